This is an optimization exercise on Yosys and OpenROAD, whose aim is small area and a short achievable clock period, not a production implementation. At most, simulation tests tie the RTL to the original design; equivalence was not proved. Order is by start time. A run may have started before the one above it ended, and the first run may already hold edits. The series may have gaps, and a smaller design here may also do less where the tests do not look. Only the layout flow was run in runs 13, 14 and 23; the RTL was not checked for function there. The clock port is modelled as an ideal driver; clocking choices that lean on that would not hold on a real chip.

==> flow/design.v <==
package gpio_axis_pkg;
    localparam int MAX_CH = 16;
    typedef logic [3:0] ch_idx_t;
    function automatic integer clog2(input integer v);
        integer r, i;
        begin
            r = 0;
            for (i = 0; i < 31; i = i + 1)
                if ((1 << i) < v) r = i + 1;
            clog2 = r;
        end
    endfunction
    function automatic integer ch_width(input integer n);
        ch_width = (n <= 1) ? 1 : clog2(n);
    endfunction
    function automatic integer addr_width(input integer depth);
        addr_width = (depth <= 1) ? 1 : clog2(depth);
    endfunction
endpackage
module gpio_axis_chan_fifo #(
    parameter int DATA_WIDTH = 32,
    parameter int DEPTH      = 16,
    parameter int WEN_EDGE   = 1
) (
    input  logic                  clk,
    input  logic                  rst_n,
    input  logic                  clr,
    input  logic                  wen,
    input  logic [DATA_WIDTH-1:0] wdata,
    input  logic                  pop,
    output logic [DATA_WIDTH-1:0] rd_data,
    output logic                  empty,
    output logic                  overflow
);
    localparam int AW = gpio_axis_pkg::addr_width(DEPTH);
    localparam int CW = gpio_axis_pkg::clog2(DEPTH + 1);
    logic [DATA_WIDTH-1:0] mem [DEPTH];
    logic [AW-1:0]         wptr, rptr;
    logic [CW-1:0]         count;
    logic                  wen_q;
    logic                  push, full, wr_en;
    assign push    = (WEN_EDGE != 0) ? (wen & ~wen_q) : wen;
    assign full    = (count == CW'(DEPTH));
    assign empty   = (count == '0);
    assign wr_en   = push & ~full;
    assign rd_data = mem[rptr];
    always_ff @(posedge clk) begin
        if (rst_n && !clr && wr_en)
            mem[wptr] <= wdata;
    end
    always_ff @(posedge clk) begin
        if (!rst_n) begin
            wen_q    <= 1'b0;
            wptr     <= '0;
            rptr     <= '0;
            count    <= '0;
            overflow <= 1'b0;
        end else if (clr) begin
            wen_q    <= wen;
            wptr     <= '0;
            rptr     <= '0;
            count    <= '0;
            overflow <= 1'b0;
        end else begin
            wen_q <= wen;
            if (wr_en)
                wptr <= (wptr == AW'(DEPTH - 1)) ? '0 : wptr + 1'b1;
            if (push && full)
                overflow <= 1'b1;
            if (pop)
                rptr <= (rptr == AW'(DEPTH - 1)) ? '0 : rptr + 1'b1;
            case ({wr_en, pop})
                2'b10:   count <= count + 1'b1;
                2'b01:   count <= count - 1'b1;
                default: ;
            endcase
        end
    end
endmodule
module gpio_to_axis_mux_fifo #(
    parameter int NUM_CH     = 4,
    parameter int DATA_WIDTH = 32,
    parameter int DEPTH      = 16,
    parameter int WEN_EDGE   = 1,
    parameter int BURST_LEN  = 8
) (
    input  logic                         clk,
    input  logic                         rst_n,
    input  logic                         clr,
    input  logic [NUM_CH-1:0]            wen,
    input  logic [NUM_CH*DATA_WIDTH-1:0] wdata,
    output logic [NUM_CH-1:0]            overflow,
    output logic [DATA_WIDTH-1:0]        m_axis_tdata,
    output logic [gpio_axis_pkg::ch_width(NUM_CH)-1:0] m_axis_tdest,
    output logic                         m_axis_tlast,
    output logic                         m_axis_tvalid,
    input  logic                         m_axis_tready
);
    localparam int CH_W = gpio_axis_pkg::ch_width(NUM_CH);
    logic [NUM_CH-1:0]                 empty;
    logic [NUM_CH-1:0]                 pop;
    logic [NUM_CH-1:0][DATA_WIDTH-1:0] dout;
    logic [CH_W-1:0] rr_ptr;    
    logic [CH_W-1:0] gnt, cand;
    logic            gnt_vld, load, beat_last;
    int              idx;
    for (genvar i = 0; i < NUM_CH; i++) begin : g_ch
        gpio_axis_chan_fifo #(
            .DATA_WIDTH (DATA_WIDTH),
            .DEPTH      (DEPTH),
            .WEN_EDGE   (WEN_EDGE)
        ) u_fifo (
            .clk      (clk),
            .rst_n    (rst_n),
            .clr      (clr),
            .wen      (wen[i]),
            .wdata    (wdata[(i)*(DATA_WIDTH) +: (DATA_WIDTH)]),
            .pop      (pop[i]),
            .rd_data  (dout[i]),
            .empty    (empty[i]),
            .overflow (overflow[i])
        );
    end
    assign beat_last = (BURST_LEN >= 1);
    always_comb begin
        gnt_vld = 1'b0;
        gnt     = '0;
        cand    = '0;
        idx     = 0;
        for (int k = NUM_CH - 1; k >= 0; k--) begin
            idx = int'(rr_ptr) + k;
            if (idx >= NUM_CH) idx = idx - NUM_CH;
            cand = CH_W'(idx);
            if (!empty[cand]) begin
                gnt_vld = 1'b1;
                gnt     = cand;
            end
        end
    end
    assign load = gnt_vld & (~m_axis_tvalid | m_axis_tready);
    always_comb begin
        pop = '0;
        if (load) pop[gnt] = 1'b1;
    end
    always_ff @(posedge clk) begin
        if (!rst_n || clr) begin
            m_axis_tvalid <= 1'b0;
            m_axis_tdata  <= '0;
            m_axis_tdest  <= '0;
            m_axis_tlast  <= 1'b0;
            rr_ptr        <= '0;
        end else if (load) begin
            m_axis_tvalid <= 1'b1;
            m_axis_tdata  <= dout[gnt];
            m_axis_tdest  <= gnt;
            m_axis_tlast  <= beat_last;
            rr_ptr        <= (gnt == CH_W'(NUM_CH - 1)) ? '0 : gnt + 1'b1;
        end else if (m_axis_tready) begin
            m_axis_tvalid <= 1'b0;
        end
    end
endmodule
==> flow/run.sh <==
#!/bin/bash
# synth_recipe.tcl (not shown) runs the flow's synth.tcl, then flattens the netlist and writes it again
# the make line also repeats each setting of config.mk as NAME=value (left out here)
make -C /OpenROAD-flow-scripts/flow DESIGN_CONFIG=/design/flow/config.mk WORK_HOME=/design/flow/orfs CLKGATE_MAP_FILE= SYNTH_SCRIPT=/design/flow/synth_recipe.tcl finish
==> flow/config.mk <==
export PLATFORM = sky130hd
export DESIGN_NAME = gpio_to_axis_mux_fifo
export DESIGN_NICKNAME = gpio_to_axis_mux_fifo
export VERILOG_FILES = /design/flow/design.v
export SDC_FILE = /design/flow/constraint.sdc
export NUM_CORES = 4
export LEC_CHECK = 0
export CAP_MARGIN = 20
export CORE_MARGIN = 2
export CORE_UTILIZATION = 40
export SLEW_MARGIN = 20
==> flow/constraint.sdc <==
create_clock -name core_clock -period 5.0 [get_ports {clk}]
set_input_delay 1.0000 -clock core_clock [delete_from_list [all_inputs] [get_ports {clk}]]
set_output_delay 1.0000 -clock core_clock [all_outputs]
set_load 0.01 [all_outputs]
==> flow_metrics.env, run 1 <==
export IMPL_hold_depth=2
export IMPL_synth_warnings=2
export IMPL_cts_path_max_buffers=3
export IMPL_synth_xor_area_share_pct=0.264
export IMPL_first_pass_iters=5
export IMPL_dieHeight_microns=460
export IMPL_drt_iter0_drc=4364
export IMPL_synth_fa_ha_area_share_pct=0.542
export IMPL_ys_flop_type="edfxtp_1"
export IMPL_slew_headroom_pct=25.3
export IMPL_ys_ff_latch=2162
export IMPL_core_sq_um=207000
export IMPL_startpoint_type="flip-flop"
export IMPL_yosys_area_share_simple_pct=1.94
export IMPL_grt_pass1_vias=40178
export IMPL_hpwl_microns=121000
export IMPL_die_w_microns=460
export IMPL_tightest_slew_ps=1120
export IMPL_synth_top_cells_by_area="edfxtp_1 74%, mux4_2 16%, dfxtp_1 2.7%, a22oi_1 0.86%, clkbuf_1 0.56%"
export IMPL_fin_area_sq_um=96100
export IMPL_clock_fmax_mhz=219
export IMPL_synth_distinct_cells=64
export IMPL_drv_cap=0
export IMPL_tritoncts="done"
export IMPL_hold_path_class="reg -> reg"
export IMPL_grt_pass1_wl_microns=295000
export IMPL_yosys_top_cells_count="2,048 x edfxtp_1, 576 x mux4_2, 125 x clkbuf_1"
export IMPL_path_class="reg -> reg"
export IMPL_io_pins=176
export IMPL_clock_latency_ps=850
export IMPL_placed_area_sq_um=89100
export IMPL_grt_usage_pct=19.5
export IMPL_synth_nets=3926
export IMPL_cp_required_ps=5730
export IMPL_synth_compound_area_share_pct=2.99
export IMPL_synthArstFlopShare_pct=0
export IMPL_clkSinkCount=2162
export IMPL_via_per_inst=5.71
export IMPL_r2r_end="g_ch[3].u_fifo.count[4]$_SDFFE_PP0P_"
export IMPL_grt_max_degree=64
export IMPL_design_die_area_sq_um=211000
export IMPL_yosysSeqAreaShare_pct=76.8
export IMPL_rows=167
export IMPL_cts_hold_buf=0
export IMPL_portBuffers=175
export IMPL_min_period_ps=4560
export IMPL_final_max_slew_viol_count=0
export IMPL_slowest_stage="or3_1"
export IMPL_rsz0062_at_grt="false"
export IMPL_path_delay_family="simple AND/OR/NAND/NOR gates"
export IMPL_synth_cells=3754
export IMPL_cp_arrival_ps=5290
export IMPL_path_cells="nor4_2 > and2b_1 > a21oi_1 > or3_1 > inv_1 > ha_1 > nand2_1 > inv_1 > ha_1 > xor2_1 > ha_1 > o21a_1 > o22a_1 > a21oi_1 > xor2_1 > or3_1 > a21oi_1"
export IMPL_routabilityCongestion=0.834
export IMPL_synth_comb_area_leader="multiplexers"
export IMPL_path_max_fanout=12
export IMPL_min_delay_start="g_ch[3].u_fifo.rptr[0]$_SDFFE_PP0N_"
export IMPL_syn_area_sq_um=83100
export IMPL_htreeDepth=4
export IMPL_crit_cells=17
export IMPL_gr_total_overflow=0
export IMPL_yosysTopAreaCellShare_pct=74.0
export IMPL_clockRootBuffer="clkbuf_16"
export IMPL_wl_per_cell_microns=29.6
export IMPL_fin_skew_ps=48.6
export IMPL_fin_crit_sh_pct=91.3
export IMPL_routed_via_count=39802
export IMPL_postCtsSetupBuffers=0
export IMPL_cts_resized=0
export IMPL_cts_made_buffers=213
export IMPL_yosysMostFrequentCell="edfxtp_1"
export IMPL_r2r_cells=17
export IMPL_fin_util_pct=46.4
export IMPL_antenna_left=0
export IMPL_nNetsFinal=4245
export IMPL_synth_avg_cell_area_sq_um=22.1
export IMPL_hold_violations=0
export IMPL_startpoint="g_ch[1].u_fifo.count[1]$_SDFFE_PP0P_"
export IMPL_muxShareOfSynthArea_pct=16.2
export IMPL_routed_wl_microns=206000
export IMPL_start_util_pct=40.2
export IMPL_syn_to_final_growth_pct=15.6
export IMPL_grt_antenna_before_repair=33
export IMPL_synth_edff_count=2048
export IMPL_r2r_start="g_ch[1].u_fifo.count[1]$_SDFFE_PP0P_"
export IMPL_endpoint_kind="flip-flop"
export IMPL_drcViolationCount=0
export IMPL_worst_path_largest_cell_delay_ps=610
export IMPL_setup_viol=0
export IMPL_status="timing/DRC/antenna clean"
export IMPL_crit_buf_inv=2
export IMPL_r2r_slack_ps=440
export IMPL_yosysTopAreaCell="edfxtp_1"
export IMPL_drive_above_1_share_pct=27.0
export IMPL_clkTransAtPathRegs_ps=60
logic make-up after synthesis:
family,Yosys count
buffers and inverters,245
DFF,2162
AOI/OAI and AO/OA,351
muxes,617
xor gates and xnor gates,25
adders and majority gates,36
and+or+nand+nor,318
worst min-delay path: stages (launching register included):
cell and delay (ps):
dfxtp_1 330, nand2_1 60, a21oi_1 70
flip-flops by register name (all words and copies together) (netlist names), named ones only:
register              count
rr_ptr                    2
m_axis_tvalid             1
g_ch.u_fifo.count        20
g_ch.u_fifo.overflow      4
m_axis_tlast              1
g_ch.u_fifo.mem        2048
m_axis_tdest              2
g_ch.u_fifo.rptr         16
g_ch.u_fifo.wptr         16
g_ch.u_fifo.wen_q         4
m_axis_tdata             32
per-layer routing:
layer	vias up	part of all wire [%]	GRT usage [%]
met3	328	7.0	3.68
li1	16572	-	-
met4	24	3.6	6.98
met5	-	0.070	0
met2	1440	48	30.9
met1	21438	42	27.1
layout make-up:
type / instances / area (sq um)
Antenna cell: 13 / 32.5
Clock buffer: 259 / 5580
Clock inverter: 137 / 1320
Fill cell: 16978 / 111000
Inverter: 31 / 116
Multi-Input combinational cell: 1347 / 18700
Sequential cell: 2162 / 63800
Tap cell: 2704 / 3380
Timing Repair Buffer: 318 / 3140
worst max-delay path by stage:
stage	to	slack [ps]
floorplan	g_ch[0].u_fifo.mem[1][0]$_DFFE_PP_	-410
global placement	g_ch[1].u_fifo.count[4]$_SDFFE_PP0P_	330
detailed placement	g_ch[1].u_fifo.count[4]$_SDFFE_PP0P_	360
CTS	g_ch[3].u_fifo.count[4]$_SDFFE_PP0P_	470
global route	g_ch[3].u_fifo.count[4]$_SDFFE_PP0P_	140
finish	g_ch[3].u_fifo.count[4]$_SDFFE_PP0P_	440
per-stage QoR:
stage / hold WS (ps) / setup TNS (ps) / cells / setup WS (ps)
after floorplan: 438 / -52200 / 3754 / -408
after detailed placement: 494 / 0 / 6562 / 358
after global routing: 543 / 0 / 6960 / 138
after CTS: 505 / 0 / 6958 / 470
after global placement: 492 / 0 / 6562 / 333
final: 504 / 0 / 6971 / 437
placed cells by master (no fill, tap or decap), types with 23 or more instances in the layout:
cell | Yosys | layout
inv_1 | 31 | 31
mux4_2 | 576 | 576
edfxtp_1 | 2048 | 2048
nand2_1 | 86 | 86
dfxtp_1 | 114 | 101
clkbuf_1 | 125 | 42
clkinv_2 | 0 | 36
o21ai_0 | 55 | 55
buf_4 | 4 | 118
clkinv_1 | 0 | 54
ha_1 | 36 | 36
nor2_1 | 67 | 52
and2_2 | 0 | 23
nand3_1 | 49 | 49
a221o_1 | 32 | 32
clkbuf_16 | 0 | 216
buf_12 | 0 | 25
a21oi_1 | 75 | 75
a22oi_1 | 95 | 95
clkdlybuf4s50_1 | 0 | 175
Power of run 1 is not shown: the default activity estimate is doubtful for this run.
==> inputs of run 2 (changes only) <==
--- a/flow/design.v
+++ b/flow/design.v
@@ -35,16 +35,28 @@
     localparam int AW = gpio_axis_pkg::addr_width(DEPTH);
-    localparam int CW = gpio_axis_pkg::clog2(DEPTH + 1);
     logic [DATA_WIDTH-1:0] mem [DEPTH];
-    logic [AW-1:0]         wptr, rptr;
-    logic [CW-1:0]         count;
+    logic [AW:0]           wptr, rptr;    
     logic                  wen_q;
-    logic                  push, full, wr_en;
-    assign push    = (WEN_EDGE != 0) ? (wen & ~wen_q) : wen;
-    assign full    = (count == CW'(DEPTH));
-    assign empty   = (count == '0);
-    assign wr_en   = push & ~full;
-    assign rd_data = mem[rptr];
-    always_ff @(posedge clk) begin
-        if (rst_n && !clr && wr_en)
-            mem[wptr] <= wdata;
+    logic                  push, full, wr_en, same;
+    logic [DEPTH-1:0]      wsel, rsel;
+    assign push  = (WEN_EDGE != 0) ? (wen & ~wen_q) : wen;
+    assign same  = (wptr[AW-1:0] == rptr[AW-1:0]);
+    assign empty = same & (wptr[AW] == rptr[AW]);
+    assign full  = same & (wptr[AW] != rptr[AW]);
+    assign wr_en = push & ~full;
+    always_comb begin
+        for (int i = 0; i < DEPTH; i++) begin
+            wsel[i] = (wptr[AW-1:0] == AW'(i));
+            rsel[i] = (rptr[AW-1:0] == AW'(i));
+        end
+    end
+    for (genvar i = 0; i < DEPTH; i++) begin : g_mem
+        always_ff @(posedge clk) begin
+            if (wr_en && wsel[i])
+                mem[i] <= wdata;
+        end
+    end
+    always_comb begin
+        rd_data = '0;
+        for (int i = 0; i < DEPTH; i++)
+            rd_data = rd_data | (mem[i] & {DATA_WIDTH{rsel[i]}});
     end
@@ -55,3 +67,2 @@
             rptr     <= '0;
-            count    <= '0;
             overflow <= 1'b0;
@@ -61,3 +72,2 @@
             rptr     <= '0;
-            count    <= '0;
             overflow <= 1'b0;
@@ -66,3 +76,3 @@
             if (wr_en)
-                wptr <= (wptr == AW'(DEPTH - 1)) ? '0 : wptr + 1'b1;
+                wptr <= wptr + 1'b1;
             if (push && full)
@@ -70,8 +80,3 @@
             if (pop)
-                rptr <= (rptr == AW'(DEPTH - 1)) ? '0 : rptr + 1'b1;
-            case ({wr_en, pop})
-                2'b10:   count <= count + 1'b1;
-                2'b01:   count <= count - 1'b1;
-                default: ;
-            endcase
+                rptr <= rptr + 1'b1;
         end
@@ -102,6 +107,7 @@
     logic [NUM_CH-1:0][DATA_WIDTH-1:0] dout;
-    logic [CH_W-1:0] rr_ptr;    
-    logic [CH_W-1:0] gnt, cand;
-    logic            gnt_vld, load, beat_last;
-    int              idx;
+    logic [NUM_CH-1:0]     rr_oh;     
+    logic [NUM_CH-1:0]     gnt_oh;
+    logic [CH_W-1:0]       gnt;
+    logic [DATA_WIDTH-1:0] gnt_data;
+    logic                  gnt_vld, load;
     for (genvar i = 0; i < NUM_CH; i++) begin : g_ch
@@ -123,22 +129,25 @@
     end
-    assign beat_last = (BURST_LEN >= 1);
     always_comb begin
-        gnt_vld = 1'b0;
-        gnt     = '0;
-        cand    = '0;
-        idx     = 0;
-        for (int k = NUM_CH - 1; k >= 0; k--) begin
-            idx = int'(rr_ptr) + k;
-            if (idx >= NUM_CH) idx = idx - NUM_CH;
-            cand = CH_W'(idx);
-            if (!empty[cand]) begin
-                gnt_vld = 1'b1;
-                gnt     = cand;
+        logic blocked;
+        int   j;
+        for (int c = 0; c < NUM_CH; c++) begin
+            blocked = 1'b0;
+            for (int k = 1; k < NUM_CH; k++) begin
+                j = (c - k + NUM_CH) % NUM_CH;
+                for (int m = 0; m < k; m++)
+                    if (rr_oh[j] && !empty[(j + m) % NUM_CH]) blocked = 1'b1;
             end
+            gnt_oh[c] = !empty[c] && !blocked;
         end
     end
-    assign load = gnt_vld & (~m_axis_tvalid | m_axis_tready);
+    assign gnt_vld = |(~empty);
+    assign load    = gnt_vld & (~m_axis_tvalid | m_axis_tready);
+    assign pop     = gnt_oh & {NUM_CH{load}};
     always_comb begin
-        pop = '0;
-        if (load) pop[gnt] = 1'b1;
+        gnt      = '0;
+        gnt_data = '0;
+        for (int c = 0; c < NUM_CH; c++) begin
+            if (gnt_oh[c]) gnt = gnt | CH_W'(c);
+            gnt_data = gnt_data | (dout[c] & {DATA_WIDTH{gnt_oh[c]}});
+        end
     end
@@ -150,9 +159,9 @@
             m_axis_tlast  <= 1'b0;
-            rr_ptr        <= '0;
+            rr_oh         <= NUM_CH'(1);
         end else if (load) begin
             m_axis_tvalid <= 1'b1;
-            m_axis_tdata  <= dout[gnt];
+            m_axis_tdata  <= gnt_data;
             m_axis_tdest  <= gnt;
-            m_axis_tlast  <= beat_last;
-            rr_ptr        <= (gnt == CH_W'(NUM_CH - 1)) ? '0 : gnt + 1'b1;
+            m_axis_tlast  <= (BURST_LEN >= 1);
+            rr_oh         <= {gnt_oh[NUM_CH-2:0], gnt_oh[NUM_CH-1]};
         end else if (m_axis_tready) begin
--- a/flow/config.mk
+++ b/flow/config.mk
@@ -7,2 +7,3 @@
 export LEC_CHECK = 0
+export ABC_CLOCK_PERIOD_IN_PS = 2400
 export CAP_MARGIN = 20
@@ -10,2 +11,3 @@
 export CORE_UTILIZATION = 40
+export SETUP_SLACK_MARGIN = 2.6
 export SLEW_MARGIN = 20
==> run 2 against run 1 <==
Compared with the run above: critical path type unchanged; still clean on timing, DRC and antenna; wire length increased by 38%; register-to-register slack improved by 1700 ps; hold slack improved by 49 ps.
==> flow_metrics.env, run 2 <==
export IMPL_tightest_slew_ps=954
export IMPL_startpoint_type="flip-flop"
export IMPL_wl_per_cell_microns=34.5
export IMPL_drv_cap=0
export IMPL_rows=164
export IMPL_clkSinkCount=2136
export IMPL_yosysTopAreaCellShare_pct=76.9
export IMPL_final_common_cell="edfxtp_1"
export IMPL_routed_via_count=52367
export IMPL_synth_distinct_cells=74
export IMPL_clkTransAtPathRegs_ps=70
export IMPL_r2r_slack_ps=2180
export IMPL_via_per_inst=6.34
export IMPL_hold_path_class="reg -> reg"
export IMPL_yosys_top_cells_count="2,048 x edfxtp_1, 395 x a22oi_1, 207 x clkbuf_1"
export IMPL_synth_warnings=3
export IMPL_path_cells="inv_4 > ha_4 > buf_12 > and2_4 > buf_12 > a222oi_1 > nand4_1 > nand2_1 > o211ai_1 > o31a_1"
export IMPL_yosysSeqAreaShare_pct=79.1
export IMPL_grt_usage_pct=25.4
export IMPL_crit_buf_inv=3
export IMPL_finalWorstSetupSlack_ps=2180
export IMPL_hpwl_microns=152000
export IMPL_setup_viol=0
export IMPL_synth_nets=4812
export IMPL_design_die_area_sq_um=204000
export IMPL_syn_area_sq_um=80000
export IMPL_min_period_ps=2820
export IMPL_endpoint_kind="flip-flop"
export IMPL_routed_wl_microns=285000
export IMPL_ys_flop_type="edfxtp_1"
export IMPL_core_sq_um=199000
export IMPL_synth_avg_cell_area_sq_um=17.2
export IMPL_regMostFlops="g_ch.u_fifo.mem"
export IMPL_cts_hold_buf=0
export IMPL_final_max_slew_viol_count=0
export IMPL_clock_fmax_mhz=354
export IMPL_worst_path_largest_cell_delay_ps=450
export IMPL_slowest_stage="nand4_1"
export IMPL_dieHeight_microns=451
export IMPL_drcViolationCount=0
export IMPL_slew_headroom_pct=36.2
export IMPL_io_pins=176
export IMPL_most_common_layout_cells="2,048 x edfxtp_1, 382 x a22oi_1, 284 x buf_4, 279 x clkbuf_16, 163 x buf_12"
export IMPL_status="timing/DRC/antenna clean"
export IMPL_cp_arrival_ps=3580
export IMPL_routabilityCongestion=0.867
export IMPL_cp_required_ps=5760
export IMPL_grt_pass1_wl_microns=369000
export IMPL_fin_skew_ps=45.4
export IMPL_path_class="reg -> reg"
export IMPL_synthArstFlopShare_pct=0
export IMPL_drt_iter0_drc=9127
export IMPL_gr_total_overflow=0
export IMPL_antenna_left=0
export IMPL_reg_largest_list="g_ch.u_fifo.mem x2048, m_axis_tdata x32"
export IMPL_grt_max_degree=35
export IMPL_cts_path_max_buffers=3
export IMPL_hold_violations=0
export IMPL_grt_pass1_vias=47908
export IMPL_htreeDepth=4
export IMPL_tns_ps=0
export IMPL_fin_crit_sh_pct=56.4
export IMPL_portBuffers=175
export IMPL_first_pass_iters=9
export IMPL_largest_reg_flops=2048
export IMPL_grt_antenna_before_repair=20
export IMPL_ys_ff_latch=2136
export IMPL_dpl_worst_slack_ps=959
export IMPL_clockRootBuffer="clkbuf_16"
export IMPL_path_max_fanout=9
export IMPL_nNetsFinal=5601
export IMPL_synth_top_cells_by_area="edfxtp_1 77%, a22oi_1 3.7%, dfxtp_1 2.2%, a222oi_1 1.7%, a221oi_1 1.4%"
export IMPL_cts_made_buffers=211
export IMPL_tritoncts="done"
export IMPL_yosysMostFrequentCell="edfxtp_1"
export IMPL_synth_cells=4644
export IMPL_rsz0062_at_grt="true"
export IMPL_clock_latency_ps=880
export IMPL_cpMostUsedCell="buf_12"
export IMPL_synth_edff_count=2048
export IMPL_die_w_microns=451
export IMPL_yosysTopAreaCell="edfxtp_1"
export IMPL_path_delay_family="simple AND/OR/NAND/NOR gates"
export IMPL_start_util_pct=40.1
export IMPL_syn_to_final_growth_pct=29.2
export IMPL_drive_above_1_share_pct=27.7
[run 2: changes by cell type after synthesis, moves of 80 or more]
cell,previous run,this run
mux4_2,576,7
a22oi_1,95,395
a222oi_1,1,139
o21ai_0,55,180
nor2_1,67,181
a221oi_1,19,126
nand2_1,86,193
mux2i_1,18,102
clkbuf_1,125,207
nand4_1,0,80
[run 2: final timing paths]
check                                            from                           end  depth (start not counted)
setup / recovery  g_ch[0].u_fifo.rptr[1]$_SDFFE_PP0P_  m_axis_tdata[2]$_SDFFE_PP0P_                         10
hold / removal              m_axis_tlast$_SDFFE_PP0P_     m_axis_tlast$_SDFFE_PP0P_                          2
setup reg to reg  g_ch[0].u_fifo.rptr[1]$_SDFFE_PP0P_  m_axis_tdata[2]$_SDFFE_PP0P_                         10
hold reg to reg             m_axis_tlast$_SDFFE_PP0P_     m_axis_tlast$_SDFFE_PP0P_                          2
[run 2: layout make-up]
type,count,area [sq um]
clock buffer,263,5530
sequential,2136,63500
multi-input combinational,2186,18100
antenna,6,15.0
timing repair buffer,871,11600
inverter,27,139
tap,2656,3320
clock inverter,119,1080
fill,15471,95900
[run 2: kinds of logic after synthesis]
| logic type | share of synthesized area (%) |
|---|---|
| multiplexers | 1.88 |
| flip-flops | 79.1 |
| buffers and inverters | 1.78 |
| adder cells (fa/ha/maj) | 0.501 |
| AND/OR/NAND/NOR | 4.63 |
| AO/OA/AOI/OAI | 11.6 |
| XOR/XNOR | 0.537 |
[run 2: worst register-to-register path: stages (launching register included)]
cell and delay, ps:
dfxtp_4 410, inv_4 80, ha_4 180, buf_12 150
and2_4 190, buf_12 130, a222oi_1 400, nand4_1 450
nand2_1 270, o211ai_1 150, o31a_1 310
[run 2: per-layer routing]
metal	vias up	wire length [microns]	part of all wire, %	track usage, %
met5	-	77	0.027	0
met4	12	17900	6.3	12.5
met3	713	34800	12	4.71
met2	4062	127000	45	38.7
met1	26746	105000	37	35.2
li1	20834	-	-	-
[run 2: stage by stage]
stage | std cells | utilization, % | hold WS (ps) | area, sq um
after global routing | 8263 | 51.9 | 560 | 103000
after global placement | 7361 | 43.2 | 486 | 86100
final | 8264 | 51.9 | 553 | 103000
after CTS | 8035 | 49.5 | 541 | 98700
after detailed placement | 7361 | 43.2 | 500 | 86100
after floorplan | 4644 | - | 438 | 80500
[run 2: timing repair]
item,4_1_cts,5_1_grt
endpoints found under the setup margin,2157,1623
pin swaps,214,174
setup buffers,259,137
gates resized for setup,973,306
cloned,33,86
Power of run 2 is not shown: the default activity estimate is doubtful for this run.
==> inputs of run 3 (changes only) <==
--- a/flow/config.mk
+++ b/flow/config.mk
@@ -10,3 +10,3 @@
 export CORE_MARGIN = 2
-export CORE_UTILIZATION = 40
+export CORE_UTILIZATION = 60
 export SETUP_SLACK_MARGIN = 2.6
==> run 3 against run 2 <==
Compared with the run above: hold slack lost 12 ps; fmax down 16%; non-clock buffer count up 47; design area decreased by 0.57%; register-to-register slack worse by 520 ps; clock-buffer cell count grew 12; critical path depth unchanged; synthesized cell count unchanged; clock skew shrank 21 ps; global-route usage rose by 14 points; setup slack got worse by 520 ps; critical endpoint is now m_axis_tdata[6]$_SDFFE_PP0P_.
==> flow_metrics.env, run 3 <==
export IMPL_n_fill_cell=7093
export IMPL_placed_area_sq_um=85100
export IMPL_fin_util_pct=77.9
export IMPL_tritoncts="done"
export IMPL_synth_warnings=3
export IMPL_first_pass_iters=10
export IMPL_slew_headroom_pct=26.8
export IMPL_htreeDepth=4
export IMPL_ys_ff_latch=2136
export IMPL_hold_path_class="reg -> reg"
export IMPL_ys_flop_type="edfxtp_1"
export IMPL_fin_crit_sh_pct=66.9
export IMPL_yosysSeqAreaShare_pct=79.1
export IMPL_grt_pass1_vias=48440
export IMPL_grt_pass1_wl_microns=374000
export IMPL_drv_cap=0
export IMPL_synth_top_cells_by_area="edfxtp_1 77%, a22oi_1 3.7%, dfxtp_1 2.2%, a222oi_1 1.7%, a221oi_1 1.4%"
export IMPL_regMostFlops="g_ch.u_fifo.mem"
export IMPL_clkSinkCount=2136
export IMPL_tightest_slew_ps=1090
export IMPL_routabilityCongestion=0.939
export IMPL_rows=133
export IMPL_most_common_layout_cells="2,048 x edfxtp_1, 384 x a22oi_1, 273 x clkbuf_16, 264 x buf_4, 174 x buf_12"
export IMPL_synthArstFlopShare_pct=0
export IMPL_start_util_pct=60.6
export IMPL_dieHeight_microns=369
export IMPL_clock_fmax_mhz=299
export IMPL_via_per_inst=7.25
export IMPL_final_common_cell="edfxtp_1"
export IMPL_setup_viol=0
export IMPL_tns_ps=0
export IMPL_clock_latency_ps=830
export IMPL_path_class="reg -> reg"
export IMPL_reg_largest_list="g_ch.u_fifo.mem x2048, m_axis_tdata x32"
export IMPL_drive_above_1_share_pct=27.0
export IMPL_portBuffers=175
export IMPL_grt_usage_pct=39.5
export IMPL_status="timing/DRC/antenna clean"
export IMPL_clockRootBuffer="clkbuf_16"
export IMPL_grt_antenna_before_repair=17
export IMPL_drcViolationCount=0
export IMPL_synth_nets=4812
export IMPL_yosys_top_cells_count="2,048 x edfxtp_1, 395 x a22oi_1, 207 x clkbuf_1"
export IMPL_grt_max_degree=38
export IMPL_r2r_end="m_axis_tdata[6]$_SDFFE_PP0P_"
export IMPL_synth_distinct_cells=74
export IMPL_final_max_slew_viol_count=0
export IMPL_die_w_microns=369
export IMPL_hold_violations=0
export IMPL_multi_input_area_sq_um=17800
export IMPL_nNetsFinal=5634
export IMPL_cp_required_ps=5670
export IMPL_antenna_left=0
export IMPL_worst_path_largest_cell_delay_ps=840
export IMPL_fin_area_sq_um=103000
export IMPL_path_cells="inv_4 > ha_4 > buf_12 > buf_12 > a222oi_1 > o211ai_1 > o21ai_1 > nand4_1 > a222oi_1 > a31oi_1"
export IMPL_crit_path_end="m_axis_tdata[6]$_SDFFE_PP0P_"
export IMPL_min_period_ps=3340
export IMPL_cp_arrival_ps=4010
export IMPL_r2r_cells=10
export IMPL_endpoint_kind="flip-flop"
export IMPL_yosysTopAreaCell="edfxtp_1"
export IMPL_cts_made_buffers=205
export IMPL_synth_avg_cell_area_sq_um=17.2
export IMPL_register_area_sq_um=63500
export IMPL_synth_edff_count=2048
export IMPL_cts_path_max_buffers=3
export IMPL_syn_to_final_growth_pct=28.5
export IMPL_min_delay_start="g_ch[3].u_fifo.overflow$_SDFFE_PP0P_"
export IMPL_startpoint="g_ch[2].u_fifo.rptr[0]$_SDFFE_PP0P_"
export IMPL_synth_cells=4644
export IMPL_r2r_slack_ps=1660
export IMPL_gr_total_overflow=0
export IMPL_hpwl_microns=150000
export IMPL_yosysTopAreaCellShare_pct=76.9
export IMPL_wl_per_cell_microns=39.5
export IMPL_drt_iter0_drc=10533
export IMPL_routed_wl_microns=292000
export IMPL_core_sq_um=132000
export IMPL_startpoint_type="flip-flop"
export IMPL_path_max_fanout=6
export IMPL_syn_area_sq_um=80000
export IMPL_crit_buf_inv=3
export IMPL_r2r_start="g_ch[2].u_fifo.rptr[0]$_SDFFE_PP0P_"
export IMPL_yosysMostFrequentCell="edfxtp_1"
export IMPL_crit_cells=10
export IMPL_rsz0062_at_grt="true"
export IMPL_fin_skew_ps=24.5
export IMPL_io_pins=176
export IMPL_largest_reg_flops=2048
export IMPL_clkTransAtPathRegs_ps=60
export IMPL_routed_via_count=53598
export IMPL_slowest_stage="a222oi_1"
export IMPL_design_die_area_sq_um=136000
export IMPL_path_delay_family="compound AO/OA/AOI/OAI gates"
==> run 3: worst min path at each step <==
stage | end | slack, ps | cells past startpoint
floorplan | g_ch[0].u_fifo.overflow$_SDFFE_PP0P_ | 440 | 2
global placement | g_ch[2].u_fifo.wptr[4]$_SDFFE_PP0P_ | 490 | 2
detailed placement | g_ch[2].u_fifo.wptr[4]$_SDFFE_PP0P_ | 510 | 2
CTS | g_ch[3].u_fifo.overflow$_SDFFE_PP0P_ | 500 | 2
global route | g_ch[3].u_fifo.overflow$_SDFFE_PP0P_ | 550 | 2
finish | g_ch[3].u_fifo.overflow$_SDFFE_PP0P_ | 540 | 2
==> run 3: final cells by class <==
cell class	instances	share of cell area (%)
Antenna cell	8	0.0195
Timing Repair Buffer	918	12.4
Multi-Input combinational cell	2178	17.3
Inverter	27	0.127
Tap cell	1755	2.14
Sequential cell	2136	61.8
Clock inverter	96	0.890
Clock buffer	275	5.36
==> run 3: timing repair <==
action	CTS	global route
gates cloned	54	84
hold buffers	0	0
gates resized for setup	908	345
pin swaps	172	155
setup buffers	270	127
endpoints found under the setup margin	2157	2022
==> run 3: metrics by stage <==
step | hold slack [ps] | setup WS, ps | cells
final | 541 | 1660 | 7393
after global routing | 547 | 1680 | 7387
after CTS | 502 | 2050 | 7174
after detailed placement | 510 | 910 | 6479
after global placement | 486 | 967 | 6478
after floorplan | 438 | 2130 | 4644
==> run 3: cell families after synthesis <==
kind of cell	share of synthesized area, %
flip-flops	79.1
AO/OA/AOI/OAI	11.6
AND/OR/NAND/NOR	4.63
buffers and inverters	1.78
multiplexers	1.88
XOR/XNOR	0.537
adder cells (fa/ha/maj)	0.501
==> run 3: tightest hold or removal path, stage by stage, from the launching register on <==
cell and delay [ps]:
dfxtp_2 360, a31oi_1 60, nor2_1 90
==> run 3: per-layer routing <==
| layer | track usage (%) | vias up | part of all wire [%] |
|---|---|---|---|
| li1 | - | 20861 | - |
| met1 | 54.7 | 26988 | 34 |
| met4 | 17.5 | 12 | 6.3 |
| met2 | 58.1 | 4763 | 44 |
| met3 | 12.4 | 974 | 15 |
| met5 | 1.60 | - | 0.039 |
Power of run 3 is not shown: the default activity estimate is doubtful for this run.
==> inputs of run 4 (changes only) <==
--- a/flow/design.v
+++ b/flow/design.v
@@ -31,3 +31,4 @@
     output logic [DATA_WIDTH-1:0] rd_data,
-    output logic                  empty,
+    output logic                  nonempty,
+    output logic                  nonempty_nx,
     output logic                  overflow
@@ -37,10 +38,11 @@
     logic [AW:0]           wptr, rptr;    
+    logic [AW:0]           used;
     logic                  wen_q;
-    logic                  push, full, wr_en, same;
+    logic                  push, full, wr_en, one_left;
     logic [DEPTH-1:0]      wsel, rsel;
-    assign push  = (WEN_EDGE != 0) ? (wen & ~wen_q) : wen;
-    assign same  = (wptr[AW-1:0] == rptr[AW-1:0]);
-    assign empty = same & (wptr[AW] == rptr[AW]);
-    assign full  = same & (wptr[AW] != rptr[AW]);
-    assign wr_en = push & ~full;
+    assign push     = (WEN_EDGE != 0) ? (wen & ~wen_q) : wen;
+    assign used     = wptr - rptr;
+    assign full     = (used == (AW+1)'(DEPTH));
+    assign one_left = (used == (AW+1)'(1));
+    assign wr_en    = push & ~full;
     always_comb begin
@@ -61,2 +63,11 @@
             rd_data = rd_data | (mem[i] & {DATA_WIDTH{rsel[i]}});
+    end
+    always_comb begin
+        if (!rst_n || clr)
+            nonempty_nx = 1'b0;
+        else
+            nonempty_nx = wr_en | (nonempty & ~(pop & one_left));
+    end
+    always_ff @(posedge clk) begin
+        nonempty <= nonempty_nx;
     end
@@ -104,10 +115,10 @@
     localparam int CH_W = gpio_axis_pkg::ch_width(NUM_CH);
-    logic [NUM_CH-1:0]                 empty;
+    logic [NUM_CH-1:0]                 nonempty, nonempty_nx;
     logic [NUM_CH-1:0]                 pop;
     logic [NUM_CH-1:0][DATA_WIDTH-1:0] dout;
-    logic [NUM_CH-1:0]     rr_oh;     
-    logic [NUM_CH-1:0]     gnt_oh;
+    logic [NUM_CH-1:0]     rr_oh, rr_nx;    
+    logic [NUM_CH-1:0]     gnt_oh, gnt_nx;  
     logic [CH_W-1:0]       gnt;
     logic [DATA_WIDTH-1:0] gnt_data;
-    logic                  gnt_vld, load;
+    logic                  gnt_vld, load, flush;
     for (genvar i = 0; i < NUM_CH; i++) begin : g_ch
@@ -118,13 +129,18 @@
         ) u_fifo (
-            .clk      (clk),
-            .rst_n    (rst_n),
-            .clr      (clr),
-            .wen      (wen[i]),
-            .wdata    (wdata[(i)*(DATA_WIDTH) +: (DATA_WIDTH)]),
-            .pop      (pop[i]),
-            .rd_data  (dout[i]),
-            .empty    (empty[i]),
-            .overflow (overflow[i])
+            .clk         (clk),
+            .rst_n       (rst_n),
+            .clr         (clr),
+            .wen         (wen[i]),
+            .wdata       (wdata[(i)*(DATA_WIDTH) +: (DATA_WIDTH)]),
+            .pop         (pop[i]),
+            .rd_data     (dout[i]),
+            .nonempty    (nonempty[i]),
+            .nonempty_nx (nonempty_nx[i]),
+            .overflow    (overflow[i])
         );
     end
+    assign flush   = !rst_n || clr;
+    assign gnt_vld = |nonempty;
+    assign load    = gnt_vld & (~m_axis_tvalid | m_axis_tready);
+    assign pop     = gnt_oh & {NUM_CH{load}};
     always_comb begin
@@ -132,2 +148,3 @@
         int   j;
+        rr_nx = flush ? NUM_CH'(1) : load ? {gnt_oh[NUM_CH-2:0], gnt_oh[NUM_CH-1]} : rr_oh;
         for (int c = 0; c < NUM_CH; c++) begin
@@ -137,10 +154,11 @@
                 for (int m = 0; m < k; m++)
-                    if (rr_oh[j] && !empty[(j + m) % NUM_CH]) blocked = 1'b1;
+                    if (rr_nx[j] && nonempty_nx[(j + m) % NUM_CH]) blocked = 1'b1;
             end
-            gnt_oh[c] = !empty[c] && !blocked;
+            gnt_nx[c] = nonempty_nx[c] && !blocked;
         end
     end
-    assign gnt_vld = |(~empty);
-    assign load    = gnt_vld & (~m_axis_tvalid | m_axis_tready);
-    assign pop     = gnt_oh & {NUM_CH{load}};
+    always_ff @(posedge clk) begin
+        rr_oh  <= rr_nx;
+        gnt_oh <= gnt_nx;
+    end
     always_comb begin
@@ -154,3 +172,3 @@
     always_ff @(posedge clk) begin
-        if (!rst_n || clr) begin
+        if (flush) begin
             m_axis_tvalid <= 1'b0;
@@ -159,3 +177,2 @@
             m_axis_tlast  <= 1'b0;
-            rr_oh         <= NUM_CH'(1);
         end else if (load) begin
@@ -165,3 +182,2 @@
             m_axis_tlast  <= (BURST_LEN >= 1);
-            rr_oh         <= {gnt_oh[NUM_CH-2:0], gnt_oh[NUM_CH-1]};
         end else if (m_axis_tready) begin
--- a/flow/config.mk
+++ b/flow/config.mk
@@ -10,4 +10,5 @@
 export CORE_MARGIN = 2
-export CORE_UTILIZATION = 60
+export CORE_UTILIZATION = 40
 export SETUP_SLACK_MARGIN = 2.6
 export SLEW_MARGIN = 20
+export TNS_END_PERCENT = 0
==> run 4 against run 3 <==
Compared with the run above: via count is 15% lower; sequential cell count is 8 higher; highest routed layer unchanged; clock skew up 3.5 ps; synthesized area is 1.9% lower; cell count is essentially flat; global-route usage down 16 points; critical path depth decreased by 1; setup slack improved by 250 ps; core utilization fell by 30 points; critical path type unchanged.
==> flow_metrics.env, run 4 <==
export IMPL_status="timing/DRC/antenna clean"
export IMPL_core_sq_um=195000
export IMPL_portBuffers=175
export IMPL_io_pins=176
export IMPL_ys_flop_type="edfxtp_1"
export IMPL_final_max_slew_viol_count=0
export IMPL_cp_arrival_ps=3780
export IMPL_fin_crit_sh_pct=61.9
export IMPL_min_period_ps=3100
export IMPL_design_die_area_sq_um=200000
export IMPL_synth_top_cells_by_area="edfxtp_1 78%, a221oi_1 5.7%, a22o_1 5.7%, dfxtp_1 2.4%, clkbuf_1 1.1%"
export IMPL_regMostFlops="g_ch.u_fifo.mem"
export IMPL_clkTransAtPathRegs_ps=70
export IMPL_ys_ff_latch=2144
export IMPL_rows=162
export IMPL_yosysSeqAreaShare_pct=80.8
export IMPL_cts_path_max_buffers=3
export IMPL_routed_via_count=45370
export IMPL_routabilityCongestion=0.859
export IMPL_tightest_slew_ps=1170
export IMPL_drcViolationCount=0
export IMPL_largest_reg_flops=2048
export IMPL_synth_edff_count=2048
export IMPL_gr_total_overflow=0
export IMPL_via_per_inst=6.14
export IMPL_final_common_cell="edfxtp_1"
export IMPL_yosysTopAreaCellShare_pct=78.3
export IMPL_htreeDepth=4
export IMPL_grt_antenna_before_repair=20
export IMPL_first_pass_iters=8
export IMPL_synthArstFlopShare_pct=0
export IMPL_synth_nets=4397
export IMPL_yosysTopAreaCell="edfxtp_1"
export IMPL_clkSinkCount=2144
export IMPL_grt_pass1_vias=43427
export IMPL_grt_pass1_wl_microns=332000
export IMPL_synth_avg_cell_area_sq_um=18.6
export IMPL_n_fill_cell=16185
export IMPL_cts_hold_buf=0
export IMPL_die_w_microns=447
export IMPL_synth_distinct_cells=66
export IMPL_rsz0062_at_grt="true"
export IMPL_worst_path_largest_cell_delay_ps=600
export IMPL_crit_buf_inv=2
export IMPL_syn_to_final_growth_pct=19.2
export IMPL_antenna_left=0
export IMPL_grt_max_degree=39
export IMPL_drv_cap=0
export IMPL_reg_largest_list="g_ch.u_fifo.mem x2048, m_axis_tdata x32"
export IMPL_cts_made_buffers=200
export IMPL_path_delay_family="compound AO/OA/AOI/OAI gates"
export IMPL_min_delay_start="m_axis_tlast$_SDFFE_PN0P_"
export IMPL_clock_fmax_mhz=323
export IMPL_clock_latency_ps=830
export IMPL_slew_headroom_pct=21.8
export IMPL_fin_skew_ps=27.9
export IMPL_slowest_stage="a22oi_2"
export IMPL_routed_wl_microns=242000
export IMPL_startpoint="g_ch[0].u_fifo.rptr[1]$_SDFFE_PN0P_"
export IMPL_startpoint_type="flip-flop"
export IMPL_setup_viol=0
export IMPL_hold_path_class="reg -> reg"
export IMPL_yosys_top_cells_count="2,048 x edfxtp_1, 512 x a221oi_1, 512 x a22o_1"
export IMPL_worst_hold_slack_ps=478
export IMPL_tns_ps=0
export IMPL_tritoncts="done"
export IMPL_endpoint_kind="flip-flop"
export IMPL_path_max_fanout=23
export IMPL_synth_cells=4209
export IMPL_hpwl_microns=135000
export IMPL_syn_area_sq_um=78500
export IMPL_start_util_pct=40.3
export IMPL_clockRootBuffer="clkbuf_16"
export IMPL_fin_util_pct=48.0
export IMPL_nNetsFinal=4778
export IMPL_path_class="reg -> reg"
export IMPL_drt_iter0_drc=6302
export IMPL_grt_usage_pct=23.3
export IMPL_hold_violations=0
export IMPL_cp_required_ps=5690
export IMPL_wl_per_cell_microns=32.8
export IMPL_synth_warnings=3
export IMPL_r2r_start="g_ch[0].u_fifo.rptr[1]$_SDFFE_PN0P_"
export IMPL_yosysMostFrequentCell="edfxtp_1"
export IMPL_dieHeight_microns=447
export IMPL_most_common_layout_cells="2,048 x edfxtp_1, 512 x a22o_1, 500 x a221oi_1, 210 x clkbuf_16"
export IMPL_drive_above_1_share_pct=17.8
export IMPL_path_cells="inv_1 > ha_2 > and3_4 > buf_4 > a22o_1 > a221oi_1 > nand4_1 > a22oi_2 > a311oi_1"
## run 4: timing repair
item	CTS	global route
setup buffers	80	25
setup endpoints to repair	2156	2150
resized for setup	211	87
gates cloned	13	24
pin swaps	76	68
## run 4: final timing paths
kind	slack, ps	cells after the start	end
setup / recovery	1900	9	m_axis_tdata[1]$_SDFFE_PN0P_
hold / removal	480	2	m_axis_tlast$_SDFFE_PN0P_
setup reg to reg	1900	9	m_axis_tdata[1]$_SDFFE_PN0P_
hold reg to reg	480	2	m_axis_tlast$_SDFFE_PN0P_
## run 4: cell families after synthesis
| family | share of synthesized area, % |
|---|---|
| compound gates | 13.0 |
| xor+xnor | 0.467 |
| fa+ha+maj | 0.867 |
| buf+inv | 1.77 |
| flops | 80.8 |
| mux | 0.0383 |
| simple gates | 3.05 |
## run 4: layout make-up
type / instances / area, sq um / share of cell area, %
Clock inverter: 107 / 1000 / 1.07
Multi-Input combinational cell: 1742 / 15200 / 16.2
Tap cell: 2624 / 3280 / 3.51
Antenna cell: 9 / 22.5 / 0.0241
Timing Repair Buffer: 468 / 5250 / 5.60
Sequential cell: 2144 / 63500 / 67.8
Clock buffer: 259 / 5260 / 5.62
Inverter: 34 / 138 / 0.147
## run 4: through the flow
step	setup slack [ps]	instances	instance area, sq um
after floorplan	1600	4209	79100
after global placement	1060	6870	84600
after detailed placement	1040	6870	84600
after CTS	1950	7329	92700
after global routing	1890	7386	93600
final	1900	7387	93600
## run 4: per-layer routing
metal	share of wire, %	routed length (microns)	vias up	track usage (%)
met5	0.016	38	-	0
met4	4.5	10900	8	10.4
met3	8.6	20800	413	3.74
met2	48	116000	2494	37.4
met1	39	94000	23709	31.4
li1	-	-	18746	-
## run 4: worst min-delay path: stages, from the launching register on
cell and delay (ps):
dfxtp_1 330, nor2_1 50, nor2_1 70
Power of run 4 is not shown: the default activity estimate is doubtful for this run.
==> inputs of run 5 (changes only) <==
--- a/flow/config.mk
+++ b/flow/config.mk
@@ -11,2 +11,4 @@
 export CORE_UTILIZATION = 40
+export CTS_CLUSTER_DIAMETER = 100
+export CTS_CLUSTER_SIZE = 30
 export SETUP_SLACK_MARGIN = 2.6
==> run 5 against run 4 <==
Compared with the run above: synthesized cell count is the same; critical path depth is the same; die area is the same; global-route usage shrank 0.40 points; critical path type unchanged; fmax shrank 0.62%; synthesized area is the same; non-clock buffer count shrank 12.
==> flow_metrics.env, run 5 <==
export IMPL_hold_violations=0
export IMPL_synthArstFlopShare_pct=0
export IMPL_status="timing/DRC/antenna clean"
export IMPL_regMostFlops="g_ch.u_fifo.mem"
export IMPL_clockRootBuffer="clkbuf_16"
export IMPL_antenna_left=0
export IMPL_syn_area_sq_um=78500
export IMPL_synth_cells=4209
export IMPL_drv_cap=0
export IMPL_design_die_area_sq_um=200000
export IMPL_setup_viol=0
export IMPL_drt_iter0_drc=5876
export IMPL_cts_hold_buf=0
export IMPL_htreeDepth=3
export IMPL_startpoint="g_ch[1].u_fifo.rptr[1]$_SDFFE_PN0P_"
export IMPL_ys_flop_type="edfxtp_1"
export IMPL_routed_wl_microns=237000
export IMPL_start_util_pct=40.3
export IMPL_cp_required_ps=5610
export IMPL_via_per_inst=6.19
export IMPL_wl_per_cell_microns=33.1
export IMPL_min_period_ps=3120
export IMPL_path_class="reg -> reg"
export IMPL_yosysTopAreaCell="edfxtp_1"
export IMPL_grt_antenna_before_repair=23
export IMPL_die_w_microns=447
export IMPL_yosysSeqAreaShare_pct=80.8
export IMPL_synth_avg_cell_area_sq_um=18.6
export IMPL_fin_skew_ps=23.0
export IMPL_io_pins=176
export IMPL_hpwl_microns=135000
export IMPL_clock_fmax_mhz=321
export IMPL_synth_warnings=3
export IMPL_most_common_layout_cells="2,048 x edfxtp_1, 512 x a22o_1, 502 x a221oi_1, 176 x buf_4, 175 x clkdlybuf4s50_1"
export IMPL_grt_max_degree=39
export IMPL_rows=162
export IMPL_core_sq_um=195000
export IMPL_yosys_top_cells_count="2,048 x edfxtp_1, 512 x a221oi_1, 512 x a22o_1"
export IMPL_gr_total_overflow=0
export IMPL_nNetsFinal=4643
export IMPL_routabilityCongestion=0.859
export IMPL_endpoint_kind="flip-flop"
export IMPL_n_fill_cell=16532
export IMPL_yosysTopAreaCellShare_pct=78.3
export IMPL_hold_path_class="reg -> reg"
export IMPL_ys_ff_latch=2144
export IMPL_grt_usage_pct=22.9
export IMPL_clock_latency_ps=760
export IMPL_hold_depth=2
export IMPL_startpoint_type="flip-flop"
export IMPL_path_max_fanout=8
export IMPL_largest_reg_flops=2048
export IMPL_final_max_slew_viol_count=0
export IMPL_r2r_start="g_ch[1].u_fifo.rptr[1]$_SDFFE_PN0P_"
export IMPL_tightest_slew_ps=1130
export IMPL_dieHeight_microns=447
export IMPL_tns_ps=0
export IMPL_slew_headroom_pct=24.8
export IMPL_yosysMostFrequentCell="edfxtp_1"
export IMPL_synth_edff_count=2048
export IMPL_drcViolationCount=0
export IMPL_final_common_cell="edfxtp_1"
export IMPL_fin_crit_sh_pct=62.3
export IMPL_r2r_cells=9
export IMPL_r2r_slack_ps=1880
export IMPL_clkTransAtPathRegs_ps=120
export IMPL_grt_pass1_vias=42223
export IMPL_synth_top_cells_by_area="edfxtp_1 78%, a221oi_1 5.7%, a22o_1 5.7%, dfxtp_1 2.4%, clkbuf_1 1.1%"
export IMPL_tritoncts="done"
export IMPL_reg_largest_list="g_ch.u_fifo.mem x2048, m_axis_tdata x32"
export IMPL_drive_above_1_share_pct=14.2
export IMPL_synth_nets=4397
export IMPL_cp_arrival_ps=3730
export IMPL_syn_to_final_growth_pct=14.0
export IMPL_cts_path_max_buffers=3
export IMPL_min_delay_start="m_axis_tlast$_SDFFE_PN0P_"
export IMPL_cts_made_buffers=81
export IMPL_routed_via_count=44330
export IMPL_rsz0062_at_grt="true"
export IMPL_clkSinkCount=2144
export IMPL_grt_pass1_wl_microns=326000
export IMPL_first_pass_iters=5
export IMPL_portBuffers=175
export IMPL_synth_distinct_cells=66
-- run 5: changes by cell type in the layout (fill, tap and decap cells not counted), sizes merged --
cell / previous run / this run
clkbuf: 268 / 151
clkinv: 80 / 1
bufinv: 14 / 0
buf: 282 / 274
inv: 42 / 36
clkinvlp: 5 / 0
and3: 82 / 78
diode: 9 / 12
bufbuf: 2 / 3
-- run 5: kinds of logic after synthesis --
logic type	share of synthesized area [%]
flops	80.8
compound gates	13.0
simple gates	3.05
buf+inv	1.77
fa+ha+maj	0.867
xor+xnor	0.467
mux	0.0383
-- run 5: worst max-delay path, stage by stage (launching register included) --
cell      delay, ps
dfxtp_2         390
inv_1           120
ha_1            350
and3_4          280
buf_4           210
a22o_1          240
a221oi_1        240
nand4_1         300
a22oi_2         650
a311oi_1        180
-- run 5: through the flow --
step,hold WS (ps),setup WS (ps),instances,utilization (%),area (sq um)
5_1_grt,517,1880,7155,45.9,89500
6_report,490,1880,7158,45.9,89500
3_5_place_dp,465,1040,6870,43.4,84600
4_1_cts,491,1960,7117,45.6,88900
3_3_place_gp,453,1060,6870,43.4,84600
2_1_floorplan,442,1600,4209,-,79100
-- run 5: metal layers --
metal / GRT usage [%] / vias to the layer above / share of wire [%] / wire length [microns]
met5: 0 / - / 0.023 / 55
met4: 9.57 / 10 / 4.5 / 10600
met3: 3.07 / 312 / 8.0 / 18900
met2: 37.1 / 2251 / 48 / 114000
met1: 31.1 / 23411 / 40 / 93600
li1: - / 18346 / - / -
-- run 5: final timing paths --
check,end
max,m_axis_tdata[1]$_SDFFE_PN0P_
min,m_axis_tlast$_SDFFE_PN0P_
max reg2reg,m_axis_tdata[1]$_SDFFE_PN0P_
min reg2reg,m_axis_tlast$_SDFFE_PN0P_
-- run 5: area by class of cell --
type	instances	area, sq um	share of cell area, %
Antenna cell	12	30.0	0.0335
Multi-Input combinational cell	1738	15100	16.8
Tap cell	2624	3280	3.67
Timing Repair Buffer	456	5110	5.71
Inverter	34	139	0.155
Sequential cell	2144	63500	70.9
Clock buffer	147	2380	2.66
Clock inverter	3	28.8	0.0321
-- run 5: what timing repair did --
item / in CTS / in global routing
resized for setup: 220 / 53
setup endpoints to repair: 2157 / 2151
setup buffers: 84 / 15
gates cloned: 13 / 14
pin swaps: 72 / 43
Power of run 5 is not shown: the default activity estimate is doubtful for this run.
==> inputs of run 6 (changes only) <==
--- a/flow/design.v
+++ b/flow/design.v
@@ -36,22 +36,16 @@
     localparam int AW = gpio_axis_pkg::addr_width(DEPTH);
+    localparam int CW = gpio_axis_pkg::clog2(DEPTH + 1);
     logic [DATA_WIDTH-1:0] mem [DEPTH];
-    logic [AW:0]           wptr, rptr;    
-    logic [AW:0]           used;
+    logic [AW-1:0]         wptr;
+    logic [DEPTH-1:0]      rsel;      
+    logic [CW-1:0]         count;
     logic                  wen_q;
     logic                  push, full, wr_en, one_left;
-    logic [DEPTH-1:0]      wsel, rsel;
     assign push     = (WEN_EDGE != 0) ? (wen & ~wen_q) : wen;
-    assign used     = wptr - rptr;
-    assign full     = (used == (AW+1)'(DEPTH));
-    assign one_left = (used == (AW+1)'(1));
+    assign full     = (count == CW'(DEPTH));
+    assign one_left = (count == CW'(1));
     assign wr_en    = push & ~full;
-    always_comb begin
-        for (int i = 0; i < DEPTH; i++) begin
-            wsel[i] = (wptr[AW-1:0] == AW'(i));
-            rsel[i] = (rptr[AW-1:0] == AW'(i));
-        end
-    end
     for (genvar i = 0; i < DEPTH; i++) begin : g_mem
         always_ff @(posedge clk) begin
-            if (wr_en && wsel[i])
+            if (wr_en && wptr == AW'(i))
                 mem[i] <= wdata;
@@ -68,3 +62,3 @@
         else
-            nonempty_nx = wr_en | (nonempty & ~(pop & one_left));
+            nonempty_nx = wr_en | (pop ? (nonempty & ~one_left) : nonempty);
     end
@@ -77,3 +71,4 @@
             wptr     <= '0;
-            rptr     <= '0;
+            rsel     <= DEPTH'(1);
+            count    <= '0;
             overflow <= 1'b0;
@@ -82,3 +77,4 @@
             wptr     <= '0;
-            rptr     <= '0;
+            rsel     <= DEPTH'(1);
+            count    <= '0;
             overflow <= 1'b0;
@@ -87,3 +83,3 @@
             if (wr_en)
-                wptr <= wptr + 1'b1;
+                wptr <= (wptr == AW'(DEPTH - 1)) ? '0 : wptr + 1'b1;
             if (push && full)
@@ -91,3 +87,8 @@
             if (pop)
-                rptr <= rptr + 1'b1;
+                rsel <= {rsel[DEPTH-2:0], rsel[DEPTH-1]};
+            case ({wr_en, pop})
+                2'b10:   count <= count + 1'b1;
+                2'b01:   count <= count - 1'b1;
+                default: ;
+            endcase
         end
--- a/flow/config.mk
+++ b/flow/config.mk
@@ -12,5 +12,4 @@
 export CTS_CLUSTER_DIAMETER = 100
-export CTS_CLUSTER_SIZE = 30
+export CTS_CLUSTER_SIZE = 25
 export SETUP_SLACK_MARGIN = 2.6
 export SLEW_MARGIN = 20
-export TNS_END_PERCENT = 0
==> run 6 against run 5 <==
Compared with the run above: critical path type unchanged; sequential share of layout area down 0.22 points; still clean; design area rose by 2.6%; clock skew increased by 23 ps; wire length increased by 1.1%; core utilization increased by 0.63 points.
==> flow_metrics.env, run 6 <==
export IMPL_use_met1_pct=32.0
export IMPL_ys_ff_latch=2204
export IMPL_cts_path_max_buffers=3
export IMPL_start_util_pct=40.3
export IMPL_dieHeight_microns=450
export IMPL_routed_via_count=45393
export IMPL_synth_edff_count=2048
export IMPL_htreeDepth=3
export IMPL_nNetsFinal=4805
export IMPL_use_met3_pct=3.07
export IMPL_routabilityCongestion=0.845
export IMPL_yosysMostFrequentCell="edfxtp_1"
export IMPL_most_common_layout_cells="2,048 x edfxtp_1, 512 x a22o_1, 398 x a221oi_1, 188 x buf_4"
export IMPL_cts_hold_buf=0
export IMPL_core_sq_um=197000
export IMPL_grt_max_degree=53
export IMPL_reg_largest_list="g_ch.u_fifo.mem x2048, g_ch.u_fifo.rsel x64, m_axis_tdata x32"
export IMPL_design_die_area_sq_um=202000
export IMPL_clkSinkCount=2204
export IMPL_status="timing/DRC/antenna clean"
export IMPL_grt_busiest_layer="met2"
export IMPL_r2r_cells=6
export IMPL_endpoint_kind="flip-flop"
export IMPL_path_cells="buf_12 > a22o_1 > a221oi_2 > nand4_1 > a222oi_1 > a21oi_1"
export IMPL_final_max_slew_viol_count=0
export IMPL_slew_headroom_pct=29.7
export IMPL_portBuffers=175
export IMPL_final_common_cell="edfxtp_1"
export IMPL_tns_ps=0
export IMPL_syn_to_final_growth_pct=15.5
export IMPL_clock_fmax_mhz=366
export IMPL_synth_warnings=3
export IMPL_synth_avg_cell_area_sq_um=18.3
export IMPL_clockRootBuffer="clkbuf_16"
export IMPL_path_class="reg -> reg"
export IMPL_synth_top_cells_by_area="edfxtp_1 77%, a221oi_1 5.6%, a22o_1 5.6%, dfxtp_1 3.9%, clkbuf_1 1.2%"
export IMPL_tightest_slew_ps=1060
export IMPL_clkTransAtPathRegs_ps=100
export IMPL_grt_pass1_wl_microns=335000
export IMPL_synth_nets=4524
export IMPL_drive_above_1_share_pct=17.7
export IMPL_hpwl_microns=138000
export IMPL_yosysTopAreaCell="edfxtp_1"
export IMPL_via_per_inst=6.17
export IMPL_drcViolationCount=0
export IMPL_path_max_fanout=11
export IMPL_min_to="g_ch[3].u_fifo.rsel[14]$_SDFFE_PN0P_"
export IMPL_startpoint_type="flip-flop"
export IMPL_antenna_left=0
export IMPL_io_pins=176
export IMPL_hold_violations=0
export IMPL_regMostFlops="g_ch.u_fifo.mem"
export IMPL_min_delay_start="g_ch[3].u_fifo.rsel[13]$_SDFFE_PN0P_"
export IMPL_rows=163
export IMPL_r2r_end="m_axis_tdata[8]$_SDFFE_PN0P_"
export IMPL_clock_latency_ps=800
export IMPL_cp_required_ps=5660
export IMPL_gr_total_overflow=0
export IMPL_setup_viol=0
export IMPL_min_period_ps=2730
export IMPL_r2r_slack_ps=2270
export IMPL_synthArstFlopShare_pct=0
export IMPL_fin_skew_ps=45.5
export IMPL_tritoncts="done"
export IMPL_r2r_start="g_ch[1].u_fifo.rsel[3]$_SDFFE_PN0P_"
export IMPL_grt_pass1_vias=42874
export IMPL_worst_path_largest_cell_delay_ps=900
export IMPL_drv_cap=0
export IMPL_drt_iter0_drc=6042
export IMPL_first_pass_iters=6
export IMPL_synth_distinct_cells=51
export IMPL_largest_reg_flops=2048
export IMPL_slowest_stage="a222oi_1"
export IMPL_routed_wl_microns=239000
export IMPL_fin_crit_sh_pct=54.7
export IMPL_yosys_top_cells_count="2,048 x edfxtp_1, 512 x a221oi_1, 512 x a22o_1"
export IMPL_grt_usage_pct=22.9
export IMPL_hold_depth=2
export IMPL_rsz0062_at_grt="true"
export IMPL_syn_area_sq_um=79500
export IMPL_grtUsageMet2_pct=36.0
export IMPL_hold_path_class="reg -> reg"
export IMPL_yosysSeqAreaShare_pct=81.3
export IMPL_wl_per_cell_microns=32.5
export IMPL_die_w_microns=450
export IMPL_ys_flop_type="edfxtp_1"
export IMPL_cp_arrival_ps=3390
export IMPL_yosysTopAreaCellShare_pct=77.3
export IMPL_cts_made_buffers=102
export IMPL_grt_antenna_before_repair=27
export IMPL_synth_cells=4356
[run 6: changes by cell type after synthesis, moves of 22 or more]
cell | before | now
a21oi_1 | 22 | 143
nor2_1 | 131 | 104
a311oi_1 | 32 | 1
a22oi_1 | 64 | 1
and3_1 | 66 | 0
a222oi_1 | 0 | 32
o21ai_0 | 6 | 43
dfxtp_1 | 96 | 156
nand2_1 | 40 | 151
clkbuf_1 | 228 | 250
[run 6: per-stage QoR]
| step | instances | instance area, sq um | util [%] | setup slack [ps] | hold WS, ps |
|---|---|---|---|---|---|
| 2_1_floorplan | 4356 | 80300 | - | 1960 | 442 |
| 3_3_place_gp | 7001 | 85500 | 43.3 | 1030 | 447 |
| 3_5_place_dp | 7001 | 85500 | 43.3 | 989 | 457 |
| 4_1_cts | 7296 | 91000 | 46.1 | 2350 | 480 |
| 5_1_grt | 7351 | 91900 | 46.5 | 2350 | 504 |
| 6_report | 7355 | 91900 | 46.5 | 2270 | 480 |
[run 6: how the worst max path moves through the flow]
stage / startpoint / to / slack [ps] / depth (start not counted)
after global routing: g_ch[2].u_fifo.rsel[11]$_SDFFE_PN0P_ / m_axis_tdata[22]$_SDFFE_PN0P_ / 2350 / 8
final: g_ch[1].u_fifo.rsel[3]$_SDFFE_PN0P_ / m_axis_tdata[8]$_SDFFE_PN0P_ / 2270 / 6
after floorplan: wen[1] / g_ch[1].u_fifo.mem[10][0]$_DFFE_PP_ / 1960 / 4
after global placement: wen[1] / g_ch[1].u_fifo.mem[14][2]$_DFFE_PP_ / 1030 / 6
after CTS: g_ch[2].u_fifo.rsel[12]$_SDFFE_PN0P_ / m_axis_tdata[31]$_SDFFE_PN0P_ / 2350 / 6
after detailed placement: wen[1] / g_ch[1].u_fifo.mem[14][18]$_DFFE_PP_ / 990 / 6
[run 6: area by class of cell]
| type | count | area (sq um) |
|---|---|---|
| well taps | 2640 | 3300 |
| diodes | 11 | 27.5 |
| multi-input cells | 1809 | 15200 |
| repair buffers | 490 | 5170 |
| fillers | 16702 | 106000 |
| flip-flops and latches | 2204 | 64900 |
| clock buffers | 154 | 2790 |
| inverters | 30 | 140 |
| clock inverters | 17 | 300 |
[run 6: layer usage]
layer	up-vias	routed length (microns)
met5	-	67
met4	10	11700
met3	353	19300
met2	2226	112000
met1	23964	96000
li1	18840	-
[run 6: cells by family (layout without fill, tap and decap cells)]
family,after synthesis,in the layout,synth area share [%]
mux,4,4,0.0503
fa+ha+maj,32,32,0.503
xor+xnor,28,28,0.308
simple gates,471,475,2.93
compound gates,1270,1270,13.2
buf+inv,347,691,1.73
other cells,0,11,0
flops,2204,2204,81.3
[run 6: timing repair]
| item | in CTS | in global routing |
|---|---|---|
| cloned | 10 | 2 |
| pin swaps | 129 | 92 |
| setup buffers | 114 | 46 |
| hold endpoints to repair | 0 | 0 |
| setup endpoints to repair | 2015 | 498 |
| resized for setup | 498 | 96 |
[run 6: worst max-delay path: cells and delay by family, from the launching register on]
kind / cells / cell delay (ps)
AO/OA/AOI/OAI: 4 / 1520
AND/OR/NAND/NOR: 1 / 520
flip-flops: 1 / 400
buffers and inverters: 1 / 160
Power of run 6 is not shown: the default activity estimate is doubtful for this run.
==> inputs of run 7 (changes only) <==
--- a/flow/config.mk
+++ b/flow/config.mk
@@ -15 +15,2 @@
 export SLEW_MARGIN = 20
+export TNS_END_PERCENT = 20
==> run 7 against run 6 <==
Compared with the run above: synthesized area stayed put; critical path depth down 1; via count fell by 0.75%; clock-buffer cell count up 14; fmax is 3.8% lower; cell count shrank 0.71%; wire length down 2.3%; sequential share of layout area grew 1.3 points; hold slack got worse by 1.2 ps; design area fell by 1.9%; first-iteration DRC count rose by 0.60%; critical endpoint is now m_axis_tdata[10]$_SDFFE_PN0P_; highest routed layer unchanged.
==> flow_metrics.env, run 7 <==
export IMPL_status="timing/DRC/antenna clean"
export IMPL_crit_buf_inv=0
export IMPL_path_delay_family="compound AO/OA/AOI/OAI gates"
export IMPL_rsz0062_at_grt="true"
export IMPL_final_common_cell="edfxtp_1"
export IMPL_nNetsFinal=4741
export IMPL_drcViolationCount=0
export IMPL_routabilityCongestion=0.843
export IMPL_synth_distinct_cells=51
export IMPL_drive_above_1_share_pct=13.6
export IMPL_setup_viol=0
export IMPL_clock_fmax_mhz=352
export IMPL_fin_crit_sh_pct=56.8
export IMPL_routed_via_count=45053
export IMPL_grt_pass1_vias=42605
export IMPL_grt_usage_pct=22.4
export IMPL_clkTransAtPathRegs_ps=100
export IMPL_cts_hold_buf=0
export IMPL_first_pass_iters=6
export IMPL_routed_wl_microns=234000
export IMPL_rows=163
export IMPL_yosysMostFrequentCell="edfxtp_1"
export IMPL_min_period_ps=2840
export IMPL_ys_flop_type="edfxtp_1"
export IMPL_regMostFlops="g_ch.u_fifo.mem"
export IMPL_synth_edff_count=2048
export IMPL_startpoint_type="flip-flop"
export IMPL_r2r_cells=5
export IMPL_cts_made_buffers=100
export IMPL_path_cells="a22o_1 > a221oi_2 > nand4_1 > a222oi_1 > a21oi_1"
export IMPL_final_max_slew_viol_count=0
export IMPL_grt_antenna_before_repair=23
export IMPL_syn_to_final_growth_pct=13.3
export IMPL_antenna_left=0
export IMPL_clkSinkCount=2204
export IMPL_core_sq_um=197000
export IMPL_gr_total_overflow=0
export IMPL_clock_latency_ps=810
export IMPL_cp_required_ps=5640
export IMPL_synth_top_cells_by_area="edfxtp_1 77%, a221oi_1 5.6%, a22o_1 5.6%, dfxtp_1 3.9%, clkbuf_1 1.2%"
export IMPL_slew_headroom_pct=18.8
export IMPL_slowest_stage="a222oi_1"
export IMPL_yosys_top_cells_count="2,048 x edfxtp_1, 512 x a221oi_1, 512 x a22o_1"
export IMPL_synth_avg_cell_area_sq_um=18.3
export IMPL_via_per_inst=6.17
export IMPL_drt_iter0_drc=6078
export IMPL_dpl_worst_slack_ps=880
export IMPL_endpoint_kind="flip-flop"
export IMPL_cp_arrival_ps=3480
export IMPL_grt_pass1_wl_microns=327000
export IMPL_htreeDepth=3
export IMPL_fin_util_pct=45.7
export IMPL_dieHeight_microns=450
export IMPL_path_class="reg -> reg"
export IMPL_hold_path_class="reg -> reg"
export IMPL_grt_max_degree=58
export IMPL_synthArstFlopShare_pct=0
export IMPL_synth_nets=4524
export IMPL_portBuffers=175
export IMPL_clockRootBuffer="clkbuf_16"
export IMPL_hpwl_microns=141000
export IMPL_worst_path_largest_cell_delay_ps=1170
export IMPL_ys_ff_latch=2204
export IMPL_io_pins=176
export IMPL_start_util_pct=40.3
export IMPL_tns_ps=0
export IMPL_yosysSeqAreaShare_pct=81.3
export IMPL_drv_cap=0
export IMPL_tritoncts="done"
export IMPL_crit_cells=5
export IMPL_design_die_area_sq_um=202000
export IMPL_path_max_fanout=5
export IMPL_yosysTopAreaCell="edfxtp_1"
export IMPL_hold_violations=0
export IMPL_syn_area_sq_um=79500
export IMPL_most_common_layout_cells="2,048 x edfxtp_1, 512 x a22o_1, 490 x a221oi_1, 172 x buf_4, 143 x a21oi_1"
export IMPL_tightest_slew_ps=1220
export IMPL_synth_warnings=3
export IMPL_finalWorstSetupSlack_ps=2160
export IMPL_yosysTopAreaCellShare_pct=77.3
export IMPL_reg_largest_list="g_ch.u_fifo.mem x2048, g_ch.u_fifo.rsel x64, m_axis_tdata x32"
export IMPL_hold_depth=2
export IMPL_fin_skew_ps=58.5
export IMPL_cts_path_max_buffers=3
export IMPL_wl_per_cell_microns=32.0
export IMPL_largest_reg_flops=2048
export IMPL_synth_cells=4356
export IMPL_die_w_microns=450
## run 7: cell counts after synthesis
No cell type changed its count.
## run 7: timing repair
| action | in CTS | in global routing |
|---|---|---|
| cloned | 1 | 4 |
| setup buffers | 58 | 41 |
| resized for setup | 231 | 79 |
| endpoints found under the setup margin | 2084 | 1539 |
| pin swaps | 30 | 29 |
## run 7: cell type report
cell class / count / area [sq um]
inverter: 30 / 149
antenna: 11 / 27.5
clock buffer: 168 / 2780
sequential: 2204 / 64900
multi-input combinational: 1808 / 14400
tap: 2640 / 3300
clock inverter: 13 / 219
timing repair buffer: 429 / 4330
fill: 16854 / 107000
## run 7: worst paths after layout
| kind | start | to | slack, ps |
|---|---|---|---|
| worst max-delay path | g_ch[2].u_fifo.rsel[0]$_SDFFE_PN1P_ | m_axis_tdata[10]$_SDFFE_PN0P_ | 2160 |
| worst max register to register | g_ch[2].u_fifo.rsel[0]$_SDFFE_PN1P_ | m_axis_tdata[10]$_SDFFE_PN0P_ | 2160 |
| worst min register to register | g_ch[0].u_fifo.rsel[3]$_SDFFE_PN0P_ | g_ch[0].u_fifo.rsel[3]$_SDFFE_PN0P_ | 480 |
| worst min-delay path | g_ch[0].u_fifo.rsel[3]$_SDFFE_PN0P_ | g_ch[0].u_fifo.rsel[3]$_SDFFE_PN0P_ | 480 |
## run 7: logic make-up after synthesis
family,Yosys count,share of synthesized area (%)
xor+xnor,28,0.308
simple gates,471,2.93
buf+inv,347,1.73
flops,2204,81.3
mux,4,0.0503
fa+ha+maj,32,0.503
compound gates,1270,13.2
## run 7: routing by layer
layer | part of all wire [%] | vias to the layer above | track usage, %
met5 | 0.033 | - | 0
met4 | 4.3 | 12 | 8.81
met3 | 7.8 | 322 | 2.67
met2 | 47 | 2300 | 35.7
met1 | 41 | 23721 | 31.6
li1 | - | 18698 | -
## run 7: through the flow
stage / hold WS [ps] / instance area (sq um) / std cells
final: 478 / 90100 / 7303
after global routing: 489 / 90100 / 7301
after CTS: 478 / 89400 / 7247
after floorplan: 442 / 80000 / 4356
after detailed placement: 458 / 85500 / 7007
after global placement: 452 / 85500 / 7007
## run 7: worst register-to-register path, cell delays in order (launching register included)
cell	delay, ps
dfxtp_4	420
a22o_1	260
a221oi_2	280
nand4_1	430
a222oi_1	1180
a21oi_1	120
Power of run 7 is not shown: the default activity estimate is doubtful for this run.
==> inputs of run 8 (changes only) <==
==> flow/flow/run.sh (new file) <==
#!/bin/bash
# Standard ORFS layout (standard.sh, standard synthesis unchanged) with
# two knobs passed through the environment:
#  - port buffers are plain buf_4 cells instead of the delay-cell buffers that
#    buffer_ports picks by default;
#  - clock tree synthesis without dummy loads, with larger sink clusters.
set -euo pipefail
export BUFFER_PORTS_ARGS="-buffer_cell sky130_fd_sc_hd__buf_4"
export CTS_ARGS="-sink_clustering_enable -repair_clock_nets -dont_use_dummy_load -sink_clustering_size 25 -sink_clustering_max_diameter 100"
bash standard.sh > standard_flow.log 2>&1
==> flow/standard.sh (new file) <==
#!/bin/bash
# synth_recipe.tcl (not shown) runs the flow's synth.tcl, then flattens the netlist and writes it again
# the make line also repeats each setting of config.mk as NAME=value (left out here)
make -C /OpenROAD-flow-scripts/flow DESIGN_CONFIG=/design/flow/config.mk WORK_HOME=/design/flow/orfs CLKGATE_MAP_FILE= SYNTH_SCRIPT=/design/flow/synth_recipe.tcl "${@:-finish}"
--- a/flow/config.mk
+++ b/flow/config.mk
@@ -15,2 +15 @@
 export SLEW_MARGIN = 20
-export TNS_END_PERCENT = 20
removed: flow/run.sh
==> run 8 against run 7 <==
Compared with the run above: via count rose by 2.5%; core utilization grew 0.65 points; register-to-register slack gained 140 ps; die area unchanged; largest cell class unchanged; setup slack gained 140 ps; still clean on timing, DRC and antenna; wire length grew 5.2%; critical path depth did not move; cell count grew 0.27%; non-clock buffer count increased by 87; synthesized area stayed put.
==> flow_metrics.env, run 8 <==
export IMPL_startpoint_type="flip-flop"
export IMPL_drcViolationCount=0
export IMPL_hpwl_microns=144000
export IMPL_syn_to_final_growth_pct=14.9
export IMPL_cts_path_max_buffers=3
export IMPL_r2r_start="g_ch[2].u_fifo.rsel[4]$_SDFFE_PN0P_"
export IMPL_rows=163
export IMPL_clock_fmax_mhz=371
export IMPL_met1Wirelength_microns=97000
export IMPL_most_common_layout_cells="2,048 x edfxtp_1, 511 x a22o_1, 412 x a221oi_1, 378 x buf_4, 141 x a21oi_1"
export IMPL_ys_ff_latch=2204
export IMPL_via_per_inst=6.30
export IMPL_grt_max_degree=64
export IMPL_setup_viol=0
export IMPL_path_max_fanout=4
export IMPL_core_sq_um=197000
export IMPL_ys_flop_type="edfxtp_1"
export IMPL_largest_reg_flops=2048
export IMPL_min_delay_start="g_ch[1].u_fifo.rsel[3]$_SDFFE_PN0P_"
export IMPL_routed_via_count=46161
export IMPL_drt_iter0_drc=6405
export IMPL_path_class="reg -> reg"
export IMPL_path_cells="a22o_1 > a221oi_2 > nand4_1 > a222oi_1 > a21oi_1"
export IMPL_clkSinkCount=2204
export IMPL_worst_path_largest_cell_delay_ps=930
export IMPL_cp_arrival_ps=3290
export IMPL_met2_length_microns=114000
export IMPL_yosysTopAreaCellShare_pct=77.3
export IMPL_tns_ps=0
export IMPL_routabilityCongestion=0.852
export IMPL_min_period_ps=2700
export IMPL_first_pass_iters=7
export IMPL_yosys_top_cells_count="2,048 x edfxtp_1, 512 x a221oi_1, 512 x a22o_1"
export IMPL_routed_wl_microns=246000
export IMPL_cts_made_buffers=100
export IMPL_syn_area_sq_um=79500
export IMPL_antenna_left=0
export IMPL_clkTransAtPathRegs_ps=100
export IMPL_synth_warnings=3
export IMPL_tightest_slew_ps=979
export IMPL_wl_per_cell_microns=33.6
export IMPL_fin_skew_ps=67.9
export IMPL_r2r_end="m_axis_tdata[22]$_SDFFE_PN0P_"
export IMPL_gr_total_overflow=0
export IMPL_start_util_pct=40.3
export IMPL_drive_above_1_share_pct=21.2
export IMPL_r2r_slack_ps=2300
export IMPL_die_w_microns=450
export IMPL_cp_required_ps=5590
export IMPL_final_max_slew_viol_count=0
export IMPL_endpoint_kind="flip-flop"
export IMPL_yosysSeqAreaShare_pct=81.3
export IMPL_grt_pass1_vias=43190
export IMPL_synth_nets=4524
export IMPL_tritoncts="done"
export IMPL_grt_pass1_wl_microns=342000
export IMPL_nNetsFinal=4848
export IMPL_regMostFlops="g_ch.u_fifo.mem"
export IMPL_reg_largest_list="g_ch.u_fifo.mem x2048, g_ch.u_fifo.rsel x64, m_axis_tdata x32"
export IMPL_hold_violations=0
export IMPL_crit_path_end="m_axis_tdata[22]$_SDFFE_PN0P_"
export IMPL_synth_cells=4356
export IMPL_cts_hold_buf=0
export IMPL_yosysMostFrequentCell="edfxtp_1"
export IMPL_htreeDepth=3
export IMPL_top_layer="met5"
export IMPL_clock_latency_ps=760
export IMPL_slowest_stage="a222oi_1"
export IMPL_crit_cells=5
export IMPL_synth_avg_cell_area_sq_um=18.3
export IMPL_clockRootBuffer="clkbuf_16"
export IMPL_portBuffers=175
export IMPL_io_pins=176
export IMPL_grt_antenna_before_repair=13
export IMPL_design_die_area_sq_um=202000
export IMPL_final_common_cell="edfxtp_1"
export IMPL_grt_usage_pct=23.6
export IMPL_r2r_cells=5
export IMPL_path_delay_family="compound AO/OA/AOI/OAI gates"
export IMPL_drv_cap=0
export IMPL_startpoint="g_ch[2].u_fifo.rsel[4]$_SDFFE_PN0P_"
export IMPL_hold_path_class="reg -> reg"
export IMPL_wl_met3_microns=22700
export IMPL_synthArstFlopShare_pct=0
export IMPL_yosysTopAreaCell="edfxtp_1"
export IMPL_slew_headroom_pct=34.8
export IMPL_dieHeight_microns=450
export IMPL_synth_top_cells_by_area="edfxtp_1 77%, a221oi_1 5.6%, a22o_1 5.6%, dfxtp_1 3.9%, clkbuf_1 1.2%"
export IMPL_crit_buf_inv=0
export IMPL_status="timing/DRC/antenna clean"
export IMPL_synth_distinct_cells=51
export IMPL_synth_edff_count=2048
export IMPL_fin_crit_sh_pct=54.0
export IMPL_worst_hold_slack_ps=488
export IMPL_rsz0062_at_grt="true"
[run 8: cell counts after synthesis]
No cell type changed its count.
[run 8: layout make-up]
cell class,instances,area (sq um)
fillers,16607,106000
flip-flops and latches,2204,64900
multi-input cells,1828,15300
repair buffers,516,5200
well taps,2640,3300
clock buffers,100,2500
inverters,30,148
diodes,5,12.5
[run 8: through the flow]
| step | setup slack (ps) | std cells | util, % | instance area [sq um] |
|---|---|---|---|---|
| after floorplan | 1960 | 4356 | - | 80300 |
| after global placement | 1330 | 6985 | 43.0 | 84800 |
| after detailed placement | 1230 | 6994 | 43.1 | 85100 |
| after CTS | 2410 | 7283 | 45.9 | 90500 |
| after global routing | 2250 | 7321 | 46.3 | 91400 |
| final | 2300 | 7323 | 46.3 | 91400 |
[run 8: worst min-delay path: cells and delay by family, from the launching register on]
family | cells | cell delay (ps)
compound gates | 1 | 50
flops | 1 | 350
simple gates | 1 | 60
[run 8: worst min path at each step]
stage | end | cells after the start | slack [ps]
final | g_ch[1].u_fifo.rsel[4]$_SDFFE_PN0P_ | 2 | 490
after global routing | g_ch[2].u_fifo.wen_q$_SDFF_PN0_ | 2 | 490
after CTS | g_ch[0].u_fifo.wen_q$_SDFF_PN0_ | 2 | 460
after detailed placement | g_ch[1].u_fifo.rsel[4]$_SDFFE_PN0P_ | 2 | 450
after global placement | g_ch[1].u_fifo.rsel[3]$_SDFFE_PN0P_ | 2 | 450
after floorplan | g_ch[1].u_fifo.overflow$_SDFFE_PN0P_ | 2 | 440
[run 8: logic make-up after synthesis]
logic type	count (synthesis)	share of synthesized area, %
AO/OA/AOI/OAI	1270	13.2
adder cells (fa/ha/maj)	32	0.503
flip-flops	2204	81.3
XOR/XNOR	28	0.308
buffers and inverters	347	1.73
AND/OR/NAND/NOR	471	2.93
multiplexers	4	0.0503
[run 8: timing repair]
action | in CTS | in global routing
gates resized for setup | 291 | 97
setup buffers | 160 | 30
cloned | 29 | 5
setup endpoints to repair | 2078 | 610
pin swaps | 131 | 72
[run 8: routing by layer]
layer	up-vias	global-route usage, %
met2	2658	36.8
li1	18905	-
met5	-	0
met1	24231	32.9
met3	359	3.42
met4	8	10.3
Power of run 8 is not shown: the default activity estimate is doubtful for this run.
==> inputs of run 9 (changes only) <==
--- a/flow/design.v
+++ b/flow/design.v
@@ -24,12 +24,13 @@
 ) (
-    input  logic                  clk,
-    input  logic                  rst_n,
-    input  logic                  clr,
-    input  logic                  wen,
-    input  logic [DATA_WIDTH-1:0] wdata,
-    input  logic                  pop,
-    output logic [DATA_WIDTH-1:0] rd_data,
-    output logic                  nonempty,
-    output logic                  nonempty_nx,
-    output logic                  overflow
+    input  logic                        clk,
+    input  logic                        rst_n,
+    input  logic                        clr,
+    input  logic                        wen,
+    input  logic [DATA_WIDTH-1:0]       wdata,
+    input  logic                        pop,
+    output logic [DEPTH*DATA_WIDTH-1:0] mem_flat,
+    output logic [DEPTH-1:0]            rsel,
+    output logic                        nonempty,
+    output logic                        nonempty_nx,
+    output logic                        overflow
 );
@@ -38,4 +39,3 @@
     logic [DATA_WIDTH-1:0] mem [DEPTH];
-    logic [AW-1:0]         wptr;
-    logic [DEPTH-1:0]      rsel;      
+    logic [AW-1:0]         wptr, rptr;
     logic [CW-1:0]         count;
@@ -52,7 +52,4 @@
         end
-    end
-    always_comb begin
-        rd_data = '0;
-        for (int i = 0; i < DEPTH; i++)
-            rd_data = rd_data | (mem[i] & {DATA_WIDTH{rsel[i]}});
+        assign mem_flat[i*DATA_WIDTH +: DATA_WIDTH] = mem[i];
+        assign rsel[i] = (rptr == AW'(i));
     end
@@ -71,3 +68,3 @@
             wptr     <= '0;
-            rsel     <= DEPTH'(1);
+            rptr     <= '0;
             count    <= '0;
@@ -77,3 +74,3 @@
             wptr     <= '0;
-            rsel     <= DEPTH'(1);
+            rptr     <= '0;
             count    <= '0;
@@ -87,3 +84,3 @@
             if (pop)
-                rsel <= {rsel[DEPTH-2:0], rsel[DEPTH-1]};
+                rptr <= (rptr == AW'(DEPTH - 1)) ? '0 : rptr + 1'b1;
             case ({wr_en, pop})
@@ -116,5 +113,7 @@
     localparam int CH_W = gpio_axis_pkg::ch_width(NUM_CH);
-    logic [NUM_CH-1:0]                 nonempty, nonempty_nx;
-    logic [NUM_CH-1:0]                 pop;
-    logic [NUM_CH-1:0][DATA_WIDTH-1:0] dout;
+    logic [NUM_CH-1:0]                        nonempty, nonempty_nx;
+    logic [NUM_CH-1:0]                        pop;
+    logic [NUM_CH-1:0][DEPTH*DATA_WIDTH-1:0]  mem_flat;
+    logic [NUM_CH-1:0][DEPTH-1:0]             rsel, rsel_nx;
+    logic [NUM_CH-1:0][DEPTH-1:0]             sel;      
     logic [NUM_CH-1:0]     rr_oh, rr_nx;    
@@ -136,3 +135,4 @@
             .pop         (pop[i]),
-            .rd_data     (dout[i]),
+            .mem_flat    (mem_flat[i]),
+            .rsel        (rsel[i]),
             .nonempty    (nonempty[i]),
@@ -141,2 +141,3 @@
         );
+        assign rsel_nx[i] = pop[i] ? {rsel[i][DEPTH-2:0], rsel[i][DEPTH-1]} : rsel[i];
     end
@@ -163,2 +164,4 @@
         gnt_oh <= gnt_nx;
+        for (int c = 0; c < NUM_CH; c++)
+            sel[c] <= rsel_nx[c] & {DEPTH{gnt_nx[c]}};
     end
@@ -169,3 +172,4 @@
             if (gnt_oh[c]) gnt = gnt | CH_W'(c);
-            gnt_data = gnt_data | (dout[c] & {DATA_WIDTH{gnt_oh[c]}});
+            for (int i = 0; i < DEPTH; i++)
+                gnt_data = gnt_data | (mem_flat[c][i*DATA_WIDTH +: DATA_WIDTH] & {DATA_WIDTH{sel[c][i]}});
         end
==> run 9 against run 8 <==
Compared with the run above: largest cell class unchanged; register-to-register slack better by 200 ps; clock skew is 64 ps higher; wire length increased by 44%; design area down 0.44%; still clean; global-route usage increased by 10 points; core utilization fell by 0.63 points; critical endpoint is now g_ch[2].u_fifo.mem[8][4]$_DFFE_PP_.
==> flow_metrics.env, run 9 <==
export IMPL_hold_violations=0
export IMPL_synth_cells=4451
export IMPL_first_pass_iters=6
export IMPL_hold_path_class="reg -> reg"
export IMPL_r2r_slack_ps=2500
export IMPL_yosysTopAreaCellShare_pct=76.9
export IMPL_synthArstFlopShare_pct=0
export IMPL_r2r_start="g_ch[2].u_fifo.wptr[3]$_SDFFE_PP0P_"
export IMPL_r2r_end="g_ch[2].u_fifo.mem[8][4]$_DFFE_PP_"
export IMPL_grt_pass1_wl_microns=461000
export IMPL_status="timing/DRC/antenna clean"
export IMPL_final_max_slew_viol_count=0
export IMPL_setup_viol=0
export IMPL_nNetsFinal=4958
export IMPL_path_max_fanout=32
export IMPL_portBuffers=175
export IMPL_clock_latency_ps=820
export IMPL_synth_nets=4635
export IMPL_drive_above_1_share_pct=17.7
export IMPL_syn_to_final_growth_pct=13.7
export IMPL_slowest_stage="dfxtp_1"
export IMPL_hpwl_microns=205000
export IMPL_die_w_microns=451
export IMPL_io_pins=176
export IMPL_clkTransAtPathRegs_ps=100
export IMPL_final_common_cell="edfxtp_1"
export IMPL_synth_top_cells_by_area="edfxtp_1 77%, a22oi_1 5.4%, dfxtp_1 4.3%, a22o_1 2.5%, a221oi_1 2.5%"
export IMPL_cts_hold_buf=0
export IMPL_wl_per_cell_microns=47.6
export IMPL_worst_hold_slack_ps=483
export IMPL_cts_path_max_buffers=3
export IMPL_yosysTopAreaCell="edfxtp_1"
export IMPL_htreeDepth=3
export IMPL_ys_ff_latch=2220
export IMPL_yosys_top_cells_count="2,048 x edfxtp_1, 576 x a22oi_1, 225 x a22o_1"
export IMPL_tns_ps=0
export IMPL_clock_fmax_mhz=400
export IMPL_synth_distinct_cells=66
export IMPL_startpoint_type="flip-flop"
export IMPL_drcViolationCount=0
export IMPL_core_sq_um=199000
export IMPL_syn_area_sq_um=80000
export IMPL_grt_antenna_before_repair=35
export IMPL_min_to="sel[28]$_DFF_P_"
export IMPL_yosysSeqAreaShare_pct=81.2
export IMPL_routed_wl_microns=355000
export IMPL_endpoint_kind="flip-flop"
export IMPL_reg_largest_list="g_ch.u_fifo.mem x2048, sel x64, m_axis_tdata x32"
export IMPL_largest_reg_flops=2048
export IMPL_grt_pass1_vias=49281
export IMPL_design_die_area_sq_um=204000
export IMPL_synth_edff_count=2048
export IMPL_routed_via_count=53932
export IMPL_tightest_slew_ps=1170
export IMPL_synth_avg_cell_area_sq_um=18.0
export IMPL_clkSinkCount=2220
export IMPL_ys_flop_type="edfxtp_1"
export IMPL_r2r_cells=3
export IMPL_gr_total_overflow=0
export IMPL_fin_skew_ps=132
export IMPL_slew_headroom_pct=22.3
export IMPL_cts_made_buffers=101
export IMPL_worst_path_largest_cell_delay_ps=770
export IMPL_tritoncts="done"
export IMPL_dieHeight_microns=451
export IMPL_antenna_left=0
export IMPL_routabilityCongestion=0.927
export IMPL_regMostFlops="g_ch.u_fifo.mem"
export IMPL_grt_max_degree=35
export IMPL_drt_iter0_drc=12005
export IMPL_cp_arrival_ps=2870
export IMPL_fin_crit_sh_pct=50.0
export IMPL_start_util_pct=40.2
export IMPL_via_per_inst=7.24
export IMPL_drv_cap=0
export IMPL_hold_depth=2
export IMPL_cp_required_ps=5370
export IMPL_min_delay_start="g_ch[1].u_fifo.rptr[3]$_SDFFE_PP0P_"
export IMPL_synth_warnings=3
export IMPL_most_common_layout_cells="2,048 x edfxtp_1, 576 x a22oi_1, 362 x buf_4, 225 x a22o_1, 211 x a221oi_1"
export IMPL_grt_usage_pct=33.9
export IMPL_rows=164
export IMPL_min_period_ps=2500
export IMPL_path_class="reg -> reg"
export IMPL_rsz0062_at_grt="true"
export IMPL_yosysMostFrequentCell="edfxtp_1"
export IMPL_path_cells="nand2b_1 > nor2_4 > buf_6"
export IMPL_clockRootBuffer="clkbuf_16"
==> run 9: cell types whose count changed after synthesis, sizes merged, moves of 16 or more <==
cell,before,now
a22oi,1,577
a22o,512,225
a221oi,512,226
nand2,155,79
a21oi,144,69
nand3,16,78
nor4,1,63
clkbuf,250,191
nor3,18,72
nand4,133,167
a222oi,32,0
nor2,108,125
dfxtp,156,172
ha,32,48
==> run 9: final cells by class <==
class | instances | area [sq um]
multi-input combinational | 1949 | 15300
sequential | 2220 | 65100
antenna | 22 | 55.1
tap | 2656 | 3320
clock buffer | 101 | 2530
timing repair buffer | 462 | 4520
inverter | 40 | 175
fill | 16827 | 108000
==> run 9: cell families (layout without fill, tap and decap cells) <==
family | count (synthesis) | in the layout | share of synthesized area [%]
xor+xnor | 32 | 32 | 0.350
compound gates | 1189 | 1191 | 11.6
mux | 14 | 14 | 0.184
simple gates | 664 | 664 | 4.48
fa+ha+maj | 48 | 48 | 0.750
buf+inv | 284 | 603 | 1.44
other cells | 0 | 22 | 0
flops | 2220 | 2220 | 81.2
==> run 9: per-stage QoR <==
stage / std cells / worst slack, ps / util, % / area (sq um)
finish: 7450 / 2500 / 45.7 / 91000
global route: 7430 / 2490 / 45.7 / 91000
CTS: 7415 / 2590 / 45.4 / 90400
detailed placement: 7242 / 1280 / 43.5 / 86600
global placement: 7242 / 1300 / 43.5 / 86600
floorplan: 4451 / 2090 / - / 81000
==> run 9: how the worst max path moves through the flow <==
stage	start	slack (ps)	endpoint	depth (start not counted)
floorplan	wen[0]	2090	g_ch[0].u_fifo.mem[10][0]$_DFFE_PP_	4
global placement	wen[2]	1300	g_ch[2].u_fifo.mem[9][2]$_DFFE_PP_	6
detailed placement	wen[2]	1280	g_ch[2].u_fifo.mem[9][15]$_DFFE_PP_	6
CTS	g_ch[2].u_fifo.count[0]$_SDFFE_PP0P_	2590	g_ch[2].u_fifo.mem[3][1]$_DFFE_PP_	8
global route	g_ch[3].u_fifo.count[1]$_SDFFE_PP0P_	2490	sel[12]$_DFF_P_	7
finish	g_ch[2].u_fifo.wptr[3]$_SDFFE_PP0P_	2500	g_ch[2].u_fifo.mem[8][4]$_DFFE_PP_	3
==> run 9: metal layers <==
metal	part of all wire [%]	global-route usage [%]
met1	34	44.8
met5	0.10	0.0473
met4	6.9	17.8
met2	41	47.9
met3	18	13.7
==> run 9: what timing repair did <==
| action | CTS | global route |
|---|---|---|
| cloned | 4 | 1 |
| pin swaps | 37 | 7 |
| setup buffers | 68 | 12 |
| setup endpoints to repair | 2051 | 524 |
| gates resized for setup | 95 | 81 |
==> run 9: worst max-delay path, delay by kind of cell, from the launching register on <==
kind                   cells  cell delay (ps)
buffers and inverters      1              660
and+or+nand+nor            2              690
DFF                        1              770
Power of run 9 is not shown: the default activity estimate is doubtful for this run.
==> inputs of run 10 (changes only) <==
--- a/flow/config.mk
+++ b/flow/config.mk
@@ -13,3 +13,3 @@
 export CTS_CLUSTER_SIZE = 25
-export SETUP_SLACK_MARGIN = 2.6
+export SETUP_SLACK_MARGIN = 2.9
 export SLEW_MARGIN = 20
==> run 10 against run 9 <==
Compared with the run above: still clean on timing, DRC and antenna; synthesized area is the same; global-route usage grew 2.1 points; sequential share of layout area shrank 5.2 points; cell count grew 4.3%; first-iteration DRC count grew 12%; highest routed layer unchanged.
==> flow_metrics.env, run 10 <==
export IMPL_synth_warnings=3
export IMPL_synthArstFlopShare_pct=0
export IMPL_dieHeight_microns=451
export IMPL_r2r_slack_ps=2520
export IMPL_startpoint="g_ch[3].u_fifo.wptr[2]$_SDFFE_PP0P_"
export IMPL_nNetsFinal=5270
export IMPL_status="timing/DRC/antenna clean"
export IMPL_first_pass_iters=9
export IMPL_yosysMostFrequentCell="edfxtp_1"
export IMPL_n_fill_cell=15851
export IMPL_htreeDepth=3
export IMPL_startpoint_type="flip-flop"
export IMPL_core_sq_um=199000
export IMPL_grt_antenna_before_repair=36
export IMPL_drt_iter0_drc=13442
export IMPL_path_class="reg -> reg"
export IMPL_rows=164
export IMPL_largest_reg_flops=2048
export IMPL_rsz0062_at_grt="true"
export IMPL_hold_violations=0
export IMPL_grt_usage_pct=36.0
export IMPL_setup_viol=0
export IMPL_cp_required_ps=5490
export IMPL_dp_cells=7244
export IMPL_gr_total_overflow=0
export IMPL_grt_pass1_wl_microns=486000
export IMPL_r2r_start="g_ch[3].u_fifo.wptr[2]$_SDFFE_PP0P_"
export IMPL_synth_avg_cell_area_sq_um=18.0
export IMPL_clockRootBuffer="clkbuf_16"
export IMPL_drcViolationCount=0
export IMPL_drive_above_1_share_pct=25.7
export IMPL_die_w_microns=451
export IMPL_slew_headroom_pct=17.3
export IMPL_yosys_top_cells_count="2,048 x edfxtp_1, 576 x a22oi_1, 225 x a22o_1"
export IMPL_wl_per_cell_microns=49.7
export IMPL_drv_cap=0
export IMPL_tritoncts="done"
export IMPL_finalWorstSetupSlack_ps=2520
export IMPL_clkSinkCount=2220
export IMPL_crit_path_end="g_ch[3].u_fifo.mem[6][10]$_DFFE_PP_"
export IMPL_antenna_left=0
export IMPL_yosysTopAreaCellShare_pct=76.9
export IMPL_cts_path_max_buffers=3
export IMPL_grt_pass1_vias=51217
export IMPL_routabilityCongestion=0.912
export IMPL_hold_path_class="in -> reg"
export IMPL_cts_made_buffers=102
export IMPL_final_max_slew_viol_count=0
export IMPL_finalNonFillerCells=7770
export IMPL_clkTransAtPathRegs_ps=100
export IMPL_regMostFlops="g_ch.u_fifo.mem"
export IMPL_via_per_inst=7.34
export IMPL_tightest_slew_ps=1240
export IMPL_yosysTopAreaCell="edfxtp_1"
export IMPL_syn_to_final_growth_pct=23.0
export IMPL_syn_area_sq_um=80000
export IMPL_cp_arrival_ps=2970
export IMPL_r2r_end="g_ch[3].u_fifo.mem[6][10]$_DFFE_PP_"
export IMPL_ys_flop_type="edfxtp_1"
export IMPL_routed_via_count=57010
export IMPL_clock_latency_ps=840
export IMPL_portBuffers=175
export IMPL_r2r_cells=5
export IMPL_reg_largest_list="g_ch.u_fifo.mem x2048, sel x64, m_axis_tdata x32"
export IMPL_most_common_layout_cells="2,048 x edfxtp_1, 576 x a22oi_1, 353 x buf_4, 224 x a22o_1, 184 x a221oi_1"
export IMPL_fin_crit_sh_pct=49.6
export IMPL_start_util_pct=40.2
export IMPL_io_pins=176
export IMPL_fin_util_pct=49.4
export IMPL_path_max_fanout=10
export IMPL_yosysSeqAreaShare_pct=81.2
export IMPL_hpwl_microns=207000
export IMPL_synth_distinct_cells=66
export IMPL_cts_hold_buf=0
export IMPL_final_common_cell="edfxtp_1"
export IMPL_min_period_ps=2480
export IMPL_synth_edff_count=2048
export IMPL_synth_cells=4451
export IMPL_routed_wl_microns=386000
export IMPL_clock_fmax_mhz=403
export IMPL_ys_ff_latch=2220
export IMPL_synth_nets=4635
export IMPL_design_die_area_sq_um=204000
export IMPL_endpoint_kind="flip-flop"
export IMPL_dpl_worst_slack_ps=1310
export IMPL_fin_skew_ps=144
export IMPL_synth_top_cells_by_area="edfxtp_1 77%, a22oi_1 5.4%, dfxtp_1 4.3%, a22o_1 2.5%, a221oi_1 2.5%"
export IMPL_tns_ps=0
export IMPL_grt_max_degree=34
==> run 10: cell counts after synthesis <==
No cell type changed its count.
==> run 10: area by class of cell <==
cell class	count	area (sq um)	share of cell area, %
antenna	30	75.1	0.0763
clock buffer	102	2550	2.59
inverter	40	213	0.216
multi-input combinational	1948	16400	16.7
sequential	2220	65300	66.3
tap	2656	3320	3.38
timing repair buffer	774	10600	10.7
==> run 10: cells by family after synthesis <==
| logic type | after synthesis | synth area share (%) |
|---|---|---|
| flip-flops | 2220 | 81.2 |
| AO/OA/AOI/OAI | 1189 | 11.6 |
| AND/OR/NAND/NOR | 664 | 4.48 |
| buffers and inverters | 284 | 1.44 |
| adder cells (fa/ha/maj) | 48 | 0.750 |
| XOR/XNOR | 32 | 0.350 |
| multiplexers | 14 | 0.184 |
==> run 10: worst max-delay path, cell delays in order, from the launching register on <==
cell      delay (ps)
dfxtp_1          900
nand2b_1         560
nor2_4           270
buf_12           160
buf_6            110
buf_12           170
==> run 10: what timing repair did <==
item | CTS | global route
gates resized for setup | 587 | 195
endpoints found under the setup margin | 2228 | 1201
pin swaps | 116 | 74
setup buffers | 224 | 82
gates cloned | 61 | 27
hold endpoints to repair | 0 | 0
==> run 10: worst min path at each step <==
stage / slack, ps / from / cells after the start / to
5_1_grt: 470 / wen[3] / 2 / g_ch[3].u_fifo.wen_q$_SDFF_PN0_
4_1_cts: 440 / wen[3] / 2 / g_ch[3].u_fifo.wen_q$_SDFF_PN0_
6_report: 480 / wen[3] / 2 / g_ch[3].u_fifo.wen_q$_SDFF_PN0_
3_3_place_gp: 470 / g_ch[1].u_fifo.overflow$_SDFFE_PP0P_ / 1 / g_ch[1].u_fifo.overflow$_SDFFE_PP0P_
2_1_floorplan: 440 / g_ch[3].u_fifo.overflow$_SDFFE_PP0P_ / 2 / g_ch[3].u_fifo.overflow$_SDFFE_PP0P_
3_5_place_dp: 480 / g_ch[1].u_fifo.overflow$_SDFFE_PP0P_ / 1 / g_ch[1].u_fifo.overflow$_SDFFE_PP0P_
==> run 10: metal layers <==
layer | global-route usage, % | share of wire (%)
met1 | 44.7 | 31
met2 | 50.2 | 40
met3 | 17.3 | 19
met4 | 22.7 | 8.8
met5 | 0.616 | 0.082
==> run 10: through the flow <==
stage / hold slack [ps] / instance area [sq um]
after global routing: 472 / 98400
final: 480 / 98400
after detailed placement: 476 / 86700
after floorplan: 438 / 81100
after CTS: 444 / 95800
after global placement: 472 / 86700
Power of run 10 is not shown: the default activity estimate is doubtful for this run.
==> inputs of run 11 (changes only) <==
--- a/flow/config.mk
+++ b/flow/config.mk
@@ -13,3 +13,3 @@
 export CTS_CLUSTER_SIZE = 25
-export SETUP_SLACK_MARGIN = 2.9
+export SETUP_SLACK_MARGIN = 2.4
 export SLEW_MARGIN = 20
==> run 11 against run 10 <==
Compared with the run above: synthesized cell count unchanged; hold slack lost 0.69 ps; synthesized area unchanged; first-iteration DRC count is 10% lower; setup slack got worse by 270 ps; design area is 8.1% lower; critical path depth rose by 2; largest cell class unchanged; global-route usage is 1.4 points lower; register-to-register slack got worse by 270 ps; clock-buffer cell count down 2.
==> flow_metrics.env, run 11 <==
export IMPL_tritoncts="done"
export IMPL_most_common_layout_cells="2,048 x edfxtp_1, 576 x a22oi_1, 392 x buf_4, 225 x a22o_1, 222 x a221oi_1"
export IMPL_synth_warnings=3
export IMPL_startpoint_type="flip-flop"
export IMPL_grtUsageMet2_pct=48.0
export IMPL_wl_per_cell_microns=48.5
export IMPL_synth_avg_cell_area_sq_um=18.0
export IMPL_start_util_pct=40.2
export IMPL_synth_nets=4635
export IMPL_endpoint_kind="flip-flop"
export IMPL_grt_busiest_layer="met2"
export IMPL_grt_pass1_vias=49721
export IMPL_reg_largest_list="g_ch.u_fifo.mem x2048, sel x64, m_axis_tdata x32"
export IMPL_hpwl_microns=206000
export IMPL_antenna_left=0
export IMPL_placed_area_sq_um=86600
export IMPL_r2r_cells=7
export IMPL_gr_total_overflow=0
export IMPL_setup_viol=0
export IMPL_n_fill_cell=16921
export IMPL_clkTransAtPathRegs_ps=100
export IMPL_yosysTopAreaCell="edfxtp_1"
export IMPL_synth_top_cells_by_area="edfxtp_1 77%, a22oi_1 5.4%, dfxtp_1 4.3%, a22o_1 2.5%, a221oi_1 2.5%"
export IMPL_fin_util_pct=45.4
export IMPL_ys_flop_type="edfxtp_1"
export IMPL_routabilityCongestion=0.914
export IMPL_drive_above_1_share_pct=16.4
export IMPL_final_common_cell="edfxtp_1"
export IMPL_min_delay_start="wen[3]"
export IMPL_r2r_end="m_axis_tdata[0]$_SDFFE_PP0P_"
export IMPL_via_per_inst=7.32
export IMPL_synth_cells=4451
export IMPL_yosysSeqAreaShare_pct=81.2
export IMPL_status="timing/DRC/antenna clean"
export IMPL_grt_pass1_wl_microns=469000
export IMPL_worst_hold_slack_ps=479
export IMPL_hold_path_class="in -> reg"
export IMPL_yosysMostFrequentCell="edfxtp_1"
export IMPL_fin_skew_ps=123
export IMPL_use_met1_pct=45.8
export IMPL_core_sq_um=199000
export IMPL_largest_reg_flops=2048
export IMPL_cp_arrival_ps=3360
export IMPL_grt_max_degree=37
export IMPL_final_max_slew_viol_count=0
export IMPL_fin_crit_sh_pct=55.1
export IMPL_drv_cap=0
export IMPL_grt_antenna_before_repair=26
export IMPL_htreeDepth=3
export IMPL_drt_iter0_drc=12066
export IMPL_syn_to_final_growth_pct=13.0
export IMPL_clockRootBuffer="clkbuf_16"
export IMPL_hold_violations=0
export IMPL_cts_hold_buf=0
export IMPL_rsz0062_at_grt="false"
export IMPL_clock_latency_ps=820
export IMPL_io_pins=176
export IMPL_grt_usage_pct=34.6
export IMPL_die_w_microns=451
export IMPL_nNetsFinal=4967
export IMPL_multi_input_area_sq_um=14900
export IMPL_tightest_slew_ps=1380
export IMPL_synthArstFlopShare_pct=0
export IMPL_register_area_sq_um=65000
export IMPL_routed_via_count=54618
export IMPL_routed_wl_microns=362000
export IMPL_clkSinkCount=2220
export IMPL_rows=164
export IMPL_cp_required_ps=5600
export IMPL_crit_path_end="m_axis_tdata[0]$_SDFFE_PP0P_"
export IMPL_portBuffers=175
export IMPL_clock_fmax_mhz=363
export IMPL_min_period_ps=2750
export IMPL_design_die_area_sq_um=204000
export IMPL_first_pass_iters=6
export IMPL_synth_edff_count=2048
export IMPL_r2r_start="sel[17]$_DFF_P_"
export IMPL_startpoint="sel[17]$_DFF_P_"
export IMPL_ys_ff_latch=2220
export IMPL_path_max_fanout=14
export IMPL_regMostFlops="g_ch.u_fifo.mem"
export IMPL_cts_made_buffers=100
export IMPL_slew_headroom_pct=7.97
export IMPL_r2r_slack_ps=2250
export IMPL_path_class="reg -> reg"
export IMPL_dieHeight_microns=451
export IMPL_use_met3_pct=14.9
export IMPL_fin_area_sq_um=90400
export IMPL_yosysTopAreaCellShare_pct=76.9
export IMPL_drcViolationCount=0
export IMPL_syn_area_sq_um=80000
export IMPL_yosys_top_cells_count="2,048 x edfxtp_1, 576 x a22oi_1, 225 x a22o_1"
export IMPL_synth_distinct_cells=66
export IMPL_cts_path_max_buffers=3
export IMPL_tns_ps=0
## run 11: cell counts after synthesis
No cell type changed its count.
## run 11: layout make-up
cell class,instances,area share (%)
Antenna cell,20,0.0553
Timing Repair Buffer,472,4.89
Tap cell,2656,3.67
Inverter,40,0.185
Multi-Input combinational cell,1949,16.5
Clock buffer,100,2.77
Sequential cell,2220,71.9
## run 11: timing repair
item,CTS,global route
cloned,2,3
resized for setup,41,28
hold endpoints to repair,0,0
setup buffers,61,19
pin swaps,30,7
endpoints found under the setup margin,1679,597
## run 11: critical path, cell delays in order, from the launching register on
cell      delay (ps)
dfxtp_2          500
buf_4            350
buf_4            320
a22o_1           260
a221oi_1         220
nand3_1          260
nor4_1           570
a21oi_1          140
## run 11: through the flow
step / instances / setup slack, ps
2_1_floorplan: 4451 / 2090
3_3_place_gp: 7252 / 1470
3_5_place_dp: 7252 / 1380
4_1_cts: 7415 / 2400
5_1_grt: 7437 / 2390
6_report: 7457 / 2250
## run 11: layer usage
metal | part of all wire (%) | up-vias | wire (microns)
met2 | 40 | 6469 | 146000
met4 | 6.9 | 42 | 25100
met1 | 33 | 27585 | 121000
li1 | - | 19142 | -
met3 | 19 | 1380 | 69000
met5 | 0.083 | - | 299
## run 11: cell families after synthesis
group                    count (synthesis)  synth area share, %
adder cells (fa/ha/maj)                 48                0.750
flip-flops                            2220                 81.2
multiplexers                            14                0.184
buffers and inverters                  284                 1.44
AO/OA/AOI/OAI                         1189                 11.6
XOR/XNOR                                32                0.350
AND/OR/NAND/NOR                        664                 4.48
## run 11: how the worst min path moves through the flow
stage | end | slack [ps] | cells past startpoint
after detailed placement | g_ch[1].u_fifo.overflow$_SDFFE_PP0P_ | 460 | 1
after CTS | g_ch[3].u_fifo.wen_q$_SDFF_PN0_ | 440 | 2
final | g_ch[3].u_fifo.wen_q$_SDFF_PN0_ | 480 | 2
after global routing | g_ch[3].u_fifo.wen_q$_SDFF_PN0_ | 460 | 2
after global placement | g_ch[1].u_fifo.overflow$_SDFFE_PP0P_ | 460 | 1
after floorplan | g_ch[3].u_fifo.overflow$_SDFFE_PP0P_ | 440 | 2
Power of run 11 is not shown: the default activity estimate is doubtful for this run.
==> inputs of run 12 (changes only) <==
==> flow/flow/run.sh (replaced) <==
#!/bin/bash
# Standard ORFS layout (standard.sh, standard synthesis unchanged) with
# knobs passed through the environment:
#  - port buffers are plain buf_4 cells instead of the delay-cell buffers that
#    buffer_ports picks by default;
#  - clock tree synthesis without dummy loads, with larger sink clusters;
#  - a second setup-repair pass after CTS (flow/post_cts.tcl).
set -euo pipefail
export BUFFER_PORTS_ARGS="-buffer_cell sky130_fd_sc_hd__buf_4"
export CTS_ARGS="-sink_clustering_enable -repair_clock_nets -dont_use_dummy_load -sink_clustering_size 25 -sink_clustering_max_diameter 100"
export POST_CTS_TCL="$PWD/flow/post_cts.tcl"
bash standard.sh > standard_flow.log 2>&1
==> flow/flow/post_cts.tcl (new file) <==
# Extra setup repair after CTS: a second pass of the same repair_timing call
# that cts.tcl makes, then legalise the placement again.
log_cmd estimate_parasitics -placement
repair_timing_helper
detailed_placement
check_placement -verbose
--- a/flow/config.mk
+++ b/flow/config.mk
@@ -13,3 +13,3 @@
 export CTS_CLUSTER_SIZE = 25
-export SETUP_SLACK_MARGIN = 2.4
+export SETUP_SLACK_MARGIN = 2.6
 export SLEW_MARGIN = 20
==> run 12 against run 11 <==
Compared with the run above: sequential cell count is the same; sequential share of layout area shrank 0.40 points; largest cell class unchanged; fmax grew 7.7%; synthesized area is the same; first-iteration DRC count shrank 0.80%; still clean on timing, DRC and antenna; critical endpoint is now m_axis_tdata[9]$_SDFFE_PP0P_.
==> flow_metrics.env, run 12 <==
export IMPL_gr_total_overflow=0
export IMPL_clock_latency_ps=830
export IMPL_routabilityCongestion=0.927
export IMPL_register_area_sq_um=65100
export IMPL_cp_required_ps=5670
export IMPL_ys_ff_latch=2220
export IMPL_synth_distinct_cells=66
export IMPL_drv_cap=0
export IMPL_fin_crit_sh_pct=51.2
export IMPL_worst_hold_slack_ps=486
export IMPL_fin_util_pct=45.7
export IMPL_yosys_top_cells_count="2,048 x edfxtp_1, 576 x a22oi_1, 225 x a22o_1"
export IMPL_slew_headroom_pct=24.6
export IMPL_path_cells="buf_4 > a22o_1 > a221oi_1 > nand4_1 > nor4_1 > a21oi_1"
export IMPL_setup_viol=0
export IMPL_start_util_pct=40.2
export IMPL_wl_per_cell_microns=47.6
export IMPL_grt_antenna_before_repair=33
export IMPL_yosysSeqAreaShare_pct=81.2
export IMPL_reg_largest_list="g_ch.u_fifo.mem x2048, sel x64, m_axis_tdata x32"
export IMPL_synth_warnings=3
export IMPL_synth_edff_count=2048
export IMPL_min_to="g_ch[0].u_fifo.overflow$_SDFFE_PP0P_"
export IMPL_synth_top_cells_by_area="edfxtp_1 77%, a22oi_1 5.4%, dfxtp_1 4.3%, a22o_1 2.5%, a221oi_1 2.5%"
export IMPL_crit_buf_inv=1
export IMPL_drt_iter0_drc=11969
export IMPL_routed_wl_microns=355000
export IMPL_synthArstFlopShare_pct=0
export IMPL_path_max_fanout=20
export IMPL_synth_nets=4635
export IMPL_via_per_inst=7.25
export IMPL_path_class="reg -> reg"
export IMPL_yosysTopAreaCell="edfxtp_1"
export IMPL_regMostFlops="g_ch.u_fifo.mem"
export IMPL_first_pass_iters=8
export IMPL_rsz0062_at_grt="true"
export IMPL_yosysTopAreaCellShare_pct=76.9
export IMPL_clkSinkCount=2220
export IMPL_multi_input_area_sq_um=15300
export IMPL_min_period_ps=2560
export IMPL_worst_path_largest_cell_delay_ps=560
export IMPL_dieHeight_microns=451
export IMPL_drcViolationCount=0
export IMPL_grt_pass1_vias=49286
export IMPL_dp_cells=7242
export IMPL_final_max_slew_viol_count=0
export IMPL_hpwl_microns=205000
export IMPL_r2r_end="m_axis_tdata[9]$_SDFFE_PP0P_"
export IMPL_cp_arrival_ps=3220
export IMPL_clock_fmax_mhz=391
export IMPL_path_delay_family="compound AO/OA/AOI/OAI gates"
export IMPL_r2r_slack_ps=2440
export IMPL_endpoint_kind="flip-flop"
export IMPL_tightest_slew_ps=1130
export IMPL_largest_reg_flops=2048
export IMPL_portBuffers=175
export IMPL_syn_area_sq_um=80000
export IMPL_startpoint_type="flip-flop"
export IMPL_tritoncts="done"
export IMPL_syn_to_final_growth_pct=13.8
export IMPL_final_common_cell="edfxtp_1"
export IMPL_grt_pass1_wl_microns=460000
export IMPL_n_fill_cell=16822
export IMPL_hold_violations=0
export IMPL_drive_above_1_share_pct=17.7
export IMPL_die_w_microns=451
export IMPL_core_sq_um=199000
export IMPL_grt_usage_pct=33.9
export IMPL_synth_avg_cell_area_sq_um=18.0
export IMPL_rows=164
export IMPL_ys_flop_type="edfxtp_1"
export IMPL_min_delay_start="g_ch[0].u_fifo.overflow$_SDFFE_PP0P_"
export IMPL_grt_max_degree=35
export IMPL_yosysMostFrequentCell="edfxtp_1"
export IMPL_most_common_layout_cells="2,048 x edfxtp_1, 576 x a22oi_1, 362 x buf_4, 225 x a22o_1, 211 x a221oi_1"
export IMPL_nNetsFinal=4958
export IMPL_tns_ps=0
export IMPL_clkTransAtPathRegs_ps=110
export IMPL_antenna_left=0
export IMPL_r2r_cells=6
export IMPL_hold_depth=1
export IMPL_design_die_area_sq_um=204000
export IMPL_r2r_start="sel[51]$_DFF_P_"
export IMPL_fin_skew_ps=135
export IMPL_io_pins=176
export IMPL_slowest_stage="dfxtp_2"
export IMPL_synth_cells=4451
export IMPL_status="timing/DRC/antenna clean"
export IMPL_routed_via_count=54103
export IMPL_hold_path_class="reg -> reg"
export IMPL_finalNonFillerCells=7458
-- run 12: cell counts after synthesis --
Identical to the previous run, type by type.
-- run 12: final cells by class --
| class | instances | share of cell area (%) |
|---|---|---|
| sequential | 2220 | 71.5 |
| multi-input combinational | 1949 | 16.8 |
| timing repair buffer | 462 | 4.96 |
| tap | 2656 | 3.65 |
| clock buffer | 101 | 2.78 |
| inverter | 40 | 0.192 |
| antenna | 30 | 0.0825 |
-- run 12: metal layers --
| metal | global-route usage, % | wire, microns |
|---|---|---|
| met1 | 44.7 | 119000 |
| met2 | 47.9 | 146000 |
| met3 | 13.7 | 65100 |
| met4 | 17.8 | 24400 |
| met5 | 0.0473 | 223 |
-- run 12: worst reg2reg max path: cells and delay by family, from the launching register on --
| kind | cells | cell delay, ps |
|---|---|---|
| flip-flops | 1 | 560 |
| buffers and inverters | 1 | 470 |
| AO/OA/AOI/OAI | 3 | 760 |
| AND/OR/NAND/NOR | 2 | 710 |
-- run 12: kinds of logic (layout without fill, tap and decap cells) --
group	after synthesis	after routing	share of synthesized area (%)
DFF	2220	2220	81.2
AOI/OAI and AO/OA	1189	1191	11.6
and+or+nand+nor	664	664	4.48
buffers and inverters	284	603	1.44
adders and majority gates	48	48	0.750
xor gates and xnor gates	32	32	0.350
muxes	14	14	0.184
other	0	30	0
-- run 12: how the worst max path moves through the flow --
stage / from / end / slack (ps) / depth (start not counted)
after global placement: wen[2] / g_ch[2].u_fifo.mem[9][2]$_DFFE_PP_ / 1300 / 6
after global routing: g_ch[3].u_fifo.count[1]$_SDFFE_PP0P_ / sel[12]$_DFF_P_ / 2490 / 7
final: sel[51]$_DFF_P_ / m_axis_tdata[9]$_SDFFE_PP0P_ / 2440 / 6
after floorplan: wen[0] / g_ch[0].u_fifo.mem[10][0]$_DFFE_PP_ / 2090 / 4
after detailed placement: wen[2] / g_ch[2].u_fifo.mem[9][15]$_DFFE_PP_ / 1280 / 6
-- run 12: metrics by stage --
step | area, sq um | worst slack (ps)
detailed placement | 86600 | 1280
finish | 91000 | 2440
global route | 91000 | 2490
global placement | 86600 | 1300
floorplan | 81000 | 2090
Power of run 12 is not shown: the default activity estimate is doubtful for this run.
==> inputs of run 13 (changes only) <==
--- a/flow/design.v
+++ b/flow/design.v
@@ -39,3 +39,4 @@
     logic [DATA_WIDTH-1:0] mem [DEPTH];
-    logic [AW-1:0]         wptr, rptr;
+    logic [DEPTH-1:0]      wsel;     
+    logic [AW-1:0]         rptr;
     logic [CW-1:0]         count;
@@ -49,3 +50,3 @@
         always_ff @(posedge clk) begin
-            if (wr_en && wptr == AW'(i))
+            if (wr_en && wsel[i])
                 mem[i] <= wdata;
@@ -67,3 +68,3 @@
             wen_q    <= 1'b0;
-            wptr     <= '0;
+            wsel     <= DEPTH'(1);
             rptr     <= '0;
@@ -73,3 +74,3 @@
             wen_q    <= wen;
-            wptr     <= '0;
+            wsel     <= DEPTH'(1);
             rptr     <= '0;
@@ -80,3 +81,3 @@
             if (wr_en)
-                wptr <= (wptr == AW'(DEPTH - 1)) ? '0 : wptr + 1'b1;
+                wsel <= {wsel[DEPTH-2:0], wsel[DEPTH-1]};
             if (push && full)
==> flow/flow/run.sh (replaced) <==
#!/bin/bash
# Standard ORFS layout (standard.sh, standard synthesis unchanged) with
# two knobs passed through the environment:
#  - port buffers are plain buf_4 cells instead of the delay-cell buffers that
#    buffer_ports picks by default;
#  - clock tree synthesis without dummy loads, with larger sink clusters.
set -euo pipefail
export BUFFER_PORTS_ARGS="-buffer_cell sky130_fd_sc_hd__buf_4"
export CTS_ARGS="-sink_clustering_enable -repair_clock_nets -dont_use_dummy_load -sink_clustering_size 25 -sink_clustering_max_diameter 100"
bash standard.sh > standard_flow.log 2>&1
removed: flow/flow/post_cts.tcl
==> run 13 against run 12 <==
Compared with the run above: highest routed layer unchanged; sequential share of layout area down 0.30 points; setup slack better by 8.8 ps; hold slack worse by 49 ps; fmax up 0.34%; register-to-register slack about the same; synthesized area up 1.6%; first-iteration DRC count up 10%; core utilization up 0.20 points; clock-buffer cell count up 1; cell count up 3.3%; wire length up 5.5%; clock skew down 68 ps.
==> flow_metrics.env, run 13 <==
export IMPL_clock_fmax_mhz=392
export IMPL_fin_crit_sh_pct=51.0
export IMPL_startpoint="sel[35]$_DFF_P_"
export IMPL_clockRootBuffer="clkbuf_16"
export IMPL_wl_per_cell_microns=48.6
export IMPL_cts_made_buffers=102
export IMPL_via_per_inst=7.34
export IMPL_slew_headroom_pct=18.8
export IMPL_die_w_microns=455
export IMPL_path_class="reg -> reg"
export IMPL_routed_wl_microns=374000
export IMPL_synthArstFlopShare_pct=0
export IMPL_synth_top_cells_by_area="edfxtp_1 76%, dfxtp_1 5.4%, a22oi_1 5.3%, a221oi_1 2.4%, a22o_1 2.4%"
export IMPL_syn_to_final_growth_pct=14.1
export IMPL_cts_path_max_buffers=3
export IMPL_crit_path_end="m_axis_tdata[26]$_SDFFE_PP0P_"
export IMPL_multi_input_area_sq_um=14800
export IMPL_grt_usage_pct=35.3
export IMPL_final_max_slew_viol_count=0
export IMPL_start_util_pct=40.2
export IMPL_ys_flop_type="edfxtp_1"
export IMPL_io_pins=176
export IMPL_crit_cells=5
export IMPL_drv_cap=0
export IMPL_design_die_area_sq_um=207000
export IMPL_drt_iter0_drc=13171
export IMPL_antenna_left=0
export IMPL_routed_via_count=56543
export IMPL_r2r_cells=5
export IMPL_status="timing/DRC/antenna clean"
export IMPL_clkSinkCount=2268
export IMPL_reg_largest_list="g_ch.u_fifo.mem x2048, g_ch.u_fifo.wsel x64, sel x64"
export IMPL_grt_antenna_before_repair=29
export IMPL_synth_edff_count=2048
export IMPL_cp_required_ps=5630
export IMPL_setup_viol=0
export IMPL_htreeDepth=3
export IMPL_synth_distinct_cells=73
export IMPL_drive_above_1_share_pct=19.2
export IMPL_yosys_top_cells_count="2,048 x edfxtp_1, 576 x a22oi_1, 224 x a221oi_1, 224 x a22o_1, 220 x dfxtp_1"
export IMPL_n_fill_cell=17033
export IMPL_startpoint_type="flip-flop"
export IMPL_gr_total_overflow=0
export IMPL_tns_ps=0
export IMPL_core_sq_um=202000
export IMPL_final_common_cell="edfxtp_1"
export IMPL_fin_skew_ps=66.9
export IMPL_yosysTopAreaCell="edfxtp_1"
export IMPL_drcViolationCount=0
export IMPL_regMostFlops="g_ch.u_fifo.mem"
export IMPL_grt_pass1_vias=50915
export IMPL_syn_area_sq_um=81300
export IMPL_hold_path_class="in -> reg"
export IMPL_tightest_slew_ps=1220
export IMPL_tritoncts="done"
export IMPL_cp_arrival_ps=3180
export IMPL_path_cells="buf_4 > a221oi_1 > nand3_1 > nor4_4 > a21oi_1"
export IMPL_nNetsFinal=5169
export IMPL_yosysTopAreaCellShare_pct=75.7
export IMPL_ys_ff_latch=2268
export IMPL_r2r_slack_ps=2450
export IMPL_rsz0062_at_grt="true"
export IMPL_min_delay_start="wen[3]"
export IMPL_first_pass_iters=7
export IMPL_clkTransAtPathRegs_ps=100
export IMPL_cts_hold_buf=0
export IMPL_hold_violations=0
export IMPL_most_common_layout_cells="2,048 x edfxtp_1, 575 x a22oi_1, 429 x buf_4, 224 x a22o_1, 213 x a221oi_1"
export IMPL_worst_path_largest_cell_delay_ps=570
export IMPL_grt_pass1_wl_microns=484000
export IMPL_largest_reg_flops=2048
export IMPL_portBuffers=175
export IMPL_synth_warnings=3
export IMPL_routabilityCongestion=0.918
export IMPL_grt_max_degree=69
export IMPL_slowest_stage="a221oi_1"
export IMPL_yosysSeqAreaShare_pct=81.1
export IMPL_dieHeight_microns=455
export IMPL_synth_avg_cell_area_sq_um=17.7
export IMPL_r2r_start="sel[35]$_DFF_P_"
export IMPL_path_delay_family="simple AND/OR/NAND/NOR gates"
export IMPL_clock_latency_ps=780
export IMPL_synth_nets=4760
export IMPL_r2r_end="m_axis_tdata[26]$_SDFFE_PP0P_"
export IMPL_synth_cells=4592
export IMPL_crit_buf_inv=1
export IMPL_yosysMostFrequentCell="edfxtp_1"
export IMPL_register_area_sq_um=66100
export IMPL_path_max_fanout=13
export IMPL_rows=165
export IMPL_hpwl_microns=216000
export IMPL_min_period_ps=2550
export IMPL_endpoint_kind="flip-flop"
run 13: changes by cell type after synthesis, sizes merged, moves of 48 or more:
cell	delta
nand2	+97
nor2	-71
inv	+49
dfxtp	+48
a21oi	+56
run 13: cells by family (layout without fill, tap and decap cells):
kind of cell | Yosys count | in the layout | share of synthesized area [%]
adder cells (fa/ha/maj) | 32 | 32 | 0.493
other | 0 | 32 | 0
AND/OR/NAND/NOR | 670 | 674 | 4.46
multiplexers | 13 | 13 | 0.169
flip-flops | 2268 | 2268 | 81.1
AO/OA/AOI/OAI | 1246 | 1246 | 11.9
XOR/XNOR | 20 | 20 | 0.216
buffers and inverters | 343 | 746 | 1.71
run 13: repair_timing:
| action | in CTS | in global routing |
|---|---|---|
| resized for setup | 106 | 74 |
| endpoints found under the setup margin | 2113 | 745 |
| cloned | 10 | 1 |
| pin swaps | 12 | 10 |
| setup buffers | 130 | 29 |
run 13: per-layer routing:
layer  part of all wire, %  track usage, %
met1                    32            45.5
met3                    19            14.7
met4                   8.1            22.0
met5                 0.045          0.0689
met2                    41            49.3
run 13: through the flow:
stage,hold slack [ps],instance area (sq um),setup slack [ps],std cells,utilization [%]
2_1_floorplan,432,82000,2360,4592,-
3_3_place_gp,443,87500,1410,7393,43.3
3_5_place_dp,449,87600,1410,7399,43.3
4_1_cts,405,92100,2550,7641,45.6
5_1_grt,457,92700,2530,7673,45.9
6_report,437,92800,2450,7703,45.9
run 13: cell type report:
class / instances / share of cell area [%]
Antenna cell: 32 / 0.0863
Multi-Input combinational cell: 1985 / 15.9
Inverter: 92 / 0.669
Tap cell: 2672 / 3.60
Sequential cell: 2268 / 71.2
Timing Repair Buffer: 547 / 5.67
Timing Repair inverter: 5 / 0.0405
Clock buffer: 102 / 2.75
run 13: how the worst min path moves through the flow:
stage,end,cells after the start
finish,g_ch[3].u_fifo.wen_q$_SDFF_PN0_,2
global route,g_ch[3].u_fifo.wen_q$_SDFF_PN0_,2
CTS,g_ch[3].u_fifo.wen_q$_SDFF_PN0_,2
detailed placement,g_ch[0].u_fifo.wsel[13]$_SDFFE_PP0P_,2
global placement,g_ch[1].u_fifo.wsel[15]$_SDFFE_PP0P_,2
floorplan,g_ch[0].u_fifo.wsel[15]$_SDFFE_PP0P_,2
Power of run 13 is not shown: the default activity estimate is doubtful for this run.
==> inputs of run 14 (changes only) <==
--- a/flow/design.v
+++ b/flow/design.v
@@ -30,3 +30,4 @@
     input  logic                        pop,
-    output logic [DEPTH*DATA_WIDTH-1:0] mem_flat,
+    input  logic [DEPTH-1:0]            sel,
+    output logic [DATA_WIDTH-1:0]       rd_data,
     output logic [DEPTH-1:0]            rsel,
@@ -39,4 +40,3 @@
     logic [DATA_WIDTH-1:0] mem [DEPTH];
-    logic [DEPTH-1:0]      wsel;     
-    logic [AW-1:0]         rptr;
+    logic [AW-1:0]         wptr, rptr;
     logic [CW-1:0]         count;
@@ -50,7 +50,11 @@
         always_ff @(posedge clk) begin
-            if (wr_en && wsel[i])
+            if (wr_en && wptr == AW'(i))
                 mem[i] <= wdata;
         end
-        assign mem_flat[i*DATA_WIDTH +: DATA_WIDTH] = mem[i];
         assign rsel[i] = (rptr == AW'(i));
+    end
+    always_comb begin
+        rd_data = '0;
+        for (int i = 0; i < DEPTH; i++)
+            rd_data = rd_data | (mem[i] & {DATA_WIDTH{sel[i]}});
     end
@@ -68,3 +72,3 @@
             wen_q    <= 1'b0;
-            wsel     <= DEPTH'(1);
+            wptr     <= '0;
             rptr     <= '0;
@@ -74,3 +78,3 @@
             wen_q    <= wen;
-            wsel     <= DEPTH'(1);
+            wptr     <= '0;
             rptr     <= '0;
@@ -81,3 +85,3 @@
             if (wr_en)
-                wsel <= {wsel[DEPTH-2:0], wsel[DEPTH-1]};
+                wptr <= (wptr == AW'(DEPTH - 1)) ? '0 : wptr + 1'b1;
             if (push && full)
@@ -116,3 +120,3 @@
     logic [NUM_CH-1:0]                        pop;
-    logic [NUM_CH-1:0][DEPTH*DATA_WIDTH-1:0]  mem_flat;
+    logic [NUM_CH-1:0][DATA_WIDTH-1:0]        dout;
     logic [NUM_CH-1:0][DEPTH-1:0]             rsel, rsel_nx;
@@ -136,3 +140,4 @@
             .pop         (pop[i]),
-            .mem_flat    (mem_flat[i]),
+            .sel         (sel[i]),
+            .rd_data     (dout[i]),
             .rsel        (rsel[i]),
@@ -173,4 +178,3 @@
             if (gnt_oh[c]) gnt = gnt | CH_W'(c);
-            for (int i = 0; i < DEPTH; i++)
-                gnt_data = gnt_data | (mem_flat[c][i*DATA_WIDTH +: DATA_WIDTH] & {DATA_WIDTH{sel[c][i]}});
+            gnt_data = gnt_data | dout[c];
         end
--- a/flow/config.mk
+++ b/flow/config.mk
@@ -7,3 +7,2 @@
 export LEC_CHECK = 0
-export ABC_CLOCK_PERIOD_IN_PS = 2400
 export CAP_MARGIN = 20
@@ -15 +14,3 @@
 export SLEW_MARGIN = 20
+export SYNTH_HIERARCHICAL = 1
+export SYNTH_MINIMUM_KEEP_SIZE = 0
==> run 14 against run 13 <==
Compared with the run above: fmax shrank 12%; first-iteration DRC count decreased by 53%; clock skew increased by 39 ps; wire length decreased by 34%; register-to-register slack got worse by 350 ps; clock-buffer cell count decreased by 1; design area rose by 0.32%; highest routed layer unchanged.
==> flow_metrics.env, run 14 <==
export IMPL_tritoncts="done"
export IMPL_dieHeight_microns=453
export IMPL_cp_arrival_ps=3590
export IMPL_yosysSeqAreaShare_pct=80.5
export IMPL_syn_to_final_growth_pct=15.3
export IMPL_min_to="g_ch[0].u_fifo.wen_q$_SDFF_PN0_"
export IMPL_synth_cells=4410
export IMPL_path_max_fanout=8
export IMPL_start_util_pct=40.3
export IMPL_n_fill_cell=16793
export IMPL_dpl_worst_slack_ps=1210
export IMPL_rsz0062_at_grt="true"
export IMPL_synth_avg_cell_area_sq_um=18.3
export IMPL_reg_largest_list="g_ch.u_fifo.mem x2048, sel x64, m_axis_tdata x32"
export IMPL_final_max_slew_viol_count=0
export IMPL_synth_top_cells_by_area="edfxtp_1 76%, a221oi_1 5.6%, a22o_1 5.6%, dfxtp_1 4.3%, clkbuf_1 1.1%"
export IMPL_path_class="reg -> reg"
export IMPL_placed_area_sq_um=86400
export IMPL_r2r_end="sel[0]$_DFF_P_"
export IMPL_clkSinkCount=2220
export IMPL_synth_edff_count=2048
export IMPL_clockRootBuffer="clkbuf_16"
export IMPL_fin_area_sq_um=93000
export IMPL_hold_path_class="in -> reg"
export IMPL_cts_hold_buf=0
export IMPL_grt_antenna_before_repair=24
export IMPL_cp_required_ps=5690
export IMPL_r2r_start="g_ch[1].u_fifo.nonempty$_DFF_P_"
export IMPL_hold_violations=0
export IMPL_path_cells="or4_4 > and3_4 > nand2_2 > o41ai_2 > a21oi_2 > buf_4 > nand3b_1 > o211ai_1 > buf_4 > buf_6 > buf_6 > buf_6 > o21ai_4 > nand3_4 > nor2_1"
export IMPL_hold_depth=2
export IMPL_drt_iter0_drc=6206
export IMPL_grt_pass1_vias=44714
export IMPL_fin_crit_sh_pct=58.0
export IMPL_io_pins=176
export IMPL_tns_ps=0
export IMPL_min_delay_start="wen[0]"
export IMPL_r2r_cells=15
export IMPL_first_pass_iters=6
export IMPL_htreeDepth=3
export IMPL_synth_distinct_cells=52
export IMPL_worst_hold_slack_ps=426
export IMPL_r2r_slack_ps=2100
export IMPL_tightest_slew_ps=1000
export IMPL_drcViolationCount=0
export IMPL_gr_total_overflow=0
export IMPL_clock_fmax_mhz=345
export IMPL_yosysTopAreaCell="edfxtp_1"
export IMPL_largest_reg_flops=2048
export IMPL_status="timing/DRC/antenna clean"
export IMPL_min_period_ps=2900
export IMPL_fin_skew_ps=106
export IMPL_clock_latency_ps=810
export IMPL_routabilityCongestion=0.810
export IMPL_ys_ff_latch=2220
export IMPL_yosysTopAreaCellShare_pct=76.2
export IMPL_cts_path_max_buffers=3
export IMPL_finalWorstSetupSlack_ps=2100
export IMPL_slowest_stage="or4_4"
export IMPL_most_common_layout_cells="2,048 x edfxtp_1, 512 x a22o_1, 472 x a221oi_1, 388 x buf_4, 128 x nand4_1"
export IMPL_design_die_area_sq_um=205000
export IMPL_yosys_top_cells_count="2,048 x edfxtp_1, 512 x a221oi_1, 512 x a22o_1"
export IMPL_setup_viol=0
export IMPL_synth_nets=4594
export IMPL_cts_made_buffers=101
export IMPL_startpoint_type="flip-flop"
export IMPL_drv_cap=0
export IMPL_grt_usage_pct=23.5
export IMPL_worst_path_largest_cell_delay_ps=560
export IMPL_endpoint_kind="flip-flop"
export IMPL_drive_above_1_share_pct=21.3
export IMPL_routed_via_count=46845
export IMPL_synthArstFlopShare_pct=0
export IMPL_startpoint="g_ch[1].u_fifo.nonempty$_DFF_P_"
export IMPL_cpMostUsedCell="buf_6"
export IMPL_nNetsFinal=4993
export IMPL_synth_warnings=9
export IMPL_yosysMostFrequentCell="edfxtp_1"
export IMPL_antenna_left=0
export IMPL_portBuffers=175
export IMPL_core_sq_um=200000
export IMPL_ys_flop_type="edfxtp_1"
export IMPL_grt_pass1_wl_microns=345000
export IMPL_routed_wl_microns=247000
export IMPL_slew_headroom_pct=33.1
export IMPL_die_w_microns=453
export IMPL_syn_area_sq_um=80700
export IMPL_rows=164
export IMPL_hpwl_microns=140000
export IMPL_clkTransAtPathRegs_ps=100
export IMPL_grt_max_degree=53
export IMPL_final_common_cell="edfxtp_1"
export IMPL_via_per_inst=6.27
export IMPL_regMostFlops="g_ch.u_fifo.mem"
export IMPL_wl_per_cell_microns=33.1
[run 14: cell types whose count changed in the layout (fill, tap and decap cells not counted), sizes merged, moves of 32 or more]
cell	delta
a22oi	-561
nand3	-41
o41ai	+35
clkinvlp	-65
mux2i	+37
nor4	-59
dfxtp	-48
nand2	-97
a22o	+288
nor3	-32
nor2	+97
a221oi	+287
nand4	-35
and2	+37
[run 14: worst max-delay path, delay by kind of cell (launching register included)]
kind / cells / cell delay (ps)
flip-flops: 1 / 340
AO/OA/AOI/OAI: 4 / 650
buffers and inverters: 5 / 590
AND/OR/NAND/NOR: 6 / 1200
[run 14: worst max-delay path by stage]
stage	endpoint	slack (ps)	depth (start not counted)
finish	sel[0]$_DFF_P_	2100	15
global route	sel[0]$_DFF_P_	1960	15
CTS	sel[16]$_DFF_P_	2220	14
detailed placement	sel[44]$_DFF_P_	1210	12
global placement	sel[46]$_DFF_P_	1270	12
floorplan	sel[61]$_DFF_P_	1730	14
[run 14: area by class of cell]
| cell class | count | area (sq um) | share of cell area (%) |
|---|---|---|---|
| timing repair buffer | 520 | 4950 | 5.32 |
| clock buffer | 101 | 2530 | 2.72 |
| inverter | 34 | 140 | 0.151 |
| multi-input combinational | 1932 | 16900 | 18.1 |
| tap | 2656 | 3320 | 3.57 |
| sequential | 2220 | 65200 | 70.1 |
| antenna | 12 | 30.0 | 0.0323 |
[run 14: metrics by stage]
step                      util, %  cells
after floorplan                 -   4410
after global placement       43.2   7135
after detailed placement     43.2   7135
after CTS                    46.0   7418
after global routing         46.5   7470
final                        46.5   7475
[run 14: cells by family after synthesis]
family          Yosys count  share of synthesized area, %
buf+inv                 279                          1.36
simple gates            563                          3.82
xor+xnor                 12                         0.130
compound gates         1244                          12.9
flops                  2220                          80.5
mux                      44                         0.546
fa+ha+maj                48                         0.744
[run 14: what timing repair did]
action                                  4_1_cts  5_1_grt
pin swaps                                   153       83
resized for setup                           335      136
endpoints found under the setup margin     2142      615
gates cloned                                 26        1
setup buffers                               156       44
[run 14: routing by layer]
metal / wire length (microns) / track usage (%) / part of all wire (%)
met4: 11000 / 9.68 / 4.4
met5: 112 / 0 / 0.045
met2: 116000 / 37.1 / 47
met1: 98300 / 32.5 / 40
met3: 22200 / 3.90 / 9.0
Power of run 14 is not shown: the default activity estimate is doubtful for this run.
==> inputs of run 15 (changes only) <==
--- a/flow/design.v
+++ b/flow/design.v
@@ -30,4 +30,3 @@
     input  logic                        pop,
-    input  logic [DEPTH-1:0]            sel,
-    output logic [DATA_WIDTH-1:0]       rd_data,
+    output logic [DEPTH*DATA_WIDTH-1:0] mem_flat,
     output logic [DEPTH-1:0]            rsel,
@@ -53,8 +52,4 @@
         end
+        assign mem_flat[i*DATA_WIDTH +: DATA_WIDTH] = mem[i];
         assign rsel[i] = (rptr == AW'(i));
-    end
-    always_comb begin
-        rd_data = '0;
-        for (int i = 0; i < DEPTH; i++)
-            rd_data = rd_data | (mem[i] & {DATA_WIDTH{sel[i]}});
     end
@@ -120,3 +115,3 @@
     logic [NUM_CH-1:0]                        pop;
-    logic [NUM_CH-1:0][DATA_WIDTH-1:0]        dout;
+    logic [NUM_CH-1:0][DEPTH*DATA_WIDTH-1:0]  mem_flat;
     logic [NUM_CH-1:0][DEPTH-1:0]             rsel, rsel_nx;
@@ -140,4 +135,3 @@
             .pop         (pop[i]),
-            .sel         (sel[i]),
-            .rd_data     (dout[i]),
+            .mem_flat    (mem_flat[i]),
             .rsel        (rsel[i]),
@@ -178,3 +172,4 @@
             if (gnt_oh[c]) gnt = gnt | CH_W'(c);
-            gnt_data = gnt_data | dout[c];
+            for (int i = 0; i < DEPTH; i++)
+                gnt_data = gnt_data | (mem_flat[c][i*DATA_WIDTH +: DATA_WIDTH] & {DATA_WIDTH{sel[c][i]}});
         end
==> flow/flow/run.sh (replaced) <==
#!/bin/bash
# Standard ORFS layout (standard.sh, standard synthesis unchanged) with
# knobs passed through the environment:
#  - port buffers are plain buf_4 cells instead of the delay-cell buffers that
#    buffer_ports picks by default;
#  - clock tree synthesis without dummy loads, with larger sink clusters;
#  - one more setup-repair pass after global routing (flow/post_grt.tcl).
set -euo pipefail
export BUFFER_PORTS_ARGS="-buffer_cell sky130_fd_sc_hd__buf_4"
export CTS_ARGS="-sink_clustering_enable -repair_clock_nets -dont_use_dummy_load -sink_clustering_size 25 -sink_clustering_max_diameter 100"
export POST_GLOBAL_ROUTE_TCL="$PWD/flow/post_grt.tcl"
export FLOW_GRT_MARGIN=2.75
export FLOW_GRT_TNS=20
bash standard.sh > standard_flow.log 2>&1
==> flow/flow/post_grt.tcl (new file) <==
# Extra setup repair after global routing, on global-route parasitics, with a
# larger margin than the stage's own repair (detailed routing loses about
# 0.1 ns on the worst paths), done the way global_route.tcl does its repair;
# then the route guides are written again for detailed routing.
log_cmd estimate_parasitics -global_routing
log_cmd repair_timing -setup -setup_margin $::env(FLOW_GRT_MARGIN) -repair_tns $::env(FLOW_GRT_TNS) -verbose
log_cmd global_route -start_incremental
log_cmd detailed_placement
log_cmd global_route -end_incremental
log_cmd estimate_parasitics -global_routing
write_guides $::env(RESULTS_DIR)/route.guide
--- a/flow/config.mk
+++ b/flow/config.mk
@@ -7,2 +7,3 @@
 export LEC_CHECK = 0
+export ABC_CLOCK_PERIOD_IN_PS = 2400
 export CAP_MARGIN = 20
@@ -14,3 +15 @@
 export SLEW_MARGIN = 20
-export SYNTH_HIERARCHICAL = 1
-export SYNTH_MINIMUM_KEEP_SIZE = 0
==> run 15 against run 14 <==
Compared with the run above: clock-buffer cell count unchanged; synthesized area fell by 0.83%; setup slack improved by 520 ps; design area shrank 0.56%; global-route usage rose by 10 points; cell count rose by 0.54%; first-iteration DRC count up 86%.
==> flow_metrics.env, run 15 <==
export IMPL_startpoint_type="flip-flop"
export IMPL_tightest_slew_ps=1150
export IMPL_clkTransAtPathRegs_ps=100
export IMPL_cp_required_ps=5700
export IMPL_cts_hold_buf=0
export IMPL_reg_largest_list="g_ch.u_fifo.mem x2048, sel x64, m_axis_tdata x32"
export IMPL_hpwl_microns=205000
export IMPL_most_common_layout_cells="2,048 x edfxtp_1, 575 x a22oi_1, 362 x buf_4, 225 x a22o_1, 202 x a221oi_1"
export IMPL_dieHeight_microns=451
export IMPL_yosysTopAreaCell="edfxtp_1"
export IMPL_synth_edff_count=2048
export IMPL_path_cells="buf_4 > a22o_1 > a221oi_2 > nand3_1 > nor3_2 > a21oi_1"
export IMPL_synthArstFlopShare_pct=0
export IMPL_path_class="reg -> reg"
export IMPL_wl_per_cell_microns=47.7
export IMPL_yosysMostFrequentCell="edfxtp_1"
export IMPL_grt_max_degree=35
export IMPL_grt_usage_pct=33.9
export IMPL_synth_top_cells_by_area="edfxtp_1 77%, a22oi_1 5.4%, dfxtp_1 4.3%, a22o_1 2.5%, a221oi_1 2.5%"
export IMPL_rows=164
export IMPL_hold_path_class="in -> reg"
export IMPL_cts_made_buffers=101
export IMPL_tritoncts="done"
export IMPL_die_w_microns=451
export IMPL_r2r_cells=6
export IMPL_regMostFlops="g_ch.u_fifo.mem"
export IMPL_drcViolationCount=0
export IMPL_hold_violations=0
export IMPL_drt_iter0_drc=11550
export IMPL_tns_ps=0
export IMPL_io_pins=176
export IMPL_syn_area_sq_um=80000
export IMPL_slew_headroom_pct=23.4
export IMPL_clock_fmax_mhz=420
export IMPL_cts_path_max_buffers=3
export IMPL_slowest_stage="dfxtp_2"
export IMPL_endpoint_kind="flip-flop"
export IMPL_routed_wl_microns=358000
export IMPL_synth_nets=4635
export IMPL_status="timing/DRC/antenna clean"
export IMPL_nNetsFinal=5021
export IMPL_final_max_slew_viol_count=0
export IMPL_clockRootBuffer="clkbuf_16"
export IMPL_syn_to_final_growth_pct=15.6
export IMPL_final_common_cell="edfxtp_1"
export IMPL_gr_total_overflow=0
export IMPL_min_period_ps=2380
export IMPL_clkSinkCount=2220
export IMPL_htreeDepth=3
export IMPL_synth_distinct_cells=66
export IMPL_routabilityCongestion=0.927
export IMPL_dp_cells=7242
export IMPL_start_util_pct=40.2
export IMPL_drive_above_1_share_pct=20.2
export IMPL_cp_arrival_ps=3080
export IMPL_grt_pass1_vias=49281
export IMPL_synth_avg_cell_area_sq_um=18.0
export IMPL_drv_cap=0
export IMPL_hold_depth=2
export IMPL_postCtsSetupBuffers=68
export IMPL_grt_pass1_wl_microns=461000
export IMPL_portBuffers=175
export IMPL_fin_skew_ps=135
export IMPL_yosysTopAreaCellShare_pct=76.9
export IMPL_antenna_left=0
export IMPL_dpl_worst_slack_ps=1280
export IMPL_routed_via_count=54163
export IMPL_synth_cells=4451
export IMPL_worst_path_largest_cell_delay_ps=540
export IMPL_first_pass_iters=7
export IMPL_fin_crit_sh_pct=47.6
export IMPL_clock_latency_ps=820
export IMPL_path_max_fanout=24
export IMPL_yosys_top_cells_count="2,048 x edfxtp_1, 576 x a22oi_1, 225 x a22o_1"
export IMPL_yosysSeqAreaShare_pct=81.2
export IMPL_cts_resized=95
export IMPL_ys_ff_latch=2220
export IMPL_finalNonFillerCells=7515
export IMPL_grt_antenna_before_repair=35
export IMPL_core_sq_um=199000
export IMPL_setup_viol=0
export IMPL_design_die_area_sq_um=204000
export IMPL_finalWorstSetupSlack_ps=2620
export IMPL_largest_reg_flops=2048
export IMPL_synth_warnings=3
export IMPL_via_per_inst=7.21
export IMPL_ys_flop_type="edfxtp_1"
-- run 15: cell families after synthesis --
family,after synthesis,synth area share (%)
AO/OA/AOI/OAI,1189,11.6
multiplexers,14,0.184
flip-flops,2220,81.2
buffers and inverters,284,1.44
AND/OR/NAND/NOR,664,4.48
XOR/XNOR,32,0.350
adder cells (fa/ha/maj),48,0.750
-- run 15: worst paths after layout --
kind                                   startpoint  slack [ps]                                   end
max                               sel[53]$_DFF_P_        2620         m_axis_tdata[10]$_SDFFE_PP0P_
min                                        wen[3]         490       g_ch[3].u_fifo.wen_q$_SDFF_PN0_
max reg2reg                       sel[53]$_DFF_P_        2620         m_axis_tdata[10]$_SDFFE_PP0P_
min reg2reg  g_ch[0].u_fifo.overflow$_SDFFE_PP0P_         490  g_ch[0].u_fifo.overflow$_SDFFE_PP0P_
-- run 15: area by class of cell --
| type | instances | area [sq um] |
|---|---|---|
| Fill cell | 16683 | 107000 |
| Sequential cell | 2220 | 65200 |
| Multi-Input combinational cell | 1950 | 15800 |
| Timing Repair Buffer | 524 | 5440 |
| Tap cell | 2656 | 3320 |
| Clock buffer | 101 | 2530 |
| Inverter | 40 | 193 |
| Antenna cell | 24 | 60.1 |
-- run 15: metal layers --
metal / share of wire [%] / vias to the layer above / GRT usage, %
met5: 0.046 / - / 0.0473
met4: 7.1 / 26 / 17.8
met3: 18 / 1297 / 13.7
met2: 41 / 6341 / 47.9
met1: 33 / 27224 / 44.8
li1: - / 19275 / -
-- run 15: critical path, delay by kind of cell (launching register included) --
kind	cells	cell delay (ps)
flops	1	540
compound gates	3	770
simple gates	2	530
buf+inv	1	460
-- run 15: metrics by stage --
stage / utilization (%) / hold slack, ps / area, sq um
2_1_floorplan: - / 438 / 81000
3_3_place_gp: 43.5 / 474 / 86600
3_5_place_dp: 43.5 / 468 / 86600
4_1_cts: 45.4 / 457 / 90400
6_report: 46.4 / 485 / 92500
Power of run 15 is not shown: the default activity estimate is doubtful for this run.
==> inputs of run 16 (changes only) <==
--- a/flow/flow/run.sh
+++ b/flow/flow/run.sh
@@ -11,3 +11,3 @@
 export POST_GLOBAL_ROUTE_TCL="$PWD/flow/post_grt.tcl"
-export FLOW_GRT_MARGIN=2.75
+export FLOW_GRT_MARGIN=2.9
 export FLOW_GRT_TNS=20
==> run 16 against run 15 <==
Compared with the run above: synthesized cell count is the same; register-to-register slack is essentially flat; non-clock buffer count grew 58; critical path depth grew 4; clock-buffer cell count is the same; core utilization grew 0.73 points; global-route usage is the same; die area is the same; critical endpoint is now g_ch[3].u_fifo.mem[0][19]$_DFFE_PP_; highest routed layer unchanged.
==> flow_metrics.env, run 16 <==
export IMPL_core_sq_um=199000
export IMPL_fin_crit_sh_pct=47.9
export IMPL_synth_compound_area_share_pct=11.6
export IMPL_routed_via_count=54848
export IMPL_worst_path_largest_cell_delay_ps=380
export IMPL_first_pass_iters=6
export IMPL_hold_path_class="reg -> reg"
export IMPL_path_delay_family="buffers and inverters"
export IMPL_nNetsFinal=5079
export IMPL_synth_edff_count=2048
export IMPL_wl_per_cell_microns=47.9
export IMPL_yosysMostFrequentCell="edfxtp_1"
export IMPL_cts_made_buffers=101
export IMPL_synth_comb_area_leader="compound AO/OA/AOI/OAI gates"
export IMPL_clkSinkCount=2220
export IMPL_synth_nets=4635
export IMPL_grt_pass1_vias=49281
export IMPL_endpoint_kind="flip-flop"
export IMPL_startpoint="g_ch[3].u_fifo.count[0]$_SDFFE_PP0P_"
export IMPL_most_common_layout_cells="2,048 x edfxtp_1, 574 x a22oi_1, 351 x buf_4, 225 x a22o_1, 189 x a221oi_1"
export IMPL_hpwl_microns=205000
export IMPL_design_die_area_sq_um=204000
export IMPL_grt_max_degree=35
export IMPL_fin_skew_ps=137
export IMPL_final_common_cell="edfxtp_1"
export IMPL_cp_arrival_ps=2880
export IMPL_muxShareOfSynthArea_pct=0.184
export IMPL_cpMostUsedCell="buf_12"
export IMPL_r2r_start="g_ch[3].u_fifo.count[0]$_SDFFE_PP0P_"
export IMPL_ys_flop_type="edfxtp_1"
export IMPL_grt_pass1_wl_microns=461000
export IMPL_hold_violations=0
export IMPL_reg_largest_list="g_ch.u_fifo.mem x2048, sel x64, m_axis_tdata x32"
export IMPL_startpoint_type="flip-flop"
export IMPL_portBuffers=175
export IMPL_synth_xor_area_share_pct=0.350
export IMPL_min_delay_start="g_ch[0].u_fifo.overflow$_SDFFE_PP0P_"
export IMPL_tritoncts="done"
export IMPL_regMostFlops="g_ch.u_fifo.mem"
export IMPL_clockRootBuffer="clkbuf_16"
export IMPL_synth_warnings=3
export IMPL_clock_latency_ps=830
export IMPL_dpl_worst_slack_ps=1280
export IMPL_drv_cap=0
export IMPL_synth_cells=4451
export IMPL_die_w_microns=451
export IMPL_cts_hold_buf=0
export IMPL_cts_path_max_buffers=3
export IMPL_postCtsSetupBuffers=68
export IMPL_drt_iter0_drc=12056
export IMPL_routed_wl_microns=363000
export IMPL_tns_ps=0
export IMPL_path_max_fanout=16
export IMPL_grt_usage_pct=33.9
export IMPL_syn_to_final_growth_pct=17.4
export IMPL_slew_headroom_pct=23.5
export IMPL_min_period_ps=2400
export IMPL_yosysSeqAreaShare_pct=81.2
export IMPL_synthArstFlopShare_pct=0
export IMPL_synth_avg_cell_area_sq_um=18.0
export IMPL_cp_required_ps=5480
export IMPL_worst_hold_slack_ps=485
export IMPL_io_pins=176
export IMPL_register_area_sq_um=65300
export IMPL_finalNonFillerCells=7579
export IMPL_gr_total_overflow=0
export IMPL_antenna_left=0
export IMPL_ys_ff_latch=2220
export IMPL_cts_resized=95
export IMPL_rows=164
export IMPL_final_max_slew_viol_count=0
export IMPL_htreeDepth=3
export IMPL_syn_area_sq_um=80000
export IMPL_yosysTopAreaCellShare_pct=76.9
export IMPL_drcViolationCount=0
export IMPL_path_cells="inv_4 > ha_4 > nor4bb_4 > nor3b_4 > buf_12 > buf_12 > nand2_8 > nor3_4 > buf_12 > buf_6"
export IMPL_yosys_area_share_simple_pct=4.48
export IMPL_yosysTopAreaCell="edfxtp_1"
export IMPL_drive_above_1_share_pct=22.0
export IMPL_path_class="reg -> reg"
export IMPL_clkTransAtPathRegs_ps=100
export IMPL_clock_fmax_mhz=417
export IMPL_multi_input_area_sq_um=16100
export IMPL_crit_buf_inv=5
export IMPL_routabilityCongestion=0.927
export IMPL_via_per_inst=7.24
export IMPL_synth_distinct_cells=66
export IMPL_setup_viol=0
export IMPL_status="timing/DRC/antenna clean"
export IMPL_grt_antenna_before_repair=35
export IMPL_synth_fa_ha_area_share_pct=0.750
export IMPL_tightest_slew_ps=1150
export IMPL_n_fill_cell=16500
export IMPL_largest_reg_flops=2048
export IMPL_yosys_top_cells_count="2,048 x edfxtp_1, 576 x a22oi_1, 225 x a22o_1"
export IMPL_start_util_pct=40.2
export IMPL_dp_cells=7242
export IMPL_finalWorstSetupSlack_ps=2600
export IMPL_synth_top_cells_by_area="edfxtp_1 77%, a22oi_1 5.4%, dfxtp_1 4.3%, a22o_1 2.5%, a221oi_1 2.5%"
export IMPL_dieHeight_microns=451
export IMPL_slowest_stage="dfxtp_4"
-- run 16: cell families after synthesis --
kind of cell             count (synthesis)
AO/OA/AOI/OAI                         1189
XOR/XNOR                                32
adder cells (fa/ha/maj)                 48
buffers and inverters                  284
flip-flops                            2220
multiplexers                            14
AND/OR/NAND/NOR                        664
-- run 16: path summary, 6_finish.rpt --
path / endpoint / slack (ps) / cells after the start
worst max-delay path: g_ch[3].u_fifo.mem[0][19]$_DFFE_PP_ / 2600 / 10
worst min register to register: g_ch[0].u_fifo.overflow$_SDFFE_PP0P_ / 490 / 1
worst min-delay path: g_ch[0].u_fifo.overflow$_SDFFE_PP0P_ / 490 / 1
worst max register to register: g_ch[3].u_fifo.mem[0][19]$_DFFE_PP_ / 2600 / 10
-- run 16: area by class of cell --
| class | instances | area share [%] |
|---|---|---|
| antenna | 30 | 0.0799 |
| clock buffer | 101 | 2.69 |
| inverter | 40 | 0.221 |
| multi-input combinational | 1950 | 17.2 |
| sequential | 2220 | 69.4 |
| tap | 2656 | 3.54 |
| timing repair buffer | 582 | 6.87 |
-- run 16: metal layers --
metal,global-route usage (%),up-vias,part of all wire (%)
met5,0.0473,-,0.065
met4,17.8,28,7.3
met3,13.7,1387,18
met2,47.9,6402,41
met1,44.8,27627,33
li1,-,19404,-
-- run 16: metrics by stage --
stage	instance area [sq um]	utilization, %
finish	94000	47.2
CTS	90400	45.4
detailed placement	86600	43.5
global placement	86600	43.5
floorplan	81000	-
Power of run 16 is not shown: the default activity estimate is doubtful for this run.
==> inputs of run 17 (changes only) <==
--- a/flow/flow/run.sh
+++ b/flow/flow/run.sh
@@ -11,3 +11,3 @@
 export POST_GLOBAL_ROUTE_TCL="$PWD/flow/post_grt.tcl"
-export FLOW_GRT_MARGIN=2.9
+export FLOW_GRT_MARGIN=2.75
 export FLOW_GRT_TNS=20
--- a/flow/config.mk
+++ b/flow/config.mk
@@ -8,3 +8,3 @@
 export ABC_CLOCK_PERIOD_IN_PS = 2400
-export CAP_MARGIN = 20
+export CAP_MARGIN = 5
 export CORE_MARGIN = 2
@@ -14,2 +14,2 @@
 export SETUP_SLACK_MARGIN = 2.6
-export SLEW_MARGIN = 20
+export SLEW_MARGIN = 5
==> run 17 against run 16 <==
Compared with the run above: wire length is 1.4% lower; largest cell class unchanged; synthesized cell count is the same; critical endpoint is now m_axis_tdata[10]$_SDFFE_PP0P_; non-clock buffer count is 58 lower; clock skew down 2.9 ps; still clean; fmax rose by 0.62%.
==> flow_metrics.env, run 17 <==
export IMPL_finalWorstSetupSlack_ps=2620
export IMPL_startpoint_type="flip-flop"
export IMPL_grt_pass1_vias=49281
export IMPL_min_period_ps=2380
export IMPL_finalNonFillerCells=7515
export IMPL_nNetsFinal=5021
export IMPL_synth_fa_ha_area_share_pct=0.750
export IMPL_drv_cap=0
export IMPL_hold_violations=0
export IMPL_endpoint_kind="flip-flop"
export IMPL_drt_iter0_drc=11550
export IMPL_clock_latency_ps=820
export IMPL_fin_skew_ps=135
export IMPL_fin_crit_sh_pct=47.6
export IMPL_grt_pass1_wl_microns=461000
export IMPL_synth_edff_count=2048
export IMPL_final_max_slew_viol_count=0
export IMPL_dieHeight_microns=451
export IMPL_yosysTopAreaCell="edfxtp_1"
export IMPL_setup_viol=0
export IMPL_die_w_microns=451
export IMPL_hpwl_microns=205000
export IMPL_cts_hold_buf=0
export IMPL_ys_flop_type="edfxtp_1"
export IMPL_yosys_area_share_simple_pct=4.48
export IMPL_hold_path_class="in -> reg"
export IMPL_path_class="reg -> reg"
export IMPL_synth_avg_cell_area_sq_um=18.0
export IMPL_cp_required_ps=5700
export IMPL_synth_xor_area_share_pct=0.350
export IMPL_grt_usage_pct=33.9
export IMPL_most_common_layout_cells="2,048 x edfxtp_1, 575 x a22oi_1, 362 x buf_4, 225 x a22o_1, 202 x a221oi_1"
export IMPL_synth_cells=4451
export IMPL_slew_headroom_pct=23.4
export IMPL_drive_above_1_share_pct=20.2
export IMPL_reg_largest_list="g_ch.u_fifo.mem x2048, sel x64, m_axis_tdata x32"
export IMPL_dp_cells=7242
export IMPL_clock_fmax_mhz=420
export IMPL_antenna_left=0
export IMPL_placed_area_sq_um=86600
export IMPL_grt_antenna_before_repair=35
export IMPL_routed_via_count=54163
export IMPL_path_max_fanout=24
export IMPL_start_util_pct=40.2
export IMPL_drcViolationCount=0
export IMPL_cts_made_buffers=101
export IMPL_clkTransAtPathRegs_ps=100
export IMPL_synth_compound_area_share_pct=11.6
export IMPL_clkSinkCount=2220
export IMPL_yosysTopAreaCellShare_pct=76.9
export IMPL_synth_top_cells_by_area="edfxtp_1 77%, a22oi_1 5.4%, dfxtp_1 4.3%, a22o_1 2.5%, a221oi_1 2.5%"
export IMPL_final_common_cell="edfxtp_1"
export IMPL_synth_comb_area_leader="compound AO/OA/AOI/OAI gates"
export IMPL_portBuffers=175
export IMPL_fin_area_sq_um=92500
export IMPL_htreeDepth=3
export IMPL_wl_per_cell_microns=47.7
export IMPL_via_per_inst=7.21
export IMPL_cp_arrival_ps=3080
export IMPL_grt_max_degree=35
export IMPL_routabilityCongestion=0.927
export IMPL_synth_nets=4635
export IMPL_syn_to_final_growth_pct=15.6
export IMPL_rows=164
export IMPL_gr_total_overflow=0
export IMPL_synthArstFlopShare_pct=0
export IMPL_first_pass_iters=7
export IMPL_yosysMostFrequentCell="edfxtp_1"
export IMPL_tns_ps=0
export IMPL_regMostFlops="g_ch.u_fifo.mem"
export IMPL_postCtsSetupBuffers=68
export IMPL_dpl_worst_slack_ps=1280
export IMPL_status="timing/DRC/antenna clean"
export IMPL_synth_warnings=3
export IMPL_synth_distinct_cells=66
export IMPL_syn_area_sq_um=80000
export IMPL_ys_ff_latch=2220
export IMPL_tritoncts="done"
export IMPL_yosys_top_cells_count="2,048 x edfxtp_1, 576 x a22oi_1, 225 x a22o_1"
export IMPL_largest_reg_flops=2048
export IMPL_n_fill_cell=16683
export IMPL_core_sq_um=199000
export IMPL_io_pins=176
export IMPL_tightest_slew_ps=1150
export IMPL_cts_resized=95
export IMPL_cts_path_max_buffers=3
export IMPL_yosysSeqAreaShare_pct=81.2
export IMPL_clockRootBuffer="clkbuf_16"
export IMPL_design_die_area_sq_um=204000
export IMPL_muxShareOfSynthArea_pct=0.184
export IMPL_routed_wl_microns=358000
## run 17: cell counts after synthesis
Identical to the previous run, type by type.
## run 17: final cells by class
type                            count  area (sq um)  area share (%)
Antenna cell                       24          60.1          0.0649
Clock buffer                      101          2530            2.73
Inverter                           40           193           0.208
Multi-Input combinational cell   1950         15800            17.1
Sequential cell                  2220         65200            70.5
Tap cell                         2656          3320            3.59
Timing Repair Buffer              524          5440            5.88
## run 17: path summary, 6_finish.rpt
check / from / endpoint / slack [ps] / cells past startpoint
max: sel[53]$_DFF_P_ / m_axis_tdata[10]$_SDFFE_PP0P_ / 2620 / 6
min: wen[3] / g_ch[3].u_fifo.wen_q$_SDFF_PN0_ / 490 / 2
max reg2reg: sel[53]$_DFF_P_ / m_axis_tdata[10]$_SDFFE_PP0P_ / 2620 / 6
min reg2reg: g_ch[0].u_fifo.overflow$_SDFFE_PP0P_ / g_ch[0].u_fifo.overflow$_SDFFE_PP0P_ / 490 / 1
## run 17: routing by layer
layer	vias to the layer above	global-route usage, %	share of wire [%]
li1	19275	-	-
met1	27224	44.8	33
met2	6341	47.9	41
met3	1297	13.7	18
met4	26	17.8	7.1
met5	-	0.0473	0.046
## run 17: metrics by stage
step           hold slack, ps  util, %
4_1_cts                   457     45.4
6_report                  485     46.4
3_5_place_dp              468     43.5
2_1_floorplan             438        -
3_3_place_gp              474     43.5
## run 17: kinds of logic after synthesis
logic type      after synthesis
fa+ha+maj                    48
flops                      2220
mux                          14
compound gates             1189
xor+xnor                     32
buf+inv                     284
simple gates                664
## run 17: worst max-delay path: stages, from the launching register on
cell      delay [ps]
dfxtp_2          540
buf_4            460
a22o_1           330
a221oi_2         330
nand3_1          190
nor3_2           340
a21oi_1          110
Power of run 17 is not shown: the default activity estimate is doubtful for this run.
==> inputs of run 18 (changes only) <==
--- a/flow/config.mk
+++ b/flow/config.mk
@@ -8,5 +8,5 @@
 export ABC_CLOCK_PERIOD_IN_PS = 2400
-export CAP_MARGIN = 5
+export CAP_MARGIN = 20
 export CORE_MARGIN = 2
-export CORE_UTILIZATION = 40
+export CORE_UTILIZATION = 50
 export CTS_CLUSTER_DIAMETER = 100
@@ -14,2 +14,2 @@
 export SETUP_SLACK_MARGIN = 2.6
-export SLEW_MARGIN = 5
+export SLEW_MARGIN = 20
==> run 18 against run 17 <==
Compared with the run above: synthesized area stayed put; critical path depth is 1 lower; synthesized cell count stayed put; clock-buffer cell count is 2 lower; wire length is 0.84% lower; largest cell class unchanged; sequential cell count stayed put; highest routed layer unchanged; die area is 20% lower; register-to-register slack worse by 70 ps.
==> flow_metrics.env, run 18 <==
export IMPL_hold_violations=0
export IMPL_cp_required_ps=5680
export IMPL_portBuffers=175
export IMPL_synthArstFlopShare_pct=0
export IMPL_yosysTopAreaCell="edfxtp_1"
export IMPL_syn_area_sq_um=80000
export IMPL_tritoncts="done"
export IMPL_worst_hold_slack_ps=435
export IMPL_cp_arrival_ps=3130
export IMPL_synth_top_cells_by_area="edfxtp_1 77%, a22oi_1 5.4%, dfxtp_1 4.3%, a22o_1 2.5%, a221oi_1 2.5%"
export IMPL_start_util_pct=50.4
export IMPL_antenna_left=0
export IMPL_muxShareOfSynthArea_pct=0.184
export IMPL_tns_ps=0
export IMPL_grt_antenna_before_repair=21
export IMPL_yosysSeqAreaShare_pct=81.2
export IMPL_synth_edff_count=2048
export IMPL_worst_path_largest_cell_delay_ps=990
export IMPL_path_class="reg -> reg"
export IMPL_reg_largest_list="g_ch.u_fifo.mem x2048, sel x64, m_axis_tdata x32"
export IMPL_status="timing/DRC/antenna clean"
export IMPL_most_common_layout_cells="2,048 x edfxtp_1, 574 x a22oi_1, 367 x buf_4, 225 x a22o_1, 212 x a221oi_1"
export IMPL_setup_viol=0
export IMPL_grt_pass1_vias=48787
export IMPL_dieHeight_microns=404
export IMPL_gr_total_overflow=0
export IMPL_synth_comb_area_leader="compound AO/OA/AOI/OAI gates"
export IMPL_endpoint_kind="flip-flop"
export IMPL_fin_util_pct=57.8
export IMPL_regMostFlops="g_ch.u_fifo.mem"
export IMPL_yosys_top_cells_count="2,048 x edfxtp_1, 576 x a22oi_1, 225 x a22o_1"
export IMPL_first_pass_iters=7
export IMPL_nNetsFinal=5022
export IMPL_cts_resized=99
export IMPL_fin_crit_sh_pct=48.9
export IMPL_routed_wl_microns=355000
export IMPL_yosysMostFrequentCell="edfxtp_1"
export IMPL_via_per_inst=7.88
export IMPL_ys_ff_latch=2220
export IMPL_clkSinkCount=2220
export IMPL_die_w_microns=404
export IMPL_hpwl_microns=196000
export IMPL_routed_via_count=54570
export IMPL_design_die_area_sq_um=163000
export IMPL_clock_fmax_mhz=409
export IMPL_largest_reg_flops=2048
export IMPL_grt_pass1_wl_microns=454000
export IMPL_core_sq_um=159000
export IMPL_synth_compound_area_share_pct=11.6
export IMPL_synth_distinct_cells=66
export IMPL_slowest_stage="dfxtp_2"
export IMPL_drt_iter0_drc=11724
export IMPL_synth_xor_area_share_pct=0.350
export IMPL_synth_warnings=3
export IMPL_yosys_area_share_simple_pct=4.48
export IMPL_slew_headroom_pct=11.2
export IMPL_rows=146
export IMPL_ys_flop_type="edfxtp_1"
export IMPL_synth_avg_cell_area_sq_um=18.0
export IMPL_final_max_slew_viol_count=0
export IMPL_routabilityCongestion=0.888
export IMPL_io_pins=176
export IMPL_path_max_fanout=18
export IMPL_grt_max_degree=64
export IMPL_clockRootBuffer="clkbuf_16"
export IMPL_synth_nets=4635
export IMPL_cts_made_buffers=99
export IMPL_tightest_slew_ps=1330
export IMPL_wl_per_cell_microns=51.3
export IMPL_drive_above_1_share_pct=19.8
export IMPL_drv_cap=0
export IMPL_fin_skew_ps=89.0
export IMPL_drcViolationCount=0
export IMPL_grt_usage_pct=42.3
export IMPL_clkTransAtPathRegs_ps=110
export IMPL_n_fill_cell=11856
export IMPL_final_common_cell="edfxtp_1"
export IMPL_min_period_ps=2450
export IMPL_synth_cells=4451
export IMPL_clock_latency_ps=810
export IMPL_syn_to_final_growth_pct=14.7
export IMPL_htreeDepth=3
export IMPL_synth_fa_ha_area_share_pct=0.750
export IMPL_yosysTopAreaCellShare_pct=76.9
export IMPL_cts_hold_buf=0
export IMPL_startpoint_type="flip-flop"
export IMPL_path_cells="buf_4 > a22oi_1 > nand4_1 > nor3_1 > a21oi_1"
export IMPL_hold_path_class="in -> reg"
export IMPL_postCtsSetupBuffers=66
export IMPL_cts_path_max_buffers=3
==> run 18: changes by cell type in the layout (fill, tap and decap cells not counted), moves of 4 or more <==
cell	delta
buf_4	+5
diode_2	-10
dfxtp_1	+16
a221oi_1	+10
dfxtp_2	-15
nor4b_2	-4
nor3_1	-7
nor3_2	+4
buf_16	+7
nor4_4	-4
buf_6	-13
a221oi_2	-8
==> run 18: layout make-up <==
class,count,area (sq um),share of cell area [%]
Clock buffer,99,2480,2.70
Timing Repair Buffer,525,5580,6.07
Tap cell,2072,2590,2.82
Multi-Input combinational cell,1952,15800,17.2
Inverter,40,200,0.218
Antenna cell,14,35.0,0.0382
Sequential cell,2220,65200,71.0
==> run 18: worst max-delay path, delay by kind of cell (launching register included) <==
family | cells | cell delay [ps]
simple gates | 2 | 390
buf+inv | 1 | 620
compound gates | 2 | 350
flops | 1 | 990
==> run 18: cell families (layout without fill, tap and decap cells) <==
family,Yosys count,after routing
other,0,14
muxes,14,14
AOI/OAI and AO/OA,1189,1193
xor gates and xnor gates,32,32
buffers and inverters,284,664
DFF,2220,2220
adders and majority gates,48,48
and+or+nand+nor,664,665
==> run 18: routing by layer <==
layer  GRT usage, %  vias to the layer above  share of wire [%]  wire length, microns
li1               -                    19263                  -                     -
met1           57.2                    27667                 33                117000
met2           59.9                     6361                 41                147000
met3           16.1                     1258                 19                 66600
met4           21.4                       21                6.9                 24600
met5         0.0595                        -              0.049                   174
==> run 18: final timing paths <==
kind,startpoint,end,slack (ps),cells after the start
max,sel[7]$_DFF_P_,m_axis_tdata[22]$_SDFFE_PP0P_,2550,5
min,wen[3],g_ch[3].u_fifo.wen_q$_SDFF_PN0_,440,2
max reg2reg,sel[7]$_DFF_P_,m_axis_tdata[22]$_SDFFE_PP0P_,2550,5
min reg2reg,g_ch[0].u_fifo.overflow$_SDFFE_PP0P_,g_ch[0].u_fifo.overflow$_SDFFE_PP0P_,490,1
==> run 18: per-stage QoR <==
| stage | std cells | area [sq um] | setup slack (ps) |
|---|---|---|---|
| after global placement | 6650 | 85900 | 1470 |
| after CTS | 6823 | 89700 | 2570 |
| after detailed placement | 6650 | 85900 | 1430 |
| after floorplan | 4451 | 81000 | 2090 |
| final | 6922 | 91800 | 2550 |
Power of run 18 is not shown: the default activity estimate is doubtful for this run.
==> inputs of run 19 (changes only) <==
--- a/flow/design.v
+++ b/flow/design.v
@@ -30,6 +30,9 @@
     input  logic                        pop,
-    output logic [DEPTH*DATA_WIDTH-1:0] mem_flat,
+    input  logic [DEPTH-1:0]            sel,
+    output logic [DATA_WIDTH-1:0]       rd_data_n,
     output logic [DEPTH-1:0]            rsel,
+    input  logic                        nonempty_nx,
     output logic                        nonempty,
-    output logic                        nonempty_nx,
+    output logic                        wr_en,
+    output logic                        one_left,
     output logic                        overflow
@@ -42,3 +45,3 @@
     logic                  wen_q;
-    logic                  push, full, wr_en, one_left;
+    logic                  push, full;
     assign push     = (WEN_EDGE != 0) ? (wen & ~wen_q) : wen;
@@ -52,10 +55,22 @@
         end
-        assign mem_flat[i*DATA_WIDTH +: DATA_WIDTH] = mem[i];
         assign rsel[i] = (rptr == AW'(i));
     end
-    always_comb begin
-        if (!rst_n || clr)
-            nonempty_nx = 1'b0;
-        else
-            nonempty_nx = wr_en | (pop ? (nonempty & ~one_left) : nonempty);
+    localparam int NG = (DEPTH + 2) / 3;
+    for (genvar b = 0; b < DATA_WIDTH; b++) begin : g_rd
+        logic [NG-1:0] grp_n;
+        for (genvar g = 0; g < NG; g++) begin : g_grp
+            if (3*g + 2 < DEPTH) begin : g_aoi
+                gpio_axis_aoi222 u_aoi (
+                    .a1 (sel[3*g]),     .a2 (mem[3*g][b]),
+                    .b1 (sel[3*g + 1]), .b2 (mem[3*g + 1][b]),
+                    .c1 (sel[3*g + 2]), .c2 (mem[3*g + 2][b]),
+                    .y  (grp_n[g])
+                );
+            end else if (3*g + 1 < DEPTH) begin : g_aoi2
+                assign grp_n[g] = ~((sel[3*g] & mem[3*g][b]) | (sel[3*g + 1] & mem[3*g + 1][b]));
+            end else begin : g_nand
+                assign grp_n[g] = ~(sel[3*g] & mem[3*g][b]);
+            end
+        end
+        assign rd_data_n[b] = &grp_n;
     end
@@ -93,2 +108,8 @@
 endmodule
+module gpio_axis_aoi222 (
+    input  logic a1, a2, b1, b2, c1, c2,
+    output logic y
+);
+    assign y = ~((a1 & a2) | (b1 & b2) | (c1 & c2));
+endmodule
 module gpio_to_axis_mux_fifo #(
@@ -114,4 +135,5 @@
     logic [NUM_CH-1:0]                        nonempty, nonempty_nx;
+    logic [NUM_CH-1:0]                        wr_en, one_left;
     logic [NUM_CH-1:0]                        pop;
-    logic [NUM_CH-1:0][DEPTH*DATA_WIDTH-1:0]  mem_flat;
+    logic [NUM_CH-1:0][DATA_WIDTH-1:0]        dout_n;
     logic [NUM_CH-1:0][DEPTH-1:0]             rsel, rsel_nx;
@@ -135,8 +157,12 @@
             .pop         (pop[i]),
-            .mem_flat    (mem_flat[i]),
+            .sel         (sel[i]),
+            .rd_data_n   (dout_n[i]),
             .rsel        (rsel[i]),
+            .nonempty_nx (nonempty_nx[i]),
             .nonempty    (nonempty[i]),
-            .nonempty_nx (nonempty_nx[i]),
+            .wr_en       (wr_en[i]),
+            .one_left    (one_left[i]),
             .overflow    (overflow[i])
         );
+        assign nonempty_nx[i] = !flush && (wr_en[i] || (pop[i] ? (nonempty[i] && !one_left[i]) : nonempty[i]));
         assign rsel_nx[i] = pop[i] ? {rsel[i][DEPTH-2:0], rsel[i][DEPTH-1]} : rsel[i];
@@ -169,7 +195,6 @@
         gnt      = '0;
-        gnt_data = '0;
+        gnt_data = '1;
         for (int c = 0; c < NUM_CH; c++) begin
             if (gnt_oh[c]) gnt = gnt | CH_W'(c);
-            for (int i = 0; i < DEPTH; i++)
-                gnt_data = gnt_data | (mem_flat[c][i*DATA_WIDTH +: DATA_WIDTH] & {DATA_WIDTH{sel[c][i]}});
+            gnt_data = gnt_data & dout_n[c];
         end
@@ -184,3 +209,3 @@
             m_axis_tvalid <= 1'b1;
-            m_axis_tdata  <= gnt_data;
+            m_axis_tdata  <= ~gnt_data;
             m_axis_tdest  <= gnt;
--- a/flow/config.mk
+++ b/flow/config.mk
@@ -7,6 +7,5 @@
 export LEC_CHECK = 0
-export ABC_CLOCK_PERIOD_IN_PS = 2400
 export CAP_MARGIN = 20
 export CORE_MARGIN = 2
-export CORE_UTILIZATION = 50
+export CORE_UTILIZATION = 40
 export CTS_CLUSTER_DIAMETER = 100
@@ -15 +14,3 @@
 export SLEW_MARGIN = 20
+export SYNTH_HIERARCHICAL = 1
+export SYNTH_MINIMUM_KEEP_SIZE = 0
==> run 19 against run 18 <==
Compared with the run above: still clean on timing, DRC and antenna; hold slack better by 51 ps; critical path depth is 1 higher; setup slack improved by 25 ps; non-clock buffer count is 47 lower; wire length is 40% lower; register-to-register slack better by 30 ps; clock-buffer cell count is 2 higher; largest cell class unchanged.
==> flow_metrics.env, run 19 <==
export IMPL_first_pass_iters=8
export IMPL_final_common_cell="edfxtp_1"
export IMPL_design_die_area_sq_um=201000
export IMPL_routed_wl_microns=213000
export IMPL_syn_area_sq_um=79100
export IMPL_tightest_slew_ps=1060
export IMPL_io_pins=176
export IMPL_fin_area_sq_um=92100
export IMPL_most_common_layout_cells="2,048 x edfxtp_1, 640 x a222oi_1, 365 x buf_4, 184 x nand2_1, 141 x dfxtp_1"
export IMPL_endpoint_kind="flip-flop"
export IMPL_synth_warnings=10
export IMPL_synth_avg_cell_area_sq_um=19.1
export IMPL_hold_path_class="reg -> reg"
export IMPL_yosysMostFrequentCell="edfxtp_1"
export IMPL_min_period_ps=2420
export IMPL_synth_top_cells_by_area="edfxtp_1 78%, a222oi_1 8.1%, dfxtp_1 4.4%, a211oi_1 1.3%, nand3_1 0.97%"
export IMPL_path_cells="or4_4 > and3_4 > a21o_1 > a2111o_2 > clkbuf_16 > nor3_1"
export IMPL_fin_crit_sh_pct=48.4
export IMPL_wl_per_cell_microns=29.1
export IMPL_grt_usage_pct=19.9
export IMPL_synth_nets=4330
export IMPL_dieHeight_microns=449
export IMPL_grt_pass1_wl_microns=296000
export IMPL_synth_distinct_cells=56
export IMPL_clkTransAtPathRegs_ps=110
export IMPL_synth_cells=4142
export IMPL_regMostFlops="g_ch.u_fifo.mem"
export IMPL_setup_viol=0
export IMPL_dpl_worst_slack_ps=1490
export IMPL_clockRootBuffer="clkbuf_16"
export IMPL_cts_made_buffers=101
export IMPL_core_sq_um=197000
export IMPL_synthArstFlopShare_pct=0
export IMPL_drt_iter0_drc=7683
export IMPL_grt_max_degree=67
export IMPL_slowest_stage="or4_4"
export IMPL_gr_total_overflow=0
export IMPL_synth_edff_count=2048
export IMPL_fin_util_pct=46.8
export IMPL_worst_path_largest_cell_delay_ps=630
export IMPL_drcViolationCount=0
export IMPL_rows=163
export IMPL_yosys_top_cells_count="2,048 x edfxtp_1, 640 x a222oi_1, 195 x nand2_1"
export IMPL_yosysTopAreaCell="edfxtp_1"
export IMPL_clock_fmax_mhz=413
export IMPL_ys_ff_latch=2220
export IMPL_cp_required_ps=5680
export IMPL_largest_reg_flops=2048
export IMPL_clkSinkCount=2220
export IMPL_hold_violations=0
export IMPL_path_delay_family="simple AND/OR/NAND/NOR gates"
export IMPL_startpoint_type="flip-flop"
export IMPL_postCtsSetupBuffers=35
export IMPL_htreeDepth=3
export IMPL_finalWorstSetupSlack_ps=2580
export IMPL_tns_ps=0
export IMPL_yosysSeqAreaShare_pct=82.1
export IMPL_routabilityCongestion=0.840
export IMPL_routed_via_count=44773
export IMPL_start_util_pct=40.2
export IMPL_final_max_slew_viol_count=0
export IMPL_crit_buf_inv=1
export IMPL_drv_cap=0
export IMPL_fin_skew_ps=97.1
export IMPL_die_w_microns=449
export IMPL_status="timing/DRC/antenna clean"
export IMPL_nNetsFinal=4857
export IMPL_placed_area_sq_um=85400
export IMPL_cts_resized=145
export IMPL_via_per_inst=6.12
export IMPL_slew_headroom_pct=29.3
export IMPL_clock_latency_ps=760
export IMPL_cts_path_max_buffers=3
export IMPL_portBuffers=175
export IMPL_hpwl_microns=123000
export IMPL_n_fill_cell=16347
export IMPL_reg_largest_list="g_ch.u_fifo.mem x2048, sel x64, m_axis_tdata x32"
export IMPL_path_max_fanout=8
export IMPL_antenna_left=0
export IMPL_tritoncts="done"
export IMPL_grt_pass1_vias=41684
export IMPL_cts_hold_buf=0
export IMPL_syn_to_final_growth_pct=16.5
export IMPL_ys_flop_type="edfxtp_1"
export IMPL_grt_antenna_before_repair=16
export IMPL_cp_arrival_ps=3100
export IMPL_path_class="reg -> reg"
export IMPL_yosysTopAreaCellShare_pct=77.8
export IMPL_drive_above_1_share_pct=20.4
## run 19: logic make-up after synthesis
family | count (synthesis) | share of synthesized area (%)
AOI/OAI and AO/OA | 1000 | 11.2
xor gates and xnor gates | 12 | 0.133
adders and majority gates | 52 | 0.823
buffers and inverters | 117 | 0.608
DFF | 2220 | 82.1
muxes | 60 | 0.783
and+or+nand+nor | 681 | 4.29
## run 19: final cells by class
class	instances	area [sq um]	area share, %
diodes	8	20.0	0.0217
clock buffers	101	2530	2.74
inverters	42	183	0.198
multi-input cells	1826	16200	17.6
flip-flops and latches	2220	65000	70.6
well taps	2640	3300	3.59
repair buffers	478	4840	5.26
## run 19: per-stage QoR
stage / std cells / hold WS (ps)
3_5_place_dp: 6997 / 464
6_report: 7315 / 486
2_1_floorplan: 4142 / 463
3_3_place_gp: 6984 / 460
4_1_cts: 7145 / 416
## run 19: modules after synthesis (local to each module, per instance), excerpt
module / area (sq um) / cells inside
gpio_to_axis_mux_fifo: 4460 / 478
gpio_axis_aoi222: 10.0 / 1
## run 19: worst register-to-register path: stages (launching register included)
cell and delay [ps]:
dfxtp_1 380, or4_4 630, and3_4 250, a21o_1 150, a2111o_2 560, clkbuf_16 210, nor3_1 190
## run 19: routing by layer
layer / vias up / wire length [microns] / global-route usage [%]
li1: 19147 / - / -
met1: 23126 / 85100 / 27.6
met2: 2214 / 103000 / 32.4
met3: 284 / 17700 / 2.57
met4: 2 / 7840 / 6.77
met5: - / 10 / 0
## run 19: path summary, 6_finish.rpt
| check | start | end | slack, ps | cells past startpoint |
|---|---|---|---|---|
| max reg2reg | g_ch[2].u_fifo.nonempty$_DFF_P_ | sel[37]$_DFF_P_ | 2580 | 6 |
| max | g_ch[2].u_fifo.nonempty$_DFF_P_ | sel[37]$_DFF_P_ | 2580 | 6 |
| min | g_ch[0].u_fifo.overflow$_SDFFE_PP0P_ | g_ch[0].u_fifo.overflow$_SDFFE_PP0P_ | 490 | 2 |
| min reg2reg | g_ch[0].u_fifo.overflow$_SDFFE_PP0P_ | g_ch[0].u_fifo.overflow$_SDFFE_PP0P_ | 490 | 2 |
Power of run 19 is not shown: the default activity estimate is doubtful for this run.
==> inputs of run 20 (changes only) <==
==> flow/design.v: back to that of run 9 <==
--- a/flow/flow/run.sh
+++ b/flow/flow/run.sh
@@ -6,3 +6,3 @@
 #  - clock tree synthesis without dummy loads, with larger sink clusters;
-#  - one more setup-repair pass after global routing (flow/post_grt.tcl).
+#  - more setup repair after global routing (flow/post_grt.tcl).
 set -euo pipefail
--- a/flow/flow/post_grt.tcl
+++ b/flow/flow/post_grt.tcl
@@ -2,6 +2,9 @@
 # larger margin than the stage's own repair (detailed routing loses about
-# 0.1 ns on the worst paths), done the way global_route.tcl does its repair;
-# then the route guides are written again for detailed routing.
+# 0.1 ns on the worst paths), done the way global_route.tcl does its repair:
+# one pass with every move on the worst endpoints, then a sizing-only pass
+# over all endpoints. Then the route guides are written again for detailed
+# routing.
 log_cmd estimate_parasitics -global_routing
 log_cmd repair_timing -setup -setup_margin $::env(FLOW_GRT_MARGIN) -repair_tns $::env(FLOW_GRT_TNS) -verbose
+log_cmd repair_timing -setup -setup_margin $::env(FLOW_GRT_MARGIN) -repair_tns 100 -sequence "sizeup,swap" -verbose
 log_cmd global_route -start_incremental
--- a/flow/config.mk
+++ b/flow/config.mk
@@ -7,2 +7,3 @@
 export LEC_CHECK = 0
+export ABC_CLOCK_PERIOD_IN_PS = 2400
 export CAP_MARGIN = 20
@@ -14,3 +15 @@
 export SLEW_MARGIN = 20
-export SYNTH_HIERARCHICAL = 1
-export SYNTH_MINIMUM_KEEP_SIZE = 0
==> run 20 against run 19 <==
Compared with the run above: die area up 1.2%; hold slack worse by 0.66 ps; sequential cell count is the same; setup slack better by 50 ps; fmax is 2.1% higher; sequential share of layout area decreased by 0.46 points; core utilization fell by 0.11 points; via count up 22%; clock skew up 41 ps; critical path depth is 5 lower; cell count up 2.8%; critical endpoint is now m_axis_tdata[9]; largest cell class unchanged; highest routed layer unchanged.
==> flow_metrics.env, run 20 <==
export IMPL_status="timing/DRC/antenna clean"
export IMPL_clock_latency_ps=830
export IMPL_via_per_inst=7.25
export IMPL_hold_violations=0
export IMPL_tightest_slew_ps=1150
export IMPL_hold_path_class="reg -> reg"
export IMPL_clockRootBuffer="clkbuf_16"
export IMPL_synth_warnings=3
export IMPL_nNetsFinal=5021
export IMPL_slew_headroom_pct=23.2
export IMPL_routabilityCongestion=0.927
export IMPL_syn_area_sq_um=80000
export IMPL_synth_cells=4451
export IMPL_synth_comb_area_leader="compound AO/OA/AOI/OAI gates"
export IMPL_clock_fmax_mhz=422
export IMPL_antenna_left=0
export IMPL_wl_per_cell_microns=47.7
export IMPL_core_sq_um=199000
export IMPL_grt_pass1_vias=49281
export IMPL_r2r_end="sel[34]$_DFF_P_"
export IMPL_cts_made_buffers=101
export IMPL_grtUsageMet2_pct=47.9
export IMPL_use_met1_pct=44.8
export IMPL_hold_depth=2
export IMPL_grt_max_degree=35
export IMPL_r2r_slack_ps=2650
export IMPL_gr_total_overflow=0
export IMPL_yosysTopAreaCellShare_pct=76.9
export IMPL_synth_edff_count=2048
export IMPL_synth_fa_ha_area_share_pct=0.750
export IMPL_yosys_area_share_simple_pct=4.48
export IMPL_yosysMostFrequentCell="edfxtp_1"
export IMPL_synth_avg_cell_area_sq_um=18.0
export IMPL_cp_required_ps=4000
export IMPL_grt_busiest_layer="met2"
export IMPL_startpoint_type="flip-flop"
export IMPL_yosysTopAreaCell="edfxtp_1"
export IMPL_hpwl_microns=205000
export IMPL_rows=164
export IMPL_largest_reg_flops=2048
export IMPL_muxShareOfSynthArea_pct=0.184
export IMPL_ys_ff_latch=2220
export IMPL_synth_top_cells_by_area="edfxtp_1 77%, a22oi_1 5.4%, dfxtp_1 4.3%, a22o_1 2.5%, a221oi_1 2.5%"
export IMPL_syn_to_final_growth_pct=16.2
export IMPL_path_cells="buf_6"
export IMPL_yosysSeqAreaShare_pct=81.2
export IMPL_design_die_area_sq_um=204000
export IMPL_path_class="reg -> out"
export IMPL_grt_usage_pct=33.9
export IMPL_dpl_worst_slack_ps=1280
export IMPL_worst_path_largest_cell_delay_ps=450
export IMPL_tns_ps=0
export IMPL_path_delay_family="flip-flops"
export IMPL_synth_xor_area_share_pct=0.350
export IMPL_htreeDepth=3
export IMPL_setup_viol=0
export IMPL_final_max_slew_viol_count=0
export IMPL_drt_iter0_drc=11598
export IMPL_min_delay_start="g_ch[2].u_fifo.overflow$_SDFFE_PP0P_"
export IMPL_routed_via_count=54525
export IMPL_final_common_cell="edfxtp_1"
export IMPL_min_period_ps=2370
export IMPL_finalWorstSetupSlack_ps=2630
export IMPL_crit_buf_inv=1
export IMPL_cts_resized=95
export IMPL_start_util_pct=40.2
export IMPL_fin_skew_ps=138
export IMPL_yosys_top_cells_count="2,048 x edfxtp_1, 576 x a22oi_1, 225 x a22o_1"
export IMPL_postCtsSetupBuffers=68
export IMPL_die_w_microns=451
export IMPL_tritoncts="done"
export IMPL_slowest_stage="dfxtp_4"
export IMPL_clkSinkCount=2220
export IMPL_use_met3_pct=13.7
export IMPL_regMostFlops="g_ch.u_fifo.mem"
export IMPL_synth_distinct_cells=66
export IMPL_cts_hold_buf=0
export IMPL_reg_largest_list="g_ch.u_fifo.mem x2048, sel x64, m_axis_tdata x32"
export IMPL_min_to="g_ch[2].u_fifo.overflow$_SDFFE_PP0P_"
export IMPL_grt_pass1_wl_microns=461000
export IMPL_drcViolationCount=0
export IMPL_io_pins=176
export IMPL_routed_wl_microns=359000
export IMPL_synth_compound_area_share_pct=11.6
export IMPL_synth_nets=4635
export IMPL_ys_flop_type="edfxtp_1"
export IMPL_drive_above_1_share_pct=20.9
export IMPL_portBuffers=175
export IMPL_path_max_fanout=2
export IMPL_first_pass_iters=8
export IMPL_clkTransAtPathRegs_ps=110
export IMPL_cts_path_max_buffers=3
export IMPL_fin_crit_sh_pct=47.4
export IMPL_endpoint_kind="output pin"
export IMPL_r2r_cells=9
export IMPL_most_common_layout_cells="2,048 x edfxtp_1, 575 x a22oi_1, 336 x buf_4, 225 x a22o_1, 199 x a221oi_1"
export IMPL_synthArstFlopShare_pct=0
export IMPL_grt_antenna_before_repair=35
export IMPL_startpoint="m_axis_tdata[9]$_SDFFE_PP0P_"
export IMPL_cp_arrival_ps=1370
export IMPL_drv_cap=0
export IMPL_dieHeight_microns=451
export IMPL_r2r_start="g_ch[1].u_fifo.nonempty$_DFF_P_"
==> run 20: worst reg2reg max path: stages, from the launching register on <==
cell	delay, ps
dfxtp_2	350
or4_4	590
buf_12	180
buf_6	120
a31oi_4	190
nand2_2	110
a221oi_4	280
buf_6	160
clkbuf_16	180
nor4b_4	50
==> run 20: through the flow <==
| stage | hold WS (ps) | std cells | cell area [sq um] | util, % |
|---|---|---|---|---|
| floorplan | 438 | 4451 | 81000 | - |
| global placement | 474 | 7242 | 86600 | 43.5 |
| detailed placement | 468 | 7242 | 86600 | 43.5 |
| CTS | 457 | 7415 | 90400 | 45.4 |
| finish | 485 | 7522 | 93000 | 46.7 |
==> run 20: cells by family (layout without fill, tap and decap cells) <==
| kind of cell | count (synthesis) | count (layout) |
|---|---|---|
| other | 0 | 31 |
| multiplexers | 14 | 14 |
| XOR/XNOR | 32 | 32 |
| flip-flops | 2220 | 2220 |
| adder cells (fa/ha/maj) | 48 | 48 |
| AND/OR/NAND/NOR | 664 | 665 |
| buffers and inverters | 284 | 665 |
| AO/OA/AOI/OAI | 1189 | 1191 |
==> run 20: worst max-delay path by stage <==
stage	to	slack, ps	cells after the start
2_1_floorplan	g_ch[0].u_fifo.mem[10][0]$_DFFE_PP_	2090	4
3_3_place_gp	g_ch[2].u_fifo.mem[9][2]$_DFFE_PP_	1300	6
3_5_place_dp	g_ch[2].u_fifo.mem[9][15]$_DFFE_PP_	1280	6
4_1_cts	g_ch[2].u_fifo.mem[3][1]$_DFFE_PP_	2590	8
6_report	m_axis_tdata[9]	2630	1
==> run 20: routing by layer <==
metal	share of wire (%)	vias to the layer above
li1	-	19285
met1	33	27521
met2	42	6426
met3	18	1273
met4	6.8	20
met5	0.035	-
==> run 20: area by class of cell <==
type / count / area (sq um)
Sequential cell: 2220 / 65200
Tap cell: 2656 / 3320
Fill cell: 16618 / 106000
Clock buffer: 101 / 2530
Antenna cell: 31 / 77.6
Multi-Input combinational cell: 1950 / 16000
Timing Repair Buffer: 524 / 5610
Inverter: 40 / 200
Power of run 20 is not shown: the default activity estimate is doubtful for this run.
==> inputs of run 21 (changes only) <==
==> flow/design.v: back to that of run 19 <==
--- a/flow/flow/run.sh
+++ b/flow/flow/run.sh
@@ -13,2 +13,3 @@
 export FLOW_GRT_TNS=20
+export FLOW_GRT_SIZE_MARGIN=2.9
 bash standard.sh > standard_flow.log 2>&1
--- a/flow/flow/post_grt.tcl
+++ b/flow/flow/post_grt.tcl
@@ -8,3 +8,3 @@
 log_cmd repair_timing -setup -setup_margin $::env(FLOW_GRT_MARGIN) -repair_tns $::env(FLOW_GRT_TNS) -verbose
-log_cmd repair_timing -setup -setup_margin $::env(FLOW_GRT_MARGIN) -repair_tns 100 -sequence "sizeup,swap" -verbose
+log_cmd repair_timing -setup -setup_margin $::env(FLOW_GRT_SIZE_MARGIN) -repair_tns 100 -sequence "sizeup,swap" -verbose
 log_cmd global_route -start_incremental
--- a/flow/config.mk
+++ b/flow/config.mk
@@ -7,3 +7,2 @@
 export LEC_CHECK = 0
-export ABC_CLOCK_PERIOD_IN_PS = 2400
 export CAP_MARGIN = 20
@@ -15 +14,3 @@
 export SLEW_MARGIN = 20
+export SYNTH_HIERARCHICAL = 1
+export SYNTH_MINIMUM_KEEP_SIZE = 0
==> run 21 against run 20 <==
Compared with the run above: wire length decreased by 40%; critical path depth grew 5; clock-buffer cell count unchanged; synthesized area is 1.2% lower; die area fell by 1.2%; first-iteration DRC count is 33% lower; hold slack barely moved; clock skew fell by 45 ps; cell count is 2.7% lower; sequential cell count is the same; design area hardly changed; highest routed layer unchanged.
==> flow_metrics.env, run 21 <==
export IMPL_status="timing/DRC/antenna clean"
export IMPL_final_common_cell="edfxtp_1"
export IMPL_drive_above_1_share_pct=22.6
export IMPL_min_period_ps=2360
export IMPL_synth_cells=4142
export IMPL_ys_flop_type="edfxtp_1"
export IMPL_grt_usage_pct=19.9
export IMPL_synth_nets=4330
export IMPL_regMostFlops="g_ch.u_fifo.mem"
export IMPL_antenna_left=0
export IMPL_synth_avg_cell_area_sq_um=19.1
export IMPL_final_max_slew_viol_count=0
export IMPL_most_common_layout_cells="2,048 x edfxtp_1, 640 x a222oi_1, 309 x buf_4, 183 x nand2_1, 115 x nand3_1"
export IMPL_fin_skew_ps=92.4
export IMPL_yosys_top_cells_count="2,048 x edfxtp_1, 640 x a222oi_1, 195 x nand2_1"
export IMPL_clock_fmax_mhz=424
export IMPL_worst_path_largest_cell_delay_ps=640
export IMPL_postCtsSetupBuffers=35
export IMPL_yosysSeqAreaShare_pct=82.1
export IMPL_via_per_inst=6.11
export IMPL_drt_iter0_drc=7731
export IMPL_routed_via_count=44681
export IMPL_start_util_pct=40.2
export IMPL_cts_made_buffers=101
export IMPL_yosysTopAreaCellShare_pct=77.8
export IMPL_clkTransAtPathRegs_ps=110
export IMPL_gr_total_overflow=0
export IMPL_dieHeight_microns=449
export IMPL_tightest_slew_ps=898
export IMPL_routed_wl_microns=214000
export IMPL_startpoint_type="flip-flop"
export IMPL_grt_antenna_before_repair=16
export IMPL_slowest_stage="or4_4"
export IMPL_cp_arrival_ps=3040
export IMPL_path_max_fanout=8
export IMPL_fin_crit_sh_pct=47.1
export IMPL_synth_top_cells_by_area="edfxtp_1 78%, a222oi_1 8.1%, dfxtp_1 4.4%, a211oi_1 1.3%, nand3_1 0.97%"
export IMPL_nNetsFinal=4857
export IMPL_path_class="reg -> reg"
export IMPL_io_pins=176
export IMPL_ys_ff_latch=2220
export IMPL_clockRootBuffer="clkbuf_16"
export IMPL_yosysTopAreaCell="edfxtp_1"
export IMPL_crit_buf_inv=1
export IMPL_reg_largest_list="g_ch.u_fifo.mem x2048, sel x64, m_axis_tdata x32"
export IMPL_yosysMostFrequentCell="edfxtp_1"
export IMPL_cts_path_max_buffers=3
export IMPL_syn_to_final_growth_pct=17.7
export IMPL_drcViolationCount=0
export IMPL_htreeDepth=3
export IMPL_grt_max_degree=67
export IMPL_rows=163
export IMPL_tns_ps=0
export IMPL_setup_viol=0
export IMPL_core_sq_um=197000
export IMPL_synth_distinct_cells=56
export IMPL_wl_per_cell_microns=29.2
export IMPL_die_w_microns=449
export IMPL_endpoint_kind="flip-flop"
export IMPL_hold_violations=0
export IMPL_hpwl_microns=123000
export IMPL_syn_area_sq_um=79100
export IMPL_cp_required_ps=5690
export IMPL_grt_pass1_wl_microns=296000
export IMPL_hold_path_class="in -> reg"
export IMPL_path_cells="or4_4 > and3_4 > a21o_1 > a2111o_2 > clkbuf_16 > nor3_2"
export IMPL_tritoncts="done"
export IMPL_path_delay_family="simple AND/OR/NAND/NOR gates"
export IMPL_largest_reg_flops=2048
export IMPL_synth_warnings=10
export IMPL_drv_cap=0
export IMPL_cts_hold_buf=0
export IMPL_slew_headroom_pct=40.1
export IMPL_synthArstFlopShare_pct=0
export IMPL_cts_resized=145
export IMPL_design_die_area_sq_um=201000
export IMPL_routabilityCongestion=0.840
export IMPL_clkSinkCount=2220
export IMPL_portBuffers=175
export IMPL_clock_latency_ps=760
export IMPL_synth_edff_count=2048
export IMPL_grt_pass1_vias=41684
export IMPL_first_pass_iters=8
-- run 21: changes by cell type after synthesis, sizes merged, moves of 36 or more --
cell / change
a222oi: +640
a22oi: -577
a221oi: -225
a22o: -225
nand4: -167
clkbuf: -133
a211oi: +127
nand2: +116
nand3: +76
nor4: -61
and2: +44
mux2i: +37
buf: -36
-- run 21: cell families after synthesis --
group	count (synthesis)	synth area share (%)
fa+ha+maj	52	0.823
mux	60	0.783
simple gates	681	4.29
xor+xnor	12	0.133
compound gates	1000	11.2
flops	2220	82.1
buf+inv	117	0.608
-- run 21: metal layers --
metal	track usage [%]	part of all wire, %
met5	0	0.0047
met4	6.77	3.9
met3	2.57	8.6
met2	32.4	48
met1	27.6	40
-- run 21: Yosys stat by module (local to each module, per instance), excerpt --
module | flip-flops and latches | times used | area, sq um | cells inside
gpio_to_axis_mux_fifo | 108 | 1 | 4460 | 478
gpio_axis_aoi222 | 0 | 640 | 10.0 | 1
-- run 21: path summary, 6_finish.rpt --
| path | from | to | slack, ps | cells after the start |
|---|---|---|---|---|
| worst max-delay path | g_ch[2].u_fifo.nonempty$_DFF_P_ | sel[40]$_DFF_P_ | 2640 | 6 |
| worst min-delay path | wen[2] | g_ch[2].u_fifo.wen_q$_SDFF_PN0_ | 490 | 2 |
| worst max register to register | g_ch[2].u_fifo.nonempty$_DFF_P_ | sel[40]$_DFF_P_ | 2640 | 6 |
| worst min register to register | m_axis_tlast$_SDFFE_PN0N_ | m_axis_tlast$_SDFFE_PN0N_ | 490 | 2 |
-- run 21: worst reg2reg max path: cells and delay by family, from the launching register on --
family / cells / cell delay (ps)
compound gates: 2 / 660
buf+inv: 1 / 220
flops: 1 / 370
simple gates: 3 / 1050
-- run 21: final cells by class --
| cell class | count | area (sq um) |
|---|---|---|
| Antenna cell | 9 | 22.5 |
| Clock buffer | 101 | 2530 |
| Fill cell | 16228 | 104000 |
| Inverter | 42 | 209 |
| Multi-Input combinational cell | 1826 | 16800 |
| Sequential cell | 2220 | 65100 |
| Tap cell | 2640 | 3300 |
| Timing Repair Buffer | 478 | 5150 |
-- run 21: through the flow --
step / setup slack (ps) / instances / hold slack (ps) / cell area [sq um] / util, %
after floorplan: 2160 / 4142 / 463 / 80200 / -
after global placement: 1540 / 6984 / 460 / 85100 / 43.2
after detailed placement: 1490 / 6997 / 464 / 85400 / 43.4
after CTS: 2300 / 7145 / 416 / 89100 / 45.3
final: 2640 / 7316 / 486 / 93100 / 47.3
Power of run 21 is not shown: the default activity estimate is doubtful for this run.
==> inputs of run 22 (changes only) <==
--- a/flow/flow/run.sh
+++ b/flow/flow/run.sh
@@ -13,3 +13,2 @@
 export FLOW_GRT_TNS=20
-export FLOW_GRT_SIZE_MARGIN=2.9
 bash standard.sh > standard_flow.log 2>&1
--- a/flow/flow/post_grt.tcl
+++ b/flow/flow/post_grt.tcl
@@ -8,3 +8,3 @@
 log_cmd repair_timing -setup -setup_margin $::env(FLOW_GRT_MARGIN) -repair_tns $::env(FLOW_GRT_TNS) -verbose
-log_cmd repair_timing -setup -setup_margin $::env(FLOW_GRT_SIZE_MARGIN) -repair_tns 100 -sequence "sizeup,swap" -verbose
+log_cmd repair_timing -setup -setup_margin $::env(FLOW_GRT_MARGIN) -repair_tns 100 -sequence "sizeup,swap" -verbose
 log_cmd global_route -start_incremental
==> run 22 against run 21 <==
Compared with the run above: highest routed layer unchanged; fmax is 1.3% higher; clock skew rose by 4.7 ps; synthesized cell count is the same; first-iteration DRC count fell by 3.0%; critical path depth unchanged.
==> flow_metrics.env, run 22 <==
export IMPL_status="timing/DRC/antenna clean"
export IMPL_startpoint_type="flip-flop"
export IMPL_synth_top_cells_by_area="edfxtp_1 78%, a222oi_1 8.1%, dfxtp_1 4.4%, a211oi_1 1.3%, nand3_1 0.97%"
export IMPL_cp_required_ps=5690
export IMPL_cts_path_max_buffers=3
export IMPL_synth_nets=4330
export IMPL_drt_iter0_drc=7498
export IMPL_clockRootBuffer="clkbuf_16"
export IMPL_setup_viol=0
export IMPL_synth_avg_cell_area_sq_um=19.1
export IMPL_wl_per_cell_microns=29.1
export IMPL_grtUsageMet2_pct=32.4
export IMPL_cts_made_buffers=101
export IMPL_ys_ff_latch=2220
export IMPL_grt_usage_pct=19.9
export IMPL_cts_hold_buf=0
export IMPL_clkTransAtPathRegs_ps=100
export IMPL_io_pins=176
export IMPL_postCtsSetupBuffers=35
export IMPL_synth_edff_count=2048
export IMPL_cp_arrival_ps=3020
export IMPL_min_period_ps=2330
export IMPL_htreeDepth=3
export IMPL_regMostFlops="g_ch.u_fifo.mem"
export IMPL_synth_cells=4142
export IMPL_portBuffers=175
export IMPL_rows=163
export IMPL_first_pass_iters=10
export IMPL_grt_max_degree=67
export IMPL_yosysMostFrequentCell="edfxtp_1"
export IMPL_fin_crit_sh_pct=46.6
export IMPL_finalNonFillerCells=7315
export IMPL_r2r_cells=6
export IMPL_tightest_slew_ps=1060
export IMPL_synth_distinct_cells=56
export IMPL_syn_area_sq_um=79100
export IMPL_clock_latency_ps=770
export IMPL_drcViolationCount=0
export IMPL_grt_pass1_vias=41684
export IMPL_tritoncts="done"
export IMPL_n_fill_cell=16283
export IMPL_drv_cap=0
export IMPL_routed_wl_microns=213000
export IMPL_most_common_layout_cells="2,048 x edfxtp_1, 640 x a222oi_1, 317 x buf_4, 183 x nand2_1, 117 x nand3_1"
export IMPL_antenna_left=0
export IMPL_drive_above_1_share_pct=21.7
export IMPL_synthArstFlopShare_pct=0
export IMPL_fin_util_pct=47.1
export IMPL_hold_depth=2
export IMPL_core_sq_um=197000
export IMPL_endpoint_kind="flip-flop"
export IMPL_slew_headroom_pct=29.2
export IMPL_largest_reg_flops=2048
export IMPL_hpwl_microns=123000
export IMPL_fin_skew_ps=97.1
export IMPL_start_util_pct=40.2
export IMPL_clkSinkCount=2220
export IMPL_hold_violations=0
export IMPL_yosysTopAreaCellShare_pct=77.8
export IMPL_tns_ps=0
export IMPL_grt_pass1_wl_microns=296000
export IMPL_yosysTopAreaCell="edfxtp_1"
export IMPL_ys_flop_type="edfxtp_1"
export IMPL_yosys_top_cells_count="2,048 x edfxtp_1, 640 x a222oi_1, 195 x nand2_1"
export IMPL_cts_resized=145
export IMPL_clock_fmax_mhz=430
export IMPL_nNetsFinal=4857
export IMPL_gr_total_overflow=0
export IMPL_path_max_fanout=8
export IMPL_dieHeight_microns=449
export IMPL_die_w_microns=449
export IMPL_use_met3_pct=2.57
export IMPL_reg_largest_list="g_ch.u_fifo.mem x2048, sel x64, m_axis_tdata x32"
export IMPL_use_met1_pct=27.6
export IMPL_grt_busiest_layer="met2"
export IMPL_dp_cells=6997
export IMPL_routed_via_count=44666
export IMPL_final_common_cell="edfxtp_1"
export IMPL_yosysSeqAreaShare_pct=82.1
export IMPL_final_max_slew_viol_count=0
export IMPL_syn_to_final_growth_pct=17.1
export IMPL_grt_antenna_before_repair=16
export IMPL_synth_warnings=10
export IMPL_via_per_inst=6.11
export IMPL_design_die_area_sq_um=201000
export IMPL_routabilityCongestion=0.840
export IMPL_hold_path_class="in -> reg"
export IMPL_path_class="reg -> reg"
-- run 22: changes by cell type in the layout (fill, tap and decap cells not counted), sizes merged --
| cell | previous run | this run |
|---|---|---|
| buf | 471 | 470 |
| clkbuf | 108 | 109 |
| clkinv | 1 | 2 |
| diode | 9 | 8 |
| inv | 40 | 39 |
-- run 22: Yosys stat by module, one instance, submodules excluded, excerpt --
module	flip-flops and latches	cell area [sq um]	cells
gpio_to_axis_mux_fifo	108	4460	478
gpio_axis_aoi222	0	10.0	1
-- run 22: worst paths after layout --
| path | start | end | slack [ps] |
|---|---|---|---|
| worst min-delay path | wen[3] | g_ch[3].u_fifo.wen_q$_SDFF_PN0_ | 490 |
| worst max-delay path | g_ch[2].u_fifo.nonempty$_DFF_P_ | sel[40]$_DFF_P_ | 2670 |
| worst min register to register | m_axis_tlast$_SDFFE_PN0N_ | m_axis_tlast$_SDFFE_PN0N_ | 490 |
| worst max register to register | g_ch[2].u_fifo.nonempty$_DFF_P_ | sel[40]$_DFF_P_ | 2670 |
-- run 22: cell type report --
cell class	instances	area, sq um	share of cell area (%)
Timing Repair Buffer	478	5060	5.46
Multi-Input combinational cell	1826	16400	17.8
Sequential cell	2220	65100	70.3
Inverter	42	198	0.213
Antenna cell	8	20.0	0.0216
Clock buffer	101	2530	2.73
Tap cell	2640	3300	3.57
-- run 22: cell families (layout without fill, tap and decap cells) --
| logic type | Yosys count | count (layout) | share of synthesized area, % |
|---|---|---|---|
| AO/OA/AOI/OAI | 1000 | 1002 | 11.2 |
| XOR/XNOR | 12 | 12 | 0.133 |
| adder cells (fa/ha/maj) | 52 | 52 | 0.823 |
| buffers and inverters | 117 | 621 | 0.608 |
| flip-flops | 2220 | 2220 | 82.1 |
| multiplexers | 60 | 60 | 0.783 |
| other | 0 | 8 | 0 |
| AND/OR/NAND/NOR | 681 | 700 | 4.29 |
-- run 22: stage by stage --
stage	area, sq um	hold slack [ps]	setup WS (ps)
6_report	92600	487	2670
4_1_cts	89100	416	2300
3_5_place_dp	85400	464	1490
3_3_place_gp	85100	460	1540
2_1_floorplan	80200	463	2160
-- run 22: worst max-delay path, cell delays in order (launching register included) --
cell	delay [ps]
dfxtp_1	370
or4_4	620
and3_4	250
a21o_1	150
a2111o_2	510
clkbuf_16	210
nor3_2	150
-- run 22: per-layer routing --
metal	wire length (microns)	up-vias	part of all wire (%)
met2	103000	2225	48
met1	84500	23028	40
li1	-	19154	-
met5	10	-	0.0047
met4	7600	2	3.6
met3	18100	257	8.5
Power of run 22 is not shown: the default activity estimate is doubtful for this run.
==> inputs of run 23 (changes only) <==
--- a/flow/design.v
+++ b/flow/design.v
@@ -170,3 +170,2 @@
     assign flush   = !rst_n || clr;
-    assign gnt_vld = |nonempty;
     assign load    = gnt_vld & (~m_axis_tvalid | m_axis_tready);
@@ -188,4 +187,5 @@
     always_ff @(posedge clk) begin
-        rr_oh  <= rr_nx;
-        gnt_oh <= gnt_nx;
+        rr_oh   <= rr_nx;
+        gnt_oh  <= gnt_nx;
+        gnt_vld <= |nonempty_nx;
         for (int c = 0; c < NUM_CH; c++)
==> run 23 against run 22 <==
Compared with the run above: clock skew rose by 4.0 ps; synthesized area hardly changed; largest cell class unchanged; still clean; critical path type unchanged; setup slack worse by 120 ps; critical endpoint is now sel[57]$_DFF_P_; non-clock buffer count shrank 13; cell count is 0.59% lower; fmax fell by 4.8%.
==> flow_metrics.env, run 23 <==
export IMPL_fin_crit_sh_pct=48.9
export IMPL_cts_made_buffers=100
export IMPL_tightest_slew_ps=1280
export IMPL_syn_area_sq_um=79100
export IMPL_min_period_ps=2450
export IMPL_worst_path_largest_cell_delay_ps=550
export IMPL_synth_cells=4098
export IMPL_synth_warnings=10
export IMPL_cp_required_ps=5690
export IMPL_slew_headroom_pct=14.9
export IMPL_clockRootBuffer="clkbuf_16"
export IMPL_most_common_layout_cells="2,048 x edfxtp_1, 641 x a222oi_1, 298 x buf_4, 149 x nand2_1, 118 x nand3_1"
export IMPL_dieHeight_microns=449
export IMPL_gr_total_overflow=0
export IMPL_path_class="reg -> reg"
export IMPL_grt_antenna_before_repair=19
export IMPL_final_max_slew_viol_count=0
export IMPL_synthArstFlopShare_pct=0
export IMPL_synth_edff_count=2048
export IMPL_synth_compound_area_share_pct=11.1
export IMPL_syn_to_final_growth_pct=17.2
export IMPL_wl_per_cell_microns=30.0
export IMPL_path_max_fanout=8
export IMPL_final_common_cell="edfxtp_1"
export IMPL_first_pass_iters=9
export IMPL_routed_via_count=44661
export IMPL_design_die_area_sq_um=201000
export IMPL_start_util_pct=40.2
export IMPL_synth_nets=4286
export IMPL_grt_pass1_wl_microns=307000
export IMPL_routabilityCongestion=0.807
export IMPL_yosysMostFrequentCell="edfxtp_1"
export IMPL_slowest_stage="a222oi_1"
export IMPL_synth_comb_area_leader="compound AO/OA/AOI/OAI gates"
export IMPL_routed_wl_microns=218000
export IMPL_yosysTopAreaCell="edfxtp_1"
export IMPL_synth_avg_cell_area_sq_um=19.3
export IMPL_clock_fmax_mhz=409
export IMPL_hold_violations=0
export IMPL_grt_pass1_vias=42400
export IMPL_die_w_microns=449
export IMPL_tritoncts="done"
export IMPL_clkTransAtPathRegs_ps=100
export IMPL_rows=163
export IMPL_path_cells="inv_4 > ha_4 > nand4bb_4 > nand2_4 > clkinv_4 > nand4b_1 > a222oi_1 > o221ai_4 > buf_12 > buf_16 > nor3_4"
export IMPL_core_sq_um=197000
export IMPL_yosys_area_share_simple_pct=4.24
export IMPL_fin_skew_ps=101
export IMPL_drt_iter0_drc=7888
export IMPL_drcViolationCount=0
export IMPL_drv_cap=0
export IMPL_ys_flop_type="edfxtp_1"
export IMPL_hpwl_microns=129000
export IMPL_via_per_inst=6.14
export IMPL_grt_usage_pct=20.7
export IMPL_synth_distinct_cells=59
export IMPL_grt_max_degree=47
export IMPL_yosysTopAreaCellShare_pct=77.7
export IMPL_synth_top_cells_by_area="edfxtp_1 78%, a222oi_1 8.1%, dfxtp_1 4.4%, a211oi_1 1.6%, nand3_1 0.97%"
export IMPL_yosys_top_cells_count="2,048 x edfxtp_1, 641 x a222oi_1, 173 x dfxtp_1"
export IMPL_cts_resized=198
export IMPL_hold_path_class="in -> reg"
export IMPL_cts_hold_buf=0
export IMPL_clkSinkCount=2221
export IMPL_setup_viol=0
export IMPL_tns_ps=0
export IMPL_endpoint_kind="flip-flop"
export IMPL_regMostFlops="g_ch.u_fifo.mem"
export IMPL_htreeDepth=3
export IMPL_muxShareOfSynthArea_pct=0.961
export IMPL_largest_reg_flops=2048
export IMPL_synth_fa_ha_area_share_pct=0.822
export IMPL_reg_largest_list="g_ch.u_fifo.mem x2048, sel x64, m_axis_tdata x32"
export IMPL_status="timing/DRC/antenna clean"
export IMPL_ys_ff_latch=2221
export IMPL_startpoint_type="flip-flop"
export IMPL_yosysSeqAreaShare_pct=82.1
export IMPL_io_pins=176
export IMPL_antenna_left=0
export IMPL_drive_above_1_share_pct=22.3
export IMPL_portBuffers=175
export IMPL_cts_path_max_buffers=3
export IMPL_nNetsFinal=4812
export IMPL_postCtsSetupBuffers=89
export IMPL_synth_xor_area_share_pct=0.133
export IMPL_cp_arrival_ps=3140
export IMPL_clock_latency_ps=760
[run 23: area by class of cell]
cell class / instances / area, sq um
Inverter: 39 / 186
Clock buffer: 100 / 2500
Multi-Input combinational cell: 1797 / 16600
Timing Repair Buffer: 465 / 4980
Fill cell: 16385 / 104000
Antenna cell: 10 / 25.0
Sequential cell: 2221 / 65100
Tap cell: 2640 / 3300
[run 23: path summary, 6_finish.rpt]
path	startpoint	endpoint	slack, ps	cells after the start
worst max-delay path	g_ch[1].u_fifo.count[0]$_SDFFE_PP0P_	sel[57]$_DFF_P_	2550	11
worst max register to register	g_ch[1].u_fifo.count[0]$_SDFFE_PP0P_	sel[57]$_DFF_P_	2550	11
worst min register to register	g_ch[0].u_fifo.overflow$_SDFFE_PP0P_	g_ch[0].u_fifo.overflow$_SDFFE_PP0P_	480	2
worst min-delay path	wen[3]	g_ch[3].u_fifo.wen_q$_SDFF_PN0_	450	2
[run 23: kinds of logic (layout without fill, tap and decap cells)]
family                     count (synthesis)  after routing
xor gates and xnor gates                  12             12
adders and majority gates                 52             52
AOI/OAI and AO/OA                        974            974
muxes                                     76             76
other                                      0             10
DFF                                     2221           2221
and+or+nand+nor                          650            683
buffers and inverters                    113            604
[run 23: per-stage QoR]
stage / cells / setup WS [ps] / utilization, % / hold slack [ps] / cell area, sq um
after floorplan: 4098 / 2170 / - / 461 / 80300
after detailed placement: 6952 / 1370 / 43.4 / 477 / 85500
after CTS: 7172 / 2210 / 45.8 / 397 / 90200
final: 7272 / 2550 / 47.1 / 453 / 92700
after global placement: 6940 / 1500 / 43.2 / 471 / 85200
[run 23: Yosys stat by module, one instance, submodules excluded, a selection]
module	area, sq um	copies in the design	cells	flip-flops and latches
gpio_axis_aoi222	10.0	640	1	0
gpio_to_axis_mux_fifo	4520	1	434	109
[run 23: critical path, delay by kind of cell (launching register included)]
kind | cells | cell delay [ps]
AO/OA/AOI/OAI | 2 | 750
adder cells (fa/ha/maj) | 1 | 140
buffers and inverters | 4 | 450
flip-flops | 1 | 380
AND/OR/NAND/NOR | 4 | 640
[run 23: per-layer routing]
| layer | track usage [%] | share of wire, % | up-vias |
|---|---|---|---|
| met4 | 7.03 | 2.8 | 4 |
| met5 | 0 | 0.011 | - |
| met2 | 33.4 | 49 | 2135 |
| met1 | 29.1 | 40 | 23269 |
| li1 | - | - | 19039 |
| met3 | 2.70 | 8.6 | 214 |
Power of run 23 is not shown: the default activity estimate is doubtful for this run.
==> inputs of run 24 (changes only) <==
--- a/flow/design.v
+++ b/flow/design.v
@@ -170,2 +170,3 @@
     assign flush   = !rst_n || clr;
+    assign gnt_vld = |nonempty;
     assign load    = gnt_vld & (~m_axis_tvalid | m_axis_tready);
@@ -187,5 +188,4 @@
     always_ff @(posedge clk) begin
-        rr_oh   <= rr_nx;
-        gnt_oh  <= gnt_nx;
-        gnt_vld <= |nonempty_nx;
+        rr_oh  <= rr_nx;
+        gnt_oh <= gnt_nx;
         for (int c = 0; c < NUM_CH; c++)
--- a/flow/flow/run.sh
+++ b/flow/flow/run.sh
@@ -12,3 +12,3 @@
 export FLOW_GRT_MARGIN=2.75
-export FLOW_GRT_TNS=20
+export FLOW_GRT_TNS=50
 bash standard.sh > standard_flow.log 2>&1
==> run 24 against run 23 <==
Compared with the run above: still clean on timing, DRC and antenna; clock skew is 1.5 ps lower; first-iteration DRC count is 2.6% lower; design area hardly changed; fmax is 4.8% higher; synthesized area hardly changed; critical endpoint is now g_ch[3].u_fifo.count[3]$_SDFFE_PP0P_.
==> flow_metrics.env, run 24 <==
export IMPL_postCtsSetupBuffers=35
export IMPL_design_die_area_sq_um=201000
export IMPL_nNetsFinal=4872
export IMPL_hpwl_microns=123000
export IMPL_multi_input_area_sq_um=16400
export IMPL_dieHeight_microns=449
export IMPL_synth_cells=4142
export IMPL_r2r_slack_ps=2670
export IMPL_cts_made_buffers=101
export IMPL_synth_top_cells_by_area="edfxtp_1 78%, a222oi_1 8.1%, dfxtp_1 4.4%, a211oi_1 1.3%, nand3_1 0.97%"
export IMPL_syn_to_final_growth_pct=17.3
export IMPL_rows=163
export IMPL_wl_per_cell_microns=29.1
export IMPL_grt_max_degree=67
export IMPL_reg_largest_list="g_ch.u_fifo.mem x2048, sel x64, m_axis_tdata x32"
export IMPL_routed_wl_microns=213000
export IMPL_final_max_slew_viol_count=0
export IMPL_regMostFlops="g_ch.u_fifo.mem"
export IMPL_tightest_slew_ps=1060
export IMPL_hold_path_class="reg -> reg"
export IMPL_core_sq_um=197000
export IMPL_yosysTopAreaCellShare_pct=77.8
export IMPL_drive_above_1_share_pct=21.9
export IMPL_n_fill_cell=16257
export IMPL_status="timing/DRC/antenna clean"
export IMPL_routed_via_count=44683
export IMPL_clock_latency_ps=760
export IMPL_grt_antenna_before_repair=16
export IMPL_yosysTopAreaCell="edfxtp_1"
export IMPL_ys_ff_latch=2220
export IMPL_portBuffers=175
export IMPL_grt_usage_pct=19.9
export IMPL_setup_viol=0
export IMPL_startpoint_type="flip-flop"
export IMPL_ys_flop_type="edfxtp_1"
export IMPL_gr_total_overflow=0
export IMPL_yosys_area_share_simple_pct=4.29
export IMPL_drcViolationCount=0
export IMPL_drt_iter0_drc=7680
export IMPL_yosysMostFrequentCell="edfxtp_1"
export IMPL_largest_reg_flops=2048
export IMPL_die_w_microns=449
export IMPL_synth_warnings=10
export IMPL_synth_avg_cell_area_sq_um=19.1
export IMPL_synthArstFlopShare_pct=0
export IMPL_synth_xor_area_share_pct=0.133
export IMPL_routabilityCongestion=0.840
export IMPL_io_pins=176
export IMPL_yosysSeqAreaShare_pct=82.1
export IMPL_via_per_inst=6.10
export IMPL_clock_fmax_mhz=429
export IMPL_tritoncts="done"
export IMPL_clkSinkCount=2220
export IMPL_muxShareOfSynthArea_pct=0.783
export IMPL_hold_violations=0
export IMPL_cp_required_ps=5650
export IMPL_htreeDepth=3
export IMPL_synth_nets=4330
export IMPL_min_period_ps=2330
export IMPL_cts_resized=145
export IMPL_cts_hold_buf=0
export IMPL_fin_crit_sh_pct=46.7
export IMPL_synth_fa_ha_area_share_pct=0.823
export IMPL_yosys_top_cells_count="2,048 x edfxtp_1, 640 x a222oi_1, 195 x nand2_1"
export IMPL_most_common_layout_cells="2,048 x edfxtp_1, 640 x a222oi_1, 329 x buf_4, 183 x nand2_1, 117 x nand3_1"
export IMPL_endpoint_kind="flip-flop"
export IMPL_synth_comb_area_leader="compound AO/OA/AOI/OAI gates"
export IMPL_register_area_sq_um=65100
export IMPL_clockRootBuffer="clkbuf_16"
export IMPL_grt_pass1_wl_microns=296000
export IMPL_first_pass_iters=9
export IMPL_slew_headroom_pct=29.5
export IMPL_clkTransAtPathRegs_ps=100
export IMPL_drv_cap=0
export IMPL_synth_compound_area_share_pct=11.2
export IMPL_synth_distinct_cells=56
export IMPL_path_max_fanout=7
export IMPL_path_class="reg -> reg"
export IMPL_syn_area_sq_um=79100
export IMPL_cp_arrival_ps=2980
export IMPL_synth_edff_count=2048
export IMPL_tns_ps=0
export IMPL_fin_skew_ps=99.6
export IMPL_final_common_cell="edfxtp_1"
export IMPL_antenna_left=0
export IMPL_grt_pass1_vias=41684
export IMPL_cts_path_max_buffers=3
export IMPL_start_util_pct=40.2
-- run 24: changes by cell type after synthesis, moves of 14 or more --
| cell | change |
|---|---|
| a211oi_1 | -31 |
| a21oi_1 | +32 |
| mux2_2 | +15 |
| mux2i_1 | -31 |
| nand2_1 | +34 |
| nor3_1 | +17 |
| o211ai_1 | +14 |
-- run 24: kinds of logic after synthesis --
kind of cell	Yosys count
AO/OA/AOI/OAI	1000
XOR/XNOR	12
adder cells (fa/ha/maj)	52
buffers and inverters	117
flip-flops	2220
multiplexers	60
AND/OR/NAND/NOR	681
-- run 24: critical path: stages (launching register included) --
cell and delay [ps]:
dfxtp_1 380, or4_4 630, and3_4 250, buf_12 130
ha_4 170, nand4b_1 190, a2111o_1 390, o21ai_1 70
-- run 24: layer usage --
layer	up-vias	wire, microns	track usage, %
met5	-	10	0
met4	2	7620	6.77
met3	254	18000	2.57
met2	2188	103000	32.4
met1	23067	84700	27.6
li1	19172	-	-
-- run 24: layout make-up --
type                    count  share of cell area [%]
repair buffers            493                    5.58
clock buffers             101                    2.73
flip-flops and latches   2220                    70.2
multi-input cells        1826                    17.7
inverters                  42                   0.209
well taps                2640                    3.56
diodes                      9                  0.0243
-- run 24: path summary, 6_finish.rpt --
kind                                         from                                   end  cells past startpoint
max reg2reg       g_ch[2].u_fifo.nonempty$_DFF_P_  g_ch[3].u_fifo.count[3]$_SDFFE_PP0P_                      7
max               g_ch[2].u_fifo.nonempty$_DFF_P_  g_ch[3].u_fifo.count[3]$_SDFFE_PP0P_                      7
min reg2reg  g_ch[0].u_fifo.overflow$_SDFFE_PP0P_  g_ch[0].u_fifo.overflow$_SDFFE_PP0P_                      2
min          g_ch[0].u_fifo.overflow$_SDFFE_PP0P_  g_ch[0].u_fifo.overflow$_SDFFE_PP0P_                      2
-- run 24: Yosys stat by module (local to each module, per instance), excerpt --
module | cells | area [sq um] | copies in the design
gpio_axis_aoi222 | 1 | 10.0 | 640
gpio_to_axis_mux_fifo | 478 | 4460 | 1
-- run 24: per-stage QoR --
step           std cells  hold slack [ps]  setup WS (ps)  cell area [sq um]  utilization, %
2_1_floorplan       4142              463           2160              80200               -
3_3_place_gp        6984              460           1540              85100            43.2
3_5_place_dp        6997              464           1490              85400            43.4
4_1_cts             7145              416           2300              89100            45.3
6_report            7331              491           2670              92700            47.1
Power of run 24 is not shown: the default activity estimate is doubtful for this run.

[what the ideal ports hide]
The results above use ideal ports. As a check the final layouts listed here were re-extracted and re-timed, cells and wires unchanged. Step 1, drivers: a clkbuf_16 drives clk and a buf_2 each remaining input, both assumed. Step 2 moves the port delays by t, midway between the first and last clock arrival at a register: inputs arrive t later, outputs are due t later. That takes back most of the time a late clock gives input paths. a / b / c = no drivers / after step 1 / after step 2; a / b = the first two.
| run | shift t [ns] | setup WS [ns] | clock arrival spread, ns | pins driven straight from the clock port |
|---|---|---|---|---|
| run 1 | 0.911 | 0.437 / 0.437 / 0.289 | 0.050 / 0.050 | 1 |
| run 2 | 0.943 | 2.178 / 2.178 / 1.602 | 0.052 / 0.052 | 1 |
| run 3 | 0.903 | 1.656 / 1.656 / 1.511 | 0.026 / 0.026 | 1 |
| run 4 | 0.898 | 1.904 / 1.904 / 1.503 | 0.032 / 0.032 | 1 |
| run 5 | 0.823 | 1.884 / 1.884 / 1.448 | 0.029 / 0.029 | 1 |
| run 6 | 0.867 | 2.266 / 2.266 / 1.771 | 0.051 / 0.051 | 1 |
| run 7 | 0.863 | 2.159 / 2.159 / 1.467 | 0.066 / 0.065 | 1 |
| run 8 | 0.836 | 2.302 / 2.302 / 2.012 | 0.094 / 0.094 | 1 |
| run 9 | 0.845 | 2.499 / 2.499 / 2.044 | 0.132 / 0.133 | 1 |
| run 10 | 0.852 | 2.519 / 2.502 / 1.960 | 0.146 / 0.146 | 1 |
| run 11 | 0.850 | 2.245 / 2.245 / 1.874 | 0.125 / 0.126 | 1 |
| run 12 | 0.848 | 2.442 / 2.442 / 1.995 | 0.135 / 0.136 | 1 |
| run 13 | 0.853 | 2.451 / 2.451 / 2.035 | 0.105 / 0.104 | 1 |
| run 14 | 0.854 | 2.100 / 2.100 / 1.347 | 0.111 / 0.110 | 1 |
| run 15 | 0.845 | 2.618 / 2.534 / 1.969 | 0.135 / 0.135 | 1 |
| run 16 | 0.854 | 2.603 / 2.530 / 1.972 | 0.138 / 0.138 | 1 |
| run 17 | 0.845 | 2.618 / 2.534 / 1.969 | 0.135 / 0.135 | 1 |
| run 18 | 0.843 | 2.553 / 2.552 / 1.951 | 0.090 / 0.089 | 1 |
| run 19 | 0.807 | 2.578 / 2.578 / 1.903 | 0.104 / 0.104 | 1 |
| run 20 | 0.847 | 2.628 / 2.538 / 1.940 | 0.138 / 0.137 | 1 |
| run 21 | 0.806 | 2.643 / 2.603 / 1.847 | 0.105 / 0.105 | 1 |
| run 22 | 0.809 | 2.672 / 2.597 / 1.911 | 0.104 / 0.104 | 1 |
| run 23 | 0.811 | 2.554 / 2.554 / 1.863 | 0.130 / 0.130 | 1 |
| run 24 | 0.804 | 2.667 / 2.617 / 1.900 | 0.105 / 0.105 | 1 |
After both steps every run listed still meets setup and hold. The setup slack of run 21, which loses most, moves by -0.040 ns with the drivers and by -0.796 ns with both steps.
